From an optimization exercise on the open Yosys and OpenROAD flow, aimed at small area, a short achievable clock period and few clock cycles; shortcuts taken in it are not production practice. Only simulation tests tie the RTL to the original design; equivalence was not proved. Runs are listed by start time; runs that overlapped did not see each other's results, and the first one shown may already differ from the original design. The series may have gaps, and a smaller design here may also do less where the tests do not look. Power figures rest on the tool's default switching activity, not on a simulated workload.

==> design/flow/design.v <==
`timescale 1ns/1ps
module tag_store_fsm (
  input  logic                     clk_i,
  input  logic                     rst_i,
  input  logic [(1 + 4 + $clog2(16) + 8 + 1)-1:0]     req_i,
  input  logic                     valid_i,
  output logic                     ready_o,
  output logic [(4 + 2 + 8)-1:0]     res_o,
  output logic                     valid_o,
  input  logic                     ready_i,
  output logic [(1 + 4 + $clog2(16) + 8 + 1)-1:0]     req_q_o,
  output logic                     rd_o,
  input  logic                     rd_done_i,
  input  logic [(4 + 2 + 8)-1:0]     result_i,
  input  logic                     hit_dirty_i,
  output logic                     wr_o,
  output logic [4-1:0]      wr_mask_o,
  output logic [(8 + 2)-1:0]   wr_entry_o
);
  localparam logic [1:0] IDLE  = 2'd0;
  localparam logic [1:0] READ  = 2'd1;
  localparam logic [1:0] RESP  = 2'd2;
  localparam logic [1:0] WRITE = 2'd3;
  logic [1:0]            state_q;
  logic [1:0]            state_d;
  logic [(1 + 4 + $clog2(16) + 8 + 1)-1:0]  req_q;
  logic [(4 + 2 + 8)-1:0]  res_q;
  logic                  hit_dirty_q;
  logic                  rd_q;
  logic                  accept;
  logic                  req_flush;
  logic [8-1:0]  req_tag;
  logic                  req_dirty;
  logic [4-1:0]   res_ind;
  logic                  res_hit;
  assign req_flush = req_q[(1 + 4 + $clog2(16) + 8 + 1)-1];
  assign req_tag   = req_q[1 +: 8];
  assign req_dirty = req_q[0];
  assign res_ind   = res_q[(4 + 2 + 8)-1 -: 4];
  assign res_hit   = res_q[8+1];
  assign accept = (state_q == IDLE) && valid_i;
  always_comb begin
    state_d = state_q;
    case (state_q)
      IDLE: begin
        if (valid_i) begin
          state_d = READ;
        end
      end
      READ: begin
        if (rd_done_i) begin
          state_d = RESP;
        end
      end
      RESP: begin
        if (ready_i) begin
          state_d = WRITE;
        end
      end
      default: begin
        state_d = IDLE;
      end
    endcase
  end
  always_ff @(posedge clk_i) begin
    if (rst_i) begin
      state_q <= IDLE;
      rd_q    <= 1'b0;
    end else begin
      state_q <= state_d;
      rd_q    <= accept;
    end
  end
  always_ff @(posedge clk_i) begin
    if (accept) begin
      req_q <= req_i;
    end
  end
  always_ff @(posedge clk_i) begin
    if ((state_q == READ) && rd_done_i) begin
      res_q       <= result_i;
      hit_dirty_q <= hit_dirty_i;
    end
  end
  assign ready_o = (state_q == IDLE);
  assign valid_o = (state_q == RESP);
  assign res_o   = res_q;
  assign req_q_o = req_q;
  assign rd_o    = rd_q;
  always_comb begin
    wr_o       = 1'b0;
    wr_mask_o  = res_ind;
    wr_entry_o = '0;
    if (state_q == WRITE) begin
      if (req_flush) begin
        wr_o = 1'b1;
      end else if (res_hit) begin
        if (req_dirty && !hit_dirty_q) begin
          wr_o       = 1'b1;
          wr_entry_o = {1'b1, 1'b1, req_tag};
        end
      end else if (|res_ind) begin
        wr_o       = 1'b1;
        wr_entry_o = {1'b1, req_dirty, req_tag};
      end
    end
  end
endmodule
`timescale 1ns/1ps
module tag_read_timer (
  input  logic clk_i,
  input  logic rst_i,
  input  logic start_i,
  output logic done_o
);
  localparam int unsigned cnt_w = $clog2(2 + 1);
  logic [cnt_w-1:0] cnt_q;
  logic             armed_q;
  always_ff @(posedge clk_i) begin
    if (rst_i) begin
      cnt_q   <= '0;
      armed_q <= 1'b0;
    end else if (start_i) begin
      cnt_q   <= cnt_w'(2 - 1);
      armed_q <= 1'b1;
    end else if (armed_q) begin
      if (cnt_q == '0) begin
        armed_q <= 1'b0;
      end else begin
        cnt_q <= cnt_q - 1'b1;
      end
    end
  end
  assign done_o = armed_q && (cnt_q == '0);
endmodule
`timescale 1ns/1ps
module tag_way_array (
  input  logic                                  clk_i,
  input  logic                                  rst_i,
  input  logic                                  rd_i,
  input  logic                                  wr_i,
  input  logic [$clog2(16)-1:0]                index_i,
  input  logic [4-1:0]                   wr_mask_i,
  input  logic [(8 + 2)-1:0]                wr_entry_i,
  output logic [4*(8 + 2)-1:0]       entries_o
);
  logic [4-1:0]              valid_q [16];
  logic [4-1:0]              dirty_mem [16];
  logic [4*8-1:0]    tag_mem [16];
  logic [4*(8 + 2)-1:0]  rd_pipe_q [2];
  always_ff @(posedge clk_i) begin
    if (rst_i) begin
      for (int s = 0; s < 16; s++) begin
        valid_q[s] <= '0;
      end
    end else if (wr_i) begin
      for (int w = 0; w < 4; w++) begin
        if (wr_mask_i[w]) begin
          valid_q[index_i][w] <= wr_entry_i[(8 + 2)-1];
        end
      end
    end
  end
  always_ff @(posedge clk_i) begin
    if (wr_i) begin
      for (int w = 0; w < 4; w++) begin
        if (wr_mask_i[w]) begin
          dirty_mem[index_i][w]                 <= wr_entry_i[8];
          tag_mem[index_i][w*8 +: 8] <= wr_entry_i[8-1:0];
        end
      end
    end
  end
  always_ff @(posedge clk_i) begin
    if (rd_i) begin
      for (int w = 0; w < 4; w++) begin
        rd_pipe_q[0][w*(8 + 2) +: (8 + 2)] <= {valid_q[index_i][w],
                                                       dirty_mem[index_i][w],
                                                       tag_mem[index_i][w*8 +: 8]};
      end
    end
    for (int k = 1; k < 2; k++) begin
      rd_pipe_q[k] <= rd_pipe_q[k-1];
    end
  end
  assign entries_o = rd_pipe_q[2-1];
endmodule
`timescale 1ns/1ps
module tag_compare_evict (
  input  logic                              clk_i,
  input  logic                              rst_i,
  input  logic [(1 + 4 + $clog2(16) + 8 + 1)-1:0]              req_q_i,
  input  logic [4*(8 + 2)-1:0]   entries_i,
  input  logic [4-1:0]               lock_i,
  input  logic                              miss_wr_i,
  output logic [(4 + 2 + 8)-1:0]              result_o,
  output logic                              hit_dirty_o
);
  logic                        req_flush;
  logic [4-1:0]         req_ind;
  logic [$clog2(16)-1:0]      req_index;
  logic [8-1:0]        req_tag;
  logic [4-1:0]         ent_valid;
  logic [4-1:0]         ent_dirty;
  logic [8-1:0]        ent_tag [4];
  logic [4-1:0]         hit_vec;
  logic [4-1:0]         eligible;
  logic [4-1:0]         free_vec;
  logic [$clog2(4)-1:0]    hit_num;
  logic [$clog2(4)-1:0]    flush_num;
  logic [$clog2(4)-1:0]    victim_num;
  logic                        victim_found;
  logic [$clog2(4)-1:0]    sel_num;
  logic [$clog2(4)-1:0]    rr_cur;
  logic [$clog2(4)-1:0]    victim_q;
  logic [$clog2(4)-1:0]    rr_q [16];
  assign req_flush = req_q_i[(1 + 4 + $clog2(16) + 8 + 1)-1];
  assign req_ind   = req_q_i[(1 + 4 + $clog2(16) + 8 + 1)-2 -: 4];
  assign req_index = req_q_i[8+1 +: $clog2(16)];
  assign req_tag   = req_q_i[1 +: 8];
  function automatic logic [$clog2(4)-1:0] first_set(input logic [4-1:0] vec);
    logic [$clog2(4)-1:0] num;
    num = '0;
    for (int i = 4 - 1; i >= 0; i--) begin
      if (vec[i]) begin
        num = i[$clog2(4)-1:0];
      end
    end
    first_set = num;
  endfunction
  always_comb begin
    for (int w = 0; w < 4; w++) begin
      ent_valid[w] = entries_i[w*(8 + 2) + (8 + 2) - 1];
      ent_dirty[w] = entries_i[w*(8 + 2) + 8];
      ent_tag[w]   = entries_i[w*(8 + 2) +: 8];
      hit_vec[w]   = req_ind[w] && ent_valid[w] && (ent_tag[w] == req_tag);
      free_vec[w]  = req_ind[w] && !lock_i[w] && !ent_valid[w];
    end
  end
  assign eligible  = req_ind & ~lock_i;
  assign hit_num   = first_set(hit_vec);
  assign flush_num = first_set(req_ind);
  assign rr_cur    = rr_q[req_index];
  always_comb begin
    logic [$clog2(4)-1:0] cand;
    cand         = '0;
    victim_num   = first_set(free_vec);
    victim_found = |free_vec;
    if (!victim_found) begin
      for (int i = 4 - 1; i >= 0; i--) begin
        cand = rr_cur + i[$clog2(4)-1:0];
        if (eligible[cand]) begin
          victim_num   = cand;
          victim_found = 1'b1;
        end
      end
    end
  end
  assign sel_num = req_flush ? flush_num : victim_num;
  always_comb begin
    result_o    = '0;
    hit_dirty_o = 1'b0;
    if (!req_flush && (|hit_vec)) begin
      result_o[(4 + 2 + 8)-1 -: 4] = hit_vec;
      result_o[8+1]             = 1'b1;
      hit_dirty_o                       = ent_dirty[hit_num];
    end else if (req_flush || victim_found) begin
      result_o[(4 + 2 + 8)-1 -: 4] = req_flush ? req_ind :
                                          (4'(1) << victim_num);
      result_o[8]               = ent_valid[sel_num] & ent_dirty[sel_num];
      result_o[8-1:0]           = ent_valid[sel_num] ? ent_tag[sel_num] : '0;
    end
  end
  always_ff @(posedge clk_i) begin
    victim_q <= victim_num;
  end
  always_ff @(posedge clk_i) begin
    if (rst_i) begin
      for (int s = 0; s < 16; s++) begin
        rr_q[s] <= '0;
      end
    end else if (miss_wr_i && !req_flush && !(|hit_vec)) begin
      rr_q[req_index] <= (victim_q == $clog2(4)'(4 - 1)) ? '0 : victim_q + 1'b1;
    end
  end
endmodule
`timescale 1ns/1ps
module tag_store_top (
  input  logic                   clk_i,
  input  logic                   rst_i,
  input  logic [(1 + 4 + $clog2(16) + 8 + 1)-1:0]   req_i,
  input  logic                   valid_i,
  output logic                   ready_o,
  input  logic [4-1:0]    lock_i,
  output logic [(4 + 2 + 8)-1:0]   res_o,
  output logic                   valid_o,
  input  logic                   ready_i
);
  logic [(1 + 4 + $clog2(16) + 8 + 1)-1:0]              req_q;
  logic                              rd;
  logic                              rd_done;
  logic                              wr;
  logic [4-1:0]               wr_mask;
  logic [(8 + 2)-1:0]            wr_entry;
  logic [4*(8 + 2)-1:0]   entries;
  logic [(4 + 2 + 8)-1:0]              result;
  logic                              hit_dirty;
  logic [4-1:0]               lock_q;
  always_ff @(posedge clk_i) begin
    if (valid_i && ready_o) begin
      lock_q <= lock_i;
    end
  end
  tag_store_fsm tag_store_fsm_inst (
    .clk_i       (clk_i),
    .rst_i       (rst_i),
    .req_i       (req_i),
    .valid_i     (valid_i),
    .ready_o     (ready_o),
    .res_o       (res_o),
    .valid_o     (valid_o),
    .ready_i     (ready_i),
    .req_q_o     (req_q),
    .rd_o        (rd),
    .rd_done_i   (rd_done),
    .result_i    (result),
    .hit_dirty_i (hit_dirty),
    .wr_o        (wr),
    .wr_mask_o   (wr_mask),
    .wr_entry_o  (wr_entry)
  );
  tag_read_timer tag_read_timer_inst (
    .clk_i   (clk_i),
    .rst_i   (rst_i),
    .start_i (rd),
    .done_o  (rd_done)
  );
  tag_way_array tag_way_array_inst (
    .clk_i      (clk_i),
    .rst_i      (rst_i),
    .rd_i       (rd),
    .wr_i       (wr),
    .index_i    (req_q[8+1 +: $clog2(16)]),
    .wr_mask_i  (wr_mask),
    .wr_entry_i (wr_entry),
    .entries_o  (entries)
  );
  tag_compare_evict tag_compare_evict_inst (
    .clk_i       (clk_i),
    .rst_i       (rst_i),
    .req_q_i     (req_q),
    .entries_i   (entries),
    .lock_i      (lock_q),
    .miss_wr_i   (wr),
    .result_o    (result),
    .hit_dirty_o (hit_dirty)
  );
endmodule
==> design/flow/run.sh <==
#!/bin/bash
# synth_recipe.tcl (not shown) runs the flow's synth.tcl, then flattens the netlist and writes it again
# the make line also repeats each setting of config.mk as NAME=value (left out here)
make -C /OpenROAD-flow-scripts/flow DESIGN_CONFIG=/design/flow/config.mk WORK_HOME=/design/flow/orfs CLKGATE_MAP_FILE= SYNTH_SCRIPT=/design/flow/synth_recipe.tcl finish
==> design/flow/config.mk <==
export PLATFORM = sky130hd
export DESIGN_NAME = tag_store_top
export DESIGN_NICKNAME = tag_store_top
export VERILOG_FILES = /design/flow/design.v
export SDC_FILE = /design/flow/constraint.sdc
export NUM_CORES = 4
export LEC_CHECK = 0
export CAP_MARGIN = 20
export CORE_MARGIN = 2
export CORE_UTILIZATION = 40
export SLEW_MARGIN = 20
==> design/flow/constraint.sdc <==
create_clock -name core_clock -period 7.0 [get_ports {clk_i}]
set_input_delay 1.4000 -clock core_clock [delete_from_list [all_inputs] [get_ports {clk_i}]]
set_output_delay 1.4000 -clock core_clock [all_outputs]
set_load 0.01 [all_outputs]
==> results_dict.tcl, run 1 <==
set metrics [dict create \
    final_cell_mix "edfxtp_1 (749), mux4_2 (204), nor2_1 (99), clkbuf_16 (82), nor3_1 (70)" \
    wire_per_inst_um 25.63 \
    cp.arrival_ns 4.31 \
    slew_viol_final 0 \
    setup_violations 0 \
    portBuffers 41 \
    place_inst 2630 \
    stdcell_count 2780 \
    cts.sinks 801 \
    path_common_cell "buf_4" \
    muxShareOfSynthArea_pct 15.65 \
    drive_gt1_share_pct 23.64 \
    pin_count 42 \
    synth_xor_area_share_pct 0.9097 \
    avgSynthCellArea_um2 19.54 \
    cts_setup_buffers 0 \
    core_um2 78870 \
    ant_nets 0 \
    syn_inst 1626 \
    r2r_cells 9 \
    antenna_found_initial 2 \
    grt_max_degree 147 \
    post_drt_via_cell_ratio 5.550 \
    synthArstFlopShare_pct 0 \
    status "finished clean" \
    path_max_fanout 87 \
    startpoint_type "primary input" \
    rows 103 \
    die_w_um 285.8 \
    nets 1700 \
    p_leak_nw 12.54 \
    synth_area_um2 31770 \
    cts_hold_buf 0 \
    hold_class "reg -> reg" \
    synthSimpleGateAreaFrac_pct 5.383 \
    rsz0062_at_grt "false" \
    path_class "in -> reg" \
    cp_cell_sequence "buf_2, buf_4, nand2b_2, buf_4, inv_1, nand2_1, or3_1, nor2_1" \
    routed_wl_mm 71.26 \
    grt_pass1_vias 15560 \
    clock_latency_ns 0.63 \
    synth_fa_ha_area_share_pct 0.2757 \
    num_vias 15430 \
    cts_root_buf "clkbuf_16" \
    drv_cap 0 \
    hpwl_mm 43.16 \
    gp_congestion 0.8808 \
    cts_made_buffers 80 \
    area.growth.synth_to_final_pct 13.43 \
    drt_iter0_drc 1696 \
    post_cts_resized 0 \
    powerDensity_nw_per_um2 315.4 \
    crit_slowest_cell "or3_1" \
    synth_cell_types 64 \
    die_y_um 285.8 \
    ir_drop_uv 159.2 \
    fin_crit_ns 3.963 \
    grt_use_total_pct 17.68 \
    worst_setup_path_end_kind "register" \
    drc 0 \
    fin_skew_ns 0.02699 \
    start_util_pct 40.28 \
    nFillCells 6596 \
    ys.flop_type "edfxtp_1" \
    cts_tree "built" \
    slew_headroom_pct 26.88 \
    synth_edf_count 749 \
    fin_crit_sh_pct 56.61 \
    max_freq_ghz 0.2524 \
    layout_commonest_cell "edfxtp_1" \
    ys_ff_latch 801 \
    die_area_um2 81700 \
    max_slew.worst_pin.slew_ns 1.093 \
    h-tree-depth 3 \
    syn-num-nets 1659 \
    cp.required_ns 7.34 \
    synth-compound-area-share_pct 2.052 \
    synth_warnings 7 \
    synth_comb_area_leader "multiplexers" \
    slowest_delay_ns 0.58 \
    setup_tns_ns 0 \
    hold_viol_final 0 \
    clk_path_buf_depth 3 \
    hold_path_depth 0 \
    yosysSeqAreaShare_pct 74.07 \
    num_antenna_cells 0 \
    clk_pin_slew_ns 0.06 \
    overflow 0 \
    first_pass_iters 5 \
    grt_first_pass_wirelength_mm 105.5 \
]
[logic make-up (layout without fill, tap and decap cells)]
| logic type | after synthesis | in the layout |
|---|---|---|
| xor+xnor | 33 | 33 |
| buf+inv | 131 | 235 |
| flops | 801 | 801 |
| simple gates | 345 | 345 |
| fa+ha+maj | 7 | 7 |
| mux | 232 | 232 |
| compound gates | 77 | 77 |
[layer usage]
metal,vias to the layer above,global-route usage (%),wire [um]
met2,548,27.77,34100
met1,8161,25.15,30860
met4,0,5.929,1776
li1,6614,-,-
met5,-,0,0
met3,105,3.134,4526
[area by class of cell]
cell class / count / area [um2] / area share, %
sequential: 801 / 23530 / 65.30
inverter: 12 / 45.04 / 0.1250
tap: 1050 / 1314 / 3.646
clock buffer: 100 / 2160 / 5.993
multi-input combinational: 694 / 7774 / 21.57
clock inverter: 45 / 467.9 / 1.299
timing repair buffer: 78 / 743.2 / 2.062
[cells in the mapped netlist (all sizes together), types with 3 or more instances]
master,count,area share [%]
edfxtp,749,71
mux4,208,15
nor2,117,1.4
clkbuf,86,1.0
nor3,70,1.1
or2,66,1.3
dfxtp,52,3.3
buf,33,0.50
nand2,26,0.32
xnor2,19,0.52
mux2,18,0.67
o21bai,17,0.40
xor2,14,0.39
nand3,13,0.20
inv,12,0.14
and3,10,0.20
o221a,10,0.35
a21o,9,0.21
and2,9,0.19
a21oi,8,0.13
nor2b,8,0.16
o21ai,8,0.14
ha,7,0.28
nand2b,7,0.15
mux2i,6,0.19
nand4,6,0.12
nor4,6,0.12
o211ai,3,0.087
o21a,3,0.075
or3,3,0.059
[through the flow]
stage / setup WS [ns] / hold WS (ns) / util (%) / power, mW / instance area (um2)
floorplan: 3.913 / 0.3233 / - / 6.755 / 31770
global route: 2.811 / 0.3475 / 45.69 / 11.76 / 36040
CTS: 3.153 / 0.3404 / 45.60 / 11.44 / 35960
detailed placement: 2.509 / 0.3269 / 42.26 / 7.194 / 33330
global placement: 2.613 / 0.3295 / 42.19 / 7.174 / 33270
finish: 3.037 / 0.3399 / 45.69 / 11.37 / 36040
[registers in the layout (all words and copies together), names as in the netlist, 4 cells and up, named ones only]
signal                        flops
tag_store_fsm_inst.req_q         18
tag_way_array_inst.dirty_mem     64
tag_way_array_inst.tag_mem      512
tag_compare_evict_inst.rr_q      32
tag_store_fsm_inst.res_q         14
tag_way_array_inst.valid_q       64
lock_q                            4
tag_way_array_inst.rd_pipe_q     80
[worst paths after layout]
kind	startpoint	to	slack (ns)
hold reg to reg	tag_way_array_inst.rd_pipe_q[0][20]	tag_way_array_inst.rd_pipe_q[1][20]	0.34
hold / removal	tag_way_array_inst.rd_pipe_q[0][20]	tag_way_array_inst.rd_pipe_q[1][20]	0.34
setup reg to reg	register	tag_store_fsm_inst.res_q[4]	3.22
setup / recovery	rst_i	tag_compare_evict_inst.rr_q[5][0]	3.04
[where the power goes]
part,switching (mW),leakage [nW],internal [mW]
registers,0.195,8.46,5.41
clock network,1.77,1.29,2.49
logic,0.814,2.79,0.689
[worst max-delay path: cells and delay by family]
family / cells / cell delay (ns)
AND/OR/NAND/NOR: 4 / 1.43
buffers and inverters: 4 / 1.38
Testbench counts, summed over its fixed seeds: cycles 71,992.
==> run 2: changes to the inputs <==
==> design/flow/design.v (replaced) <==
`timescale 1ns/1ps
module tag_store_top (
  input  logic                   clk_i,
  input  logic                   rst_i,
  input  logic [(1 + 4 + $clog2(16) + 8 + 1)-1:0]   req_i,
  input  logic                   valid_i,
  output logic                   ready_o,
  input  logic [4-1:0]    lock_i,
  output logic [(4 + 2 + 8)-1:0]   res_o,
  output logic                   valid_o,
  input  logic                   ready_i
);
  localparam int QD = 4;    
  logic       rdy_q;
  logic [2:0] cnt_q;
  logic       accept;
  logic       pop;
  assign accept = valid_i & rdy_q;
  assign pop    = valid_o & ready_i;
  always_ff @(posedge clk_i) begin
    if (rst_i) begin
      cnt_q <= '0;
      rdy_q <= 1'b1;
    end else begin
      cnt_q <= cnt_q + {2'b0, accept} - {2'b0, pop};
      rdy_q <= (cnt_q + {2'b0, accept} - {2'b0, pop}) < 3'(QD);
    end
  end
  assign ready_o = rdy_q;
  logic        a_v;
  logic [17:0] a_req;
  logic [3:0]  a_lock;
  logic [15:0] a_sel;
  always_ff @(posedge clk_i) begin
    if (rst_i) a_v <= 1'b0;
    else       a_v <= accept;
    a_req  <= req_i;
    a_lock <= lock_i;
    for (int s = 0; s < 16; s++) a_sel[s] <= (req_i[12:9] == 4'(s));
  end
  logic [3:0] a_ind, a_idx;
  logic [7:0] a_tag;
  assign a_ind = a_req[16:13];
  assign a_idx = a_req[12:9];
  assign a_tag = a_req[8:1];
  logic [3:0]  m_valid [16];
  logic [3:0]  m_dirty [16];
  logic [31:0] m_tags  [16];
  logic [1:0]  m_ptr   [16];
  logic        w_v;
  logic [3:0]  w_idx;
  logic [3:0]  w_valid, w_dirty, w_mod, w_clr;
  logic [31:0] w_tags;
  logic [1:0]  w_ptr;
  always_ff @(posedge clk_i) begin
    for (int s = 0; s < 16; s++) begin
      if (rst_i) begin
        m_valid[s] <= '0;
        m_ptr[s]   <= '0;
      end else if (w_v && (w_idx == 4'(s))) begin
        m_valid[s] <= w_valid;
        m_ptr[s]   <= w_ptr;
      end
      if (w_v && (w_idx == 4'(s))) begin
        m_dirty[s] <= w_dirty;
        m_tags[s]  <= w_tags;
      end
    end
  end
  logic [3:0]  rd_valid, rd_dirty;
  logic [31:0] rd_tags;
  logic [1:0]  rd_ptr;
  always_comb begin
    rd_valid = '0;
    rd_dirty = '0;
    rd_tags  = '0;
    rd_ptr   = '0;
    for (int s = 0; s < 16; s++) begin
      rd_valid = rd_valid | ({4{a_sel[s]}}  & m_valid[s]);
      rd_dirty = rd_dirty | ({4{a_sel[s]}}  & m_dirty[s]);
      rd_tags  = rd_tags  | ({32{a_sel[s]}} & m_tags[s]);
      rd_ptr   = rd_ptr   | ({2{a_sel[s]}}  & m_ptr[s]);
    end
  end
  logic        fwd;
  logic [3:0]  f_valid, f_dirty;
  logic [31:0] f_tags;
  logic [1:0]  f_ptr;
  assign fwd     = w_v && (w_idx == a_idx);
  assign f_valid = fwd ? w_valid : rd_valid;
  assign f_dirty = fwd ? w_dirty : rd_dirty;
  assign f_tags  = fwd ? w_tags  : rd_tags;
  assign f_ptr   = fwd ? w_ptr   : rd_ptr;
  logic        b_v, b_flush, b_dirty, b_same, b_eqprev;
  logic [3:0]  b_ind, b_elig, b_idx, b_hitpre;
  logic [7:0]  b_tag;
  logic [3:0]  b_valid, b_dirtyv;
  logic [31:0] b_tags;
  logic [1:0]  b_ptr;
  always_ff @(posedge clk_i) begin
    if (rst_i) b_v <= 1'b0;
    else       b_v <= a_v;
    b_flush  <= a_req[17];
    b_ind    <= a_ind;
    b_elig   <= a_ind & ~a_lock;
    b_idx    <= a_idx;
    b_tag    <= a_tag;
    b_dirty  <= a_req[0];
    b_same   <= b_v && (b_idx == a_idx);
    b_eqprev <= (b_tag == a_tag);
    for (int w = 0; w < 4; w++)
      b_hitpre[w] <= a_ind[w] & f_valid[w] & (f_tags[w*8 +: 8] == a_tag);
    b_valid  <= f_valid;
    b_dirtyv <= f_dirty;
    b_tags   <= f_tags;
    b_ptr    <= f_ptr;
  end
  logic [3:0]  c_valid, c_dirty, hit;
  logic [31:0] c_tags;
  logic [1:0]  c_ptr;
  assign c_valid = b_same ? w_valid : b_valid;
  assign c_dirty = b_same ? w_dirty : b_dirtyv;
  assign c_tags  = b_same ? w_tags  : b_tags;
  assign c_ptr   = b_same ? w_ptr   : b_ptr;
  always_comb begin
    for (int w = 0; w < 4; w++) begin
      if (b_same && w_mod[w]) hit[w] = b_ind[w] & b_eqprev;
      else if (b_same)        hit[w] = b_hitpre[w] & ~w_clr[w];
      else                    hit[w] = b_hitpre[w];
    end
  end
  logic       any_hit, found, hit_dirty;
  logic [3:0] free, vic_oh, rot_oh;
  logic [1:0] vic, fs, sel;
  assign any_hit = |hit;
  assign free    = b_elig & ~c_valid;
  assign found   = |b_elig;
  always_comb begin
    if (hit[0])      hit_dirty = c_dirty[0];
    else if (hit[1]) hit_dirty = c_dirty[1];
    else if (hit[2]) hit_dirty = c_dirty[2];
    else             hit_dirty = c_dirty[3];
    rot_oh = '0;
    for (int i = 3; i >= 0; i--) begin
      if (b_elig[2'(c_ptr + 2'(i))]) begin
        rot_oh = '0;
        rot_oh[2'(c_ptr + 2'(i))] = 1'b1;
      end
    end
    if (free[0])      vic_oh = 4'b0001;
    else if (free[1]) vic_oh = 4'b0010;
    else if (free[2]) vic_oh = 4'b0100;
    else if (free[3]) vic_oh = 4'b1000;
    else              vic_oh = rot_oh;
    vic = {vic_oh[3] | vic_oh[2], vic_oh[3] | vic_oh[1]};
    if (b_ind[0])      fs = 2'd0;
    else if (b_ind[1]) fs = 2'd1;
    else if (b_ind[2]) fs = 2'd2;
    else if (b_ind[3]) fs = 2'd3;
    else               fs = 2'd0;
  end
  assign sel = b_flush ? fs : vic;
  logic [13:0] c_res;
  logic        ev_valid;
  assign ev_valid = c_valid[sel];
  always_comb begin
    c_res = '0;
    if (!b_flush && any_hit) begin
      c_res[13:10] = hit;
      c_res[9]     = 1'b1;
    end else if (b_flush || found) begin
      c_res[13:10] = b_flush ? b_ind : vic_oh;
      c_res[8]     = ev_valid & c_dirty[sel];
      c_res[7:0]   = ev_valid ? c_tags[sel*8 +: 8] : 8'd0;
    end
  end
  logic [3:0]  n_valid, n_dirty, n_mod, n_clr;
  logic [31:0] n_tags;
  logic [1:0]  n_ptr;
  always_comb begin
    n_valid = c_valid;
    n_dirty = c_dirty;
    n_tags  = c_tags;
    n_ptr   = c_ptr;
    n_mod   = '0;
    n_clr   = '0;
    if (b_flush) begin
      n_valid = c_valid & ~b_ind;
      n_clr   = b_ind;
    end else if (any_hit) begin
      if (b_dirty && !hit_dirty) n_dirty = c_dirty | hit;
    end else if (found) begin
      n_valid = c_valid | vic_oh;
      for (int w = 0; w < 4; w++) begin
        if (vic_oh[w]) begin
          n_dirty[w]       = b_dirty;
          n_tags[w*8 +: 8] = b_tag;
        end
      end
      n_ptr = vic + 2'd1;
      n_mod = vic_oh;
    end
  end
  always_ff @(posedge clk_i) begin
    if (rst_i) w_v <= 1'b0;
    else       w_v <= b_v;
    w_idx   <= b_idx;
    w_valid <= n_valid;
    w_dirty <= n_dirty;
    w_tags  <= n_tags;
    w_ptr   <= n_ptr;
    w_mod   <= n_mod;
    w_clr   <= n_clr;
  end
  logic [13:0] q [QD];
  logic [2:0]  qn_q;
  logic        vo_q;
  logic [2:0]  qn_next;
  assign qn_next = qn_q + {2'b0, b_v} - {2'b0, pop};
  always_ff @(posedge clk_i) begin
    if (rst_i) begin
      qn_q <= '0;
      vo_q <= 1'b0;
    end else begin
      qn_q <= qn_next;
      vo_q <= qn_next != 3'd0;
    end
    for (int i = 0; i < QD; i++) begin
      if (pop) begin
        if (b_v && (qn_q == 3'(i + 1))) q[i] <= c_res;
        else if (i < QD - 1)            q[i] <= q[(i + 1) % QD];
      end else if (b_v && (qn_q == 3'(i))) begin
        q[i] <= c_res;
      end
    end
  end
  assign valid_o = vo_q;
  assign res_o   = q[0];
endmodule
==> run 2 against run 1 <==
Total power is 7.5% higher. Cell count is 37% higher. Largest cell class unchanged. Sequential share of layout area is 4.0 points lower. Count of clock-buffer cells in the layout increased by 22. Still clean on timing, DRC and antenna. First-iteration DRC count up 60%. Die area grew 9.1%. Clock skew fell by 0.0068 ns. Clock power increased by about 10%. Critical endpoint is now q[1][1]. Register-to-register slack got worse by 1.1 ns. Combinational power shrank 31%. Sequential power increased by 16%.
==> results_dict.tcl, run 2 <==
set metrics [dict create \
    status "finished clean" \
    rsz0062_at_grt "false" \
    portBuffers 41 \
    switching_share_pct 24.57 \
    grt_max_degree 107 \
    grt_use_total_pct 22.93 \
    powerDensity_nw_per_um2 310.9 \
    total_power_mw 12.22 \
    combPwrFrac_pct 8.5 \
    clkPwrFrac_pct 38.4 \
    die_area_um2 89130 \
    cts_root_buf "clkbuf_16" \
    reg_top3 "m_tags: 512 flops, m_dirty: 64 flops, m_valid: 64 flops" \
    stdcell_count 3795 \
    avgSynthCellArea_um2 13.63 \
    pin_count 42 \
    ir_drop_uv 204.0 \
    ys_ff_latch 901 \
    core_um2 86350 \
    ant_nets 0 \
    fin_crit_sh_pct 69.95 \
    drive_gt1_share_pct 10.53 \
    intPower_mw 9.218 \
    synth_cell_types 72 \
    ys.flop_type "edfxtp_1" \
    drv_cap 0 \
    hold_class "reg -> reg" \
    cts.sinks 901 \
    num_antenna_cells 0 \
    fin_util_pct 45.53 \
    path_class "reg -> reg" \
    slew_viol_final 0 \
    area.growth.synth_to_final_pct 13.28 \
    synth_warnings 6 \
    gp_congestion 0.9348 \
    synthMostInstantiatedCell "edfxtp_1" \
    h-tree-depth 3 \
    post_drt_via_cell_ratio 6.039 \
    rrSetupSlack_ns 2.10 \
    yosysSeqAreaShare_pct 69.39 \
    drt_iter0_drc 2708 \
    nets 2607 \
    cts_hold_buf 0 \
    cp.arrival_ns 5.49 \
    start_util_pct 40.19 \
    grt_first_pass_wirelength_mm 152.0 \
    synthArstFlopShare_pct 0 \
    cts_tree "built" \
    num_vias 22920 \
    pwr-share-seq_pct 53.1 \
    max_freq_ghz 0.2042 \
    place_ws_ns 2.246 \
    syn_inst 2546 \
    fin_skew_ns 0.02020 \
    largest_reg_flops 512 \
    synth_edf_count 604 \
    clock_latency_ns 0.65 \
    synth_top_cell_area_share_pct 52.26 \
    r2r_cells 11 \
    overflow 0 \
    worst_setup_path_end_kind "register" \
    post_cts_resized 0 \
    hpwl_mm 60.80 \
    synth_area_um2 34700 \
    slew_headroom_pct 25.18 \
    clk_pin_slew_ns 0.06 \
    startpoint_type "register" \
    setup_tns_ns 0 \
    yosys.area.top_type "edfxtp_1" \
    nFillCells 7548 \
    clk_path_buf_depth 3 \
    die_w_um 298.6 \
    cts_setup_buffers 0 \
    worst_slack_ns 2.103 \
    cts_made_buffers 91 \
    die_y_um 298.6 \
    fin_crit_ns 4.897 \
    grt_pass1_vias 22820 \
    p_leak_nw 12.80 \
    cp.required_ns 7.59 \
    routed_wl_mm 104.0 \
    syn-num-nets 2586 \
    first_pass_iters 8 \
    hold_path_depth 0 \
    power_switching_mw 3.003 \
    ys_top_cells_by_count "edfxtp_1 (604), dfxtp_1 (297), nor2_1 (216)" \
    drc 0 \
    final_cell_mix "edfxtp_1 (604), dfxtp_1 (280), nor2_1 (207), a22oi_1 (186), nand2_1 (159)" \
    synthTopCellsByArea "edfxtp_1 (52%), dfxtp_1 (17%), a22oi_1 (4.0%)" \
    antenna_found_initial 0 \
    path_max_fanout 18 \
    largest_register "m_tags" \
    setup_violations 0 \
    wire_per_inst_um 27.41 \
    rows 108 \
    hold_viol_final 0 \
    max_slew.worst_pin.slew_ns 1.122 \
    layout_commonest_cell "edfxtp_1" \
    place_inst 3629 \
]
## run 2: changes by cell type in the layout (fill, tap and decap cells not counted), sizes merged, moves of 53 or more
cell	previous run	this run
mux4	208	18
a22oi	0	188
nand2	26	159
dfxtp	52	297
nor3	70	17
a221oi	1	76
nor2	117	217
mux2i	6	124
a22o	0	94
or2	66	3
edfxtp	749	604
a21oi	8	130
o21ai	8	76
## run 2: stage by stage
stage	area (um2)	hold WS [ns]
final	39310	0.3250
after global routing	39310	0.3286
after CTS	39310	0.3276
after detailed placement	36440	0.3147
after global placement	36440	0.3147
after floorplan	34700	0.3096
## run 2: layout make-up
type                    count  area (um2)  area share (%)
flip-flops and latches    901       24110           61.32
multi-input cells        1454        9977           25.38
clock buffers             122        2474           6.292
well taps                1155        1445           3.676
repair buffers             95       813.3           2.069
clock inverters            44       399.1           1.015
inverters                  24       97.59          0.2482
## run 2: cell families after synthesis
kind of cell	share of synthesized area, %
AO/OA/AOI/OAI	14.34
XOR/XNOR	1.338
adder cells (fa/ha/maj)	0.5480
buffers and inverters	2.149
flip-flops	69.39
multiplexers	5.019
AND/OR/NAND/NOR	7.211
## run 2: final timing paths
kind / to / from
min: b_dirty / a_req[0]
min reg2reg: b_dirty / a_req[0]
max: q[1][1] / w_ptr[1]
max reg2reg: q[1][1] / w_ptr[1]
## run 2: per-layer routing
metal / wire, um / share of wire, % / global-route usage [%] / vias up
met5: 0 / 0 / 0 / -
met4: 3003 / 2.9 / 7.454 / 0
met3: 7088 / 6.8 / 3.024 / 196
met2: 51070 / 49 / 38.80 / 1036
met1: 42850 / 41 / 30.61 / 11770
li1: - / - / - / 9914
## run 2: critical path: stages (launching register included)
cell	delay (ns)
dfxtp_1	0.76
mux2i_2	0.35
ha_1	0.51
mux2i_1	0.27
mux2i_1	0.20
a2111o_1	0.47
o32ai_2	0.47
a211oi_1	0.17
o21a_1	0.45
or3_1	0.66
o221ai_1	0.33
o22a_1	0.18
## run 2: power groups by stage
stage	registers [mW]	logic [mW]	clock network (mW)
after global routing	6.53	1.13	4.96
final	6.49	1.03	4.70
after detailed placement	6.59	1.03	0
after floorplan	6.41	0.719	0
after CTS	6.48	1.03	4.75
after global placement	6.57	0.985	0
Testbench counts for the RTL of run 2, summed over its fixed seeds: cycles 12,024.
==> run 3: changes to the inputs <==
==> design/flow/design.v (replaced) <==
`timescale 1ns/1ps
module tag_store_top (
  input  logic                   clk_i,
  input  logic                   rst_i,
  input  logic [(1 + 4 + $clog2(16) + 8 + 1)-1:0]   req_i,
  input  logic                   valid_i,
  output logic                   ready_o,
  input  logic [4-1:0]    lock_i,
  output logic [(4 + 2 + 8)-1:0]   res_o,
  output logic                   valid_o,
  input  logic                   ready_i
);
  localparam int QD = 4;    
  function automatic logic [3:0] victim_oh(input logic [3:0] elig,
                                           input logic [3:0] valid,
                                           input logic [1:0] ptr);
    logic [3:0] free, rot;
    free = elig & ~valid;
    rot  = '0;
    for (int i = 3; i >= 0; i--) begin
      if (elig[2'(ptr + 2'(i))]) begin
        rot = '0;
        rot[2'(ptr + 2'(i))] = 1'b1;
      end
    end
    if (free[0])      victim_oh = 4'b0001;
    else if (free[1]) victim_oh = 4'b0010;
    else if (free[2]) victim_oh = 4'b0100;
    else if (free[3]) victim_oh = 4'b1000;
    else              victim_oh = rot;
  endfunction
  logic       rdy_q;
  logic [2:0] cnt_q;
  logic       accept;
  logic       pop;
  logic [2:0] cnt_next;
  assign accept   = valid_i & rdy_q;
  assign pop      = valid_o & ready_i;
  assign cnt_next = cnt_q + {2'b0, accept} - {2'b0, pop};
  always_ff @(posedge clk_i) begin
    if (rst_i) begin
      cnt_q <= '0;
      rdy_q <= 1'b1;
    end else begin
      cnt_q <= cnt_next;
      rdy_q <= cnt_next < 3'(QD);
    end
  end
  assign ready_o = rdy_q;
  logic        a_v;
  logic [17:0] a_req;
  logic [3:0]  a_lock;
  logic [15:0] a_sel;
  always_ff @(posedge clk_i) begin
    if (rst_i) a_v <= 1'b0;
    else       a_v <= accept;
    a_req  <= req_i;
    a_lock <= lock_i;
    for (int s = 0; s < 16; s++) a_sel[s] <= (req_i[12:9] == 4'(s));
  end
  logic [3:0] a_ind, a_idx, a_elig;
  logic [7:0] a_tag;
  assign a_ind  = a_req[16:13];
  assign a_idx  = a_req[12:9];
  assign a_tag  = a_req[8:1];
  assign a_elig = a_ind & ~a_lock;
  logic [3:0]  m_valid [16];
  logic [3:0]  m_dirty [16];
  logic [1:0]  m_ptr   [16];
  logic [7:0]  m_tag   [16][4];
  logic [3:0]  rd_valid, rd_dirty;
  logic [7:0]  rd_tag [4];
  logic [1:0]  rd_ptr;
  always_comb begin
    rd_valid = '0;
    rd_dirty = '0;
    rd_ptr   = '0;
    for (int w = 0; w < 4; w++) rd_tag[w] = '0;
    for (int s = 0; s < 16; s++) begin
      rd_valid = rd_valid | ({4{a_sel[s]}} & m_valid[s]);
      rd_dirty = rd_dirty | ({4{a_sel[s]}} & m_dirty[s]);
      rd_ptr   = rd_ptr   | ({2{a_sel[s]}} & m_ptr[s]);
      for (int w = 0; w < 4; w++) rd_tag[w] = rd_tag[w] | ({8{a_sel[s]}} & m_tag[s][w]);
    end
  end
  logic        b_v, b_flush, b_dirty, b_same, b_found;
  logic [3:0]  b_ind, b_idx, b_fsoh;
  logic [7:0]  b_tag;
  logic [3:0]  b_hit0, b_hitk, b_vic0;
  logic [3:0]  b_vick [4];
  logic [3:0]  b_valid0, b_dirtyv;
  logic [1:0]  b_ptr;
  logic [7:0]  b_tags [4];
  logic        same_n, eq_prev;
  logic [3:0]  v0, fsoh;
  assign same_n  = b_v && (b_idx == a_idx);
  assign eq_prev = (b_tag == a_tag);
  assign v0      = rd_valid & ~((same_n && b_flush) ? b_ind : 4'b0);
  always_comb begin
    if (a_ind[0])      fsoh = 4'b0001;
    else if (a_ind[1]) fsoh = 4'b0010;
    else if (a_ind[2]) fsoh = 4'b0100;
    else if (a_ind[3]) fsoh = 4'b1000;
    else               fsoh = 4'b0001;
  end
  always_ff @(posedge clk_i) begin
    if (rst_i) b_v <= 1'b0;
    else       b_v <= a_v;
    b_flush  <= a_req[17];
    b_ind    <= a_ind;
    b_idx    <= a_idx;
    b_tag    <= a_tag;
    b_dirty  <= a_req[0];
    b_same   <= same_n;
    b_found  <= |a_elig;
    b_fsoh   <= fsoh;
    for (int w = 0; w < 4; w++) begin
      b_hit0[w] <= a_ind[w] & v0[w] & (rd_tag[w] == a_tag);
      b_hitk[w] <= a_ind[w] & eq_prev;
      b_tags[w] <= rd_tag[w];
    end
    b_vic0   <= victim_oh(a_elig, v0, rd_ptr);
    for (int k = 0; k < 4; k++)
      b_vick[k] <= victim_oh(a_elig, rd_valid | (4'b0001 << k), 2'(k + 1));
    b_valid0 <= v0;
    b_dirtyv <= rd_dirty;
    b_ptr    <= rd_ptr;
  end
  logic [3:0]  w_valid, w_dirty, w_mod;
  logic [1:0]  w_ptr;
  logic [7:0]  w_tag;
  logic [3:0]  ms, hit, vic_oh, c_valid, c_dirty;
  logic [1:0]  c_ptr, vic;
  logic [7:0]  c_tag [4];
  logic        any_hit, hit_dirty;
  always_comb begin
    for (int w = 0; w < 4; w++) begin
      ms[w]    = b_same & w_mod[w];
      hit[w]   = ms[w] ? b_hitk[w] : b_hit0[w];
      c_tag[w] = ms[w] ? w_tag : b_tags[w];
    end
    any_hit = |hit;
    vic_oh  = b_vic0;
    if (|ms) begin
      vic_oh = '0;
      for (int k = 0; k < 4; k++) vic_oh = vic_oh | ({4{w_mod[k]}} & b_vick[k]);
    end
    c_valid = b_same ? w_valid : b_valid0;
    c_dirty = b_same ? w_dirty : b_dirtyv;
    c_ptr   = b_same ? w_ptr   : b_ptr;
    if (hit[0])      hit_dirty = c_dirty[0];
    else if (hit[1]) hit_dirty = c_dirty[1];
    else if (hit[2]) hit_dirty = c_dirty[2];
    else             hit_dirty = c_dirty[3];
  end
  assign vic = {vic_oh[3] | vic_oh[2], vic_oh[3] | vic_oh[1]};
  logic        lookup, refill, dirty_upd;
  logic [3:0]  refill_oh, n_valid, n_dirty, sel_oh, ev_oh;
  logic [1:0]  n_ptr;
  logic [13:0] c_res;
  logic [7:0]  etag;
  assign lookup    = ~b_flush;
  assign refill    = lookup & ~any_hit & b_found;
  assign refill_oh = {4{refill}} & vic_oh;
  assign dirty_upd = lookup & any_hit & b_dirty & ~hit_dirty;
  always_comb begin
    if (b_flush)     n_valid = c_valid & ~b_ind;
    else             n_valid = c_valid | refill_oh;
    if (dirty_upd)   n_dirty = c_dirty | hit;
    else if (refill) n_dirty = (c_dirty & ~vic_oh) | (vic_oh & {4{b_dirty}});
    else             n_dirty = c_dirty;
    n_ptr = refill ? vic + 2'd1 : c_ptr;
  end
  assign sel_oh = b_flush ? b_fsoh : vic_oh;
  assign ev_oh  = sel_oh & c_valid;
  always_comb begin
    etag = '0;
    for (int w = 0; w < 4; w++) etag = etag | ({8{ev_oh[w]}} & c_tag[w]);
    c_res = '0;
    if (lookup && any_hit) begin
      c_res[13:10] = hit;
      c_res[9]     = 1'b1;
    end else if (b_flush || b_found) begin
      c_res[13:10] = b_flush ? b_ind : vic_oh;
      c_res[8]     = |(ev_oh & c_dirty);
      c_res[7:0]   = etag;
    end
  end
  always_ff @(posedge clk_i) begin
    w_valid <= n_valid;
    w_dirty <= n_dirty;
    w_ptr   <= n_ptr;
    w_mod   <= refill_oh;
    w_tag   <= b_tag;
  end
  always_ff @(posedge clk_i) begin
    for (int s = 0; s < 16; s++) begin
      if (rst_i) begin
        m_valid[s] <= '0;
        m_ptr[s]   <= '0;
      end else if (b_v && (b_idx == 4'(s))) begin
        m_valid[s] <= n_valid;
        m_ptr[s]   <= n_ptr;
      end
      if (b_v && (b_idx == 4'(s))) begin
        m_dirty[s] <= n_dirty;
        for (int w = 0; w < 4; w++)
          if (refill_oh[w]) m_tag[s][w] <= b_tag;
      end
    end
  end
  logic [13:0] q [QD];
  logic [2:0]  qn_q;
  logic        vo_q;
  logic [2:0]  qn_next;
  assign qn_next = qn_q + {2'b0, b_v} - {2'b0, pop};
  always_ff @(posedge clk_i) begin
    if (rst_i) begin
      qn_q <= '0;
      vo_q <= 1'b0;
    end else begin
      qn_q <= qn_next;
      vo_q <= qn_next != 3'd0;
    end
    for (int i = 0; i < QD; i++) begin
      if (pop) begin
        if (b_v && (qn_q == 3'(i + 1))) q[i] <= c_res;
        else if (i < QD - 1)            q[i] <= q[(i + 1) % QD];
      end else if (b_v && (qn_q == 3'(i))) begin
        q[i] <= c_res;
      end
    end
  end
  assign valid_o = vo_q;
  assign res_o   = q[0];
endmodule
==> run 3 against run 2 <==
Critical path type unchanged. Die area shrank 4.1%. Flip-flop and latch count shrank 9. Total power shrank 4.4%. Count of clock-buffer cells in the layout shrank 4. Hold slack gained 0.0054 ns. Critical path depth shrank 5. Setup slack gained 0.96 ns. Final area shrank 4.1%. Clock power grew 2%.
==> results_dict.tcl, run 3 <==
set metrics [dict create \
    hold_class "reg -> reg" \
    cts_hold_buf 0 \
    nets 2463 \
    setup_violations 0 \
    num_vias 21240 \
    pin_count 42 \
    largest_reg_flops 512 \
    ir_drop_uv 173.7 \
    synthArstFlopShare_pct 0 \
    routed_wl_mm 93.89 \
    drc 0 \
    fin_crit_sh_pct 56.25 \
    die_y_um 292.4 \
    fin_area_um2 37700 \
    synth_warnings 10 \
    max_freq_ghz 0.2539 \
    yosysSeqAreaShare_pct 71.86 \
    area.growth.synth_to_final_pct 13.34 \
    synth_top_cell_area_share_pct 54.53 \
    synth_area_um2 33260 \
    synth_edf_count 604 \
    worst_setup_path_end_kind "register" \
    syn_inst 2407 \
    cts.sinks 892 \
    clock_latency_ns 0.66 \
    grt_pass1_vias 20840 \
    final_cell_mix "edfxtp_1 (604), dfxtp_1 (264), nor2_1 (243), a22oi_1 (145), nand2_1 (138)" \
    cp.arrival_ns 4.21 \
    cts_made_buffers 90 \
    yosys.area.top_type "edfxtp_1" \
    status "finished clean" \
    crit_slowest_cell "nor2_1" \
    synthTopCellsByArea "edfxtp_1 (55%), dfxtp_1 (17%), a22oi_1 (3.3%)" \
    powerDensity_nw_per_um2 309.9 \
    slew_headroom_pct 23.86 \
    clk_path_buf_depth 3 \
    cts_root_buf "clkbuf_16" \
    h-tree-depth 3 \
    rows 105 \
    max_slew.worst_pin.slew_ns 1.110 \
    grt_first_pass_wirelength_mm 137.6 \
    post_drt_via_cell_ratio 5.947 \
    slowest_delay_ns 1.01 \
    post_cts_resized 0 \
    synth_cell_types 64 \
    die_area_um2 85480 \
    syn-num-nets 2445 \
    rsz0062_at_grt "false" \
    critPathTopFamily "simple AND/OR/NAND/NOR gates" \
    drt_iter0_drc 2069 \
    synthMostInstantiatedCell "edfxtp_1" \
    core_um2 82240 \
    portBuffers 41 \
    startpoint_type "register" \
    reg_top3 "m_tag: 512 flops, m_dirty: 64 flops, m_valid: 64 flops" \
    grt_use_total_pct 21.72 \
    cts_tree "built" \
    cp.required_ns 7.27 \
    p_leak_nw 12.51 \
    ys_ff_latch 892 \
    wire_per_inst_um 26.29 \
    drive_gt1_share_pct 9.556 \
    avgSynthCellArea_um2 13.82 \
    path_max_fanout 21 \
    ys.flop_type "edfxtp_1" \
    path_class "reg -> reg" \
    largest_register "m_tag" \
    start_util_pct 40.44 \
    fin_skew_ns 0.02448 \
    overflow 0 \
    hpwl_mm 56.79 \
    fin_crit_ns 3.938 \
    antenna_found_initial 0 \
    slew_viol_final 0 \
    hold_viol_final 0 \
    cp_cell_sequence "buf_4, nand2_4, a2111oi_0, and4_1, nand3_2, nor2_1" \
    die_w_um 292.4 \
    gp_congestion 0.8218 \
    cts_setup_buffers 0 \
    setup_tns_ns 0 \
    layout_commonest_cell "edfxtp_1" \
    ys_top_cells_by_count "edfxtp_1 (604), dfxtp_1 (288), nor2_1 (244)" \
    clk_pin_slew_ns 0.06 \
    grt_max_degree 106 \
    ant_nets 0 \
    cp_num_buf_inv 1 \
    placed_cell_area_um2 34710 \
    num_antenna_cells 0 \
    drv_cap 0 \
    first_pass_iters 7 \
]
==> run 3: changes by cell type after synthesis, sizes merged, moves of 19 or more <==
| cell | previous run | this run |
|---|---|---|
| xor2 | 28 | 5 |
| a22oi | 188 | 145 |
| nor3 | 17 | 53 |
| nand2 | 159 | 140 |
| a211oi | 5 | 98 |
| a221oi | 76 | 102 |
| o21ai | 76 | 16 |
| mux2i | 124 | 50 |
| a21oi | 130 | 77 |
| nor2 | 217 | 245 |
==> run 3: metrics by stage <==
stage / cells / worst slack (ns) / power, mW / util (%) / hold slack (ns)
after floorplan: 2407 / 3.373 / 6.657 / - / 0.3096
after global placement: 3400 / 1.886 / 6.958 / 42.20 / 0.3127
after detailed placement: 3400 / 1.804 / 6.992 / 42.20 / 0.3136
after CTS: 3568 / 2.501 / 11.73 / 45.79 / 0.3275
after global routing: 3571 / 2.764 / 12.04 / 45.84 / 0.3457
final: 3571 / 3.062 / 11.68 / 45.84 / 0.3304
==> run 3: kinds of logic after synthesis <==
kind of cell    synth area share [%]
compound gates                 13.41
buf+inv                        2.238
simple gates                   8.923
mux                            1.809
xor+xnor                       1.264
fa+ha+maj                     0.4965
flops                          71.86
==> run 3: cell type report <==
cell class	instances	area [um2]
Tap cell	1070	1339
Multi-Input combinational cell	1322	8623
Fill cell	7166	44540
Sequential cell	892	23930
Timing Repair Buffer	79	704.4
Clock inverter	50	457.9
Inverter	40	150.1
Clock buffer	118	2492
==> run 3: per-layer routing <==
metal  routed length, um  track usage, %  up-vias
li1                    -               -     9318
met1               37860           28.16    10750
met2               45510           36.43      960
met3                6946           3.597      211
met4                3573           8.730        0
met5                   0               0        -
==> run 3: power by group <==
group / switching [mW] / internal, mW / total [mW]
Combinational: 0.536 / 0.312 / 0.848
Sequential: 0.142 / 5.90 / 6.04
Clock: 2.02 / 2.77 / 4.79
==> run 3: worst reg2reg max path: stages (launching register included) <==
cell and delay, ns:
dfxtp_1 0.35, buf_4 0.32, nand2_4 0.21, a2111oi_0 0.61, and4_1 0.53, nand3_2 0.53, nor2_1 1.02
==> run 3: path summary, 6_finish.rpt <==
| path | start | end | slack (ns) | depth (start not counted) |
|---|---|---|---|---|
| max | b_same | m_tag[10][7] | 3.06 | 6 |
| min | a_req[0] | b_dirty | 0.33 | 0 |
| max reg2reg | b_same | m_tag[10][7] | 3.06 | 6 |
| min reg2reg | a_req[0] | b_dirty | 0.33 | 0 |
Testbench counts for the RTL of run 3, summed over its fixed seeds: cycles 12,024.
==> run 4: changes to the inputs <==
--- a/design/flow/config.mk
+++ b/design/flow/config.mk
@@ -5,7 +5,9 @@
 export SDC_FILE = /design/flow/constraint.sdc
 export NUM_CORES = 4
 export LEC_CHECK = 0
+export ABC_CLOCK_PERIOD_IN_PS = 2600
 export CAP_MARGIN = 20
 export CORE_MARGIN = 2
 export CORE_UTILIZATION = 40
+export SETUP_SLACK_MARGIN = 4.4
 export SLEW_MARGIN = 20
==> run 4 against run 3 <==
Still clean. Hold slack worse by 0.0040 ns. Cell count is 2.7% higher. Via count rose by 4.4%. Register-to-register slack better by 1.1 ns. Global-route usage up 1.7 points. Critical path type unchanged.
==> results_dict.tcl, run 4 <==
set metrics [dict create \
    path_class "reg -> reg" \
    grt_first_pass_wirelength_mm 148.1 \
    num_antenna_cells 0 \
    drv_cap 0 \
    synthTopCellsByArea "edfxtp_1 (55%), dfxtp_1 (17%), a22oi_1 (3.3%)" \
    antenna_found_initial 2 \
    routed_wl_mm 101.8 \
    fin_util_pct 48.80 \
    rows 105 \
    syn-num-nets 2445 \
    p_leak_nw 13.21 \
    rsz0062_at_grt "true" \
    slew_headroom_pct 23.48 \
    cts_root_buf "clkbuf_16" \
    post_drt_via_cell_ratio 6.046 \
    cp.required_ns 7.58 \
    clock_latency_ns 0.67 \
    syn_inst 2407 \
    status "finished clean" \
    worst_setup_path_end_kind "register" \
    clk_pin_slew_ns 0.06 \
    place_inst 3396 \
    die_y_um 292.4 \
    ys.flop_type "edfxtp_1" \
    grt_use_total_pct 23.46 \
    yosysSeqAreaShare_pct 71.86 \
    rrSetupSlack_ns 4.16 \
    core_um2 82240 \
    avgSynthCellArea_um2 13.82 \
    path_max_fanout 35 \
    start_util_pct 40.44 \
    cp.arrival_ns 3.42 \
    startpoint_type "register" \
    synth_area_um2 33260 \
    wire_per_inst_um 27.75 \
    max_slew.worst_pin.slew_ns 1.148 \
    reg_top3 "m_tag: 512 flops, m_dirty: 64 flops, m_valid: 64 flops" \
    grt_pass1_vias 21720 \
    num_vias 22170 \
    clk_path_buf_depth 3 \
    drive_gt1_share_pct 19.91 \
    largest_register "m_tag" \
    cts_made_buffers 90 \
    synth_cell_types 64 \
    hold_class "reg -> reg" \
    synth_edf_count 604 \
    ys_top_cells_by_count "edfxtp_1 (604), dfxtp_1 (288), nor2_1 (244)" \
    area.growth.synth_to_final_pct 20.66 \
    hold_viol_final 0 \
    placed_cell_area_um2 34820 \
    yosys.area.top_type "edfxtp_1" \
    synth_warnings 10 \
    layout_commonest_cell "edfxtp_1" \
    fin_area_um2 40130 \
    portBuffers 41 \
    ant_nets 0 \
    final_cell_mix "edfxtp_1 (604), dfxtp_1 (256), nor2_1 (176), a22oi_1 (145), nand2_1 (132)" \
    drt_iter0_drc 2380 \
    die_area_um2 85480 \
    gp_congestion 0.8888 \
    largest_reg_flops 512 \
    synth_top_cell_area_share_pct 54.53 \
    slew_viol_final 0 \
    cts.sinks 892 \
    drc 0 \
    ir_drop_uv 186.6 \
    fin_skew_ns 0.02909 \
    fin_crit_ns 2.840 \
    hpwl_mm 60.19 \
    overflow 0 \
    first_pass_iters 5 \
    h-tree-depth 3 \
    max_freq_ghz 0.3522 \
    fin_crit_sh_pct 40.56 \
    setup_violations 0 \
    synthMostInstantiatedCell "edfxtp_1" \
    hold_slack_ns 0.3264 \
    die_w_um 292.4 \
    powerDensity_nw_per_um2 297.1 \
    stdcell_count 3667 \
    cts_tree "built" \
    ys_ff_latch 892 \
    pin_count 42 \
    setup_tns_ns 0 \
    nets 2560 \
    grt_max_degree 106 \
    synthArstFlopShare_pct 0 \
]
==> run 4: cell counts after synthesis <==
Identical to the previous run, type by type.
==> run 4: final timing paths <==
kind / startpoint / to / cells past startpoint
worst max register to register: a_sel[2] / b_vic0[2] / 10
worst max-delay path: a_sel[2] / b_vic0[2] / 10
worst min register to register: a_req[0] / b_dirty / 0
worst min-delay path: a_req[0] / b_dirty / 0
==> run 4: stage by stage <==
stage               total power [mW]  setup WS, ns
global route                   12.29         4.096
global placement               7.007         3.115
finish                         11.93         4.160
detailed placement             7.043         3.050
CTS                            11.92         4.176
floorplan                      6.694         3.969
==> run 4: logic make-up after synthesis <==
| family | synth area share [%] |
|---|---|
| AOI/OAI and AO/OA | 13.41 |
| xor gates and xnor gates | 1.264 |
| adders and majority gates | 0.4965 |
| buffers and inverters | 2.238 |
| DFF | 71.86 |
| muxes | 1.809 |
| and+or+nand+nor | 8.923 |
==> run 4: critical path, cell delays in order (launching register included) <==
cell and delay (ns):
dfxtp_2 0.51, buf_8 0.35, a221oi_2 0.15, nand4_4 0.20, clkinv_4 0.08, ha_4 0.28, mux4_2 0.58, o41ai_2 0.08
a21oi_1 0.07, or3_1 0.31, a21oi_1 0.12
==> run 4: where the power goes <==
group	internal, mW	leakage, nW	total [mW]	switching, mW
Sequential	5.90	7.85	6.08	0.178
Combinational	0.382	3.89	0.983	0.601
Clock	2.80	1.47	4.87	2.07
==> run 4: per-layer routing <==
layer	vias to the layer above	routed length [um]	track usage (%)
met1	11290	39530	30.31
li1	9541	-	-
met2	1111	49470	39.29
met3	227	8470	3.650
met5	-	0	0
met4	0	4299	10.18
==> run 4: area by class of cell <==
cell class,instances,area (um2)
Tap cell,1070,1339
Sequential cell,892,23980
Timing Repair Buffer,173,1879
Clock inverter,50,538.0
Fill cell,6936,42110
Multi-Input combinational cell,1324,9692
Timing Repair inverter,1,8.758
Clock buffer,117,2466
Inverter,40,235.2
==> run 4: what timing repair did <==
item,4_1_cts,5_1_grt
cloned,8,2
hold buffers,0,0
setup buffers,58,36
setup endpoints to repair,782,597
resized for setup,301,62
pin swaps,46,27
==> run 5: changes to the inputs <==
--- a/design/flow/design.v
+++ b/design/flow/design.v
@@ -14,15 +14,18 @@
   function automatic logic [3:0] victim_oh(input logic [3:0] elig,
                                            input logic [3:0] valid,
                                            input logic [1:0] ptr);
-    logic [3:0] free, rot;
+    logic [3:0] free, rot, r0, r1, r2, r3;
     free = elig & ~valid;
-    rot  = '0;
-    for (int i = 3; i >= 0; i--) begin
-      if (elig[2'(ptr + 2'(i))]) begin
-        rot = '0;
-        rot[2'(ptr + 2'(i))] = 1'b1;
-      end
-    end
+    r0 = elig[0] ? 4'b0001 : elig[1] ? 4'b0010 : elig[2] ? 4'b0100 : elig[3] ? 4'b1000 : 4'b0000;
+    r1 = elig[1] ? 4'b0010 : elig[2] ? 4'b0100 : elig[3] ? 4'b1000 : elig[0] ? 4'b0001 : 4'b0000;
+    r2 = elig[2] ? 4'b0100 : elig[3] ? 4'b1000 : elig[0] ? 4'b0001 : elig[1] ? 4'b0010 : 4'b0000;
+    r3 = elig[3] ? 4'b1000 : elig[0] ? 4'b0001 : elig[1] ? 4'b0010 : elig[2] ? 4'b0100 : 4'b0000;
+    case (ptr)
+      2'd0:    rot = r0;
+      2'd1:    rot = r1;
+      2'd2:    rot = r2;
+      default: rot = r3;
+    endcase
     if (free[0])      victim_oh = 4'b0001;
     else if (free[1]) victim_oh = 4'b0010;
     else if (free[2]) victim_oh = 4'b0100;
@@ -86,7 +89,9 @@
   logic        b_v, b_flush, b_dirty, b_same, b_found;
   logic [3:0]  b_ind, b_idx, b_fsoh;
   logic [7:0]  b_tag;
-  logic [3:0]  b_hit0, b_hitk, b_vic0;
+  logic [3:0]  b_hit0, b_hitk, b_vic0, b_ahitx;
+  logic        b_ahit0;
+  logic [3:0]  hit0_n, hitk_n;
   logic [3:0]  b_vick [4];
   logic [3:0]  b_valid0, b_dirtyv;
   logic [1:0]  b_ptr;
@@ -102,6 +107,12 @@
     else if (a_ind[2]) fsoh = 4'b0100;
     else if (a_ind[3]) fsoh = 4'b1000;
     else               fsoh = 4'b0001;
+  end
+  always_comb begin
+    for (int w = 0; w < 4; w++) begin
+      hit0_n[w] = a_ind[w] & v0[w] & (rd_tag[w] == a_tag);
+      hitk_n[w] = a_ind[w] & eq_prev;
+    end
   end
   always_ff @(posedge clk_i) begin
     if (rst_i) b_v <= 1'b0;
@@ -114,10 +125,12 @@
     b_same   <= same_n;
     b_found  <= |a_elig;
     b_fsoh   <= fsoh;
-    for (int w = 0; w < 4; w++) begin
-      b_hit0[w] <= a_ind[w] & v0[w] & (rd_tag[w] == a_tag);
-      b_hitk[w] <= a_ind[w] & eq_prev;
-      b_tags[w] <= rd_tag[w];
+    b_hit0   <= hit0_n;
+    b_hitk   <= hitk_n;
+    b_ahit0  <= |hit0_n;
+    for (int k = 0; k < 4; k++) begin
+      b_ahitx[k] <= (|(hit0_n & ~(4'b0001 << k))) | hitk_n[k];
+      b_tags[k]  <= rd_tag[k];
     end
     b_vic0   <= victim_oh(a_elig, v0, rd_ptr);
     for (int k = 0; k < 4; k++)
@@ -127,6 +140,7 @@
     b_ptr    <= rd_ptr;
   end
   logic [3:0]  w_valid, w_dirty, w_mod;
+  logic        w_any;
   logic [1:0]  w_ptr;
   logic [7:0]  w_tag;
   logic [3:0]  ms, hit, vic_oh, c_valid, c_dirty;
@@ -139,7 +153,8 @@
       hit[w]   = ms[w] ? b_hitk[w] : b_hit0[w];
       c_tag[w] = ms[w] ? w_tag : b_tags[w];
     end
-    any_hit = |hit;
+    if (b_same && w_any) any_hit = |(w_mod & b_ahitx);
+    else                 any_hit = b_ahit0;
     vic_oh  = b_vic0;
     if (|ms) begin
       vic_oh = '0;
@@ -148,10 +163,10 @@
     c_valid = b_same ? w_valid : b_valid0;
     c_dirty = b_same ? w_dirty : b_dirtyv;
     c_ptr   = b_same ? w_ptr   : b_ptr;
-    if (hit[0])      hit_dirty = c_dirty[0];
-    else if (hit[1]) hit_dirty = c_dirty[1];
-    else if (hit[2]) hit_dirty = c_dirty[2];
-    else             hit_dirty = c_dirty[3];
+    hit_dirty = (hit[0] & c_dirty[0]) |
+                (~hit[0] & hit[1] & c_dirty[1]) |
+                (~hit[0] & ~hit[1] & hit[2] & c_dirty[2]) |
+                (~hit[0] & ~hit[1] & ~hit[2] & c_dirty[3]);
   end
   assign vic = {vic_oh[3] | vic_oh[2], vic_oh[3] | vic_oh[1]};
   logic        lookup, refill, dirty_upd;
@@ -191,6 +206,7 @@
     w_dirty <= n_dirty;
     w_ptr   <= n_ptr;
     w_mod   <= refill_oh;
+    w_any   <= refill;
     w_tag   <= b_tag;
   end
   always_ff @(posedge clk_i) begin
==> design/flow/config.mk (replaced) <==
export PLATFORM = sky130hd
export DESIGN_NAME = tag_store_top
export DESIGN_NICKNAME = tag_store_top
export VERILOG_FILES = /design/flow/design.v
export SDC_FILE = /design/flow/constraint.sdc
export NUM_CORES = 4
export LEC_CHECK = 0
export ABC_CLOCK_PERIOD_IN_PS = 2500
export CAP_MARGIN = 20
export CORE_MARGIN = 2
export CORE_UTILIZATION = 40
export SETUP_SLACK_MARGIN = 4.5
export SLEW_MARGIN = 20
==> run 5 against run 4 <==
Maximum frequency up 9.0%. Clock power fell by 0.8%. Highest routed layer unchanged. Count of clock-buffer cells in the layout grew 13. Cell count down 0.49%. Largest power group unchanged. Total power rose by 0.43%. Synthesized cell count shrank 2.9%. Hold slack got worse by 0.00082 ns. Combinational power is 8% higher. Global-route usage down 0.76 points.
==> results_dict.tcl, run 5 <==
set metrics [dict create \
    stdcell_count 3649 \
    die_area_um2 84810 \
    cts.sinks 898 \
    die_w_um 291.2 \
    nFillCells 6720 \
    ys_top_cells_by_count "edfxtp_1 (604), dfxtp_1 (294), nor2_1 (220)" \
    combPwrFrac_pct 8.8 \
    placed_cell_area_um2 34550 \
    final_cell_mix "edfxtp_1 (604), dfxtp_1 (263), a22o_1 (154), nor2_1 (147), nand2_1 (128)" \
    rsz0062_at_grt "true" \
    gp_congestion 0.8583 \
    worstReg2RegStart "w_mod[1]" \
    synthTopCellsByArea "edfxtp_1 (55%), dfxtp_1 (18%), a221oi_1 (4.6%)" \
    slew_headroom_pct 35.32 \
    worst_setup_path_end_kind "register" \
    ant_nets 0 \
    worst_slack_ns 4.394 \
    cts_root_buf "clkbuf_16" \
    num_vias 22130 \
    place_inst 3328 \
    slew_viol_final 0 \
    hold_path_depth 0 \
    synthMostInstantiatedCell "edfxtp_1" \
    yosysSeqAreaShare_pct 72.80 \
    overflow 0 \
    rows 105 \
    total_power_mw 11.98 \
    avgSynthCellArea_um2 14.11 \
    hpwl_mm 58.02 \
    largest_register "m_tag" \
    post_drt_via_cell_ratio 6.064 \
    rrSetupSlack_ns 4.39 \
    layout_commonest_cell "edfxtp_1" \
    drv_cap 0 \
    grt_pass1_vias 21460 \
    powerDensity_nw_per_um2 293.5 \
    area.growth.synth_to_final_pct 23.65 \
    first_pass_iters 5 \
    cp.arrival_ns 3.14 \
    path_max_fanout 5 \
    start_util_pct 40.32 \
    synthArstFlopShare_pct 0 \
    ir_drop_uv 178.3 \
    hold_class "reg -> reg" \
    clk_pin_slew_ns 0.06 \
    clk_path_buf_depth 3 \
    cp.required_ns 7.53 \
    clkPwrFrac_pct 40.3 \
    hold_slack_ns 0.3256 \
    fin_area_um2 40800 \
    max_freq_ghz 0.3837 \
    place_ws_ns 3.144 \
    cts_hold_buf 0 \
    intPower_mw 9.113 \
    pin_count 42 \
    hold_path_end "b_flush" \
    hold_viol_final 0 \
    r2r_cells 10 \
    ys.flop_type "edfxtp_1" \
    yosys.area.top_type "edfxtp_1" \
    switching_share_pct 23.91 \
    h-tree-depth 3 \
    fin_util_pct 49.85 \
    synth_area_um2 33000 \
    power_switching_mw 2.863 \
    portBuffers 41 \
    largest_reg_flops 512 \
    synth_top_cell_area_share_pct 54.97 \
    syn-num-nets 2370 \
    setup_tns_ns 0 \
    drt_iter0_drc 2534 \
    wire_per_inst_um 28.03 \
    cts_tree "built" \
    synth_cell_types 66 \
    die_y_um 291.2 \
    ys_ff_latch 898 \
    drive_gt1_share_pct 23.50 \
    pwr-share-seq_pct 50.9 \
    routed_wl_mm 102.3 \
    rr_endpoint "q[2][2]" \
    status "finished clean" \
    antenna_found_initial 1 \
    cts_made_buffers 91 \
    clock_latency_ns 0.66 \
    min-delay-start "a_req[17]" \
    grt_use_total_pct 22.70 \
    nets 2536 \
    fin_crit_sh_pct 37.23 \
    synth_warnings 10 \
    num_antenna_cells 0 \
    drc 0 \
    grt_first_pass_wirelength_mm 143.2 \
    fin_crit_ns 2.606 \
    path_class "reg -> reg" \
    p_leak_nw 13.62 \
    startpoint_type "register" \
    fin_skew_ns 0.02337 \
    grt_max_degree 106 \
    core_um2 81850 \
    max_slew.worst_pin.slew_ns 0.9638 \
    setup_violations 0 \
    synth_edf_count 604 \
    reg_top3 "m_tag: 512 flops, m_dirty: 64 flops, m_valid: 64 flops" \
    syn_inst 2338 \
]
run 5: worst max path at each step:
| stage | cells after the start | from | end | slack [ns] |
|---|---|---|---|---|
| 4_1_cts | 1 | q[0][6] | res_o[6] | 4.39 |
| 6_report | 10 | w_mod[1] | q[2][2] | 4.39 |
| 3_5_place_dp | 7 | w_mod[2] | m_valid[8][3] | 3.14 |
| 5_1_grt | 10 | b_same | q[3][6] | 4.31 |
| 3_3_place_gp | 11 | ready_i | vo_q | 3.19 |
| 2_1_floorplan | 11 | ready_i | vo_q | 4.07 |
run 5: kinds of logic (layout without fill, tap and decap cells):
family	Yosys count	in the layout	share of synthesized area [%]
adder cells (fa/ha/maj)	6	6	0.2730
flip-flops	898	898	72.80
XOR/XNOR	49	49	1.301
buffers and inverters	206	438	2.419
multiplexers	41	41	1.247
AND/OR/NAND/NOR	524	528	7.242
AO/OA/AOI/OAI	614	619	14.72
run 5: critical path, cell delays in order (launching register included):
cell and delay (ns):
dfxtp_4 0.37, o41ai_4 0.38, buf_4 0.19, a21oi_2 0.07, a211oi_4 0.31, buf_4 0.18, buf_12 0.11, o22ai_1 0.06
or3_4 0.43, a221oi_1 0.30, a31oi_1 0.08
run 5: what timing repair did:
item / 4_1_cts / 5_1_grt
cloned: 6 / 10
pin swaps: 42 / 50
setup endpoints to repair: 762 / 723
resized for setup: 326 / 115
setup buffers: 69 / 67
run 5: power groups by stage:
stage               registers (mW)  logic (mW)  clock network (mW)
floorplan                     6.16       0.557                   0
CTS                           6.09       0.951                4.86
detailed placement            6.20       0.854                   0
finish                        6.09        1.06                4.83
global placement              6.19       0.825                   0
global route                  6.11        1.14                5.09
run 5: routing by layer:
layer  global-route usage (%)  part of all wire [%]  up-vias
li1                         -                     -     9484
met3                    3.612                   8.5      231
met1                    29.37                    39    11250
met4                    8.492                   3.6        0
met5                        0                     0        -
met2                    38.45                    49     1160
run 5: area by class of cell:
type / count / area (um2) / area share [%]
Clock inverter: 38 / 392.9 / 0.9629
Clock buffer: 130 / 2570 / 6.299
Timing Repair inverter: 1 / 8.758 / 0.02147
Multi-Input combinational cell: 1243 / 9726 / 23.84
Inverter: 51 / 266.5 / 0.6532
Timing Repair Buffer: 218 / 2401 / 5.885
Sequential cell: 898 / 24100 / 59.06
Tap cell: 1070 / 1339 / 3.281
Testbench counts for the RTL of run 5, summed over its fixed seeds: cycles 12,024.
==> run 6: changes to the inputs <==
--- a/design/flow/config.mk
+++ b/design/flow/config.mk
@@ -9,5 +9,8 @@
 export CAP_MARGIN = 20
 export CORE_MARGIN = 2
 export CORE_UTILIZATION = 40
+export CTS_BUF_LIST = sky130_fd_sc_hd__clkbuf_16
+export CTS_CLUSTER_DIAMETER = 80
+export CTS_CLUSTER_SIZE = 30
 export SETUP_SLACK_MARGIN = 4.5
 export SLEW_MARGIN = 20
==> run 6 against run 5 <==
Still clean on timing, DRC and antenna. Sequential share of layout area increased by 2.8 points. Die area is the same. Clock power decreased by 43%. Final area fell by 4.5%. Flip-flop and latch count unchanged. Area after synthesis is the same. Register-to-register slack is essentially flat. Combinational power barely moved. Total power is 17% lower. Synthesized cell count is the same. Largest power group unchanged. Highest routed layer unchanged.
==> results_dict.tcl, run 6 <==
set metrics [dict create \
    status "finished clean" \
    wl_met2_mm 49.19 \
    start_util_pct 40.32 \
    grt_use_total_pct 22.31 \
    grt_first_pass_wirelength_mm 140.9 \
    rsz0062_at_grt "true" \
    synthArstFlopShare_pct 0 \
    synth_xor_area_share_pct 1.301 \
    grt_pass1_vias 20770 \
    ant_nets 0 \
    yosys.area.top_type "edfxtp_1" \
    ys_top_cells_by_count "edfxtp_1 (604), dfxtp_1 (294), nor2_1 (220)" \
    place_ws_ns 3.144 \
    synth_top_cell_area_share_pct 54.97 \
    die_y_um 291.2 \
    drt_iter0_drc 2249 \
    ys.flop_type "edfxtp_1" \
    core_um2 81850 \
    drive_gt1_share_pct 22.27 \
    synth_edf_count 604 \
    startpoint_type "register" \
    die_area_um2 84810 \
    cp.arrival_ns 2.92 \
    cts_tree "built" \
    crit_end "q[3][6]" \
    largest_register "m_tag" \
    worst_setup_path_end_kind "register" \
    synth_area_um2 33000 \
    nets 2473 \
    ys_ff_latch 898 \
    fin_crit_ns 2.593 \
    cts_hold_buf 0 \
    reg_top3 "m_tag: 512 flops, m_dirty: 64 flops, m_valid: 64 flops" \
    r2r_cells 11 \
    avgSynthCellArea_um2 14.11 \
    cts.sinks 898 \
    stdcell_count 3535 \
    synthTopCellsByArea "edfxtp_1 (55%), dfxtp_1 (18%), a221oi_1 (4.6%)" \
    path_max_fanout 5 \
    synth_comb_area_leader "compound AO/OA/AOI/OAI gates" \
    h-tree-depth 2 \
    muxShareOfSynthArea_pct 1.247 \
    drv_cap 0 \
    synth_warnings 10 \
    max_slew.worst_pin.slew_ns 0.9646 \
    clock_latency_ns 0.63 \
    drt-met1-wl_mm 38.54 \
    powerDensity_nw_per_um2 254.6 \
    place_inst 3328 \
    synth_fa_ha_area_share_pct 0.2730 \
    layout_commonest_cell "edfxtp_1" \
    final_cell_mix "edfxtp_1 (604), dfxtp_1 (263), a22o_1 (154), nor2_1 (147), nand2_1 (122)" \
    synthSimpleGateAreaFrac_pct 7.242 \
    cts_made_buffers 38 \
    num_vias 21650 \
    syn_inst 2338 \
    pin_count 42 \
    clk_pin_slew_ns 0.12 \
    synthMostInstantiatedCell "edfxtp_1" \
    rrSetupSlack_ns 4.41 \
    hold_viol_final 0 \
    cts_root_buf "clkbuf_16" \
    setup_tns_ns 0 \
    fin_skew_ns 0.04612 \
    p_leak_nw 12.72 \
    min-delay-start "a_req[0]" \
    setup_violations 0 \
    rows 105 \
    ir_drop_uv 154.4 \
    fin_crit_sh_pct 37.04 \
    rr_endpoint "q[3][6]" \
    largest_reg_flops 512 \
    overflow 0 \
    slew_viol_final 0 \
    cp.required_ns 7.32 \
    synth_cell_types 66 \
    slew_headroom_pct 35.68 \
    startpoint "b_same" \
    syn-num-nets 2370 \
    hold_class "reg -> reg" \
    gp_congestion 0.8583 \
    post_drt_via_cell_ratio 6.124 \
    routed_wl_mm 99.56 \
    synth-compound-area-share_pct 14.72 \
    total_power_mw 9.923 \
    routed.top_layer "met4" \
    grt_max_degree 106 \
    max_freq_ghz 0.3857 \
    drc 0 \
    portBuffers 41 \
    num_antenna_cells 0 \
    hpwl_mm 58.02 \
    fin_util_pct 47.63 \
    wl_met3_mm 8.517 \
    die_w_um 291.2 \
    clk_path_buf_depth 3 \
    antenna_found_initial 1 \
    first_pass_iters 6 \
    path_class "reg -> reg" \
    yosysSeqAreaShare_pct 72.80 \
    worst_slack_ns 4.407 \
    worstReg2RegStart "b_same" \
    wire_per_inst_um 28.16 \
    area.growth.synth_to_final_pct 18.13 \
]
==> run 6: cell counts after synthesis <==
Identical to the previous run, type by type.
==> run 6: routing by layer <==
metal / GRT usage [%] / up-vias
met5: 0 / -
met4: 7.153 / 0
met3: 2.955 / 187
met2: 38.02 / 1203
met1: 29.56 / 10950
li1: - / 9311
==> run 6: layout make-up <==
type | count | area [um2]
Fill cell | 6915 | 42870
Sequential cell | 898 | 24100
Multi-Input combinational cell | 1243 | 9921
Timing Repair Buffer | 208 | 2170
Tap cell | 1070 | 1339
Clock buffer | 39 | 975.9
Inverter | 51 | 272.8
Clock inverter | 25 | 197.7
Timing Repair inverter | 1 | 8.758
==> run 6: power by group <==
part           leakage, nW  switching [mW]  total [mW]  internal, mW
registers             7.90           0.164        6.08          5.92
clock network        0.597            1.66        2.76          1.10
logic                 4.23           0.639        1.08         0.439
==> run 6: logic make-up (layout without fill, tap and decap cells) <==
logic type      count (synthesis)  count (layout)
flops                         898             898
compound gates                614             621
simple gates                  524             526
buf+inv                       206             324
xor+xnor                       49              49
mux                            41              41
fa+ha+maj                       6               6
==> run 6: through the flow <==
stage	instance area [um2]	hold WS (ns)
floorplan	33120	0.3096
global placement	34540	0.3156
detailed placement	34550	0.3132
CTS	37460	0.3348
global route	38980	0.3344
finish	38980	0.3296
==> run 6: how the worst min path moves through the flow <==
stage	slack (ns)	to	depth (start not counted)
global placement	0.32	b_flush	0
CTS	0.33	b_dirty	0
finish	0.33	b_dirty	0
global route	0.33	b_dirty	0
detailed placement	0.31	b_flush	0
floorplan	0.31	b_dirty	0
==> run 6: timing repair <==
action,4_1_cts,5_1_grt
pin swaps,46,49
resized for setup,327,172
setup buffers,68,57
setup endpoints to repair,777,682
cloned,7,10
==> run 6: critical path, stage by stage, from the launching register on <==
cell and delay [ns]:
dfxtp_4 0.42, buf_12 0.15, mux2i_4 0.31, buf_6 0.14
nor4bb_4 0.03, buf_4 0.18, a211oi_4 0.16, buf_6 0.17
o22ai_2 0.09, or3_4 0.42, nand2_2 0.11, o21ai_0 0.10
==> run 7: changes to the inputs <==
--- a/design/flow/config.mk
+++ b/design/flow/config.mk
@@ -8,9 +8,6 @@
 export ABC_CLOCK_PERIOD_IN_PS = 2500
 export CAP_MARGIN = 20
 export CORE_MARGIN = 2
-export CORE_UTILIZATION = 40
-export CTS_BUF_LIST = sky130_fd_sc_hd__clkbuf_16
-export CTS_CLUSTER_DIAMETER = 80
-export CTS_CLUSTER_SIZE = 30
+export CORE_UTILIZATION = 60
 export SETUP_SLACK_MARGIN = 4.5
 export SLEW_MARGIN = 20
==> run 7 against run 6 <==
Sequential power about the same. First-iteration DRC count increased by 43%. Via count increased by 4.7%. Setup slack got worse by 0.099 ns. Die area decreased by 33%. Area after synthesis unchanged. Critical endpoint is now q[3][1].
==> results_dict.tcl, run 7 <==
set metrics [dict create \
    post_drt_via_cell_ratio 6.899 \
    p_leak_nw 13.78 \
    avgSynthCellArea_um2 14.11 \
    nets 2549 \
    num_antenna_cells 0 \
    clk_path_buf_depth 3 \
    grt_use_total_pct 33.95 \
    hpwl_mm 54.92 \
    cp.required_ns 7.35 \
    largest_register "m_tag" \
    total_power_mw 12.03 \
    largest_reg_flops 512 \
    die_y_um 238.5 \
    cts.sinks 898 \
    setup_violations 0 \
    final_cell_mix "edfxtp_1 (604), dfxtp_1 (261), a22o_1 (154), nor2_1 (144), buf_4 (128)" \
    path_class "reg -> reg" \
    clock_latency_ns 0.65 \
    rsz0062_at_grt "true" \
    drt_iter0_drc 3206 \
    ir_drop_uv 245.4 \
    synth_cell_types 66 \
    grt_pass1_vias 20970 \
    synth_edf_count 604 \
    clk_pin_slew_ns 0.06 \
    hold_path_depth 0 \
    first_pass_iters 7 \
    synth_area_um2 33000 \
    drv_cap 0 \
    hold_viol_final 0 \
    overflow 0 \
    core_um2 54130 \
    ys_ff_latch 898 \
    routed_wl_mm 103.8 \
    powerDensity_nw_per_um2 294.0 \
    fin_crit_ns 2.692 \
    num_vias 22680 \
    slew_headroom_pct 35.54 \
    wire_per_inst_um 31.57 \
    worst_slack_ns 4.308 \
    die_area_um2 56890 \
    drive_gt1_share_pct 25.55 \
    ys_top_cells_by_count "edfxtp_1 (604), dfxtp_1 (294), nor2_1 (220)" \
    ant_nets 0 \
    yosysSeqAreaShare_pct 72.80 \
    portBuffers 41 \
    path_max_fanout 4 \
    worst_setup_path_end_kind "register" \
    gp_congestion 0.8910 \
    cts_root_buf "clkbuf_16" \
    place_ws_ns 3.120 \
    start_util_pct 60.96 \
    grt_max_degree 106 \
    setup_tns_ns 0 \
    nFillCells 3191 \
    syn-num-nets 2370 \
    drc 0 \
    die_w_um 238.5 \
    synth_top_cell_area_share_pct 54.97 \
    antenna_found_initial 1 \
    max_freq_ghz 0.3715 \
    reg_top3 "m_tag: 512 flops, m_dirty: 64 flops, m_valid: 64 flops" \
    h-tree-depth 3 \
    status "finished clean" \
    cts_tree "built" \
    area.growth.synth_to_final_pct 23.99 \
    rows 85 \
    fin_skew_ns 0.02770 \
    pin_count 42 \
    synth_warnings 10 \
    hold_class "reg -> reg" \
    grt_first_pass_wirelength_mm 140.7 \
    layout_commonest_cell "edfxtp_1" \
    slew_viol_final 0 \
    cts_hold_buf 0 \
    syn_inst 2338 \
    max_slew.worst_pin.slew_ns 0.9667 \
    yosys.area.top_type "edfxtp_1" \
    cp.arrival_ns 3.04 \
    hold_slack_ns 0.3382 \
    cts_made_buffers 87 \
    r2r_cells 11 \
    ys.flop_type "edfxtp_1" \
    startpoint_type "register" \
    synthTopCellsByArea "edfxtp_1 (55%), dfxtp_1 (18%), a221oi_1 (4.6%)" \
    synthMostInstantiatedCell "edfxtp_1" \
    synthArstFlopShare_pct 0 \
    fin_crit_sh_pct 38.45 \
]
-- run 7: worst paths after layout --
path | from | end | slack [ns]
worst min register to register | a_req[17] | b_flush | 0.34
worst max-delay path | b_same | q[3][1] | 4.31
worst max register to register | b_same | q[3][1] | 4.31
worst min-delay path | a_req[17] | b_flush | 0.34
-- run 7: critical path, cell delays in order (launching register included) --
cell and delay (ns):
dfxtp_4 0.36, buf_4 0.14, buf_4 0.13, buf_4 0.14, mux2i_4 0.30, nor4bb_4 0.11, buf_4 0.17, a211oi_4 0.32
o22ai_1 0.13, or3_4 0.40, nand2_2 0.10, o21ai_0 0.10
-- run 7: repair_timing --
item | in CTS | in global routing
pin swaps | 68 | 52
cloned | 6 | 15
gates resized for setup | 430 | 119
setup buffers | 91 | 59
setup endpoints to repair | 818 | 396
-- run 7: area by class of cell --
| class | count | area [um2] | area share, % |
|---|---|---|---|
| Sequential cell | 898 | 24100 | 58.91 |
| Multi-Input combinational cell | 1239 | 10050 | 24.56 |
| Timing Repair Buffer | 239 | 2680 | 6.550 |
| Clock buffer | 112 | 2354 | 5.752 |
| Tap cell | 696 | 870.8 | 2.128 |
| Clock inverter | 51 | 586.8 | 1.434 |
| Inverter | 51 | 262.8 | 0.6422 |
| Timing Repair inverter | 1 | 8.758 | 0.02141 |
-- run 7: cells by family (layout without fill, tap and decap cells) --
| family | count (synthesis) | after routing | share of synthesized area (%) |
|---|---|---|---|
| muxes | 41 | 41 | 1.247 |
| and+or+nand+nor | 524 | 525 | 7.242 |
| AOI/OAI and AO/OA | 614 | 618 | 14.72 |
| DFF | 898 | 898 | 72.80 |
| xor gates and xnor gates | 49 | 49 | 1.301 |
| buffers and inverters | 206 | 454 | 2.419 |
| adders and majority gates | 6 | 6 | 0.2730 |
-- run 7: metal layers --
layer / global-route usage [%] / wire length (um) / up-vias
met3: 5.958 / 10970 / 303
li1: - / - / 9512
met2: 53.44 / 48590 / 1575
met1: 48.16 / 39560 / 11280
met4: 12.06 / 4660 / 2
met5: 0 / 10 / -
-- run 7: report_power, final --
group	internal (mW)	switching [mW]	total (mW)	leakage (nW)
combinational	0.444	0.664	1.11	4.44
sequential	5.93	0.165	6.09	7.90
clock	2.80	2.02	4.83	1.44
total	9.17	2.85	12.0	13.8
-- run 7: stage by stage --
step | util [%] | cells | instance area, um2
after CTS | 72.64 | 3212 | 39320
after floorplan | - | 2338 | 33120
after global placement | 62.92 | 2952 | 34060
final | 75.58 | 3287 | 40910
after global routing | 75.58 | 3287 | 40910
after detailed placement | 62.94 | 2952 | 34070
==> run 8: changes to the inputs <==
--- a/design/flow/design.v
+++ b/design/flow/design.v
@@ -211,12 +211,9 @@
   end
   always_ff @(posedge clk_i) begin
     for (int s = 0; s < 16; s++) begin
-      if (rst_i) begin
-        m_valid[s] <= '0;
-        m_ptr[s]   <= '0;
-      end else if (b_v && (b_idx == 4'(s))) begin
-        m_valid[s] <= n_valid;
-        m_ptr[s]   <= n_ptr;
+      if (rst_i || (b_v && (b_idx == 4'(s)))) begin
+        m_valid[s] <= n_valid & {4{~rst_i}};
+        m_ptr[s]   <= n_ptr & {2{~rst_i}};
       end
       if (b_v && (b_idx == 4'(s))) begin
         m_dirty[s] <= n_dirty;
--- a/design/flow/config.mk
+++ b/design/flow/config.mk
@@ -8,6 +8,9 @@
 export ABC_CLOCK_PERIOD_IN_PS = 2500
 export CAP_MARGIN = 20
 export CORE_MARGIN = 2
-export CORE_UTILIZATION = 60
+export CORE_UTILIZATION = 40
+export CTS_BUF_LIST = sky130_fd_sc_hd__clkbuf_16
+export CTS_CLUSTER_DIAMETER = 80
+export CTS_CLUSTER_SIZE = 30
 export SETUP_SLACK_MARGIN = 4.5
 export SLEW_MARGIN = 20
==> run 8 against run 7 <==
Still clean. Clock skew rose by 0.0049 ns. Via count fell by 12%. Hold slack got worse by 0.0020 ns. First-iteration DRC count fell by 31%. Wire length fell by 7.6%. Register-to-register slack improved by 0.16 ns. Combinational power barely moved.
==> results_dict.tcl, run 8 <==
set metrics [dict create \
    status "finished clean" \
    hold_path_end "b_dirty" \
    rr_endpoint "m_dirty[7][2]" \
    drive_gt1_share_pct 19.78 \
    place_ws_ns 3.020 \
    wire_per_inst_um 29.40 \
    placed_cell_area_um2 34540 \
    cp_cell_sequence "buf_2" \
    start_util_pct 40.25 \
    pin_count 42 \
    ys_ff_latch 898 \
    rrSetupSlack_ns 4.47 \
    hold_viol_final 0 \
    avgSynthCellArea_um2 15.64 \
    cts_root_buf "clkbuf_16" \
    slew_headroom_pct 32.32 \
    cp.arrival_ns 1.22 \
    ys_top_cells_by_count "edfxtp_1 (700), dfxtp_1 (198), a221oi_1 (170)" \
    yosysSeqAreaShare_pct 75.85 \
    crit_slowest_cell "edfxtp_1" \
    drt_iter0_drc 2225 \
    clock_latency_ns 0.62 \
    worstReg2RegStart "w_mod[1]" \
    synth-compound-area-share_pct 12.96 \
    synth_top_cell_area_share_pct 63.81 \
    synthMostInstantiatedCell "edfxtp_1" \
    synth_fa_ha_area_share_pct 0.2735 \
    gp_congestion 0.8642 \
    ys.flop_type "edfxtp_1" \
    first_pass_iters 7 \
    fin_skew_ns 0.03256 \
    grt_use_total_pct 22.09 \
    die_area_um2 84660 \
    largest_register "m_tag" \
    hold_path_depth 0 \
    synthArstFlopShare_pct 0 \
    num_vias 19860 \
    clk_pin_slew_ns 0.11 \
    synth_area_um2 32940 \
    synthSimpleGateAreaFrac_pct 5.884 \
    startpoint_type "register" \
    min-delay-start "a_req[0]" \
    powerDensity_nw_per_um2 269.9 \
    slew_viol_final 0 \
    largest_reg_flops 512 \
    max_freq_ghz 0.3822 \
    core_um2 81850 \
    cts_tree "built" \
    syn_inst 2106 \
    grt_max_degree 67 \
    path_max_fanout 1 \
    drv_cap 0 \
    fin_crit_ns 2.616 \
    area.growth.synth_to_final_pct 15.39 \
    r2r_cells 8 \
    syn-num-nets 2138 \
    overflow 0 \
    setup_tns_ns 0 \
    path_class "reg -> out" \
    p_leak_nw 12.72 \
    worst_slack_ns 4.384 \
    cts.sinks 898 \
    yosys.area.top_type "edfxtp_1" \
    post_drt_via_cell_ratio 6.093 \
    die_y_um 291.0 \
    layout_commonest_cell "edfxtp_1" \
    slowest_delay_ns 0.44 \
    ant_nets 0 \
    synth_edf_count 700 \
    portBuffers 41 \
    synth_warnings 10 \
    cp.required_ns 5.60 \
    hold_class "reg -> reg" \
    h-tree-depth 2 \
    final_cell_mix "edfxtp_1 (700), dfxtp_1 (166), a22o_1 (149), a221oi_1 (117), nand2_1 (91)" \
    muxShareOfSynthArea_pct 1.565 \
    clk_path_buf_depth 3 \
    die_w_um 291.0 \
    rsz0062_at_grt "true" \
    fin_area_um2 38010 \
    synthTopCellsByArea "edfxtp_1 (64%), dfxtp_1 (12%), a221oi_1 (4.5%)" \
    synth_comb_area_leader "compound AO/OA/AOI/OAI gates" \
    cts_hold_buf 0 \
    cp_num_buf_inv 1 \
    synth_xor_area_share_pct 1.303 \
    grt_pass1_vias 19400 \
    setup_violations 0 \
    drc 0 \
    antenna_found_initial 1 \
    grt_first_pass_wirelength_mm 137.2 \
    synth_cell_types 61 \
    max_slew.worst_pin.slew_ns 1.015 \
    cts_made_buffers 39 \
    ir_drop_uv 162.2 \
    hpwl_mm 58.61 \
    nets 2197 \
    rows 105 \
    hold_slack_ns 0.3362 \
    critPathTopFamily "flip-flops" \
    reg_top3 "m_tag: 512 flops, m_dirty: 64 flops, m_valid: 64 flops" \
    fin_crit_sh_pct 37.37 \
    routed_wl_mm 95.85 \
    worst_setup_path_end_kind "output port" \
]
run 8: final cells by class:
cell class / count / area, um2
fillers: 6901 / 43840
clock inverters: 26 / 254.0
repair buffers: 150 / 1536
flip-flops and latches: 898 / 25070
well taps: 1070 / 1339
inverters: 46 / 188.9
clock buffers: 39 / 975.9
repair inverters: 1 / 8.758
diodes: 1 / 2.502
multi-input cells: 1029 / 8637
run 8: worst max path at each step:
stage | startpoint | endpoint | slack (ns) | cells past startpoint
global route | q[0][11] | res_o[11] | 4.33 | 1
finish | q[0][11] | res_o[11] | 4.38 | 1
floorplan | ready_i | vo_q | 4.09 | 11
CTS | w_mod[2] | m_valid[3][2] | 4.27 | 7
detailed placement | b_same | m_valid[11][0] | 3.02 | 6
global placement | b_same | m_valid[15][0] | 3.14 | 6
run 8: stage by stage:
step,cells,power (mW),util (%)
floorplan,2106,6.965,-
global placement,3114,7.341,42.19
detailed placement,3114,7.377,42.20
CTS,3231,10.18,45.06
global route,3259,10.60,46.44
finish,3260,10.26,46.44
run 8: power by group:
part | total (mW) | leakage [nW] | switching [mW] | internal [mW]
clock | 2.82 | 0.626 | 1.67 | 1.14
sequential | 6.31 | 8.11 | 0.222 | 6.09
combinational | 1.13 | 3.97 | 0.664 | 0.470
total | 10.3 | 12.7 | 2.56 | 7.70
run 8: worst reg2reg max path, cell delays in order (launching register included):
cell,delay [ns]
dfxtp_4,0.41
o41a_1,0.54
nand3_1,0.21
and2_1,0.28
nand2_1,0.13
buf_12,0.19
mux2_2,0.33
a21oi_4,0.15
buf_12,0.16
run 8: logic make-up after synthesis:
kind of cell,Yosys count
AOI/OAI and AO/OA,523
xor gates and xnor gates,49
adders and majority gates,6
buffers and inverters,180
DFF,898
muxes,51
and+or+nand+nor,399
run 8: repair_timing:
item | CTS | global route
setup buffers | 50 | 26
pin swaps | 33 | 27
gates cloned | 2 | 2
gates resized for setup | 259 | 162
endpoints found under the setup margin | 871 | 614
run 8: per-layer routing:
layer	up-vias	global-route usage, %	share of wire, %
met4	2	5.788	3.0
li1	8453	-	-
met3	157	3.222	8.2
met1	10310	29.93	41
met5	-	0	0.011
met2	941	37.32	48
Testbench counts for the RTL of run 8, summed over its fixed seeds: cycles 12,024.
==> run 9: changes to the inputs <==
--- a/design/flow/config.mk
+++ b/design/flow/config.mk
@@ -12,5 +12,5 @@
 export CTS_BUF_LIST = sky130_fd_sc_hd__clkbuf_16
 export CTS_CLUSTER_DIAMETER = 80
 export CTS_CLUSTER_SIZE = 30
-export SETUP_SLACK_MARGIN = 4.5
+export SETUP_SLACK_MARGIN = 4.3
 export SLEW_MARGIN = 20
==> run 9 against run 8 <==
Critical path depth unchanged. Clock skew down 0.0016 ns. Final area down 3.7%. Synthesized cell count unchanged. Critical path type unchanged. Register-to-register slack worse by 0.12 ns. Core utilization down 1.7 points. Die area unchanged. Still clean on timing, DRC and antenna. First-iteration DRC count up 3.0%. Via count down 1.5%.
==> results_dict.tcl, run 9 <==
set metrics [dict create \
    cts_root_buf "clkbuf_16" \
    fin_crit_sh_pct 37.90 \
    global_route.usage.met1_pct 29.19 \
    worst_setup_path_end_kind "output port" \
    synthTopCellsByArea "edfxtp_1 (64%), dfxtp_1 (12%), a221oi_1 (4.5%)" \
    clk_pin_slew_ns 0.11 \
    cp.arrival_ns 1.25 \
    synth_warnings 10 \
    synth_cell_types 61 \
    total_power_mw 10.11 \
    critPathTopFamily "flip-flops" \
    max_slew.worst_pin.slew_ns 0.9274 \
    gp_congestion 0.8612 \
    grt_first_pass_wirelength_mm 134.6 \
    drv_cap 0 \
    portBuffers 41 \
    p_leak_nw 12.20 \
    ys_ff_latch 898 \
    worst_slack_ns 4.347 \
    num_antenna_cells 0 \
    status "finished clean" \
    slew_viol_final 0 \
    rows 105 \
    combPwrFrac_pct 9.9 \
    cp.required_ns 5.60 \
    nets 2150 \
    hold_class "reg -> reg" \
    drive_gt1_share_pct 14.11 \
    avgSynthCellArea_um2 15.64 \
    first_pass_iters 5 \
    pwr-share-seq_pct 62.5 \
    cts_hold_buf 0 \
    overflow 0 \
    final_cell_mix "edfxtp_1 (700), dfxtp_1 (168), a22o_1 (152), a221oi_1 (150), nand2_1 (92)" \
    area.growth.synth_to_final_pct 11.12 \
    startpoint_type "register" \
    clock_latency_ns 0.61 \
    die_w_um 291.0 \
    start_util_pct 40.25 \
    wire_per_inst_um 29.32 \
    h-tree-depth 2 \
    fin_area_um2 36600 \
    max_freq_ghz 0.3769 \
    num_vias 19560 \
    place_inst 3111 \
    cts.sinks 898 \
    path_max_fanout 2 \
    largest_reg_flops 512 \
    intPower_mw 7.597 \
    post_drt_via_cell_ratio 6.091 \
    slowest_delay_ns 0.37 \
    place_ws_ns 2.975 \
    hold_viol_final 0 \
    rsz0062_at_grt "true" \
    drc 0 \
    die_area_um2 84660 \
    hpwl_mm 58.32 \
    clk_path_buf_depth 3 \
    largest_register "m_tag" \
    synthArstFlopShare_pct 0 \
    ir_drop_uv 159.9 \
    reg_top3 "m_tag: 512 flops, m_dirty: 64 flops, m_valid: 64 flops" \
    syn_inst 2106 \
    powerDensity_nw_per_um2 276.1 \
    setup_tns_ns 0 \
    yosysSeqAreaShare_pct 75.85 \
    cp_num_buf_inv 1 \
    yosys.area.top_type "edfxtp_1" \
    grt_max_degree 67 \
    drt_iter0_drc 2292 \
    crit_slowest_cell "dfxtp_4" \
    placed_cell_area_um2 34510 \
    grt_pass1_vias 18990 \
    switching_share_pct 24.84 \
    layout_commonest_cell "edfxtp_1" \
    setup_violations 0 \
    grt_use_total_pct 21.69 \
    synth_edf_count 700 \
    grt_use_met2_pct 35.80 \
    stdcell_count 3211 \
    ys.flop_type "edfxtp_1" \
    use_met3_pct 3.550 \
    synth_top_cell_area_share_pct 63.81 \
    ant_nets 0 \
    core_um2 81850 \
    synthMostInstantiatedCell "edfxtp_1" \
    slew_headroom_pct 38.17 \
    hold_slack_ns 0.3452 \
    cp_cell_sequence "dlygate4sd2_1" \
    cts_made_buffers 39 \
    ys_top_cells_by_count "edfxtp_1 (700), dfxtp_1 (198), a221oi_1 (170)" \
    syn-num-nets 2138 \
    path_class "reg -> out" \
    fin_skew_ns 0.03092 \
    die_y_um 291.0 \
    power_switching_mw 2.511 \
    nFillCells 6997 \
    fin_util_pct 44.72 \
    synth_area_um2 32940 \
    top_usage_layer "met2" \
    fin_crit_ns 2.653 \
    antenna_found_initial 0 \
    routed_wl_mm 94.16 \
    pin_count 42 \
    cts_tree "built" \
    clkPwrFrac_pct 27.5 \
]
## run 9: cell count changes in the layout (fill, tap and decap cells not counted), sizes merged
cell           previous run  this run
clkdlybuf4s50            22        23
buf                     124        65
clkbuf                   41        44
clkdlybuf4s15             1        11
diode                     1         0
clkinv                    7         6
dlygate4sd2               0         1
dlymetal6s2s              1         0
bufinv                    2         0
## run 9: worst paths after layout
check	start	to	slack, ns	cells after the start
max reg2reg	a_sel[11]	b_ahitx[2]	4.35	10
min	a_req[0]	b_dirty	0.35	0
max	vo_q	valid_o	4.35	1
min reg2reg	a_req[0]	b_dirty	0.35	0
## run 9: cell families (layout without fill, tap and decap cells)
logic type	after synthesis	in the layout	synth area share [%]
buffers and inverters	180	214	2.169
and+or+nand+nor	399	400	5.884
DFF	898	898	75.85
adders and majority gates	6	6	0.2735
AOI/OAI and AO/OA	523	523	12.96
xor gates and xnor gates	49	49	1.303
muxes	51	51	1.565
## run 9: layout make-up
| cell class | count | area (um2) | share of cell area, % |
|---|---|---|---|
| timing repair inverter | 1 | 8.758 | 0.02393 |
| clock inverter | 23 | 186.4 | 0.5093 |
| clock buffer | 41 | 1026 | 2.803 |
| sequential | 898 | 25060 | 68.46 |
| multi-input combinational | 1029 | 7843 | 21.43 |
| tap | 1070 | 1339 | 3.658 |
| timing repair buffer | 103 | 952.2 | 2.601 |
| inverter | 46 | 188.9 | 0.5162 |
## run 9: worst register-to-register path: stages, from the launching register on
cell,delay (ns)
dfxtp_2,0.42
buf_6,0.27
a22o_1,0.28
a221oi_1,0.42
nand4_1,0.15
buf_4,0.18
xor2_1,0.15
nor4_2,0.33
nand4_1,0.13
buf_4,0.20
nand4_1,0.09
## run 9: routing by layer
layer  share of wire [%]  vias up
met4                 3.3        0
li1                    -     8330
met5                   0        -
met1                  41    10120
met2                  48      957
met3                 7.8      153
## run 9: power by group through the flow
stage / Sequential, mW / Clock [mW] / Combinational [mW]
after detailed placement: 6.44 / 0 / 0.929
final: 6.32 / 2.78 / 1.00
after CTS: 6.32 / 2.82 / 0.983
after global placement: 6.44 / 0 / 0.904
after global routing: 6.35 / 2.97 / 1.09
after floorplan: 6.33 / 0 / 0.631
## run 9: repair_timing
item | in CTS | in global routing
gates cloned | 2 | 0
pin swaps | 19 | 10
setup buffers | 23 | 11
resized for setup | 148 | 46
endpoints found under the setup margin | 865 | 424
==> run 10: changes to the inputs <==
--- a/design/flow/design.v
+++ b/design/flow/design.v
@@ -87,7 +87,7 @@
     end
   end
   logic        b_v, b_flush, b_dirty, b_same, b_found;
-  logic [3:0]  b_ind, b_idx, b_fsoh;
+  logic [3:0]  b_ind, b_idx;
   logic [7:0]  b_tag;
   logic [3:0]  b_hit0, b_hitk, b_vic0, b_ahitx;
   logic        b_ahit0;
@@ -97,17 +97,10 @@
   logic [1:0]  b_ptr;
   logic [7:0]  b_tags [4];
   logic        same_n, eq_prev;
-  logic [3:0]  v0, fsoh;
+  logic [3:0]  v0;
   assign same_n  = b_v && (b_idx == a_idx);
   assign eq_prev = (b_tag == a_tag);
   assign v0      = rd_valid & ~((same_n && b_flush) ? b_ind : 4'b0);
-  always_comb begin
-    if (a_ind[0])      fsoh = 4'b0001;
-    else if (a_ind[1]) fsoh = 4'b0010;
-    else if (a_ind[2]) fsoh = 4'b0100;
-    else if (a_ind[3]) fsoh = 4'b1000;
-    else               fsoh = 4'b0001;
-  end
   always_comb begin
     for (int w = 0; w < 4; w++) begin
       hit0_n[w] = a_ind[w] & v0[w] & (rd_tag[w] == a_tag);
@@ -124,7 +117,6 @@
     b_dirty  <= a_req[0];
     b_same   <= same_n;
     b_found  <= |a_elig;
-    b_fsoh   <= fsoh;
     b_hit0   <= hit0_n;
     b_hitk   <= hitk_n;
     b_ahit0  <= |hit0_n;
@@ -186,7 +178,9 @@
     else             n_dirty = c_dirty;
     n_ptr = refill ? vic + 2'd1 : c_ptr;
   end
-  assign sel_oh = b_flush ? b_fsoh : vic_oh;
+  logic [3:0]  fsoh;
+  assign fsoh   = {b_ind[3] & ~|b_ind[2:0], b_ind[2] & ~|b_ind[1:0], b_ind[1] & ~b_ind[0], ~|b_ind[3:1] | b_ind[0]};
+  assign sel_oh = b_flush ? fsoh : vic_oh;
   assign ev_oh  = sel_oh & c_valid;
   always_comb begin
     etag = '0;
@@ -236,7 +230,9 @@
       vo_q <= qn_next != 3'd0;
     end
     for (int i = 0; i < QD; i++) begin
-      if (pop) begin
+      if (rst_i && (i == 0)) begin
+        q[i] <= '0;
+      end else if (pop) begin
         if (b_v && (qn_q == 3'(i + 1))) q[i] <= c_res;
         else if (i < QD - 1)            q[i] <= q[(i + 1) % QD];
       end else if (b_v && (qn_q == 3'(i))) begin
--- a/design/flow/config.mk
+++ b/design/flow/config.mk
@@ -12,5 +12,5 @@
 export CTS_BUF_LIST = sky130_fd_sc_hd__clkbuf_16
 export CTS_CLUSTER_DIAMETER = 80
 export CTS_CLUSTER_SIZE = 30
-export SETUP_SLACK_MARGIN = 4.3
+export SETUP_SLACK_MARGIN = 4.5
 export SLEW_MARGIN = 20
==> run 10 against run 9 <==
Largest power group unchanged. Global-route usage decreased by 0.065 points. Sequential power decreased by 2%. Hold slack improved by 0.029 ns. Clock power increased by 8.6%. Total power increased by 4.2%. Critical path depth increased by 11. Largest cell class unchanged. Clock skew increased by 0.033 ns. Non-clock buffer count increased by 113. Area after synthesis about the same. Maximum frequency increased by 4.7%. Count of clock-buffer cells in the layout increased by 1. Setup slack improved by 0.12 ns.
==> results_dict.tcl, run 10 <==
set metrics [dict create \
    synth_area_um2 32910 \
    grt_pass1_vias 19470 \
    largest_reg_flops 512 \
    switching_share_pct 25.16 \
    cp.arrival_ns 3.09 \
    cts.sinks 894 \
    die_area_um2 84590 \
    syn_inst 2141 \
    synthArstFlopShare_pct 0 \
    nets 2309 \
    yosys.area.top_type "edfxtp_1" \
    routed_wl_mm 94.79 \
    ys_top_cells_by_count "edfxtp_1 (686), dfxtp_1 (208), a22o_1 (159)" \
    fin_crit_ns 2.533 \
    wire_per_inst_um 28.09 \
    rows 105 \
    drv_cap 0 \
    grt_max_degree 67 \
    syn-num-nets 2173 \
    startpoint_type "register" \
    synth_top_cell_area_share_pct 62.59 \
    clock_latency_ns 0.62 \
    final_cell_mix "edfxtp_1 (686), dfxtp_1 (161), a22o_1 (157), a221oi_1 (98), buf_4 (95)" \
    synthMostInstantiatedCell "edfxtp_1" \
    ir_drop_uv 186.4 \
    intPower_mw 7.882 \
    fin_skew_ns 0.06367 \
    cp.required_ns 7.56 \
    cts_hold_buf 0 \
    rsz0062_at_grt "true" \
    ys_ff_latch 894 \
    start_util_pct 40.28 \
    gp_congestion 0.8262 \
    cp_cell_sequence "buf_12, buf_12, buf_12, a22o_1, a221oi_2, nand4_1, buf_6, xor2_2, nor4_4, nand4_1, buf_6, nand4_1" \
    slowest_delay_ns 0.37 \
    area.growth.synth_to_final_pct 20.23 \
    synth_warnings 10 \
    pin_count 42 \
    worst_setup_path_end_kind "register" \
    h-tree-depth 2 \
    path_max_fanout 5 \
    num_vias 20180 \
    setup_tns_ns 0 \
    cts_made_buffers 41 \
    avgSynthCellArea_um2 15.37 \
    fin_crit_sh_pct 36.19 \
    overflow 0 \
    clk_pin_slew_ns 0.11 \
    p_leak_nw 13.44 \
    yosysSeqAreaShare_pct 75.24 \
    total_power_mw 10.53 \
    synth_edf_count 686 \
    die_y_um 290.8 \
    hold_class "reg -> reg" \
    reg_top3 "m_tag: 512 flops, m_dirty: 64 flops, m_valid: 64 flops" \
    drt_iter0_drc 2257 \
    pwr-share-seq_pct 59.0 \
    core_um2 81720 \
    seq_area_um2 24870 \
    drive_gt1_share_pct 23.64 \
    synth_cell_types 64 \
    grt_first_pass_wirelength_mm 135.6 \
    power_switching_mw 2.649 \
    ant_nets 0 \
    path_class "reg -> reg" \
    hold_viol_final 0 \
    portBuffers 41 \
    slew_viol_final 0 \
    max_slew.worst_pin.slew_ns 0.9787 \
    setup_violations 0 \
    critPathTopFamily "buffers and inverters" \
    post_drt_via_cell_ratio 5.980 \
    slew_headroom_pct 32.89 \
    grt_use_total_pct 21.62 \
    first_pass_iters 5 \
    crit_slowest_cell "dfxtp_4" \
    cts_tree "built" \
    multiInputGateArea_um2 9119 \
    status "finished clean" \
    antenna_found_initial 1 \
    clkPwrFrac_pct 28.7 \
    cp_num_buf_inv 5 \
    powerDensity_nw_per_um2 266.2 \
    ys.flop_type "edfxtp_1" \
    synthTopCellsByArea "edfxtp_1 (63%), dfxtp_1 (13%), a22o_1 (4.2%)" \
    layout_commonest_cell "edfxtp_1" \
    combPwrFrac_pct 12.3 \
    die_w_um 290.8 \
    largest_register "m_tag" \
    hpwl_mm 55.96 \
    cts_root_buf "clkbuf_16" \
    max_freq_ghz 0.3948 \
    num_antenna_cells 0 \
    nFillCells 6777 \
    clk_path_buf_depth 3 \
    drc 0 \
]
## run 10: path summary, 6_finish.rpt
path / startpoint / to / slack [ns] / depth (start not counted)
max: a_sel[6] / b_ahitx[3] / 4.47 / 12
min reg2reg: a_req[12] / b_idx[3] / 0.37 / 0
max reg2reg: a_sel[6] / b_ahitx[3] / 4.47 / 12
min: a_req[12] / b_idx[3] / 0.37 / 0
## run 10: logic make-up (layout without fill, tap and decap cells)
| family | count (synthesis) | count (layout) | synth area share [%] |
|---|---|---|---|
| adder cells (fa/ha/maj) | 6 | 6 | 0.2737 |
| multiplexers | 59 | 59 | 1.844 |
| flip-flops | 894 | 894 | 75.24 |
| XOR/XNOR | 49 | 49 | 1.304 |
| AO/OA/AOI/OAI | 563 | 563 | 13.51 |
| buffers and inverters | 178 | 337 | 2.080 |
| AND/OR/NAND/NOR | 392 | 397 | 5.748 |
## run 10: stage by stage
stage	std cells	setup slack [ns]	hold WS, ns	cell area, um2	util (%)
finish	3375	4.467	0.3742	39570	48.42
global placement	3152	2.757	0.3537	34480	42.20
detailed placement	3152	2.727	0.3597	34480	42.20
CTS	3311	4.347	0.3784	38070	46.59
global route	3375	4.427	0.3775	39570	48.42
floorplan	2141	3.966	0.3096	33000	-
## run 10: layout make-up
type | instances | area share [%]
clock inverters | 29 | 0.9233
repair inverters | 2 | 0.05059
clock buffers | 42 | 2.656
flip-flops and latches | 894 | 62.84
inverters | 48 | 0.5375
well taps | 1070 | 3.383
multi-input cells | 1074 | 23.04
repair buffers | 216 | 6.567
## run 10: power groups by stage
stage	Combinational, mW	Clock, mW	Sequential [mW]
after floorplan	0.667	0	6.29
after global placement	0.990	0	6.32
after detailed placement	1.01	0	6.33
after CTS	1.18	3.06	6.21
after global routing	1.41	3.23	6.24
final	1.30	3.02	6.21
## run 10: per-layer routing
layer	wire length (um)	up-vias	global-route usage [%]
met1	38760	10420	29.42
met2	45740	892	35.57
met4	3048	2	7.064
li1	-	8742	-
met5	11	-	0
met3	7228	131	3.380
## run 10: worst reg2reg max path: stages, from the launching register on
cell      delay, ns
dfxtp_4        0.37
buf_12         0.14
buf_12         0.15
buf_12         0.13
a22o_1         0.24
a221oi_2       0.21
nand4_1        0.14
buf_6          0.17
xor2_2         0.16
nor4_4         0.35
nand4_1        0.16
buf_6          0.17
nand4_1        0.09
## run 10: timing repair
action	4_1_cts	5_1_grt
resized for setup	384	122
setup buffers	80	59
setup endpoints to repair	815	677
gates cloned	8	5
pin swaps	49	69
Testbench counts for the RTL of run 10, summed over its fixed seeds: cycles 12,024.
==> run 11: changes to the inputs <==
==> design/flow/config.mk (replaced) <==
export PLATFORM = sky130hd
export DESIGN_NAME = tag_store_top
export DESIGN_NICKNAME = tag_store_top
export VERILOG_FILES = /design/flow/design.v
export SDC_FILE = /design/flow/constraint.sdc
export NUM_CORES = 4
export LEC_CHECK = 0
export ABC_CLOCK_PERIOD_IN_PS = 2400
export CAP_MARGIN = 20
export CORE_MARGIN = 2
export CORE_UTILIZATION = 40
export CTS_BUF_LIST = sky130_fd_sc_hd__clkbuf_16
export CTS_CLUSTER_DIAMETER = 80
export CTS_CLUSTER_SIZE = 30
export SETUP_SLACK_MARGIN = 4.6
export SLEW_MARGIN = 20
==> run 11 against run 10 <==
Setup slack better by 0.025 ns. Count of clock-buffer cells in the layout down 1. Still clean. Critical path type unchanged. Largest cell class unchanged. Flip-flop and latch count unchanged. Via count up 0.65%. Largest power group unchanged.
==> results_dict.tcl, run 11 <==
set metrics [dict create \
    largest_reg_flops 512 \
    p_leak_nw 13.36 \
    fin_util_pct 48.42 \
    synth_edf_count 686 \
    fin_crit_ns 2.509 \
    synth_top_cell_area_share_pct 62.59 \
    synthMostInstantiatedCell "edfxtp_1" \
    gp_congestion 0.8361 \
    synthTopCellsByArea "edfxtp_1 (63%), dfxtp_1 (13%), a22o_1 (4.2%)" \
    clock_latency_ns 0.62 \
    cts_made_buffers 40 \
    num_vias 20320 \
    stdcell_count 3380 \
    startpoint_type "register" \
    worst_setup_path_end_kind "register" \
    path_max_fanout 17 \
    die_w_um 290.8 \
    cts_root_buf "clkbuf_16" \
    hold_class "reg -> reg" \
    die_area_um2 84590 \
    max_slew.worst_pin.slew_ns 0.8459 \
    slew_viol_final 0 \
    grt_pass1_vias 19580 \
    powerDensity_nw_per_um2 262.8 \
    fin_crit_sh_pct 35.84 \
    drive_gt1_share_pct 24.85 \
    drc 0 \
    syn-num-nets 2173 \
    post_drt_via_cell_ratio 6.010 \
    core_um2 81720 \
    rows 105 \
    ys_top_cells_by_count "edfxtp_1 (686), dfxtp_1 (208), a22o_1 (159)" \
    routed_wl_mm 97.46 \
    h-tree-depth 2 \
    cts_tree "built" \
    first_pass_iters 5 \
    ys.flop_type "edfxtp_1" \
    synthArstFlopShare_pct 0 \
    nFillCells 6784 \
    grt_first_pass_wirelength_mm 137.9 \
    start_util_pct 40.28 \
    clk_path_buf_depth 3 \
    status "finished clean" \
    cts.sinks 894 \
    layout_commonest_cell "edfxtp_1" \
    fin_skew_ns 0.05843 \
    setup_violations 0 \
    fin_area_um2 39560 \
    hpwl_mm 55.05 \
    antenna_found_initial 2 \
    synth_warnings 10 \
    total_power_mw 10.40 \
    grt_use_total_pct 22.08 \
    grt_max_degree 67 \
    placed_cell_area_um2 34630 \
    yosys.area.top_type "edfxtp_1" \
    pin_count 42 \
    ant_nets 0 \
    slew_headroom_pct 43.47 \
    cp.required_ns 7.37 \
    ir_drop_uv 194.7 \
    synth_cell_types 64 \
    yosysSeqAreaShare_pct 75.24 \
    syn_inst 2141 \
    area.growth.synth_to_final_pct 20.21 \
    portBuffers 41 \
    die_y_um 290.8 \
    ys_ff_latch 894 \
    num_antenna_cells 0 \
    nets 2316 \
    rsz0062_at_grt "true" \
    cts_hold_buf 0 \
    synth_area_um2 32910 \
    setup_tns_ns 0 \
    max_freq_ghz 0.3986 \
    path_class "reg -> reg" \
    wire_per_inst_um 28.83 \
    avgSynthCellArea_um2 15.37 \
    largest_register "m_tag" \
    final_cell_mix "edfxtp_1 (686), dfxtp_1 (161), a22o_1 (159), buf_4 (104), a221oi_1 (94)" \
    drv_cap 0 \
    cp.arrival_ns 2.88 \
    overflow 0 \
    clk_pin_slew_ns 0.11 \
    place_inst 3157 \
    reg_top3 "m_tag: 512 flops, m_dirty: 64 flops, m_valid: 64 flops" \
    hold_viol_final 0 \
    drt_iter0_drc 2303 \
]
[run 11: cell types whose count changed in the layout (fill, tap and decap cells not counted), moves of 5 or more]
cell,before,now
nand2_1,74,69
buf_4,95,104
inv_6,1,7
buf_6,23,34
dfxtp_2,30,35
buf_2,8,1
dfxtp_4,17,12
a221oi_4,11,4
a221oi_2,49,60
a21oi_2,4,10
nand2_2,11,16
mux2i_1,54,49
[run 11: kinds of logic after synthesis]
family          synth area share (%)
xor+xnor                       1.304
flops                          75.24
compound gates                 13.51
mux                            1.844
fa+ha+maj                     0.2737
buf+inv                        2.080
simple gates                   5.748
[run 11: worst paths after layout]
| check | startpoint | cells after the start | slack, ns | endpoint |
|---|---|---|---|---|
| worst min register to register | a_req[12] | 0 | 0.37 | b_idx[3] |
| worst max register to register | b_same | 12 | 4.49 | m_dirty[0][1] |
| worst min-delay path | a_req[12] | 0 | 0.37 | b_idx[3] |
| worst max-delay path | b_same | 12 | 4.49 | m_dirty[0][1] |
[run 11: power by group]
part	internal, mW	switching, mW
registers	6.05	0.176
logic	0.582	0.772
clock network	1.13	1.69
[run 11: cell type report]
| class | instances | area (um2) | share of cell area, % |
|---|---|---|---|
| Sequential cell | 894 | 24850 | 62.82 |
| Multi-Input combinational cell | 1073 | 9156 | 23.14 |
| Timing Repair Buffer | 225 | 2739 | 6.923 |
| Tap cell | 1070 | 1339 | 3.384 |
| Clock buffer | 41 | 1026 | 2.593 |
| Clock inverter | 27 | 230.2 | 0.5819 |
| Inverter | 48 | 202.7 | 0.5123 |
| Timing Repair inverter | 2 | 17.52 | 0.04428 |
[run 11: per-layer routing]
metal | vias to the layer above | track usage (%) | share of wire (%) | wire [um]
met5 | - | 0 | 0.013 | 13
li1 | 8776 | - | - | -
met3 | 157 | 2.937 | 7.8 | 7633
met1 | 10440 | 29.85 | 39 | 38480
met2 | 941 | 37.20 | 49 | 47680
met4 | 2 | 6.660 | 3.8 | 3655
[run 11: timing repair]
item,4_1_cts,5_1_grt
setup buffers,77,60
gates cloned,13,5
endpoints found under the setup margin,842,625
pin swaps,64,68
gates resized for setup,410,93
[run 11: metrics by stage]
stage	setup WS, ns	hold slack, ns
global placement	2.766	0.3572
detailed placement	2.684	0.3556
CTS	4.475	0.3705
finish	4.491	0.3691
floorplan	3.966	0.3096
global route	4.432	0.3762
[run 11: worst max-delay path, stage by stage (launching register included)]
cell and delay, ns:
dfxtp_4 0.38, buf_12 0.13, a21oi_2 0.06, a41oi_2 0.23
nor2_2 0.08, nand2_2 0.13, clkinvlp_4 0.29, nand2b_4 0.27
buf_12 0.17, inv_1 0.11, nand2_2 0.10, o221ai_4 0.10
buf_12 0.18
==> run 12: changes to the inputs <==
==> design/flow/config.mk (replaced) <==
export PLATFORM = sky130hd
export DESIGN_NAME = tag_store_top
export DESIGN_NICKNAME = tag_store_top
export VERILOG_FILES = /design/flow/design.v
export SDC_FILE = /design/flow/constraint.sdc
export NUM_CORES = 4
export LEC_CHECK = 0
export ABC_CLOCK_PERIOD_IN_PS = 2500
export CAP_MARGIN = 20
export CORE_MARGIN = 2
export CORE_UTILIZATION = 40
export CTS_BUF_LIST = sky130_fd_sc_hd__clkbuf_16
export CTS_CLUSTER_DIAMETER = 80
export CTS_CLUSTER_SIZE = 30
export SETUP_SLACK_MARGIN = 4.5
export SLEW_MARGIN = 20
export TNS_END_PERCENT = 30
==> run 12 against run 11 <==
Final area down 2.9%. Die area unchanged. Non-clock buffer count down 59. Register-to-register slack worse by 0.09 ns. Sequential power about the same. Clock skew up 0.0019 ns. Core utilization down 1.4 points. Sequential share of layout area up 1.9 points. Wire length down 3.5%. Critical endpoint is now m_valid[10][1].
==> results_dict.tcl, run 12 <==
set metrics [dict create \
    status "finished clean" \
    syn_inst 2141 \
    first_pass_iters 5 \
    stdcell_count 3326 \
    ys_top_cells_by_count "edfxtp_1 (686), dfxtp_1 (208), a22o_1 (159)" \
    max_freq_ghz 0.3843 \
    fin_crit_sh_pct 37.18 \
    wire_per_inst_um 28.29 \
    grt_first_pass_wirelength_mm 132.5 \
    cts_made_buffers 40 \
    start_util_pct 40.28 \
    die_w_um 290.8 \
    pin_count 42 \
    cp_cell_sequence "nor2b_1, nand2_1, nand2b_1" \
    core_um2 81720 \
    crit_cells 3 \
    cts.sinks 894 \
    ys.flop_type "edfxtp_1" \
    grt_max_degree 67 \
    nFillCells 6873 \
    hold_path_depth 0 \
    area.growth.synth_to_final_pct 16.70 \
    antenna_found_initial 1 \
    ir_drop_uv 170.1 \
    total_power_mw 10.32 \
    die_y_um 290.8 \
    yosysSeqAreaShare_pct 75.24 \
    synth_area_um2 32910 \
    hold_class "reg -> reg" \
    fin_crit_ns 2.602 \
    synthMostInstantiatedCell "edfxtp_1" \
    worst_slack_ns 4.398 \
    slew_headroom_pct 34.21 \
    overflow 0 \
    largest_register "m_tag" \
    startpoint_type "register" \
    synth_cell_types 64 \
    slew_viol_final 0 \
    yosys.area.top_type "edfxtp_1" \
    worst_setup_path_end_kind "register" \
    setup_tns_ns 0 \
    cts_hold_buf 0 \
    synth_edf_count 686 \
    hpwl_mm 56.75 \
    cp_num_buf_inv 0 \
    ys_ff_latch 894 \
    reg_top3 "m_tag: 512 flops, m_dirty: 64 flops, m_valid: 64 flops" \
    syn-num-nets 2173 \
    rsz0062_at_grt "true" \
    drt_iter0_drc 2090 \
    portBuffers 41 \
    synthTopCellsByArea "edfxtp_1 (63%), dfxtp_1 (13%), a22o_1 (4.2%)" \
    cp.required_ns 7.26 \
    final_cell_mix "edfxtp_1 (686), dfxtp_1 (162), a22o_1 (156), a221oi_1 (106), a21oi_1 (91)" \
    post_drt_via_cell_ratio 5.985 \
    avgSynthCellArea_um2 15.37 \
    hold_slack_ns 0.3356 \
    grt_pass1_vias 19090 \
    hold_viol_final 0 \
    fin_skew_ns 0.06035 \
    place_inst 3154 \
    max_slew.worst_pin.slew_ns 0.9845 \
    cp.arrival_ns 2.86 \
    setup_violations 0 \
    clk_pin_slew_ns 0.10 \
    p_leak_nw 12.95 \
    synth_warnings 10 \
    slowest_delay_ns 0.66 \
    path_class "reg -> reg" \
    num_vias 19910 \
    clk_path_buf_depth 3 \
    ant_nets 0 \
    routed_wl_mm 94.08 \
    synthArstFlopShare_pct 0 \
    drv_cap 0 \
    layout_commonest_cell "edfxtp_1" \
    h-tree-depth 2 \
    drive_gt1_share_pct 21.24 \
    nets 2258 \
    gp_congestion 0.8433 \
    cts_tree "built" \
    critPathTopFamily "simple AND/OR/NAND/NOR gates" \
    die_area_um2 84590 \
    crit_slowest_cell "nand2b_1" \
    clock_latency_ns 0.64 \
    path_max_fanout 8 \
    rows 105 \
    grt_use_total_pct 21.08 \
    synth_top_cell_area_share_pct 62.59 \
    place_ws_ns 2.724 \
    powerDensity_nw_per_um2 268.6 \
    drc 0 \
    r2r_cells 3 \
    cts_root_buf "clkbuf_16" \
    largest_reg_flops 512 \
]
==> run 12: cell counts after synthesis <==
Identical to the previous run, type by type.
==> run 12: worst paths after layout <==
path / from / to / slack [ns]
setup / recovery: b_idx[1] / m_valid[10][1] / 4.40
hold / removal: a_req[17] / b_flush / 0.34
setup reg to reg: b_idx[1] / m_valid[10][1] / 4.40
hold reg to reg: a_req[17] / b_flush / 0.34
==> run 12: layer usage <==
metal  routed length (um)  GRT usage [%]  share of wire (%)  vias up
li1                     -              -                  -     8658
met1                37820          28.18                 40    10160
met2                45250          34.62                 48      925
met3                 7496          3.663                8.0      159
met4                 3501          7.620                3.7        2
met5                    9              0             0.0096        -
==> run 12: logic make-up after synthesis <==
logic type,after synthesis,share of synthesized area (%)
buffers and inverters,178,2.080
AND/OR/NAND/NOR,392,5.748
multiplexers,59,1.844
adder cells (fa/ha/maj),6,0.2737
XOR/XNOR,49,1.304
AO/OA/AOI/OAI,563,13.51
flip-flops,894,75.24
==> run 12: area by class of cell <==
class                           instances  area (um2)  share of cell area, %
Antenna cell                            1       2.502               0.006515
Clock buffer                           42        1051                  2.736
Clock inverter                         29       247.7                 0.6450
Inverter                               48       200.2                 0.5212
Multi-Input combinational cell       1074        8897                  23.17
Sequential cell                       894       24860                  64.74
Tap cell                             1070        1339                  3.486
Timing Repair Buffer                  166        1789                  4.658
Timing Repair inverter                  2       17.52                0.04561
==> run 12: report_power, final <==
group          switching, mW  internal, mW
Sequential             0.170          6.04
Clock                   1.70          1.15
Combinational          0.736         0.517
Total                   2.60          7.72
==> run 12: per-stage QoR <==
stage | instance area [um2] | utilization, %
final | 38410 | 47.00
after floorplan | 32980 | -
after CTS | 36970 | 45.25
after global placement | 34490 | 42.20
after detailed placement | 34490 | 42.20
after global routing | 38410 | 47.00
==> run 12: repair_timing <==
| action | in CTS | in global routing |
|---|---|---|
| endpoints found under the setup margin | 851 | 713 |
| gates cloned | 3 | 7 |
| setup buffers | 34 | 56 |
| pin swaps | 30 | 44 |
| gates resized for setup | 236 | 227 |
==> run 13: changes to the inputs <==
--- a/design/flow/config.mk
+++ b/design/flow/config.mk
@@ -8,10 +8,9 @@
 export ABC_CLOCK_PERIOD_IN_PS = 2500
 export CAP_MARGIN = 20
 export CORE_MARGIN = 2
-export CORE_UTILIZATION = 40
+export CORE_UTILIZATION = 50
 export CTS_BUF_LIST = sky130_fd_sc_hd__clkbuf_16
 export CTS_CLUSTER_DIAMETER = 80
 export CTS_CLUSTER_SIZE = 30
 export SETUP_SLACK_MARGIN = 4.5
 export SLEW_MARGIN = 20
-export TNS_END_PERCENT = 30
==> run 13 against run 12 <==
Final area rose by 1.2%. Clock power barely moved. Largest cell class unchanged. Wire length rose by 5.7%. Total power rose by 1.0%. Maximum frequency rose by 0.90%. Count of clock-buffer cells in the layout fell by 2. Still clean.
==> results_dict.tcl, run 13 <==
set metrics [dict create \
    hold_slack_ns 0.3361 \
    cts_root_buf "clkbuf_16" \
    crit_end "q[3][0]" \
    place_ws_ns 2.755 \
    r2r_cells 9 \
    die_y_um 260.6 \
    rrSetupSlack_ns 4.42 \
    path_class "reg -> reg" \
    slew_headroom_pct 31.98 \
    overflow 0 \
    hpwl_mm 56.14 \
    worstReg2RegStart "b_same" \
    area.growth.synth_to_final_pct 18.05 \
    synth_edf_count 686 \
    ys.flop_type "edfxtp_1" \
    slew_viol_final 0 \
    ant_nets 0 \
    num_vias 20540 \
    total_power_mw 10.42 \
    pin_count 42 \
    hold_class "reg -> reg" \
    largest_register "m_tag" \
    grt_pass1_vias 19360 \
    cp.arrival_ns 2.97 \
    max_freq_ghz 0.3877 \
    hold_path_depth 0 \
    cts_hold_buf 0 \
    layout_commonest_cell "edfxtp_1" \
    drc 0 \
    reg_top3 "m_tag: 512 flops, m_dirty: 64 flops, m_valid: 64 flops" \
    core_um2 65510 \
    cts_made_buffers 39 \
    max_slew.worst_pin.slew_ns 1.017 \
    fin_skew_ns 0.03700 \
    routed_wl_mm 99.48 \
    start_util_pct 50.24 \
    synth_area_um2 32910 \
    h-tree-depth 2 \
    setup_tns_ns 0 \
    cts_tree "built" \
    yosys.area.top_type "edfxtp_1" \
    synthTopCellsByArea "edfxtp_1 (63%), dfxtp_1 (13%), a22o_1 (4.2%)" \
    synthMostInstantiatedCell "edfxtp_1" \
    drt_iter0_drc 2697 \
    grt_max_degree 67 \
    synth_top_cell_area_share_pct 62.59 \
    ir_drop_uv 167.2 \
    clock_latency_ns 0.63 \
    fin_area_um2 38850 \
    largest_reg_flops 512 \
    drive_gt1_share_pct 23.92 \
    post_drt_via_cell_ratio 6.544 \
    synth_cell_types 64 \
    rows 94 \
    powerDensity_nw_per_um2 268.3 \
    rr_endpoint "q[3][0]" \
    die_area_um2 67890 \
    syn_inst 2141 \
    synthArstFlopShare_pct 0 \
    grt_first_pass_wirelength_mm 136.2 \
    worst_slack_ns 4.421 \
    die_w_um 260.6 \
    path_max_fanout 9 \
    place_inst 2946 \
    antenna_found_initial 0 \
    ys_top_cells_by_count "edfxtp_1 (686), dfxtp_1 (208), a22o_1 (159)" \
    num_antenna_cells 0 \
    clk_pin_slew_ns 0.11 \
    yosysSeqAreaShare_pct 75.24 \
    syn-num-nets 2173 \
    cp.required_ns 7.39 \
    cts.sinks 894 \
    hold_viol_final 0 \
    status "finished clean" \
    worst_setup_path_end_kind "register" \
    fin_crit_ns 2.579 \
    p_leak_nw 13.17 \
    nets 2283 \
    avgSynthCellArea_um2 15.37 \
    final_cell_mix "edfxtp_1 (686), dfxtp_1 (162), a22o_1 (158), a221oi_1 (89), buf_4 (87)" \
    startpoint "b_same" \
    wire_per_inst_um 31.70 \
    fin_crit_sh_pct 36.84 \
    drv_cap 0 \
    rsz0062_at_grt "true" \
    fin_util_pct 59.31 \
    synth_warnings 10 \
    stdcell_count 3138 \
    startpoint_type "register" \
    slowest_delay_ns 0.40 \
    portBuffers 41 \
    cp_cell_sequence "buf_4, mux2_2, and3_1, a311oi_4, buf_12, o22a_1, o211ai_4, buf_6, a22o_1" \
    grt_use_total_pct 27.69 \
    gp_congestion 0.8459 \
    placed_cell_area_um2 34230 \
    crit_slowest_cell "dfxtp_4" \
    ys_ff_latch 894 \
    first_pass_iters 8 \
    setup_violations 0 \
    clk_path_buf_depth 3 \
]
[run 13: cell counts after synthesis]
No cell type changed its count.
[run 13: power by group]
group | switching (mW) | internal, mW | total (mW)
Combinational | 0.786 | 0.553 | 1.34
Sequential | 0.182 | 6.04 | 6.23
Clock | 1.69 | 1.17 | 2.86
Total | 2.66 | 7.77 | 10.4
[run 13: per-layer routing]
| metal | track usage [%] | routed length [um] | part of all wire, % |
|---|---|---|---|
| met2 | 46.52 | 48140 | 48 |
| met5 | 0 | 119 | 0.12 |
| met4 | 7.111 | 3330 | 3.3 |
| met1 | 37.94 | 39470 | 40 |
| met3 | 4.283 | 8416 | 8.5 |
[run 13: worst min-delay path by stage]
stage              start      end
2_1_floorplan   a_req[0]  b_dirty
3_3_place_gp   a_req[17]  b_flush
3_5_place_dp   a_req[17]  b_flush
4_1_cts        a_req[17]  b_flush
5_1_grt        a_req[17]  b_flush
6_report       a_req[17]  b_flush
[run 13: what timing repair did]
action	in CTS	in global routing
gates cloned	6	12
endpoints found under the hold margin	0	0
endpoints found under the setup margin	795	689
gates resized for setup	343	184
setup buffers	65	45
pin swaps	49	66
[run 13: cell type report]
class / instances / area [um2]
fillers: 4823 / 26660
flip-flops and latches: 894 / 24860
multi-input cells: 1076 / 9239
repair buffers: 190 / 2196
well taps: 864 / 1081
clock buffers: 40 / 1001
clock inverters: 24 / 252.7
inverters: 48 / 200.2
repair inverters: 2 / 17.52
[run 13: logic make-up (layout without fill, tap and decap cells)]
kind of cell	Yosys count	count (layout)	share of synthesized area, %
flops	894	894	75.24
compound gates	563	564	13.51
simple gates	392	398	5.748
buf+inv	178	304	2.080
mux	59	59	1.844
xor+xnor	49	49	1.304
fa+ha+maj	6	6	0.2737
[run 13: worst max-delay path: cells and delay by family, from the launching register on]
| family | cells | cell delay [ns] |
|---|---|---|
| DFF | 1 | 0.40 |
| muxes | 1 | 0.39 |
| AOI/OAI and AO/OA | 4 | 0.89 |
| buffers and inverters | 3 | 0.45 |
| and+or+nand+nor | 1 | 0.22 |
==> run 14: changes to the inputs <==
--- a/design/flow/config.mk
+++ b/design/flow/config.mk
@@ -8,9 +8,10 @@
 export ABC_CLOCK_PERIOD_IN_PS = 2500
 export CAP_MARGIN = 20
 export CORE_MARGIN = 2
-export CORE_UTILIZATION = 50
+export CORE_UTILIZATION = 40
 export CTS_BUF_LIST = sky130_fd_sc_hd__clkbuf_16
 export CTS_CLUSTER_DIAMETER = 80
-export CTS_CLUSTER_SIZE = 30
+export CTS_CLUSTER_SIZE = 25
 export SETUP_SLACK_MARGIN = 4.5
 export SLEW_MARGIN = 20
+export TNS_END_PERCENT = 30
==> run 14 against run 13 <==
Count of clock-buffer cells in the layout increased by 7. Clock skew increased by 0.0018 ns. Sequential share of layout area is 0.26 points higher. Maximum frequency decreased by 0.75%. Flip-flop and latch count unchanged. Clock power increased by 3%. Synthesized cell count stayed put. Register-to-register slack worse by 0.02 ns. Largest cell class unchanged.
==> results_dict.tcl, run 14 <==
set metrics [dict create \
    portBuffers 41 \
    largest_reg_flops 512 \
    largest_register "m_tag" \
    synth_cell_types 64 \
    ys_ff_latch 894 \
    synth_edf_count 686 \
    routed_wl_mm 96.15 \
    grt_pass1_vias 19110 \
    multiInputGateArea_um2 8884 \
    hold_slack_ns 0.3316 \
    placed_cell_area_um2 34490 \
    rrSetupSlack_ns 4.40 \
    syn_inst 2141 \
    critPathTopFamily "simple AND/OR/NAND/NOR gates" \
    slew_headroom_pct 38.57 \
    crit_cells 8 \
    drv_cap 0 \
    worstReg2RegStart "a_sel[0]" \
    yosysSeqAreaShare_pct 75.24 \
    first_pass_iters 5 \
    rsz0062_at_grt "true" \
    gp_congestion 0.8433 \
    cts_root_buf "clkbuf_16" \
    setup_tns_ns 0 \
    antenna_found_initial 0 \
    hold_class "reg -> reg" \
    wire_per_inst_um 28.77 \
    startpoint_type "register" \
    r2r_cells 8 \
    drive_gt1_share_pct 21.70 \
    overflow 0 \
    path_common_cell "nand4_1" \
    drc 0 \
    use_met3_pct 3.357 \
    fin_crit_ns 2.599 \
    nets 2276 \
    p_leak_nw 13.13 \
    reg_top3 "m_tag: 512 flops, m_dirty: 64 flops, m_valid: 64 flops" \
    fin_crit_sh_pct 37.12 \
    core_um2 81720 \
    synth_area_um2 32910 \
    clk_path_buf_depth 3 \
    cp_num_buf_inv 1 \
    crit_slowest_cell "dfxtp_4" \
    max_freq_ghz 0.3848 \
    cts_made_buffers 45 \
    cts_hold_buf 0 \
    grt_use_met2_pct 35.20 \
    post_drt_via_cell_ratio 6.030 \
    cts.sinks 894 \
    intPower_mw 7.849 \
    h-tree-depth 2 \
    slew_viol_final 0 \
    die_area_um2 84590 \
    grt_max_degree 67 \
    final_cell_mix "edfxtp_1 (686), dfxtp_1 (162), a22o_1 (157), a221oi_1 (100), buf_4 (91)" \
    ys.flop_type "edfxtp_1" \
    die_w_um 290.8 \
    min-delay-start "a_req[17]" \
    clock_latency_ns 0.63 \
    power_switching_mw 2.609 \
    powerDensity_nw_per_um2 270.3 \
    max_slew.worst_pin.slew_ns 0.8958 \
    layout_commonest_cell "edfxtp_1" \
    pin_count 42 \
    seq_area_um2 24860 \
    clkPwrFrac_pct 28.3 \
    cp.required_ns 7.56 \
    grt_use_total_pct 21.18 \
    cp_cell_sequence "buf_12, a22o_1, a221oi_2, nand4_1, xor2_1, nor4_2, nand4_1, nand4_1" \
    pwr-share-seq_pct 59.5 \
    ys_top_cells_by_count "edfxtp_1 (686), dfxtp_1 (208), a22o_1 (159)" \
    nFillCells 6878 \
    path_class "reg -> reg" \
    synthMostInstantiatedCell "edfxtp_1" \
    die_y_um 290.8 \
    startpoint "a_sel[0]" \
    grt_first_pass_wirelength_mm 133.1 \
    worst_setup_path_end_kind "register" \
    num_vias 20150 \
    syn-num-nets 2173 \
    stdcell_count 3342 \
    combPwrFrac_pct 12.2 \
    rr_endpoint "b_ahitx[2]" \
    synthArstFlopShare_pct 0 \
    synth_warnings 10 \
    yosys.area.top_type "edfxtp_1" \
    ir_drop_uv 170.0 \
    start_util_pct 40.28 \
    clk_pin_slew_ns 0.10 \
    synthTopCellsByArea "edfxtp_1 (63%), dfxtp_1 (13%), a22o_1 (4.2%)" \
    top_usage_layer "met2" \
    ant_nets 0 \
    hold_viol_final 0 \
    place_inst 3154 \
    status "finished clean" \
    num_antenna_cells 0 \
    cts_tree "built" \
    global_route.usage.met1_pct 28.53 \
    drt_iter0_drc 2269 \
    avgSynthCellArea_um2 15.37 \
    setup_violations 0 \
    area.growth.synth_to_final_pct 17.56 \
    crit_end "b_ahitx[2]" \
    hpwl_mm 56.75 \
    fin_area_um2 38690 \
    cp.arrival_ns 3.16 \
    rows 105 \
    slowest_delay_ns 0.43 \
    switching_share_pct 24.95 \
    path_max_fanout 8 \
    fin_skew_ns 0.03880 \
    synth_top_cell_area_share_pct 62.59 \
]
## run 14: cell counts after synthesis
Identical to the previous run, type by type.
## run 14: kinds of logic after synthesis
group	after synthesis	synth area share, %
xor gates and xnor gates	49	1.304
muxes	59	1.844
AOI/OAI and AO/OA	563	13.51
DFF	894	75.24
buffers and inverters	178	2.080
and+or+nand+nor	392	5.748
adders and majority gates	6	0.2737
## run 14: worst min-delay path by stage
| stage | endpoint | cells past startpoint | slack [ns] |
|---|---|---|---|
| after global routing | b_flush | 0 | 0.34 |
| after detailed placement | b_flush | 0 | 0.31 |
| final | b_flush | 0 | 0.33 |
| after floorplan | b_dirty | 0 | 0.31 |
| after CTS | b_flush | 0 | 0.34 |
| after global placement | b_flush | 0 | 0.31 |
## run 14: power groups by stage
stage	registers, mW	clock network (mW)	logic (mW)
5_1_grt	6.25	3.18	1.37
2_1_floorplan	6.29	0	0.665
4_1_cts	6.21	3.00	1.12
3_3_place_gp	6.32	0	0.994
6_report	6.22	2.96	1.27
3_5_place_dp	6.33	0	1.02
## run 14: worst reg2reg max path, delay by kind of cell (launching register included)
family          cells  cell delay [ns]
buf+inv             1             0.20
simple gates        4             1.18
xor+xnor            1             0.22
compound gates      2             0.51
flops               1             0.43
## run 14: layout make-up
| cell class | count | share of cell area [%] |
|---|---|---|
| repair buffers | 180 | 5.161 |
| inverters | 48 | 0.5174 |
| clock buffers | 47 | 3.040 |
| well taps | 1070 | 3.460 |
| repair inverters | 2 | 0.04528 |
| clock inverters | 28 | 0.5562 |
| flip-flops and latches | 894 | 64.26 |
| multi-input cells | 1073 | 22.96 |
## run 14: what timing repair did
action	CTS	global route
gates cloned	3	10
resized for setup	240	224
setup buffers	34	66
setup endpoints to repair	854	657
pin swaps	31	36
## run 14: routing by layer
metal,vias up,part of all wire [%]
met3,152,8.5
met1,10300,40
met5,-,0
met4,0,3.7
met2,1019,48
li1,8682,-
## run 14: per-stage QoR
stage          util, %  power (mW)  worst slack (ns)
2_1_floorplan        -       6.957             3.962
3_3_place_gp     42.20       7.318             2.787
3_5_place_dp     42.20       7.354             2.724
4_1_cts          45.39       10.33             4.280
5_1_grt          47.35       10.80             4.347
6_report         47.35       10.46             4.401
==> run 15: changes to the inputs <==
--- a/design/flow/config.mk
+++ b/design/flow/config.mk
@@ -9,9 +9,9 @@
 export CAP_MARGIN = 20
 export CORE_MARGIN = 2
 export CORE_UTILIZATION = 40
-export CTS_BUF_LIST = sky130_fd_sc_hd__clkbuf_16
-export CTS_CLUSTER_DIAMETER = 80
-export CTS_CLUSTER_SIZE = 25
+export CTS_BUF_LIST = sky130_fd_sc_hd__clkbuf_8 sky130_fd_sc_hd__clkbuf_16
+export CTS_CLUSTER_DIAMETER = 60
+export CTS_CLUSTER_SIZE = 20
 export SETUP_SLACK_MARGIN = 4.5
 export SLEW_MARGIN = 20
 export TNS_END_PERCENT = 30
==> run 15 against run 14 <==
Wire length increased by 0.60%. Flip-flop and latch count unchanged. Area after synthesis unchanged. Highest routed layer unchanged. Largest power group unchanged. Combinational power hardly changed. Critical path type unchanged. Total power is 4.3% higher. Setup slack worse by 0.00085 ns. Critical path depth up 1. First-iteration DRC count stayed put. Non-clock buffer count fell by 4.
==> results_dict.tcl, run 15 <==
set metrics [dict create \
    fin_crit_sh_pct 37.14 \
    rows 105 \
    gp_congestion 0.8433 \
    layout_commonest_cell "edfxtp_1" \
    r2r_cells 9 \
    synth_edf_count 686 \
    drt_iter0_drc 2269 \
    place_ws_ns 2.724 \
    reg_top3 "m_tag: 512 flops, m_dirty: 64 flops, m_valid: 64 flops" \
    ant_nets 0 \
    largest_reg_flops 512 \
    total_power_mw 10.91 \
    wire_per_inst_um 28.74 \
    ys_top_cells_by_count "edfxtp_1 (686), dfxtp_1 (208), a22o_1 (159)" \
    worstReg2RegStart "b_same" \
    cts_root_buf "clkbuf_16" \
    grt_use_total_pct 21.27 \
    die_area_um2 84590 \
    fin_crit_ns 2.599 \
    grt_first_pass_wirelength_mm 133.7 \
    start_util_pct 40.28 \
    cp.arrival_ns 2.88 \
    cts.sinks 894 \
    cp.required_ns 7.28 \
    status "finished clean" \
    h-tree-depth 2 \
    fin_util_pct 47.81 \
    rrSetupSlack_ns 4.40 \
    ys.flop_type "edfxtp_1" \
    synth_area_um2 32910 \
    num_vias 20360 \
    post_drt_via_cell_ratio 6.048 \
    grt_max_degree 67 \
    first_pass_iters 6 \
    syn_inst 2141 \
    hold_viol_final 0 \
    slew_headroom_pct 37.56 \
    syn-num-nets 2173 \
    synthArstFlopShare_pct 0 \
    synthTopCellsByArea "edfxtp_1 (63%), dfxtp_1 (13%), a22o_1 (4.2%)" \
    powerDensity_nw_per_um2 279.2 \
    area.growth.synth_to_final_pct 18.70 \
    yosysSeqAreaShare_pct 75.24 \
    setup_tns_ns 0 \
    clk_path_buf_depth 3 \
    ys_ff_latch 894 \
    synthMostInstantiatedCell "edfxtp_1" \
    worst_slack_ns 4.401 \
    hold_path_end "b_flush" \
    routed_wl_mm 96.73 \
    nets 2285 \
    fin_skew_ns 0.03997 \
    stdcell_count 3366 \
    ir_drop_uv 202.9 \
    p_leak_nw 13.34 \
    drc 0 \
    cts_tree "built" \
    rsz0062_at_grt "true" \
    place_inst 3154 \
    drv_cap 0 \
    synth_top_cell_area_share_pct 62.59 \
    worst_setup_path_end_kind "register" \
    overflow 0 \
    yosys.area.top_type "edfxtp_1" \
    rr_endpoint "m_tag[53][1]" \
    nFillCells 6802 \
    path_class "reg -> reg" \
    avgSynthCellArea_um2 15.37 \
    hpwl_mm 56.75 \
    setup_violations 0 \
    drive_gt1_share_pct 22.58 \
    pin_count 42 \
    clk_pin_slew_ns 0.08 \
    hold_path_depth 0 \
    core_um2 81720 \
    min-delay-start "a_req[17]" \
    hold_class "reg -> reg" \
    die_w_um 290.8 \
    synth_warnings 10 \
    cts_made_buffers 58 \
    slew_viol_final 0 \
    clock_latency_ns 0.67 \
    max_freq_ghz 0.3847 \
    path_max_fanout 15 \
    grt_pass1_vias 19330 \
    die_y_um 290.8 \
    largest_register "m_tag" \
    portBuffers 41 \
    startpoint_type "register" \
    antenna_found_initial 1 \
    synth_cell_types 64 \
    final_cell_mix "edfxtp_1 (686), dfxtp_1 (161), a22o_1 (156), a221oi_1 (100)" \
    max_slew.worst_pin.slew_ns 0.9105 \
]
[run 15: area by class of cell]
cell class | instances | area (um2) | share of cell area, %
sequential | 894 | 24860 | 63.64
multi-input combinational | 1073 | 8889 | 22.75
timing repair buffer | 176 | 1962 | 5.022
clock buffer | 60 | 1490 | 3.815
tap | 1070 | 1339 | 3.427
clock inverter | 41 | 302.8 | 0.7751
inverter | 48 | 200.2 | 0.5125
timing repair inverter | 2 | 17.52 | 0.04484
antenna | 2 | 5.005 | 0.01281
[run 15: how the worst max path moves through the flow]
stage	start	endpoint
after global routing	b_same	m_tag[53][5]
after CTS	a_sel[7]	b_ahitx[2]
after floorplan	ready_i	vo_q
final	b_same	m_tag[53][1]
after detailed placement	ready_i	vo_q
after global placement	ready_i	rdy_q
[run 15: repair_timing]
item | 4_1_cts | 5_1_grt
hold buffers | 0 | 0
pin swaps | 31 | 34
setup buffers | 32 | 63
endpoints found under the setup margin | 859 | 616
cloned | 3 | 11
gates resized for setup | 238 | 233
[run 15: power breakdown]
| group | internal (mW) | switching [mW] |
|---|---|---|
| sequential | 6.05 | 0.174 |
| combinational | 0.523 | 0.740 |
| clock | 1.59 | 1.84 |
| total | 8.16 | 2.75 |
[run 15: per-layer routing]
layer  up-vias  routed length [um]  share of wire [%]  global-route usage (%)
met2      1132               46800                 48                   35.63
li1       8729                   -                  -                       -
met3       168                8240                8.5                   3.235
met1     10330               38250                 40                   28.64
met5         -                   0                  0                       0
met4         0                3437                3.6                   6.483
[run 15: critical path, cell delays in order (launching register included)]
cell and delay (ns):
dfxtp_4 0.42, clkbuf_4 0.25, a41oi_4 0.15, nor2_2 0.16, nand2_2 0.12, clkinvlp_4 0.12
buf_4 0.25, nand2b_4 0.11, buf_12 0.18, nor2_2 0.42
[run 15: stage by stage]
| step | area, um2 | hold slack (ns) |
|---|---|---|
| 2_1_floorplan | 32980 | 0.3096 |
| 3_3_place_gp | 34490 | 0.3114 |
| 3_5_place_dp | 34490 | 0.3147 |
| 4_1_cts | 37470 | 0.3332 |
| 5_1_grt | 39060 | 0.3361 |
| 6_report | 39070 | 0.3306 |
[run 15: kinds of logic (layout without fill, tap and decap cells)]
logic type | count (synthesis) | count (layout) | synth area share (%)
flip-flops | 894 | 894 | 75.24
other | 0 | 2 | 0
buffers and inverters | 178 | 327 | 2.080
multiplexers | 59 | 59 | 1.844
AO/OA/AOI/OAI | 563 | 563 | 13.51
adder cells (fa/ha/maj) | 6 | 6 | 0.2737
XOR/XNOR | 49 | 49 | 1.304
AND/OR/NAND/NOR | 392 | 396 | 5.748
==> run 16: changes to the inputs <==
--- a/design/flow/design.v
+++ b/design/flow/design.v
@@ -87,7 +87,7 @@
     end
   end
   logic        b_v, b_flush, b_dirty, b_same, b_found;
-  logic [3:0]  b_ind, b_idx;
+  logic [3:0]  b_ind, b_idx, b_fsoh;
   logic [7:0]  b_tag;
   logic [3:0]  b_hit0, b_hitk, b_vic0, b_ahitx;
   logic        b_ahit0;
@@ -97,10 +97,17 @@
   logic [1:0]  b_ptr;
   logic [7:0]  b_tags [4];
   logic        same_n, eq_prev;
-  logic [3:0]  v0;
+  logic [3:0]  v0, fsoh;
   assign same_n  = b_v && (b_idx == a_idx);
   assign eq_prev = (b_tag == a_tag);
   assign v0      = rd_valid & ~((same_n && b_flush) ? b_ind : 4'b0);
+  always_comb begin
+    if (a_ind[0])      fsoh = 4'b0001;
+    else if (a_ind[1]) fsoh = 4'b0010;
+    else if (a_ind[2]) fsoh = 4'b0100;
+    else if (a_ind[3]) fsoh = 4'b1000;
+    else               fsoh = 4'b0001;
+  end
   always_comb begin
     for (int w = 0; w < 4; w++) begin
       hit0_n[w] = a_ind[w] & v0[w] & (rd_tag[w] == a_tag);
@@ -117,6 +124,7 @@
     b_dirty  <= a_req[0];
     b_same   <= same_n;
     b_found  <= |a_elig;
+    b_fsoh   <= fsoh;
     b_hit0   <= hit0_n;
     b_hitk   <= hitk_n;
     b_ahit0  <= |hit0_n;
@@ -178,9 +186,7 @@
     else             n_dirty = c_dirty;
     n_ptr = refill ? vic + 2'd1 : c_ptr;
   end
-  logic [3:0]  fsoh;
-  assign fsoh   = {b_ind[3] & ~|b_ind[2:0], b_ind[2] & ~|b_ind[1:0], b_ind[1] & ~b_ind[0], ~|b_ind[3:1] | b_ind[0]};
-  assign sel_oh = b_flush ? fsoh : vic_oh;
+  assign sel_oh = b_flush ? b_fsoh : vic_oh;
   assign ev_oh  = sel_oh & c_valid;
   always_comb begin
     etag = '0;
@@ -230,9 +236,7 @@
       vo_q <= qn_next != 3'd0;
     end
     for (int i = 0; i < QD; i++) begin
-      if (rst_i && (i == 0)) begin
-        q[i] <= '0;
-      end else if (pop) begin
+      if (pop) begin
         if (b_v && (qn_q == 3'(i + 1))) q[i] <= c_res;
         else if (i < QD - 1)            q[i] <= q[(i + 1) % QD];
       end else if (b_v && (qn_q == 3'(i))) begin
--- a/design/flow/config.mk
+++ b/design/flow/config.mk
@@ -9,9 +9,9 @@
 export CAP_MARGIN = 20
 export CORE_MARGIN = 2
 export CORE_UTILIZATION = 40
-export CTS_BUF_LIST = sky130_fd_sc_hd__clkbuf_8 sky130_fd_sc_hd__clkbuf_16
-export CTS_CLUSTER_DIAMETER = 60
-export CTS_CLUSTER_SIZE = 20
+export CTS_BUF_LIST = sky130_fd_sc_hd__clkbuf_16
+export CTS_CLUSTER_DIAMETER = 80
+export CTS_CLUSTER_SIZE = 30
+export GPL_ROUTABILITY_DRIVEN = 0
 export SETUP_SLACK_MARGIN = 4.5
 export SLEW_MARGIN = 20
-export TNS_END_PERCENT = 30
==> run 16 against run 15 <==
Sequential power grew 1%. Combinational power fell by about 10%. Largest power group unchanged. Clock skew about the same. Clock power is 17% lower. Die area is essentially flat. First-iteration DRC count up 14%. Count of clock-buffer cells in the layout decreased by 19. Global-route usage increased by 0.72 points. Core utilization down 0.93 points. Still clean on timing, DRC and antenna.
==> results_dict.tcl, run 16 <==
set metrics [dict create \
    die_y_um 291.0 \
    hold_class "reg -> reg" \
    drt_iter0_drc 2583 \
    antenna_found_initial 1 \
    ys.flop_type "edfxtp_1" \
    core_um2 81850 \
    cp_num_buf_inv 1 \
    grt_pass1_vias 19240 \
    max_slew.worst_pin.slew_ns 0.9759 \
    die_area_um2 84660 \
    synthArstFlopShare_pct 0 \
    status "finished clean" \
    synth_top_cell_area_share_pct 63.81 \
    grt_first_pass_wirelength_mm 137.2 \
    fin_crit_sh_pct 37.46 \
    cts_root_buf "clkbuf_16" \
    grt_max_degree 67 \
    synthMostInstantiatedCell "edfxtp_1" \
    drv_cap 0 \
    drc 0 \
    pwr-share-seq_pct 61.3 \
    cp_cell_sequence "buf_2" \
    cp.arrival_ns 1.22 \
    reg_top3 "m_tag: 512 flops, m_dirty: 64 flops, m_valid: 64 flops" \
    synthSimpleGateAreaFrac_pct 5.884 \
    post_drt_via_cell_ratio 6.116 \
    path_class "reg -> out" \
    slowest_delay_ns 0.43 \
    h-tree-depth 2 \
    rsz0062_at_grt "true" \
    hold_slack_ns 0.3382 \
    routed_wl_mm 99.08 \
    ir_drop_uv 148.5 \
    startpoint_type "register" \
    largest_reg_flops 512 \
    clk_pin_slew_ns 0.11 \
    path_max_fanout 1 \
    synth-compound-area-share_pct 12.96 \
    area.growth.synth_to_final_pct 16.47 \
    nFillCells 6840 \
    seq_area_um2 25080 \
    ys_ff_latch 898 \
    slew_viol_final 0 \
    grt_use_total_pct 21.99 \
    drive_gt1_share_pct 20.35 \
    syn-num-nets 2138 \
    hpwl_mm 57.98 \
    yosys.area.top_type "edfxtp_1" \
    portBuffers 41 \
    clk_path_buf_depth 3 \
    rows 105 \
    pin_count 42 \
    synth_cell_types 61 \
    cts_made_buffers 39 \
    final_cell_mix "edfxtp_1 (700), dfxtp_1 (166), a22o_1 (147), a221oi_1 (116), nand2_1 (88)" \
    synthTopCellsByArea "edfxtp_1 (64%), dfxtp_1 (12%), a221oi_1 (4.5%)" \
    yosysSeqAreaShare_pct 75.85 \
    muxShareOfSynthArea_pct 1.565 \
    synth_warnings 10 \
    die_w_um 291.0 \
    num_vias 20010 \
    syn_inst 2106 \
    worst_setup_path_end_kind "output port" \
    powerDensity_nw_per_um2 268.5 \
    wire_per_inst_um 30.28 \
    ant_nets 0 \
    multiInputGateArea_um2 8762 \
    slew_headroom_pct 34.94 \
    first_pass_iters 6 \
    setup_tns_ns 0 \
    fin_skew_ns 0.03976 \
    max_freq_ghz 0.3814 \
    power_switching_mw 2.601 \
    intPower_mw 7.699 \
    switching_share_pct 25.25 \
    clkPwrFrac_pct 27.7 \
    synth_comb_area_leader "compound AO/OA/AOI/OAI gates" \
    synth_edf_count 700 \
    cts.sinks 898 \
    setup_violations 0 \
    ys_top_cells_by_count "edfxtp_1 (700), dfxtp_1 (198), a221oi_1 (170)" \
    synth_fa_ha_area_share_pct 0.2735 \
    synth_area_um2 32940 \
    cp.required_ns 5.60 \
    start_util_pct 40.25 \
    avgSynthCellArea_um2 15.64 \
    p_leak_nw 12.81 \
    cts_tree "built" \
    synth_xor_area_share_pct 1.303 \
    nets 2206 \
    combPwrFrac_pct 11.0 \
    fin_crit_ns 2.622 \
    hold_viol_final 0 \
    layout_commonest_cell "edfxtp_1" \
    critPathTopFamily "flip-flops" \
    crit_slowest_cell "edfxtp_1" \
    clock_latency_ns 0.63 \
    largest_register "m_tag" \
    overflow 0 \
    cts_hold_buf 0 \
]
==> run 16: cell count changes in the layout (fill, tap and decap cells not counted), moves of 19 or more <==
cell       change
buf_4         -19
a21oi_1       -64
nor2_4        +19
clkbuf_16     -19
nor2_2        -21
dfxtp_2       -23
==> run 16: timing repair <==
| item | 4_1_cts | 5_1_grt |
|---|---|---|
| gates cloned | 2 | 11 |
| resized for setup | 266 | 182 |
| pin swaps | 34 | 27 |
| endpoints found under the hold margin | 0 | 0 |
| setup buffers | 38 | 37 |
| setup endpoints to repair | 861 | 550 |
==> run 16: layer usage <==
layer / GRT usage (%) / share of wire, % / vias to the layer above
met1: 29.69 / 40 / 10310
met5: 0 / 0.013 / -
met2: 36.17 / 47 / 1018
met3: 3.528 / 8.4 / 190
li1: - / - / 8498
met4: 7.696 / 4.4 / 2
==> run 16: cell families (layout without fill, tap and decap cells) <==
group                    Yosys count  after routing
AO/OA/AOI/OAI                    523            524
AND/OR/NAND/NOR                  399            400
buffers and inverters            180            273
XOR/XNOR                          49             49
multiplexers                      51             51
other                              0              1
flip-flops                       898            898
adder cells (fa/ha/maj)            6              6
==> run 16: area by class of cell <==
type,instances,area share [%]
diodes,1,0.006523
clock buffers,41,2.674
clock inverters,27,0.5838
inverters,46,0.4925
multi-input cells,1030,22.84
flip-flops and latches,898,65.38
well taps,1070,3.490
repair buffers,158,4.514
repair inverters,1,0.02283
==> run 16: path summary, 6_finish.rpt <==
path | from | endpoint | slack, ns | cells after the start
max reg2reg | b_same | m_valid[15][2] | 4.44 | 9
min reg2reg | a_req[17] | b_flush | 0.34 | 0
min | a_req[17] | b_flush | 0.34 | 0
max | q[0][11] | res_o[11] | 4.38 | 1
==> run 16: worst register-to-register path: stages, from the launching register on <==
cell	delay, ns
dfxtp_4	0.44
clkbuf_4	0.23
o41a_1	0.29
nand3_2	0.21
and2_4	0.25
nand2_1	0.12
buf_12	0.24
o21ai_2	0.16
nor2b_4	0.19
buf_12	0.18
==> run 16: per-stage QoR <==
step / cells / cell area (um2) / setup WS, ns / utilization, % / power, mW
6_report: 3272 / 38360 / 4.378 / 46.87 / 10.30
5_1_grt: 3271 / 38360 / 4.337 / 46.87 / 10.62
4_1_cts: 3223 / 36900 / 4.281 / 45.08 / 10.23
3_5_place_dp: 3115 / 34550 / 3.147 / 42.21 / 7.383
3_3_place_gp: 3115 / 34540 / 3.182 / 42.20 / 7.343
2_1_floorplan: 2106 / 33050 / 4.095 / - / 6.965
==> run 16: power by group through the flow <==
stage | sequential, mW | clock [mW] | combinational (mW)
final | 6.31 | 2.85 | 1.13
after global routing | 6.35 | 3.05 | 1.23
after CTS | 6.31 | 2.88 | 1.04
after detailed placement | 6.43 | 0 | 0.948
after global placement | 6.42 | 0 | 0.919
after floorplan | 6.33 | 0 | 0.631
Testbench counts for the RTL of run 16, summed over its fixed seeds: cycles 12,024.
==> run 17: changes to the inputs <==
--- a/design/flow/config.mk
+++ b/design/flow/config.mk
@@ -12,6 +12,6 @@
 export CTS_BUF_LIST = sky130_fd_sc_hd__clkbuf_16
 export CTS_CLUSTER_DIAMETER = 80
 export CTS_CLUSTER_SIZE = 30
-export GPL_ROUTABILITY_DRIVEN = 0
-export SETUP_SLACK_MARGIN = 4.5
+export SETUP_SLACK_MARGIN = 4.55
 export SLEW_MARGIN = 20
+export TNS_END_PERCENT = 50
==> run 17 against run 16 <==
Highest routed layer is now met4. Critical path depth unchanged. Flip-flop and latch count unchanged. Sequential share of layout area decreased by 0.36 points. Sequential power is essentially flat. Count of clock-buffer cells in the layout up 1. Maximum frequency increased by 0.78%. Final area grew 0.52%. Critical path type unchanged. Non-clock buffer count is 19 higher. Area after synthesis is the same. Cell count is 0.64% higher. Clock skew fell by 0.0057 ns.
==> results_dict.tcl, run 17 <==
set metrics [dict create \
    start_util_pct 40.25 \
    setup_violations 0 \
    die_area_um2 84660 \
    synth_cell_types 61 \
    rr_endpoint "m_tag[18][1]" \
    first_pass_iters 6 \
    p_leak_nw 12.97 \
    rrSetupSlack_ns 4.46 \
    ys_ff_latch 898 \
    h-tree-depth 2 \
    ir_drop_uv 172.7 \
    cts_tree "built" \
    hold_viol_final 0 \
    hold_path_depth 0 \
    portBuffers 41 \
    crit_cells 1 \
    fin_skew_ns 0.03408 \
    worstReg2RegStart "w_mod[1]" \
    avgSynthCellArea_um2 15.64 \
    cts_made_buffers 39 \
    grt_pass1_vias 19210 \
    routed_wl_mm 99.08 \
    clk_pin_slew_ns 0.12 \
    fin_area_um2 38560 \
    path_class "reg -> out" \
    synth_top_cell_area_share_pct 63.81 \
    slew_viol_final 0 \
    largest_reg_flops 512 \
    antenna_found_initial 0 \
    fin_crit_sh_pct 37.16 \
    cts.sinks 898 \
    max_slew.worst_pin.slew_ns 1.090 \
    pin_count 42 \
    cp_cell_sequence "buf_2" \
    synth_edf_count 700 \
    min-delay-start "a_req[0]" \
    core_um2 81850 \
    crit_slowest_cell "edfxtp_1" \
    nFillCells 6897 \
    overflow 0 \
    max_freq_ghz 0.3844 \
    worst_slack_ns 4.398 \
    path_max_fanout 1 \
    synth_warnings 10 \
    syn_inst 2106 \
    cts_hold_buf 0 \
    die_y_um 291.0 \
    cp_num_buf_inv 1 \
    slowest_delay_ns 0.42 \
    slew_headroom_pct 27.32 \
    cp.arrival_ns 1.20 \
    final_cell_mix "edfxtp_1 (700), dfxtp_1 (165), a22o_1 (151), a221oi_1 (116), nand2_1 (90)" \
    cp.required_ns 5.60 \
    hold_class "reg -> reg" \
    wire_per_inst_um 30.09 \
    synthMostInstantiatedCell "edfxtp_1" \
    status "finished clean" \
    gp_congestion 0.8782 \
    synthArstFlopShare_pct 0 \
    synthTopCellsByArea "edfxtp_1 (64%), dfxtp_1 (12%), a221oi_1 (4.5%)" \
    post_drt_via_cell_ratio 6.150 \
    num_vias 20250 \
    powerDensity_nw_per_um2 268.9 \
    die_w_um 291.0 \
    area.growth.synth_to_final_pct 17.07 \
    nets 2228 \
    grt_use_total_pct 21.65 \
    layout_commonest_cell "edfxtp_1" \
    hold_path_end "b_dirty" \
    place_ws_ns 3.170 \
    hpwl_mm 58.78 \
    yosysSeqAreaShare_pct 75.85 \
    r2r_cells 7 \
    drive_gt1_share_pct 20.79 \
    largest_register "m_tag" \
    rows 105 \
    ys_top_cells_by_count "edfxtp_1 (700), dfxtp_1 (198), a221oi_1 (170)" \
    drv_cap 0 \
    rsz0062_at_grt "true" \
    grt_first_pass_wirelength_mm 135.4 \
    drt_iter0_drc 2593 \
    drc 0 \
    fin_crit_ns 2.602 \
    startpoint_type "register" \
    critPathTopFamily "flip-flops" \
    placed_cell_area_um2 34560 \
    ant_nets 0 \
    grt_max_degree 67 \
    clk_path_buf_depth 3 \
    hold_slack_ns 0.3410 \
    syn-num-nets 2138 \
    synth_area_um2 32940 \
    cts_root_buf "clkbuf_16" \
    fin_util_pct 47.11 \
    clock_latency_ns 0.62 \
    setup_tns_ns 0 \
    ys.flop_type "edfxtp_1" \
    reg_top3 "m_tag: 512 flops, m_dirty: 64 flops, m_valid: 64 flops" \
    worst_setup_path_end_kind "output port" \
    yosys.area.top_type "edfxtp_1" \
]
## run 17: cell counts after synthesis
Identical to the previous run, type by type.
## run 17: how the worst max path moves through the flow
stage | slack (ns) | to | from
after floorplan | 4.09 | vo_q | ready_i
after global placement | 3.14 | m_valid[15][0] | b_same
after detailed placement | 3.17 | vo_q | ready_i
after CTS | 4.35 | b_ahit0 | a_sel[14]
after global routing | 4.31 | m_tag[51][7] | w_mod[0]
final | 4.40 | res_o[13] | q[0][13]
## run 17: layout make-up
cell class	count	area (um2)	area share [%]
Antenna cell	1	2.502	0.006489
Clock buffer	42	1051	2.726
Clock inverter	25	251.5	0.6522
Inverter	46	188.9	0.4899
Multi-Input combinational cell	1033	8662	22.46
Sequential cell	898	25070	65.02
Tap cell	1070	1339	3.472
Timing Repair Buffer	177	1986	5.149
Timing Repair inverter	1	8.758	0.02271
## run 17: power breakdown
group	internal (mW)	total, mW	switching [mW]
logic	0.468	1.17	0.697
clock network	1.24	2.91	1.67
registers	6.09	6.29	0.207
## run 17: layer usage
| layer | vias up | wire length (um) | GRT usage, % |
|---|---|---|---|
| li1 | 8533 | - | - |
| met1 | 10470 | 39890 | 30.02 |
| met2 | 1080 | 47430 | 35.87 |
| met3 | 167 | 8033 | 3.001 |
| met4 | 0 | 3726 | 5.788 |
| met5 | - | 0 | 0 |
## run 17: what timing repair did
action / 4_1_cts / 5_1_grt
setup buffers: 39 / 53
setup endpoints to repair: 891 / 557
pin swaps: 30 / 35
gates resized for setup: 247 / 175
endpoints found under the hold margin: 0 / 0
gates cloned: 2 / 15
## run 17: kinds of logic after synthesis
family | share of synthesized area [%]
AO/OA/AOI/OAI | 12.96
XOR/XNOR | 1.303
adder cells (fa/ha/maj) | 0.2735
buffers and inverters | 2.169
flip-flops | 75.85
multiplexers | 1.565
AND/OR/NAND/NOR | 5.884
## run 17: stage by stage
stage	power, mW	instances
final	10.37	3293
after detailed placement	7.378	3116
after global placement	7.340	3116
after global routing	10.69	3292
after floorplan	6.967	2106
after CTS	10.27	3224
==> run 18: changes to the inputs <==
--- a/design/flow/design.v
+++ b/design/flow/design.v
@@ -87,31 +87,23 @@
     end
   end
   logic        b_v, b_flush, b_dirty, b_same, b_found;
-  logic [3:0]  b_ind, b_idx, b_fsoh;
+  logic [3:0]  b_ind, b_idx;
   logic [7:0]  b_tag;
-  logic [3:0]  b_hit0, b_hitk, b_vic0, b_ahitx;
-  logic        b_ahit0;
-  logic [3:0]  hit0_n, hitk_n;
+  logic [3:0]  b_hit0, b_vic0;
+  logic        b_eqprev;
+  logic [3:0]  hit0_n;
   logic [3:0]  b_vick [4];
   logic [3:0]  b_valid0, b_dirtyv;
   logic [1:0]  b_ptr;
   logic [7:0]  b_tags [4];
   logic        same_n, eq_prev;
-  logic [3:0]  v0, fsoh;
+  logic [3:0]  v0;
   assign same_n  = b_v && (b_idx == a_idx);
   assign eq_prev = (b_tag == a_tag);
   assign v0      = rd_valid & ~((same_n && b_flush) ? b_ind : 4'b0);
   always_comb begin
-    if (a_ind[0])      fsoh = 4'b0001;
-    else if (a_ind[1]) fsoh = 4'b0010;
-    else if (a_ind[2]) fsoh = 4'b0100;
-    else if (a_ind[3]) fsoh = 4'b1000;
-    else               fsoh = 4'b0001;
-  end
-  always_comb begin
     for (int w = 0; w < 4; w++) begin
       hit0_n[w] = a_ind[w] & v0[w] & (rd_tag[w] == a_tag);
-      hitk_n[w] = a_ind[w] & eq_prev;
     end
   end
   always_ff @(posedge clk_i) begin
@@ -124,14 +116,9 @@
     b_dirty  <= a_req[0];
     b_same   <= same_n;
     b_found  <= |a_elig;
-    b_fsoh   <= fsoh;
     b_hit0   <= hit0_n;
-    b_hitk   <= hitk_n;
-    b_ahit0  <= |hit0_n;
-    for (int k = 0; k < 4; k++) begin
-      b_ahitx[k] <= (|(hit0_n & ~(4'b0001 << k))) | hitk_n[k];
-      b_tags[k]  <= rd_tag[k];
-    end
+    b_eqprev <= eq_prev;
+    for (int k = 0; k < 4; k++) b_tags[k] <= rd_tag[k];
     b_vic0   <= victim_oh(a_elig, v0, rd_ptr);
     for (int k = 0; k < 4; k++)
       b_vick[k] <= victim_oh(a_elig, rd_valid | (4'b0001 << k), 2'(k + 1));
@@ -140,7 +127,6 @@
     b_ptr    <= rd_ptr;
   end
   logic [3:0]  w_valid, w_dirty, w_mod;
-  logic        w_any;
   logic [1:0]  w_ptr;
   logic [7:0]  w_tag;
   logic [3:0]  ms, hit, vic_oh, c_valid, c_dirty;
@@ -150,11 +136,10 @@
   always_comb begin
     for (int w = 0; w < 4; w++) begin
       ms[w]    = b_same & w_mod[w];
-      hit[w]   = ms[w] ? b_hitk[w] : b_hit0[w];
+      hit[w]   = ms[w] ? (b_ind[w] & b_eqprev) : b_hit0[w];
       c_tag[w] = ms[w] ? w_tag : b_tags[w];
     end
-    if (b_same && w_any) any_hit = |(w_mod & b_ahitx);
-    else                 any_hit = b_ahit0;
+    any_hit = |hit;
     vic_oh  = b_vic0;
     if (|ms) begin
       vic_oh = '0;
@@ -186,7 +171,9 @@
     else             n_dirty = c_dirty;
     n_ptr = refill ? vic + 2'd1 : c_ptr;
   end
-  assign sel_oh = b_flush ? b_fsoh : vic_oh;
+  logic [3:0]  fsoh;
+  assign fsoh   = {b_ind[3] & ~|b_ind[2:0], b_ind[2] & ~|b_ind[1:0], b_ind[1] & ~b_ind[0], ~|b_ind[3:1] | b_ind[0]};
+  assign sel_oh = b_flush ? fsoh : vic_oh;
   assign ev_oh  = sel_oh & c_valid;
   always_comb begin
     etag = '0;
@@ -206,7 +193,6 @@
     w_dirty <= n_dirty;
     w_ptr   <= n_ptr;
     w_mod   <= refill_oh;
-    w_any   <= refill;
     w_tag   <= b_tag;
   end
   always_ff @(posedge clk_i) begin
@@ -236,7 +222,9 @@
       vo_q <= qn_next != 3'd0;
     end
     for (int i = 0; i < QD; i++) begin
-      if (pop) begin
+      if (rst_i && (i == 0)) begin
+        q[i] <= '0;
+      end else if (pop) begin
         if (b_v && (qn_q == 3'(i + 1))) q[i] <= c_res;
         else if (i < QD - 1)            q[i] <= q[(i + 1) % QD];
       end else if (b_v && (qn_q == 3'(i))) begin
--- a/design/flow/config.mk
+++ b/design/flow/config.mk
@@ -12,6 +12,5 @@
 export CTS_BUF_LIST = sky130_fd_sc_hd__clkbuf_16
 export CTS_CLUSTER_DIAMETER = 80
 export CTS_CLUSTER_SIZE = 30
-export SETUP_SLACK_MARGIN = 4.55
+export SETUP_SLACK_MARGIN = 4.5
 export SLEW_MARGIN = 20
-export TNS_END_PERCENT = 50
==> run 18 against run 17 <==
Die area shrank 1.0%. Largest power group unchanged. Still clean. Combinational power is essentially flat. Flip-flop and latch count shrank 13. Critical endpoint is now m_valid[10][1]. Synthesized cell count grew 1.1%. Sequential power shrank 1%. Hold slack gained 0.018 ns. Core utilization shrank 0.12 points. Sequential share of layout area grew 0.16 points.
==> results_dict.tcl, run 18 <==
set metrics [dict create \
    syn_inst 2129 \
    grt_use_total_pct 22.30 \
    grt_first_pass_wirelength_mm 135.9 \
    die_w_um 289.5 \
    synthTopCellsByArea "edfxtp_1 (63%), dfxtp_1 (12%), a22oi_1 (4.4%)" \
    final_cell_mix "edfxtp_1 (686), a22oi_1 (178), dfxtp_1 (152), nand2_1 (102), a22o_1 (79)" \
    nets 2244 \
    cts_hold_buf 0 \
    routed.top_layer "met4" \
    core_um2 80550 \
    clk_pin_slew_ns 0.11 \
    cp.arrival_ns 2.75 \
    grt_pass1_vias 19490 \
    r2r_cells 3 \
    slowest_delay_ns 0.65 \
    slew_viol_final 0 \
    crit_slowest_cell "nand2b_1" \
    clkPwrFrac_pct 28.8 \
    num_vias 20060 \
    syn-num-nets 2161 \
    ant_nets 0 \
    pin_count 42 \
    switching_share_pct 25.32 \
    synth_edf_count 686 \
    hold_class "reg -> reg" \
    cp_cell_sequence "nor2b_1, nand2_1, nand2b_1" \
    clk_path_buf_depth 3 \
    combPwrFrac_pct 11.0 \
    synth_cell_types 72 \
    cts.sinks 885 \
    drive_gt1_share_pct 19.07 \
    worst_slack_ns 4.498 \
    path_max_fanout 8 \
    yosys.area.top_type "edfxtp_1" \
    hold_path_depth 0 \
    synthArstFlopShare_pct 0 \
    avgSynthCellArea_um2 15.31 \
    layout_commonest_cell "edfxtp_1" \
    synth_area_um2 32600 \
    die_y_um 289.5 \
    rsz0062_at_grt "true" \
    portBuffers 41 \
    antenna_found_initial 0 \
    setup_violations 0 \
    wl_met2_mm 44.49 \
    synth_top_cell_area_share_pct 63.19 \
    cts_root_buf "clkbuf_16" \
    cp.required_ns 7.25 \
    yosysSeqAreaShare_pct 75.41 \
    pwr-share-seq_pct 60.2 \
    setup_tns_ns 0 \
    wl_met3_mm 8.807 \
    drt_iter0_drc 2652 \
    power_switching_mw 2.610 \
    intPower_mw 7.698 \
    max_freq_ghz 0.3997 \
    overflow 0 \
    fin_crit_sh_pct 35.74 \
    cts_tree "built" \
    post_drt_via_cell_ratio 6.082 \
    critPathTopFamily "simple AND/OR/NAND/NOR gates" \
    wire_per_inst_um 28.69 \
    cp_num_buf_inv 0 \
    ir_drop_uv 162.3 \
    crit_cells 3 \
    fin_crit_ns 2.502 \
    grt_max_degree 67 \
    hold_viol_final 0 \
    powerDensity_nw_per_um2 272.3 \
    start_util_pct 40.47 \
    cts_made_buffers 40 \
    synthMostInstantiatedCell "edfxtp_1" \
    largest_register "m_tag" \
    num_antenna_cells 0 \
    path_class "reg -> reg" \
    clock_latency_ns 0.63 \
    p_leak_nw 12.57 \
    drc 0 \
    slew_headroom_pct 38.66 \
    place_ws_ns 3.145 \
    drv_cap 0 \
    hpwl_mm 56.85 \
    ys_ff_latch 885 \
    max_slew.worst_pin.slew_ns 0.9201 \
    hold_slack_ns 0.3593 \
    h-tree-depth 2 \
    first_pass_iters 6 \
    nFillCells 6736 \
    drt-met1-wl_mm 38.31 \
    die_area_um2 83800 \
    startpoint_type "register" \
    worst_setup_path_end_kind "register" \
    largest_reg_flops 512 \
    ys_top_cells_by_count "edfxtp_1 (686), dfxtp_1 (199), a22oi_1 (190)" \
    place_inst 3137 \
    reg_top3 "m_tag: 512 flops, m_dirty: 64 flops, m_valid: 64 flops" \
    synth_warnings 10 \
    area.growth.synth_to_final_pct 16.10 \
    stdcell_count 3299 \
    ys.flop_type "edfxtp_1" \
    routed_wl_mm 94.65 \
    fin_skew_ns 0.05335 \
    rows 104 \
    gp_congestion 0.8629 \
    status "finished clean" \
]
run 18: power groups by stage:
stage | Combinational [mW] | Sequential (mW) | Clock, mW
floorplan | 0.647 | 6.23 | 0
global placement | 0.935 | 6.30 | 0
detailed placement | 0.959 | 6.32 | 0
CTS | 1.08 | 6.20 | 3.00
global route | 1.23 | 6.24 | 3.17
finish | 1.14 | 6.20 | 2.97
run 18: worst register-to-register path: cells and delay by family (launching register included):
kind,cells,cell delay [ns]
flip-flops,1,0.56
AND/OR/NAND/NOR,3,1.58
run 18: kinds of logic after synthesis:
logic type                 after synthesis  share of synthesized area (%)
buffers and inverters                  155                          1.976
DFF                                    885                          75.41
AOI/OAI and AO/OA                      526                          12.46
xor gates and xnor gates                49                          1.316
and+or+nand+nor                        452                          6.832
adders and majority gates                6                         0.2763
muxes                                   56                          1.731
run 18: final timing paths:
| check | start | slack [ns] | endpoint |
|---|---|---|---|
| worst max-delay path | b_idx[1] | 4.50 | m_valid[10][1] |
| worst max register to register | b_idx[1] | 4.50 | m_valid[10][1] |
| worst min register to register | a_req[0] | 0.36 | b_dirty |
| worst min-delay path | a_req[0] | 0.36 | b_dirty |
run 18: layout make-up:
type                            instances  area (um2)  share of cell area [%]
Multi-Input combinational cell       1091        8428                   22.27
Timing Repair Buffer                  154        1884                   4.978
Clock inverter                         26       292.8                  0.7735
Inverter                               39       165.2                  0.4363
Sequential cell                       885       24670                   65.18
Clock buffer                           43        1076                   2.843
Tap cell                             1060        1326                   3.504
Timing Repair inverter                  1       8.758                 0.02314
run 18: layer usage:
| layer | global-route usage (%) | vias up |
|---|---|---|
| met5 | 0 | - |
| met4 | 6.933 | 0 |
| met3 | 4.504 | 156 |
| met2 | 35.78 | 1074 |
| met1 | 30.62 | 10290 |
| li1 | - | 8545 |
run 18: what timing repair did:
| action | in CTS | in global routing |
|---|---|---|
| resized for setup | 308 | 73 |
| pin swaps | 57 | 21 |
| setup buffers | 75 | 14 |
| setup endpoints to repair | 815 | 791 |
| cloned | 3 | 1 |
run 18: per-stage QoR:
| stage | cell area (um2) | utilization [%] | power [mW] |
|---|---|---|---|
| after floorplan | 32740 | - | 6.881 |
| after global placement | 34190 | 42.45 | 7.239 |
| after detailed placement | 34200 | 42.46 | 7.274 |
| after CTS | 37420 | 46.46 | 10.28 |
| after global routing | 37850 | 46.99 | 10.64 |
| final | 37850 | 46.99 | 10.31 |
Testbench counts for the RTL of run 18, summed over its fixed seeds: cycles 12,024.
==> run 19: changes to the inputs <==
--- a/design/flow/config.mk
+++ b/design/flow/config.mk
@@ -14,3 +14,4 @@
 export CTS_CLUSTER_SIZE = 30
 export SETUP_SLACK_MARGIN = 4.5
 export SLEW_MARGIN = 20
+export TNS_END_PERCENT = 30
==> run 19 against run 18 <==
Still clean on timing, DRC and antenna. Clock power is 3% lower. First-iteration DRC count grew 3.4%. Die area is the same. Register-to-register slack got worse by 0.13 ns. Hold slack got worse by 0.0081 ns. Flip-flop and latch count did not move. Via count grew 1.0%. Wire length increased by 5.3%. Global-route usage shrank 0.16 points. Sequential share of layout area about the same. Non-clock buffer count fell by 1. Total power fell by 0.28%. Largest cell class unchanged.
==> results_dict.tcl, run 19 <==
set metrics [dict create \
    status "finished clean" \
    startpoint "q[0][12]" \
    cp.arrival_ns 1.24 \
    setup_tns_ns 0 \
    wire_per_inst_um 30.15 \
    synthArstFlopShare_pct 0 \
    start_util_pct 40.47 \
    drv_cap 0 \
    rsz0062_at_grt "true" \
    hpwl_mm 56.93 \
    grt_use_total_pct 22.15 \
    worstReg2RegStart "b_idx[2]" \
    pin_count 42 \
    cts_hold_buf 0 \
    largest_reg_flops 512 \
    cts_made_buffers 39 \
    nFillCells 6718 \
    clk_path_buf_depth 3 \
    ys_ff_latch 885 \
    synthTopCellsByArea "edfxtp_1 (63%), dfxtp_1 (12%), a22oi_1 (4.4%)" \
    slew_headroom_pct 32.87 \
    final_cell_mix "edfxtp_1 (686), a22oi_1 (176), dfxtp_1 (163), nand2_1 (103), a22o_1 (79)" \
    core_um2 80550 \
    reg_top3 "m_tag: 512 flops, m_dirty: 64 flops, m_valid: 64 flops" \
    num_antenna_cells 0 \
    yosysSeqAreaShare_pct 75.41 \
    ys.flop_type "edfxtp_1" \
    synth_edf_count 686 \
    synth_warnings 10 \
    syn_inst 2129 \
    routed_wl_mm 99.62 \
    syn-num-nets 2161 \
    hold_class "reg -> reg" \
    drt_iter0_drc 2742 \
    fin_crit_sh_pct 37.67 \
    layout_commonest_cell "edfxtp_1" \
    cts.sinks 885 \
    antenna_found_initial 3 \
    overflow 0 \
    max_freq_ghz 0.3793 \
    cp_cell_sequence "clkdlybuf4s15_1" \
    path_max_fanout 2 \
    p_leak_nw 12.58 \
    fin_skew_ns 0.03428 \
    first_pass_iters 5 \
    synth_cell_types 72 \
    post_drt_via_cell_ratio 6.134 \
    r2r_cells 3 \
    startpoint_type "register" \
    yosys.area.top_type "edfxtp_1" \
    grt_pass1_vias 19190 \
    worst_setup_path_end_kind "output port" \
    num_vias 20270 \
    cts_root_buf "clkbuf_16" \
    clock_latency_ns 0.62 \
    switching_share_pct 25.42 \
    synthMostInstantiatedCell "edfxtp_1" \
    ir_drop_uv 159.5 \
    grt_max_degree 67 \
    pwr-share-seq_pct 60.4 \
    rr_endpoint "m_valid[12][1]" \
    powerDensity_nw_per_um2 271.4 \
    critPathTopFamily "flip-flops" \
    setup_violations 0 \
    ys_top_cells_by_count "edfxtp_1 (686), dfxtp_1 (199), a22oi_1 (190)" \
    clk_pin_slew_ns 0.09 \
    die_w_um 289.5 \
    combPwrFrac_pct 11.6 \
    ant_nets 0 \
    cp_num_buf_inv 1 \
    path_class "reg -> out" \
    crit_cells 1 \
    cts_tree "built" \
    slowest_delay_ns 0.37 \
    max_slew.worst_pin.slew_ns 1.005 \
    fin_crit_ns 2.637 \
    h-tree-depth 2 \
    power_switching_mw 2.613 \
    hold_viol_final 0 \
    cp.required_ns 5.60 \
    avgSynthCellArea_um2 15.31 \
    portBuffers 41 \
    gp_congestion 0.8841 \
    drc 0 \
    crit_slowest_cell "dfxtp_1" \
    synth_area_um2 32600 \
    clkPwrFrac_pct 28.1 \
    largest_register "m_tag" \
    area.growth.synth_to_final_pct 16.18 \
    rrSetupSlack_ns 4.37 \
    drive_gt1_share_pct 18.76 \
    die_y_um 289.5 \
    grt_first_pass_wirelength_mm 134.8 \
    die_area_um2 83800 \
    slew_viol_final 0 \
    rows 104 \
    nets 2245 \
    synth_top_cell_area_share_pct 63.19 \
    crit_end "res_o[12]" \
    hold_slack_ns 0.3512 \
    intPower_mw 7.666 \
]
run 19: final cells by class:
type,instances,area [um2],share of cell area (%)
Clock inverter,32,299.0,0.7895
Timing Repair Buffer,153,1798,4.747
Inverter,39,165.2,0.4361
Sequential cell,885,24670,65.14
Timing Repair inverter,1,8.758,0.02312
Tap cell,1060,1326,3.502
Clock buffer,40,1001,2.643
Multi-Input combinational cell,1094,8603,22.71
run 19: logic make-up after synthesis:
kind of cell / share of synthesized area (%)
adder cells (fa/ha/maj): 0.2763
AO/OA/AOI/OAI: 12.46
AND/OR/NAND/NOR: 6.832
multiplexers: 1.731
XOR/XNOR: 1.316
buffers and inverters: 1.976
flip-flops: 75.41
run 19: timing repair:
| item | in CTS | in global routing |
|---|---|---|
| pin swaps | 10 | 37 |
| setup buffers | 15 | 63 |
| cloned | 5 | 12 |
| resized for setup | 215 | 187 |
| setup endpoints to repair | 823 | 835 |
run 19: worst min-delay path by stage:
stage | cells after the start | from | slack [ns] | end
floorplan | 0 | a_req[0] | 0.31 | b_dirty
finish | 0 | a_req[0] | 0.35 | b_dirty
global route | 0 | a_req[0] | 0.35 | b_dirty
global placement | 0 | a_req[0] | 0.32 | b_dirty
detailed placement | 0 | a_req[0] | 0.31 | b_dirty
CTS | 0 | a_req[0] | 0.35 | b_dirty
run 19: routing by layer:
metal | GRT usage (%) | vias up | share of wire (%)
met3 | 4.220 | 195 | 10
met1 | 29.59 | 10230 | 37
met4 | 7.191 | 0 | 4.0
met5 | 0 | - | 0
li1 | - | 8555 | -
met2 | 36.50 | 1282 | 48
run 19: power groups by stage:
stage	Combinational [mW]	Sequential, mW	Clock, mW
6_report	1.19	6.20	2.88
4_1_cts	1.04	6.20	2.90
3_3_place_gp	0.936	6.31	0
5_1_grt	1.28	6.24	3.08
2_1_floorplan	0.645	6.23	0
3_5_place_dp	0.962	6.32	0
run 19: per-stage QoR:
stage / instances / cell area, um2 / total power, mW / worst slack (ns) / util [%]
after floorplan: 2129 / 32680 / 6.878 / 3.932 / -
after global placement: 3136 / 34110 / 7.248 / 2.594 / 42.35
after detailed placement: 3137 / 34140 / 7.283 / 2.358 / 42.38
after CTS: 3229 / 36340 / 10.13 / 4.316 / 45.11
after global routing: 3304 / 37880 / 10.60 / 4.310 / 47.02
final: 3304 / 37880 / 10.28 / 4.363 / 47.02
==> run 20: changes to the inputs <==
--- a/design/flow/config.mk
+++ b/design/flow/config.mk
@@ -12,6 +12,5 @@
 export CTS_BUF_LIST = sky130_fd_sc_hd__clkbuf_16
 export CTS_CLUSTER_DIAMETER = 80
 export CTS_CLUSTER_SIZE = 30
-export SETUP_SLACK_MARGIN = 4.5
+export SETUP_SLACK_MARGIN = 4.65
 export SLEW_MARGIN = 20
-export TNS_END_PERCENT = 30
==> run 20 against run 19 <==
Synthesized cell count did not move. Wire length rose by 0.63%. Via count rose by 2.7%. Combinational power rose by 19%. Sequential power barely moved. Non-clock buffer count rose by 108. Clock skew rose by 0.0013 ns. First-iteration DRC count fell by 3.0%. Critical endpoint is now m_dirty[5][2]. Largest power group unchanged.
==> results_dict.tcl, run 20 <==
set metrics [dict create \
    status "finished clean" \
    synth-compound-area-share_pct 12.46 \
    layout_commonest_cell "edfxtp_1" \
    synthMostInstantiatedCell "edfxtp_1" \
    clk_pin_slew_ns 0.11 \
    syn_inst 2129 \
    avgSynthCellArea_um2 15.31 \
    start_util_pct 40.47 \
    hold_viol_final 0 \
    setup_violations 0 \
    clk_path_buf_depth 3 \
    portBuffers 41 \
    rsz0062_at_grt "true" \
    fin_util_pct 50.48 \
    ys_ff_latch 885 \
    antenna_found_initial 0 \
    synthArstFlopShare_pct 0 \
    grt_pass1_vias 20230 \
    drv_cap 0 \
    synthTopCellsByArea "edfxtp_1 (63%), dfxtp_1 (12%), a22oi_1 (4.4%)" \
    fin_area_um2 40660 \
    hold_class "reg -> reg" \
    fin_skew_ns 0.03560 \
    syn-num-nets 2161 \
    synthSimpleGateAreaFrac_pct 6.831 \
    cts.sinks 885 \
    overflow 0 \
    synth_warnings 10 \
    synth_edf_count 686 \
    die_y_um 289.5 \
    cts_root_buf "clkbuf_16" \
    synth_area_um2 32600 \
    grt_first_pass_wirelength_mm 141.6 \
    powerDensity_nw_per_um2 263.6 \
    slew_headroom_pct 37.05 \
    pin_count 42 \
    nets 2359 \
    startpoint_type "register" \
    drt_iter0_drc 2661 \
    cts_made_buffers 42 \
    cts_tree "built" \
    path_class "reg -> reg" \
    ys.flop_type "edfxtp_1" \
    reg_top3 "m_tag: 512 flops, m_dirty: 64 flops, m_valid: 64 flops" \
    synth_fa_ha_area_share_pct 0.2763 \
    muxShareOfSynthArea_pct 1.731 \
    intPower_mw 7.942 \
    worst_setup_path_end_kind "register" \
    setup_tns_ns 0 \
    switching_share_pct 25.91 \
    drc 0 \
    num_vias 20820 \
    post_drt_via_cell_ratio 6.092 \
    yosys.area.top_type "edfxtp_1" \
    cp.arrival_ns 2.99 \
    p_leak_nw 13.64 \
    largest_register "m_tag" \
    ant_nets 0 \
    synth_cell_types 72 \
    die_w_um 289.5 \
    synth_comb_area_leader "compound AO/OA/AOI/OAI gates" \
    die_area_um2 83800 \
    num_antenna_cells 0 \
    slew_viol_final 0 \
    core_um2 80550 \
    cts_hold_buf 0 \
    final_cell_mix "edfxtp_1 (686), a22oi_1 (181), dfxtp_1 (152), nand2_1 (97), buf_12 (95)" \
    synth_xor_area_share_pct 1.316 \
    largest_reg_flops 512 \
    rows 104 \
    power_switching_mw 2.778 \
    cp.required_ns 7.39 \
    pwr-share-seq_pct 57.9 \
    max_freq_ghz 0.3852 \
    h-tree-depth 2 \
    fin_crit_ns 2.596 \
    nFillCells 6377 \
    hpwl_mm 56.57 \
    area.growth.synth_to_final_pct 24.72 \
    ir_drop_uv 185.3 \
    fin_crit_sh_pct 37.08 \
    wire_per_inst_um 29.34 \
    routed_wl_mm 100.2 \
    ys_top_cells_by_count "edfxtp_1 (686), dfxtp_1 (199), a22oi_1 (190)" \
    hold_path_depth 0 \
    combPwrFrac_pct 13.2 \
    placed_cell_area_um2 34470 \
    first_pass_iters 5 \
    synth_top_cell_area_share_pct 63.19 \
    clock_latency_ns 0.63 \
    grt_use_total_pct 23.30 \
    path_max_fanout 9 \
    max_slew.worst_pin.slew_ns 0.9420 \
    drive_gt1_share_pct 26.69 \
    clkPwrFrac_pct 28.8 \
    gp_congestion 0.8559 \
    yosysSeqAreaShare_pct 75.41 \
    r2r_cells 9 \
    grt_max_degree 67 \
]
-- run 20: changes by cell type in the layout (fill, tap and decap cells not counted), sizes merged --
cell / change
or2: +1
bufbuf: +1
bufinv: -1
buf: +125
dlymetal6s2s: -1
and3: -1
inv: -7
clkinv: +4
o21ai: +3
clkdlybuf4s15: -1
dlygate4sd2: -11
clkinvlp: +1
-- run 20: stage by stage --
stage               instances  setup slack [ns]  power [mW]  hold slack, ns
detailed placement       3140             3.146       7.287          0.3243
floorplan                2129             3.932       6.894          0.3096
CTS                      3364             4.473       10.55          0.3496
global route             3417             4.335       11.05          0.3618
global placement         3139             3.185       7.247          0.3117
finish                   3417             4.404       10.72          0.3423
-- run 20: cell families (layout without fill, tap and decap cells) --
group,after synthesis,count (layout)
AO/OA/AOI/OAI,526,530
XOR/XNOR,49,49
adder cells (fa/ha/maj),6,6
buffers and inverters,155,375
flip-flops,885,885
multiplexers,56,56
AND/OR/NAND/NOR,452,456
-- run 20: worst paths after layout --
| path | start | end | slack [ns] |
|---|---|---|---|
| hold reg to reg | a_req[0] | b_dirty | 0.34 |
| setup / recovery | w_mod[3] | m_dirty[5][2] | 4.40 |
| hold / removal | a_req[0] | b_dirty | 0.34 |
| setup reg to reg | w_mod[3] | m_dirty[5][2] | 4.40 |
-- run 20: cell type report --
class	instances	area, um2	share of cell area, %
clock buffers	45	1126	2.769
clock inverters	29	337.8	0.8308
inverters	39	200.2	0.4923
multi-input cells	1097	9148	22.50
flip-flops and latches	885	24700	60.74
well taps	1060	1326	3.262
repair buffers	261	3817	9.388
repair inverters	1	8.758	0.02154
-- run 20: what timing repair did --
action	4_1_cts	5_1_grt
cloned	19	8
pin swaps	89	60
setup buffers	131	45
gates resized for setup	405	119
endpoints found under the setup margin	847	766
-- run 20: worst max-delay path, stage by stage (launching register included) --
cell      delay, ns
dfxtp_4        0.40
o41ai_4        0.55
a21oi_1        0.20
a21o_1         0.34
nand2_8        0.20
buf_12         0.19
clkinv_8       0.07
nand2_4        0.07
o221ai_4       0.15
buf_12         0.18
-- run 20: power by group through the flow --
stage / registers [mW] / clock network [mW] / logic (mW)
3_5_place_dp: 6.33 / 0 / 0.958
6_report: 6.21 / 3.09 / 1.42
3_3_place_gp: 6.32 / 0 / 0.932
2_1_floorplan: 6.23 / 0 / 0.661
5_1_grt: 6.25 / 3.29 / 1.51
4_1_cts: 6.20 / 3.12 / 1.23
-- run 20: metal layers --
metal,track usage (%),routed length (um),vias to the layer above
met3,3.472,8921,207
met5,0,0,-
met1,31.72,39860,10710
met2,38.22,47790,1101
met4,8.067,3677,0
li1,-,-,8798
==> run 21: changes to the inputs <==
--- a/design/flow/config.mk
+++ b/design/flow/config.mk
@@ -12,5 +12,5 @@
 export CTS_BUF_LIST = sky130_fd_sc_hd__clkbuf_16
 export CTS_CLUSTER_DIAMETER = 80
 export CTS_CLUSTER_SIZE = 30
-export SETUP_SLACK_MARGIN = 4.65
+export SETUP_SLACK_MARGIN = 4.4
 export SLEW_MARGIN = 20
==> run 21 against run 20 <==
Still clean on timing, DRC and antenna. Maximum frequency fell by 3.7%. Flip-flop and latch count did not move. Clock power fell by 6%. Count of clock-buffer cells in the layout fell by 5. Critical endpoint is now m_tag[48][1]. Largest cell class unchanged.
==> results_dict.tcl, run 21 <==
set metrics [dict create \
    status "finished clean" \
    reg_top3 "m_tag: 512 flops, m_dirty: 64 flops, m_valid: 64 flops" \
    gp_congestion 0.8841 \
    antenna_found_initial 1 \
    post_drt_via_cell_ratio 6.104 \
    die_area_um2 83800 \
    fin_skew_ns 0.03782 \
    path_class "reg -> reg" \
    start_util_pct 40.47 \
    rsz0062_at_grt "true" \
    overflow 0 \
    ys_ff_latch 885 \
    pin_count 42 \
    hold_class "reg -> reg" \
    portBuffers 41 \
    wire_per_inst_um 30.80 \
    hold_viol_final 0 \
    multiInputGateArea_um2 8349 \
    yosysSeqAreaShare_pct 75.41 \
    max_freq_ghz 0.3710 \
    slew_viol_final 0 \
    ys.flop_type "edfxtp_1" \
    drive_gt1_share_pct 18.23 \
    routed_wl_mm 101.4 \
    largest_register "m_tag" \
    synth_warnings 10 \
    final_cell_mix "edfxtp_1 (686), a22oi_1 (177), dfxtp_1 (153), nand2_1 (102), a22o_1 (79)" \
    synth_top_cell_area_share_pct 63.19 \
    synth_area_um2 32600 \
    num_vias 20090 \
    worst_slack_ns 4.305 \
    grt_use_total_pct 22.30 \
    clock_latency_ns 0.63 \
    synthTopCellsByArea "edfxtp_1 (63%), dfxtp_1 (12%), a22oi_1 (4.4%)" \
    cts_root_buf "clkbuf_16" \
    synthMostInstantiatedCell "edfxtp_1" \
    fin_crit_ns 2.695 \
    drt_iter0_drc 2514 \
    powerDensity_nw_per_um2 273.1 \
    syn_inst 2129 \
    startpoint_type "register" \
    grt_first_pass_wirelength_mm 135.1 \
    path_max_fanout 8 \
    synth_edf_count 686 \
    cp.required_ns 7.26 \
    clk_path_buf_depth 3 \
    cts.sinks 885 \
    grt_max_degree 67 \
    yosys.area.top_type "edfxtp_1" \
    grt_pass1_vias 19230 \
    syn-num-nets 2161 \
    nets 2233 \
    core_um2 80550 \
    p_leak_nw 12.48 \
    avgSynthCellArea_um2 15.31 \
    die_w_um 289.5 \
    cp.arrival_ns 2.96 \
    fin_crit_sh_pct 38.50 \
    ant_nets 0 \
    synth_cell_types 72 \
    h-tree-depth 2 \
    worst_setup_path_end_kind "register" \
    layout_commonest_cell "edfxtp_1" \
    setup_violations 0 \
    synthArstFlopShare_pct 0 \
    cts_made_buffers 39 \
    rows 104 \
    ir_drop_uv 151.5 \
    largest_reg_flops 512 \
    ys_top_cells_by_count "edfxtp_1 (686), dfxtp_1 (199), a22oi_1 (190)" \
    max_slew.worst_pin.slew_ns 1.063 \
    place_ws_ns 2.358 \
    die_y_um 289.5 \
    hpwl_mm 56.93 \
    area.growth.synth_to_final_pct 15.05 \
    drv_cap 0 \
    setup_tns_ns 0 \
    cts_tree "built" \
    slew_headroom_pct 28.96 \
    hold_slack_ns 0.3511 \
    first_pass_iters 6 \
    num_antenna_cells 0 \
    clk_pin_slew_ns 0.11 \
    drc 0 \
    nFillCells 6757 \
    seq_area_um2 24690 \
]
run 21: layout make-up:
type / count / share of cell area (%)
sequential: 885 / 65.84
timing repair inverter: 1 / 0.02335
tap: 1060 / 3.536
inverter: 39 / 0.4403
clock buffer: 40 / 2.669
timing repair buffer: 141 / 4.437
clock inverter: 32 / 0.7973
multi-input combinational: 1094 / 22.26
run 21: path summary, 6_finish.rpt:
| path | start | to | slack (ns) | depth (start not counted) |
|---|---|---|---|---|
| worst max-delay path | b_idx[2] | m_tag[48][1] | 4.30 | 3 |
| worst min register to register | a_req[0] | b_dirty | 0.35 | 0 |
| worst min-delay path | a_req[0] | b_dirty | 0.35 | 0 |
| worst max register to register | b_idx[2] | m_tag[48][1] | 4.30 | 3 |
run 21: layer usage:
| metal | wire [um] | part of all wire [%] | vias to the layer above | global-route usage [%] |
|---|---|---|---|---|
| met3 | 10550 | 10 | 210 | 4.228 |
| met1 | 37900 | 37 | 10120 | 29.59 |
| li1 | - | - | 8533 | - |
| met2 | 48210 | 48 | 1233 | 36.59 |
| met5 | 0 | 0 | - | 0 |
| met4 | 4736 | 4.7 | 0 | 8.131 |
run 21: report_power, final:
| group | leakage [nW] | internal, mW | total (mW) | switching, mW |
|---|---|---|---|---|
| combinational | 3.80 | 0.443 | 1.15 | 0.703 |
| sequential | 8.00 | 5.99 | 6.20 | 0.208 |
| clock | 0.687 | 1.20 | 2.90 | 1.70 |
| total | 12.5 | 7.63 | 10.2 | 2.61 |
run 21: kinds of logic after synthesis:
kind of cell,after synthesis,synth area share (%)
AOI/OAI and AO/OA,526,12.46
xor gates and xnor gates,49,1.316
adders and majority gates,6,0.2763
buffers and inverters,155,1.976
DFF,885,75.41
muxes,56,1.731
and+or+nand+nor,452,6.832
run 21: per-stage QoR:
step	total power, mW	area, um2	util [%]	std cells
3_3_place_gp	7.248	34110	42.35	3136
6_report	10.24	37510	46.57	3292
2_1_floorplan	6.878	32680	-	2129
4_1_cts	10.16	36520	45.34	3237
5_1_grt	10.55	37510	46.57	3292
3_5_place_dp	7.283	34140	42.38	3137
run 21: timing repair:
action                                  CTS  global route
endpoints found under the setup margin  797           562
gates resized for setup                 276           107
endpoints found under the hold margin     0             0
gates cloned                              6            14
setup buffers                            22            41
pin swaps                                13            18
hold buffers                              0             0
run 21: worst max-delay path, cell delays in order (launching register included):
cell and delay (ns):
dfxtp_1 0.60, nor2b_1 0.38, nand2_1 0.71, nor2_2 0.64
==> run 22: changes to the inputs <==
--- a/design/flow/config.mk
+++ b/design/flow/config.mk
@@ -12,5 +12,6 @@
 export CTS_BUF_LIST = sky130_fd_sc_hd__clkbuf_16
 export CTS_CLUSTER_DIAMETER = 80
 export CTS_CLUSTER_SIZE = 30
-export SETUP_SLACK_MARGIN = 4.4
+export GPL_TIMING_DRIVEN = 0
+export SETUP_SLACK_MARGIN = 4.5
 export SLEW_MARGIN = 20
==> run 22 against run 21 <==
Hold slack got worse by 0.016 ns. Cell count rose by 4.7%. Register-to-register slack improved by 0.095 ns. First-iteration DRC count rose by 9.3%. Via count rose by 3.6%. Combinational power rose by 15%. Critical path depth rose by 10. Non-clock buffer count rose by 162. Final area rose by 4.8%. Sequential share of layout area fell by 3.1 points.
==> results_dict.tcl, run 22 <==
set metrics [dict create \
    fin_crit_sh_pct 37.49 \
    wire_per_inst_um 29.69 \
    total_power_mw 10.39 \
    ys.flop_type "edfxtp_1" \
    grt_use_total_pct 23.89 \
    crit_slowest_cell "fa_2" \
    final_cell_mix "edfxtp_1 (686), a22oi_1 (187), dfxtp_1 (155), buf_4 (106), nand2_1 (100)" \
    r2r_cells 10 \
    core_um2 80550 \
    start_util_pct 40.47 \
    cp.required_ns 7.50 \
    hold_path_end "b_flush" \
    first_pass_iters 6 \
    die_y_um 289.5 \
    syn-num-nets 2161 \
    synth_warnings 10 \
    hold_path_depth 0 \
    largest_reg_flops 512 \
    switching_share_pct 25.21 \
    cts.sinks 885 \
    die_area_um2 83800 \
    ys_ff_latch 885 \
    ys_top_cells_by_count "edfxtp_1 (686), dfxtp_1 (199), a22oi_1 (190)" \
    drc 0 \
    rsz0062_at_grt "true" \
    setup_tns_ns 0 \
    combPwrFrac_pct 12.7 \
    drv_cap 0 \
    nets 2394 \
    placed_cell_area_um2 34650 \
    grt_pass1_vias 19830 \
    pin_count 42 \
    yosysSeqAreaShare_pct 75.41 \
    ir_drop_uv 164.0 \
    drive_gt1_share_pct 23.45 \
    ant_nets 0 \
    setup_violations 0 \
    overflow 0 \
    yosys.area.top_type "edfxtp_1" \
    max_freq_ghz 0.3811 \
    cts_root_buf "clkbuf_16" \
    synth_cell_types 72 \
    syn_inst 2129 \
    path_max_fanout 3 \
    max_slew.worst_pin.slew_ns 1.006 \
    h-tree-depth 2 \
    worst_setup_path_end_kind "register" \
    avgSynthCellArea_um2 15.31 \
    routed_wl_mm 102.4 \
    grt_max_degree 67 \
    cp_cell_sequence "buf_8, nand2_8, inv_8, clkbuf_16, clkbuf_16, buf_12, ha_4, inv_2, ha_4, inv_2, fa_2, xnor2_2, or2_4" \
    rows 104 \
    path_class "in -> reg" \
    hpwl_mm 65.24 \
    portBuffers 40 \
    clk_path_buf_depth 3 \
    status "finished clean" \
    num_antenna_cells 0 \
    intPower_mw 7.768 \
    area.growth.synth_to_final_pct 20.60 \
    power_switching_mw 2.618 \
    synthMostInstantiatedCell "edfxtp_1" \
    pwr-share-seq_pct 59.3 \
    cts_made_buffers 39 \
    rrSetupSlack_ns 4.40 \
    fin_area_um2 39320 \
    startpoint_type "primary input" \
    synthArstFlopShare_pct 0 \
    hold_class "reg -> reg" \
    grt_first_pass_wirelength_mm 143.6 \
    hold_viol_final 0 \
    synth_edf_count 686 \
    worstReg2RegStart "a_sel[2]" \
    slowest_delay_ns 0.34 \
    cp.arrival_ns 3.13 \
    p_leak_nw 13.33 \
    gp_congestion 0.8882 \
    slew_headroom_pct 32.79 \
    powerDensity_nw_per_um2 264.2 \
    antenna_found_initial 2 \
    clk_pin_slew_ns 0.09 \
    clkPwrFrac_pct 27.9 \
    post_drt_via_cell_ratio 6.036 \
    reg_top3 "m_tag: 512 flops, m_dirty: 64 flops, m_valid: 64 flops" \
    synth_top_cell_area_share_pct 63.19 \
    layout_commonest_cell "edfxtp_1" \
    rr_endpoint "b_hit0[2]" \
    synth_area_um2 32600 \
    slew_viol_final 0 \
    clock_latency_ns 0.62 \
    largest_register "m_tag" \
    min-delay-start "a_req[17]" \
    drt_iter0_drc 2747 \
    fin_crit_ns 2.624 \
    fin_skew_ns 0.04022 \
    synthTopCellsByArea "edfxtp_1 (63%), dfxtp_1 (12%), a22oi_1 (4.4%)" \
    num_vias 20810 \
    die_w_um 289.5 \
    cts_tree "built" \
]
[run 22: layer usage]
layer	vias to the layer above	track usage, %	part of all wire, %
met3	209	4.677	10
met4	2	8.054	3.9
li1	8847	-	-
met2	1179	39.17	47
met1	10580	31.88	39
met5	-	0	0.013
[run 22: worst max path at each step]
stage	start	end	slack, ns
6_report	ready_i	rdy_q	4.38
5_1_grt	a_sel[13]	b_hit0[2]	4.31
4_1_cts	ready_i	vo_q	4.38
3_5_place_dp	a_sel[6]	b_hit0[2]	2.67
3_3_place_gp	a_sel[6]	b_hit0[2]	2.57
2_1_floorplan	ready_i	vo_q	3.93
[run 22: what timing repair did]
action / 4_1_cts / 5_1_grt
setup buffers: 103 / 34
setup endpoints to repair: 860 / 661
gates resized for setup: 485 / 100
pin swaps: 78 / 37
hold buffers: 0 / 0
gates cloned: 3 / 5
[run 22: area by class of cell]
cell class                 count  area (um2)
buffer                       116        1016
clock buffer                  42        1051
clock inverter                25       247.7
fill                        6638       41230
inverter                      39       166.4
multi-input combinational   1094        8617
sequential                   885       24660
tap                         1060        1326
timing repair buffer         187        2232
[run 22: metrics by stage]
| step | util [%] | instances | setup slack (ns) | hold slack (ns) |
|---|---|---|---|---|
| 4_1_cts | 47.82 | 3409 | 4.379 | 0.3377 |
| 5_1_grt | 48.81 | 3448 | 4.314 | 0.3420 |
| 3_3_place_gp | 42.80 | 3229 | 2.570 | 0.3151 |
| 2_1_floorplan | - | 2129 | 3.932 | 0.3096 |
| 3_5_place_dp | 43.02 | 3236 | 2.674 | 0.3214 |
| 6_report | 48.81 | 3448 | 4.376 | 0.3354 |
[run 22: kinds of logic after synthesis]
logic type	count (synthesis)	synth area share (%)
flops	885	75.41
xor+xnor	49	1.316
compound gates	526	12.46
mux	56	1.731
simple gates	452	6.832
fa+ha+maj	6	0.2763
buf+inv	155	1.976
[run 22: power groups by stage]
stage	Clock [mW]	Sequential, mW	Combinational [mW]
6_report	2.90	6.16	1.32
5_1_grt	3.07	6.19	1.42
4_1_cts	2.90	6.16	1.20
3_5_place_dp	0	6.27	1.04
3_3_place_gp	0	6.28	0.982
2_1_floorplan	0	6.23	0.647
[run 22: critical path: cells and delay by family]
kind                     cells  cell delay (ns)
adder cells (fa/ha/maj)      3             0.65
XOR/XNOR                     1             0.14
AND/OR/NAND/NOR              2             0.31
buffers and inverters        7             0.62
==> run 23: changes to the inputs <==
--- a/design/flow/config.mk
+++ b/design/flow/config.mk
@@ -11,7 +11,7 @@
 export CORE_UTILIZATION = 40
 export CTS_BUF_LIST = sky130_fd_sc_hd__clkbuf_16
 export CTS_CLUSTER_DIAMETER = 80
-export CTS_CLUSTER_SIZE = 30
-export GPL_TIMING_DRIVEN = 0
+export CTS_CLUSTER_SIZE = 25
+export PLACE_DENSITY = 0.7
 export SETUP_SLACK_MARGIN = 4.5
 export SLEW_MARGIN = 20
==> run 23 against run 22 <==
Still clean on timing, DRC and antenna. Combinational power fell by 9.8%. Register-to-register slack gained 0.07 ns. Maximum frequency is 3.9% higher. Final area is 3.3% lower. Synthesized cell count is the same. Sequential share of layout area up 2.3 points. Sequential power up 0.8%. Non-clock buffer count fell by 155. Setup slack better by 0.098 ns. Wire length shrank 6.0%. Count of clock-buffer cells in the layout stayed put.
==> results_dict.tcl, run 23 <==
set metrics [dict create \
    path_common_cell "buf_12" \
    hold_slack_ns 0.3347 \
    cp.required_ns 7.35 \
    routed_wl_mm 96.22 \
    yosysSeqAreaShare_pct 75.41 \
    grt_pass1_vias 19620 \
    setup_tns_ns 0 \
    synth_xor_area_share_pct 1.316 \
    synthArstFlopShare_pct 0 \
    pwr-share-seq_pct 61.0 \
    fin_crit_sh_pct 36.08 \
    fin_crit_ns 2.526 \
    drc 0 \
    startpoint_type "register" \
    layout_commonest_cell "edfxtp_1" \
    area.growth.synth_to_final_pct 16.58 \
    path_max_fanout 7 \
    worst_setup_path_end_kind "register" \
    overflow 0 \
    start_util_pct 40.47 \
    largest_reg_flops 512 \
    switching_share_pct 25.01 \
    ys_top_cells_by_count "edfxtp_1 (686), dfxtp_1 (199), a22oi_1 (190)" \
    drive_gt1_share_pct 19.26 \
    max_slew.worst_pin.slew_ns 0.9523 \
    fin_util_pct 47.19 \
    slowest_delay_ns 0.39 \
    placed_cell_area_um2 34200 \
    power_switching_mw 2.544 \
    clkPwrFrac_pct 27.3 \
    die_area_um2 83800 \
    synth_fa_ha_area_share_pct 0.2763 \
    grt_max_degree 67 \
    pin_count 42 \
    synth-compound-area-share_pct 12.46 \
    clock_latency_ns 0.64 \
    muxShareOfSynthArea_pct 1.731 \
    drv_cap 0 \
    drt_iter0_drc 2628 \
    hold_viol_final 0 \
    synthTopCellsByArea "edfxtp_1 (63%), dfxtp_1 (12%), a22oi_1 (4.4%)" \
    num_antenna_cells 0 \
    nFillCells 6576 \
    post_drt_via_cell_ratio 6.216 \
    cts_hold_buf 0 \
    powerDensity_nw_per_um2 267.7 \
    hold_class "reg -> reg" \
    max_freq_ghz 0.3959 \
    die_y_um 289.5 \
    ys_ff_latch 885 \
    synth_edf_count 686 \
    cp_cell_sequence "buf_12, and4_4, a2111oi_4, and3_4, o21ai_4, buf_12, buf_8, nor2_4, buf_12" \
    nets 2242 \
    clk_path_buf_depth 3 \
    num_vias 20470 \
    rsz0062_at_grt "true" \
    intPower_mw 7.629 \
    clk_pin_slew_ns 0.10 \
    ys.flop_type "edfxtp_1" \
    yosys.area.top_type "edfxtp_1" \
    place_ws_ns 3.155 \
    synthMostInstantiatedCell "edfxtp_1" \
    synth_area_um2 32600 \
    slew_headroom_pct 36.36 \
    crit_slowest_cell "dfxtp_4" \
    fin_skew_ns 0.04049 \
    p_leak_nw 12.60 \
    reg_top3 "m_tag: 512 flops, m_dirty: 64 flops, m_valid: 64 flops" \
    status "finished clean" \
    synth_comb_area_leader "compound AO/OA/AOI/OAI gates" \
    grt_use_total_pct 21.52 \
    synth_top_cell_area_share_pct 63.19 \
    worst_slack_ns 4.474 \
    combPwrFrac_pct 11.7 \
    synth_warnings 10 \
    slew_viol_final 0 \
    portBuffers 41 \
    cts_tree "built" \
    synth_cell_types 72 \
    cts.sinks 885 \
    grt_first_pass_wirelength_mm 132.6 \
    syn-num-nets 2161 \
    ant_nets 0 \
    gp_congestion 0.8783 \
    wire_per_inst_um 29.22 \
    final_cell_mix "edfxtp_1 (686), a22oi_1 (169), dfxtp_1 (152), nand2_1 (105), a22o_1 (79)" \
    antenna_found_initial 0 \
    path_class "reg -> reg" \
    largest_register "m_tag" \
    fin_area_um2 38010 \
    rows 104 \
    cts_root_buf "clkbuf_16" \
    setup_violations 0 \
    first_pass_iters 6 \
    cts_made_buffers 42 \
    synthSimpleGateAreaFrac_pct 6.831 \
    ir_drop_uv 161.9 \
    syn_inst 2129 \
    h-tree-depth 2 \
    cp.arrival_ns 2.87 \
    die_w_um 289.5 \
    hpwl_mm 54.51 \
    core_um2 80550 \
    avgSynthCellArea_um2 15.31 \
]
-- run 23: cell counts after synthesis --
Identical to the previous run, type by type.
-- run 23: routing by layer --
metal  wire (um)  vias up  part of all wire (%)  global-route usage, %
li1            -     8545                     -                      -
met1       35000    10310                    36                  28.61
met2       45480     1367                    47                  35.14
met3       10960      245                    11                  3.866
met4        4770        0                   5.0                  8.466
met5           0        -                     0                      0
-- run 23: kinds of logic (layout without fill, tap and decap cells) --
family,Yosys count,in the layout
AND/OR/NAND/NOR,452,454
XOR/XNOR,49,49
buffers and inverters,155,255
flip-flops,885,885
adder cells (fa/ha/maj),6,6
AO/OA/AOI/OAI,526,528
multiplexers,56,56
-- run 23: layout make-up --
type	instances	area, um2	share of cell area [%]
clock buffer	42	1051	2.765
timing repair buffer	148	2002	5.267
clock inverter	25	176.4	0.4642
inverter	39	170.2	0.4477
tap	1060	1326	3.490
sequential	885	24690	64.98
timing repair inverter	1	8.758	0.02304
multi-input combinational	1093	8577	22.57
-- run 23: critical path, delay by kind of cell, from the launching register on --
family	cells	cell delay (ns)
and+or+nand+nor	3	0.71
buffers and inverters	4	0.64
AOI/OAI and AO/OA	2	0.51
DFF	1	0.39
-- run 23: what timing repair did --
item / 4_1_cts / 5_1_grt
gates resized for setup: 314 / 124
setup buffers: 37 / 31
setup endpoints to repair: 797 / 805
gates cloned: 5 / 16
pin swaps: 30 / 52
-- run 23: final timing paths --
| kind | slack (ns) | cells past startpoint | from | endpoint |
|---|---|---|---|---|
| min | 0.33 | 0 | a_req[17] | b_flush |
| min reg2reg | 0.33 | 0 | a_req[17] | b_flush |
| max reg2reg | 4.47 | 9 | b_same | m_tag[36][2] |
| max | 4.47 | 9 | b_same | m_tag[36][2] |
-- run 23: power by group through the flow --
stage / registers [mW] / clock network [mW] / logic (mW)
after floorplan: 6.23 / 0 / 0.647
after global placement: 6.31 / 0 / 0.919
after detailed placement: 6.33 / 0 / 0.947
after CTS: 6.20 / 2.78 / 1.06
after global routing: 6.24 / 2.95 / 1.28
final: 6.21 / 2.78 / 1.19
-- run 23: metrics by stage --
stage                     std cells  power (mW)
after CTS                      3246       10.05
after global placement         3137       7.230
after global routing           3293       10.46
after detailed placement       3137       7.273
after floorplan                2129       6.881
final                          3293       10.17
==> run 24: changes to the inputs <==
--- a/design/flow/config.mk
+++ b/design/flow/config.mk
@@ -12,6 +12,6 @@
 export CTS_BUF_LIST = sky130_fd_sc_hd__clkbuf_16
 export CTS_CLUSTER_DIAMETER = 80
 export CTS_CLUSTER_SIZE = 25
-export PLACE_DENSITY = 0.7
+export PLACE_DENSITY = 0.75
 export SETUP_SLACK_MARGIN = 4.5
 export SLEW_MARGIN = 20
==> run 24 against run 23 <==
Still clean. Via count up 3.1%. Sequential power about the same. Non-clock buffer count up 24. Count of clock-buffer cells in the layout up 1. Setup slack worse by 0.048 ns. Hold slack better by 0.0048 ns. Critical endpoint is now m_dirty[11][1]. Largest power group unchanged.
==> results_dict.tcl, run 24 <==
set metrics [dict create \
    status "finished clean" \
    ir_drop_uv 165.5 \
    ys.flop_type "edfxtp_1" \
    cp.arrival_ns 2.90 \
    worst_setup_path_end_kind "register" \
    stdcell_count 3320 \
    synth_warnings 10 \
    routed_wl_mm 97.00 \
    post_drt_via_cell_ratio 6.355 \
    cts.sinks 885 \
    grt_pass1_vias 19560 \
    first_pass_iters 7 \
    layout_commonest_cell "edfxtp_1" \
    crit_slowest_cell "o41ai_4" \
    synthMostInstantiatedCell "edfxtp_1" \
    seq_area_um2 24700 \
    path_class "reg -> reg" \
    max_freq_ghz 0.3885 \
    num_antenna_cells 0 \
    syn_inst 2129 \
    rows 104 \
    startpoint_type "register" \
    slew_headroom_pct 38.71 \
    num_vias 21100 \
    slowest_delay_ns 0.45 \
    hpwl_mm 54.14 \
    portBuffers 41 \
    setup_violations 0 \
    nFillCells 6396 \
    syn-num-nets 2161 \
    ys_ff_latch 885 \
    antenna_found_initial 0 \
    ys_top_cells_by_count "edfxtp_1 (686), dfxtp_1 (199), a22oi_1 (190)" \
    drive_gt1_share_pct 20.13 \
    grt_use_total_pct 21.03 \
    die_w_um 289.5 \
    die_area_um2 83800 \
    setup_tns_ns 0 \
    path_max_fanout 14 \
    reg_top3 "m_tag: 512 flops, m_dirty: 64 flops, m_valid: 64 flops" \
    max_slew.worst_pin.slew_ns 0.9171 \
    yosys.area.top_type "edfxtp_1" \
    place_inst 3138 \
    p_leak_nw 12.69 \
    ant_nets 0 \
    cts_tree "built" \
    largest_register "m_tag" \
    cts_hold_buf 0 \
    synth_area_um2 32600 \
    synth_cell_types 72 \
    hold_viol_final 0 \
    core_um2 80550 \
    yosysSeqAreaShare_pct 75.41 \
    critPathTopFamily "compound AO/OA/AOI/OAI gates" \
    grt_max_degree 67 \
    synthArstFlopShare_pct 0 \
    pin_count 42 \
    grt_first_pass_wirelength_mm 130.7 \
    synth_edf_count 686 \
    clk_pin_slew_ns 0.10 \
    cts_root_buf "clkbuf_16" \
    final_cell_mix "edfxtp_1 (686), a22oi_1 (164), dfxtp_1 (152), nand2_1 (104), a22o_1 (79)" \
    rsz0062_at_grt "true" \
    fin_crit_ns 2.574 \
    drv_cap 0 \
    overflow 0 \
    drt_iter0_drc 3036 \
    hold_class "reg -> reg" \
    synth_top_cell_area_share_pct 63.19 \
    cp_num_buf_inv 3 \
    area.growth.synth_to_final_pct 17.00 \
    fin_crit_sh_pct 36.77 \
    start_util_pct 40.47 \
    avgSynthCellArea_um2 15.31 \
    drc 0 \
    wire_per_inst_um 29.22 \
    largest_reg_flops 512 \
    fin_util_pct 47.36 \
    powerDensity_nw_per_um2 268.3 \
    cp.required_ns 7.32 \
    gp_congestion 0.8987 \
    die_y_um 289.5 \
    h-tree-depth 2 \
    slew_viol_final 0 \
    cts_made_buffers 43 \
    clock_latency_ns 0.62 \
    multiInputGateArea_um2 8601 \
    nets 2267 \
    synthTopCellsByArea "edfxtp_1 (63%), dfxtp_1 (12%), a22oi_1 (4.4%)" \
    cp_cell_sequence "o41ai_4, buf_4, a21oi_1, a21oi_2, nand2b_4, buf_12, inv_4, o21ai_4, o21ai_2" \
    clk_path_buf_depth 3 \
    fin_skew_ns 0.03082 \
]
-- run 24: stage by stage --
step / setup slack (ns) / hold WS (ns) / area, um2 / power, mW
after floorplan: 3.932 / 0.3096 / 32740 / 6.881
after global placement: 3.145 / 0.3153 / 34190 / 7.223
after detailed placement: 3.080 / 0.3157 / 34190 / 7.279
after CTS: 4.388 / 0.3457 / 36690 / 10.06
after global routing: 4.375 / 0.3480 / 38140 / 10.52
final: 4.426 / 0.3395 / 38140 / 10.23
-- run 24: kinds of logic (layout without fill, tap and decap cells) --
logic type      Yosys count  count (layout)  share of synthesized area (%)
flops                   885             885                          75.41
compound gates          526             527                          12.46
simple gates            452             455                          6.832
buf+inv                 155             282                          1.976
mux                      56              56                          1.731
xor+xnor                 49              49                          1.316
fa+ha+maj                 6               6                         0.2763
-- run 24: cell type report --
class                   instances  area share, %
clock buffers                  43          2.821
clock inverters                27         0.4330
inverters                      39         0.4330
multi-input cells            1093          22.55
flip-flops and latches        885          64.75
well taps                    1060          3.477
repair buffers                172          5.517
repair inverters                1        0.02296
-- run 24: worst register-to-register path: cells and delay by family, from the launching register on --
family | cells | cell delay (ns)
buf+inv | 3 | 0.45
compound gates | 5 | 1.21
flops | 1 | 0.41
simple gates | 1 | 0.21
-- run 24: path summary, 6_finish.rpt --
kind | from | endpoint | slack, ns | cells after the start
worst max register to register | w_mod[0] | m_dirty[11][1] | 4.43 | 9
worst min-delay path | a_req[17] | b_flush | 0.34 | 0
worst max-delay path | w_mod[0] | m_dirty[11][1] | 4.43 | 9
worst min register to register | a_req[17] | b_flush | 0.34 | 0
-- run 24: where the power goes --
part | leakage, nW | switching (mW) | internal (mW)
clock network | 0.680 | 1.63 | 1.15
logic | 4.01 | 0.720 | 0.511
registers | 8.00 | 0.225 | 5.99
total | 12.7 | 2.58 | 7.65
-- run 24: metal layers --
| layer | wire (um) | global-route usage [%] | share of wire [%] | vias to the layer above |
|---|---|---|---|---|
| li1 | - | - | - | 8577 |
| met5 | 0 | 0 | 0 | - |
| met2 | 44900 | 34.24 | 46 | 1730 |
| met3 | 13280 | 4.079 | 14 | 343 |
| met1 | 32740 | 27.76 | 34 | 10450 |
| met4 | 6085 | 8.466 | 6.3 | 0 |
-- run 24: what timing repair did --
action | CTS | global route
gates resized for setup | 329 | 113
cloned | 3 | 15
endpoints found under the setup margin | 810 | 784
setup buffers | 23 | 71
pin swaps | 23 | 32
==> run 25: changes to the inputs <==
--- a/design/flow/config.mk
+++ b/design/flow/config.mk
@@ -12,6 +12,6 @@
 export CTS_BUF_LIST = sky130_fd_sc_hd__clkbuf_16
 export CTS_CLUSTER_DIAMETER = 80
 export CTS_CLUSTER_SIZE = 25
-export PLACE_DENSITY = 0.75
+export PLACE_DENSITY = 0.65
 export SETUP_SLACK_MARGIN = 4.5
 export SLEW_MARGIN = 20
==> run 25 against run 24 <==
Sequential share of layout area up 0.94 points. Total power down 0.94%. Flip-flop and latch count unchanged. Area after synthesis unchanged. Wire length about the same. First-iteration DRC count down 12%. Highest routed layer unchanged.
==> results_dict.tcl, run 25 <==
set metrics [dict create \
    status "finished clean" \
    synth_edf_count 686 \
    grt_pass1_vias 19260 \
    worst_setup_path_end_kind "register" \
    rsz0062_at_grt "true" \
    intPower_mw 7.589 \
    rows 104 \
    switching_share_pct 25.13 \
    slowest_delay_ns 0.79 \
    fin_crit_sh_pct 38.50 \
    cts.sinks 885 \
    drt_iter0_drc 2673 \
    total_power_mw 10.14 \
    hold_viol_final 0 \
    overflow 0 \
    setup_tns_ns 0 \
    antenna_found_initial 0 \
    slew_viol_final 0 \
    ir_drop_uv 173.4 \
    fin_skew_ns 0.03378 \
    fin_area_um2 37600 \
    clock_latency_ns 0.63 \
    yosysSeqAreaShare_pct 75.41 \
    seq_area_um2 24700 \
    p_leak_nw 12.45 \
    synth_cell_types 72 \
    area.growth.synth_to_final_pct 15.34 \
    layout_commonest_cell "edfxtp_1" \
    hpwl_mm 55.34 \
    ys_top_cells_by_count "edfxtp_1 (686), dfxtp_1 (199), a22oi_1 (190)" \
    grt_max_degree 67 \
    clk_path_buf_depth 3 \
    synth-compound-area-share_pct 12.46 \
    grt_first_pass_wirelength_mm 132.7 \
    start_util_pct 40.47 \
    synthMostInstantiatedCell "edfxtp_1" \
    avgSynthCellArea_um2 15.31 \
    routed_wl_mm 96.96 \
    setup_violations 0 \
    nets 2222 \
    ys.flop_type "edfxtp_1" \
    grt_use_total_pct 21.65 \
    post_drt_via_cell_ratio 6.150 \
    die_w_um 289.5 \
    synthTopCellsByArea "edfxtp_1 (63%), dfxtp_1 (12%), a22oi_1 (4.4%)" \
    max_slew.worst_pin.slew_ns 1.147 \
    drc 0 \
    pin_count 42 \
    fin_crit_ns 2.695 \
    synth_comb_area_leader "compound AO/OA/AOI/OAI gates" \
    synth_warnings 10 \
    cp.required_ns 7.28 \
    portBuffers 41 \
    powerDensity_nw_per_um2 269.6 \
    cts_made_buffers 42 \
    core_um2 80550 \
    ys_ff_latch 885 \
    num_vias 20130 \
    crit_slowest_cell "nand3_1" \
    hold_class "reg -> reg" \
    cts_root_buf "clkbuf_16" \
    synth_fa_ha_area_share_pct 0.2763 \
    reg_top3 "m_tag: 512 flops, m_dirty: 64 flops, m_valid: 64 flops" \
    cts_hold_buf 0 \
    ant_nets 0 \
    combPwrFrac_pct 11.6 \
    drive_gt1_share_pct 18.16 \
    die_area_um2 83800 \
    worst_slack_ns 4.305 \
    power_switching_mw 2.548 \
    syn_inst 2129 \
    cp.arrival_ns 2.98 \
    syn-num-nets 2161 \
    wire_per_inst_um 29.62 \
    place_ws_ns 3.154 \
    clk_pin_slew_ns 0.10 \
    synthArstFlopShare_pct 0 \
    slew_headroom_pct 23.35 \
    num_antenna_cells 0 \
    die_y_um 289.5 \
    h-tree-depth 2 \
    muxShareOfSynthArea_pct 1.731 \
    first_pass_iters 5 \
    synthSimpleGateAreaFrac_pct 6.831 \
    largest_register "m_tag" \
    max_freq_ghz 0.3711 \
    clkPwrFrac_pct 27.1 \
    placed_cell_area_um2 34200 \
    cp_cell_sequence "buf_4, nor3b_1, nand3_1, nor2_4" \
    yosys.area.top_type "edfxtp_1" \
    gp_congestion 0.8879 \
    drv_cap 0 \
    multiInputGateArea_um2 8507 \
    startpoint_type "register" \
    synth_top_cell_area_share_pct 63.19 \
    largest_reg_flops 512 \
    synth_area_um2 32600 \
    path_max_fanout 11 \
    path_class "reg -> reg" \
    pwr-share-seq_pct 61.2 \
    synth_xor_area_share_pct 1.316 \
    nFillCells 6705 \
    final_cell_mix "edfxtp_1 (686), a22oi_1 (169), dfxtp_1 (152), nand2_1 (107), a22o_1 (79)" \
    cts_tree "built" \
]
run 25: changes by cell type in the layout (fill, tap and decap cells not counted), moves of 5 or more:
cell,delta
buf_4,-35
buf_6,-7
inv_1,-6
a22oi_1,+5
a22oi_2,-5
nand2_2,-5
run 25: kinds of logic (layout without fill, tap and decap cells):
| logic type | count (synthesis) | count (layout) |
|---|---|---|
| flip-flops | 885 | 885 |
| AO/OA/AOI/OAI | 526 | 526 |
| AND/OR/NAND/NOR | 452 | 454 |
| buffers and inverters | 155 | 238 |
| multiplexers | 56 | 56 |
| XOR/XNOR | 49 | 49 |
| adder cells (fa/ha/maj) | 6 | 6 |
run 25: power groups by stage:
stage	Clock [mW]	Combinational, mW	Sequential, mW
2_1_floorplan	0	0.647	6.23
6_report	2.75	1.18	6.20
3_3_place_gp	0	0.930	6.31
4_1_cts	2.77	1.08	6.20
5_1_grt	2.94	1.27	6.24
3_5_place_dp	0	0.954	6.32
run 25: path summary, 6_finish.rpt:
path | from | to | slack, ns | cells past startpoint
worst max-delay path | b_v | m_tag[24][3] | 4.31 | 4
worst min-delay path | a_req[17] | b_flush | 0.34 | 0
worst max register to register | b_v | m_tag[24][3] | 4.31 | 4
worst min register to register | a_req[17] | b_flush | 0.34 | 0
run 25: cell type report:
cell class                 instances  area share (%)
clock buffer                      42           2.795
sequential                       885           65.68
tap                             1060           3.527
multi-input combinational       1091           22.62
timing repair buffer             130           4.509
inverter                          39          0.4492
clock inverter                    26          0.3893
timing repair inverter             1         0.02329
run 25: timing repair:
item	CTS	global route
gates cloned	3	11
endpoints found under the hold margin	0	0
gates resized for setup	306	121
setup buffers	28	26
endpoints found under the setup margin	775	471
pin swaps	28	20
run 25: critical path: cells and delay by family, from the launching register on:
kind          cells  cell delay [ns]
buf+inv           1             0.21
flops             1             0.32
simple gates      3             1.83
run 25: routing by layer:
metal  global-route usage (%)  up-vias  part of all wire, %
met5                        0        -                    0
met4                    6.482        0                  3.4
met3                    3.228      172                   10
met2                    36.22     1229                   49
met1                    29.27    10240                   38
li1                         -     8495                    -
run 25: metrics by stage:
stage	util [%]	hold slack [ns]	std cells
detailed placement	42.46	0.3150	3138
CTS	45.46	0.3386	3237
floorplan	-	0.3096	2129
finish	46.68	0.3366	3274
global placement	42.46	0.3171	3138
global route	46.68	0.3409	3274
==> run 26: changes to the inputs <==
--- a/design/flow/config.mk
+++ b/design/flow/config.mk
@@ -8,10 +8,10 @@
 export ABC_CLOCK_PERIOD_IN_PS = 2500
 export CAP_MARGIN = 20
 export CORE_MARGIN = 2
-export CORE_UTILIZATION = 40
+export CORE_UTILIZATION = 45
 export CTS_BUF_LIST = sky130_fd_sc_hd__clkbuf_16
 export CTS_CLUSTER_DIAMETER = 80
 export CTS_CLUSTER_SIZE = 25
-export PLACE_DENSITY = 0.65
+export PLACE_DENSITY = 0.7
 export SETUP_SLACK_MARGIN = 4.5
 export SLEW_MARGIN = 20
==> run 26 against run 25 <==
Still clean. Flip-flop and latch count unchanged. Via count is 1.8% higher. Global-route usage rose by 2.7 points. Hold slack worse by 0.028 ns. Sequential power hardly changed. Combinational power barely moved. Cell count down 2.4%. Wire length is 4.0% lower. Critical path type unchanged.
==> results_dict.tcl, run 26 <==
set metrics [dict create \
    status "finished clean" \
    synthArstFlopShare_pct 0 \
    power_switching_mw 2.571 \
    worst_setup_path_end_kind "register" \
    path_max_fanout 17 \
    pin_count 42 \
    largest_reg_flops 512 \
    fin_area_um2 37800 \
    max_freq_ghz 0.3945 \
    num_antenna_cells 0 \
    gp_congestion 0.8844 \
    syn-num-nets 2161 \
    h-tree-depth 2 \
    cts.sinks 885 \
    largest_register "m_tag" \
    wire_per_inst_um 29.14 \
    nets 2252 \
    clock_latency_ns 0.63 \
    synth_warnings 10 \
    drive_gt1_share_pct 19.83 \
    cts_made_buffers 43 \
    avgSynthCellArea_um2 15.31 \
    path_class "reg -> reg" \
    combPwrFrac_pct 11.7 \
    setup_tns_ns 0 \
    placed_cell_area_um2 34090 \
    slew_viol_final 0 \
    ant_nets 0 \
    max_slew.worst_pin.slew_ns 0.9143 \
    yosys.area.top_type "edfxtp_1" \
    grt_first_pass_wirelength_mm 134.1 \
    drt_iter0_drc 2886 \
    area.growth.synth_to_final_pct 15.93 \
    powerDensity_nw_per_um2 270.3 \
    cts_root_buf "clkbuf_16" \
    synth_area_um2 32600 \
    antenna_found_initial 0 \
    portBuffers 41 \
    hold_viol_final 0 \
    grt_use_total_pct 24.38 \
    switching_share_pct 25.16 \
    startpoint_type "register" \
    start_util_pct 45.53 \
    synth_cell_types 72 \
    core_um2 71610 \
    ir_drop_uv 184.4 \
    synthMostInstantiatedCell "edfxtp_1" \
    hpwl_mm 54.06 \
    cp.required_ns 7.37 \
    synth_top_cell_area_share_pct 63.19 \
    synthTopCellsByArea "edfxtp_1 (63%), dfxtp_1 (12%), a22oi_1 (4.4%)" \
    die_y_um 273.2 \
    die_area_um2 74620 \
    fin_crit_sh_pct 36.21 \
    setup_violations 0 \
    rsz0062_at_grt "true" \
    hold_class "reg -> reg" \
    die_w_um 273.2 \
    drc 0 \
    yosysSeqAreaShare_pct 75.41 \
    clk_path_buf_depth 3 \
    ys_ff_latch 885 \
    ys.flop_type "edfxtp_1" \
    post_drt_via_cell_ratio 6.418 \
    rows 98 \
    routed_wl_mm 93.07 \
    grt_pass1_vias 19710 \
    clkPwrFrac_pct 27.5 \
    reg_top3 "m_tag: 512 flops, m_dirty: 64 flops, m_valid: 64 flops" \
    intPower_mw 7.646 \
    fin_skew_ns 0.02946 \
    p_leak_nw 12.63 \
    first_pass_iters 6 \
    overflow 0 \
    grt_max_degree 67 \
    clk_pin_slew_ns 0.10 \
    cp.arrival_ns 2.90 \
    pwr-share-seq_pct 60.8 \
    final_cell_mix "edfxtp_1 (686), a22oi_1 (178), dfxtp_1 (152), nand2_1 (101), a22o_1 (79)" \
    nFillCells 5661 \
    slew_headroom_pct 39.05 \
    num_vias 20500 \
    cts_tree "built" \
    synth_edf_count 686 \
    layout_commonest_cell "edfxtp_1" \
    ys_top_cells_by_count "edfxtp_1 (686), dfxtp_1 (199), a22oi_1 (190)" \
    syn_inst 2129 \
    cts_hold_buf 0 \
    fin_crit_ns 2.535 \
    drv_cap 0 \
]
==> run 26: what timing repair did <==
item | CTS | global route
resized for setup | 336 | 79
gates cloned | 9 | 1
setup endpoints to repair | 786 | 619
endpoints found under the hold margin | 0 | 0
pin swaps | 36 | 33
setup buffers | 39 | 48
==> run 26: layout make-up <==
| class | instances | area, um2 | area share (%) |
|---|---|---|---|
| clock buffers | 43 | 1076 | 2.847 |
| clock inverters | 26 | 173.9 | 0.4601 |
| inverters | 39 | 167.7 | 0.4436 |
| multi-input cells | 1093 | 8558 | 22.64 |
| flip-flops and latches | 885 | 24680 | 65.29 |
| well taps | 950 | 1189 | 3.145 |
| repair buffers | 157 | 1946 | 5.148 |
| repair inverters | 1 | 8.758 | 0.02317 |
==> run 26: worst paths after layout <==
kind                               start            end  slack, ns  cells past startpoint
worst max-delay path            w_mod[0]  m_dirty[9][0]       4.47                      9
worst min-delay path            a_req[0]        b_dirty       0.31                      0
worst max register to register  w_mod[0]  m_dirty[9][0]       4.47                      9
worst min register to register  a_req[0]        b_dirty       0.31                      0
==> run 26: routing by layer <==
| metal | share of wire (%) | routed length, um | global-route usage [%] | up-vias |
|---|---|---|---|---|
| met5 | 0 | 0 | 0 | - |
| met4 | 4.7 | 4409 | 9.937 | 0 |
| met3 | 11 | 10110 | 4.991 | 258 |
| met2 | 47 | 44160 | 39.47 | 1377 |
| met1 | 37 | 34390 | 32.24 | 10310 |
| li1 | - | - | - | 8555 |
==> run 26: stage by stage <==
step | cells | util (%) | setup slack, ns | power, mW | hold WS [ns]
2_1_floorplan | 2129 | - | 3.932 | 6.881 | 0.3096
3_3_place_gp | 3026 | 47.54 | 3.187 | 7.224 | 0.3184
3_5_place_dp | 3028 | 47.61 | 3.132 | 7.270 | 0.3161
4_1_cts | 3145 | 51.68 | 4.265 | 10.11 | 0.3084
5_1_grt | 3194 | 52.78 | 4.391 | 10.51 | 0.3316
6_report | 3194 | 52.78 | 4.465 | 10.22 | 0.3088
==> run 26: kinds of logic (layout without fill, tap and decap cells) <==
logic type	after synthesis	count (layout)	synth area share, %
AOI/OAI and AO/OA	526	526	12.46
xor gates and xnor gates	49	49	1.316
adders and majority gates	6	6	0.2763
buffers and inverters	155	266	1.976
DFF	885	885	75.41
muxes	56	56	1.731
and+or+nand+nor	452	456	6.832
==> run 26: power by group through the flow <==
stage | logic (mW) | clock network, mW | registers [mW]
floorplan | 0.647 | 0 | 6.23
global placement | 0.915 | 0 | 6.31
detailed placement | 0.949 | 0 | 6.32
CTS | 1.10 | 2.81 | 6.21
global route | 1.28 | 2.99 | 6.24
finish | 1.20 | 2.81 | 6.21
==> run 26: worst max-delay path, stage by stage (launching register included) <==
cell     delay, ns
dfxtp_4       0.40
o41ai_4       0.48
buf_4         0.19
a21oi_1       0.09
o21ai_4       0.31
buf_12        0.23
o21ai_0       0.17
nand2_1       0.16
o21ai_4       0.08
buf_12        0.15
==> run 27: changes to the inputs <==
--- a/design/flow/config.mk
+++ b/design/flow/config.mk
@@ -8,10 +8,10 @@
 export ABC_CLOCK_PERIOD_IN_PS = 2500
 export CAP_MARGIN = 20
 export CORE_MARGIN = 2
-export CORE_UTILIZATION = 45
+export CORE_UTILIZATION = 40
 export CTS_BUF_LIST = sky130_fd_sc_hd__clkbuf_16
-export CTS_CLUSTER_DIAMETER = 80
-export CTS_CLUSTER_SIZE = 25
+export CTS_CLUSTER_DIAMETER = 70
+export CTS_CLUSTER_SIZE = 28
 export PLACE_DENSITY = 0.7
 export SETUP_SLACK_MARGIN = 4.5
 export SLEW_MARGIN = 20
==> run 27 against run 26 <==
First-iteration DRC count down 3.7%. Flip-flop and latch count unchanged. Setup slack better by 0.014 ns. Wire length up 4.1%. Via count about the same. Non-clock buffer count down 4. Register-to-register slack about the same. Total power up 0.29%. Clock skew up 0.014 ns. Core utilization down 5.6 points.
==> results_dict.tcl, run 27 <==
set metrics [dict create \
    rr_endpoint "m_dirty[4][0]" \
    max_freq_ghz 0.3967 \
    num_vias 20510 \
    nets 2247 \
    synth_area_um2 32600 \
    path_class "reg -> reg" \
    largest_register "m_tag" \
    worstReg2RegStart "w_mod[3]" \
    overflow 0 \
    syn_inst 2129 \
    hold_class "reg -> reg" \
    startpoint_type "register" \
    crit_cells 10 \
    gp_congestion 0.8783 \
    setup_tns_ns 0 \
    startpoint "w_mod[3]" \
    crit_end "m_dirty[4][0]" \
    grt_pass1_vias 19520 \
    core_um2 80550 \
    ys.flop_type "edfxtp_1" \
    place_ws_ns 3.155 \
    ys_top_cells_by_count "edfxtp_1 (686), dfxtp_1 (199), a22oi_1 (190)" \
    clock_latency_ns 0.64 \
    cts.sinks 885 \
    yosysSeqAreaShare_pct 75.41 \
    area.growth.synth_to_final_pct 16.53 \
    cp_cell_sequence "o41ai_4, buf_4, buf_4, a21oi_1, o21ai_1, buf_12, o21ai_0, nand2_1, o21ai_4, buf_12" \
    pin_count 42 \
    worst_setup_path_end_kind "register" \
    rsz0062_at_grt "true" \
    first_pass_iters 5 \
    clk_pin_slew_ns 0.10 \
    p_leak_nw 12.61 \
    largest_reg_flops 512 \
    crit_slowest_cell "o41ai_4" \
    drc 0 \
    synth_warnings 10 \
    synth_edf_count 686 \
    start_util_pct 40.47 \
    fin_crit_ns 2.521 \
    cts_root_buf "clkbuf_16" \
    wire_per_inst_um 29.31 \
    synthArstFlopShare_pct 0 \
    hold_viol_final 0 \
    ant_nets 0 \
    slowest_delay_ns 0.45 \
    slew_viol_final 0 \
    critPathTopFamily "compound AO/OA/AOI/OAI gates" \
    worst_slack_ns 4.479 \
    setup_violations 0 \
    drive_gt1_share_pct 19.96 \
    die_y_um 289.5 \
    reg_top3 "m_tag: 512 flops, m_dirty: 64 flops, m_valid: 64 flops" \
    synth_top_cell_area_share_pct 63.19 \
    avgSynthCellArea_um2 15.31 \
    h-tree-depth 2 \
    die_area_um2 83800 \
    ys_ff_latch 885 \
    drv_cap 0 \
    synth_cell_types 72 \
    slew_headroom_pct 34.01 \
    fin_crit_sh_pct 36.01 \
    layout_commonest_cell "edfxtp_1" \
    path_max_fanout 21 \
    cp.required_ns 7.37 \
    portBuffers 41 \
    syn-num-nets 2161 \
    final_cell_mix "edfxtp_1 (686), a22oi_1 (173), dfxtp_1 (153), nand2_1 (103), a22o_1 (79)" \
    fin_skew_ns 0.04393 \
    drt_iter0_drc 2778 \
    powerDensity_nw_per_um2 269.7 \
    antenna_found_initial 0 \
    grt_max_degree 67 \
    rows 104 \
    nFillCells 6589 \
    synthTopCellsByArea "edfxtp_1 (63%), dfxtp_1 (12%), a22oi_1 (4.4%)" \
    status "finished clean" \
    clk_path_buf_depth 3 \
    grt_use_total_pct 21.37 \
    grt_first_pass_wirelength_mm 131.9 \
    ir_drop_uv 172.8 \
    post_drt_via_cell_ratio 6.205 \
    routed_wl_mm 96.90 \
    min-delay-start "a_req[17]" \
    cp.arrival_ns 2.89 \
    cts_hold_buf 0 \
    cts_tree "built" \
    max_slew.worst_pin.slew_ns 0.9874 \
    die_w_um 289.5 \
    cts_made_buffers 42 \
    synthMostInstantiatedCell "edfxtp_1" \
    hpwl_mm 54.51 \
    r2r_cells 10 \
    rrSetupSlack_ns 4.48 \
    cp_num_buf_inv 4 \
    yosys.area.top_type "edfxtp_1" \
]
## run 27: cell counts after synthesis
Identical to the previous run, type by type.
## run 27: through the flow
stage	cell area, um2	hold WS, ns	instances	total power, mW	util (%)
after floorplan	32740	0.3096	2129	6.881	-
final	37990	0.3353	3306	10.25	47.16
after CTS	36730	0.3392	3244	10.13	45.60
after detailed placement	34200	0.3164	3137	7.273	42.45
after global placement	34190	0.3124	3137	7.230	42.45
after global routing	37990	0.3417	3305	10.55	47.16
## run 27: final cells by class
cell class / count / area (um2) / share of cell area (%)
clock inverter: 31 / 257.7 / 0.6785
timing repair buffer: 153 / 1944 / 5.118
antenna: 1 / 2.502 / 0.006587
sequential: 885 / 24700 / 65.02
tap: 1060 / 1326 / 3.491
timing repair inverter: 1 / 8.758 / 0.02306
clock buffer: 43 / 1076 / 2.832
inverter: 39 / 166.4 / 0.4380
multi-input combinational: 1093 / 8508 / 22.40
## run 27: metal layers
metal | global-route usage [%] | vias up | routed length, um
met5 | 0 | - | 0
met4 | 7.294 | 0 | 4375
met3 | 3.693 | 227 | 11270
met2 | 35.61 | 1371 | 46340
met1 | 28.33 | 10350 | 34910
li1 | - | 8569 | -
## run 27: power breakdown
| group | switching, mW | total (mW) | internal [mW] |
|---|---|---|---|
| combinational | 0.706 | 1.17 | 0.466 |
| sequential | 0.210 | 6.20 | 5.99 |
| clock | 1.69 | 2.87 | 1.18 |
| total | 2.61 | 10.2 | 7.64 |
## run 27: cell families (layout without fill, tap and decap cells)
| logic type | Yosys count | after routing | share of synthesized area, % |
|---|---|---|---|
| flops | 885 | 885 | 75.41 |
| buf+inv | 155 | 267 | 1.976 |
| other cells | 0 | 1 | 0 |
| fa+ha+maj | 6 | 6 | 0.2763 |
| simple gates | 452 | 455 | 6.832 |
| mux | 56 | 56 | 1.731 |
| xor+xnor | 49 | 49 | 1.316 |
| compound gates | 526 | 527 | 12.46 |
## run 27: timing repair
action | 4_1_cts | 5_1_grt
cloned | 4 | 12
gates resized for setup | 311 | 109
pin swaps | 24 | 42
endpoints found under the setup margin | 797 | 807
setup buffers | 29 | 49
## run 27: how the worst min path moves through the flow
stage	end	slack, ns	cells past startpoint
after floorplan	b_dirty	0.31	0
after global placement	b_flush	0.31	0
after detailed placement	b_flush	0.32	0
after CTS	b_flush	0.34	0
after global routing	b_flush	0.34	0
final	b_flush	0.34	0
==> run 28: changes to the inputs <==
--- a/design/flow/config.mk
+++ b/design/flow/config.mk
@@ -10,8 +10,8 @@
 export CORE_MARGIN = 2
 export CORE_UTILIZATION = 40
 export CTS_BUF_LIST = sky130_fd_sc_hd__clkbuf_16
-export CTS_CLUSTER_DIAMETER = 70
-export CTS_CLUSTER_SIZE = 28
+export CTS_CLUSTER_DIAMETER = 80
+export CTS_CLUSTER_SIZE = 25
 export PLACE_DENSITY = 0.7
-export SETUP_SLACK_MARGIN = 4.5
+export SETUP_SLACK_MARGIN = 4.55
 export SLEW_MARGIN = 20
==> run 28 against run 27 <==
Total power is 1.4% higher. Non-clock buffer count grew 53. Critical path type unchanged. Combinational power is 13% higher. Highest routed layer is now met5. Count of clock-buffer cells in the layout grew 1.
==> results_dict.tcl, run 28 <==
set metrics [dict create \
    rows 104 \
    h-tree-depth 2 \
    worst_slack_ns 4.429 \
    cts_hold_buf 0 \
    grt_pass1_vias 19980 \
    worst_setup_path_end_kind "register" \
    yosysSeqAreaShare_pct 75.41 \
    startpoint_type "register" \
    synth_area_um2 32600 \
    cp.arrival_ns 2.95 \
    drt_iter0_drc 2762 \
    pin_count 42 \
    synth_edf_count 686 \
    grt_use_total_pct 21.88 \
    die_w_um 289.5 \
    hold_class "reg -> reg" \
    grt_first_pass_wirelength_mm 134.6 \
    start_util_pct 40.47 \
    syn-num-nets 2161 \
    status "finished clean" \
    drc 0 \
    antenna_found_initial 1 \
    cts_tree "built" \
    layout_commonest_cell "edfxtp_1" \
    fin_crit_ns 2.571 \
    clock_latency_ns 0.63 \
    area.growth.synth_to_final_pct 19.90 \
    nets 2301 \
    synthTopCellsByArea "edfxtp_1 (63%), dfxtp_1 (12%), a22oi_1 (4.4%)" \
    synth_top_cell_area_share_pct 63.19 \
    clk_pin_slew_ns 0.10 \
    num_antenna_cells 0 \
    hold_viol_final 0 \
    fin_crit_sh_pct 36.73 \
    slew_headroom_pct 37.67 \
    reg_top3 "m_tag: 512 flops, m_dirty: 64 flops, m_valid: 64 flops" \
    portBuffers 41 \
    syn_inst 2129 \
    setup_violations 0 \
    synth_cell_types 72 \
    rsz0062_at_grt "true" \
    drv_cap 0 \
    fin_skew_ns 0.04778 \
    num_vias 20940 \
    max_freq_ghz 0.3889 \
    synth_warnings 10 \
    synthMostInstantiatedCell "edfxtp_1" \
    hpwl_mm 53.82 \
    max_slew.worst_pin.slew_ns 0.9327 \
    cts.sinks 885 \
    routed_wl_mm 96.60 \
    ir_drop_uv 198.0 \
    cts_root_buf "clkbuf_16" \
    p_leak_nw 13.09 \
    die_y_um 289.5 \
    ant_nets 0 \
    cp.required_ns 7.38 \
    ys.flop_type "edfxtp_1" \
    gp_congestion 0.8792 \
    avgSynthCellArea_um2 15.31 \
    die_area_um2 83800 \
    ys_top_cells_by_count "edfxtp_1 (686), dfxtp_1 (199), a22oi_1 (190)" \
    final_cell_mix "edfxtp_1 (686), a22oi_1 (173), dfxtp_1 (152), nand2_1 (104), a22o_1 (79)" \
    first_pass_iters 5 \
    drive_gt1_share_pct 21.65 \
    clk_path_buf_depth 3 \
    synthArstFlopShare_pct 0 \
    cts_made_buffers 43 \
    wire_per_inst_um 28.78 \
    place_ws_ns 3.150 \
    post_drt_via_cell_ratio 6.240 \
    powerDensity_nw_per_um2 265.7 \
    largest_reg_flops 512 \
    slew_viol_final 0 \
    ys_ff_latch 885 \
    setup_tns_ns 0 \
    path_max_fanout 9 \
    path_class "reg -> reg" \
    yosys.area.top_type "edfxtp_1" \
    core_um2 80550 \
    largest_register "m_tag" \
    grt_max_degree 67 \
    overflow 0 \
]
run 28: cell count changes in the layout (fill, tap and decap cells not counted), sizes merged, moves of 2 or more:
cell and change:
clkinvlp -2, inv +5, clkbuf -2, clkinv -7
buf +55
run 28: kinds of logic after synthesis:
logic type      synth area share [%]
flops                          75.41
simple gates                   6.832
fa+ha+maj                     0.2763
mux                            1.731
compound gates                 12.46
buf+inv                        1.976
xor+xnor                       1.316
run 28: final timing paths:
kind	start	to	slack, ns	depth (start not counted)
min	a_req[17]	b_flush	0.35	0
max reg2reg	w_mod[0]	m_dirty[0][2]	4.43	10
max	w_mod[0]	m_dirty[0][2]	4.43	10
min reg2reg	a_req[17]	b_flush	0.35	0
run 28: repair_timing:
item | in CTS | in global routing
gates resized for setup | 369 | 77
pin swaps | 59 | 53
cloned | 11 | 8
setup endpoints to repair | 804 | 650
setup buffers | 79 | 48
run 28: layout make-up:
type	instances	area, um2
tap	1060	1326
timing repair inverter	1	8.758
clock buffer	44	1101
sequential	885	24680
fill	6399	41460
inverter	39	187.7
timing repair buffer	206	2929
multi-input combinational	1093	8663
clock inverter	28	191.4
run 28: routing by layer:
layer,global-route usage [%],vias to the layer above,share of wire (%)
met2,35.76,1421,48
met4,8.557,2,3.7
li1,-,8656,-
met5,0,-,0.0083
met1,28.46,10650,36
met3,4.850,216,12
run 28: critical path, cell delays in order, from the launching register on:
cell,delay [ns]
dfxtp_2,0.48
a21boi_1,0.16
nor4b_2,0.45
and3_4,0.32
buf_12,0.13
nand2_8,0.09
buf_16,0.18
clkinv_8,0.05
o221ai_4,0.16
buf_6,0.18
buf_12,0.12
run 28: through the flow:
stage               util, %  power (mW)  hold slack (ns)  area [um2]  std cells
finish                48.53       10.39           0.3463       39090       3356
global route          48.53       10.67           0.3639       39090       3356
global placement      42.54       7.231           0.3166       34260       3138
detailed placement    42.54       7.276           0.3188       34260       3138
CTS                   47.05       10.25           0.3376       37900       3300
floorplan                 -       6.887           0.3096       32820       2129
run 28: power by group:
part | total (mW) | leakage (nW) | internal (mW) | switching (mW)
logic | 1.32 | 4.40 | 0.567 | 0.752
clock network | 2.86 | 0.701 | 1.21 | 1.65
registers | 6.21 | 7.99 | 5.99 | 0.211
==> run 29: changes to the inputs <==
--- a/design/flow/config.mk
+++ b/design/flow/config.mk
@@ -13,5 +13,5 @@
 export CTS_CLUSTER_DIAMETER = 80
 export CTS_CLUSTER_SIZE = 25
 export PLACE_DENSITY = 0.7
-export SETUP_SLACK_MARGIN = 4.55
+export SETUP_SLACK_MARGIN = 4.45
 export SLEW_MARGIN = 20
==> run 29 against run 28 <==
Synthesized cell count unchanged. Count of clock-buffer cells in the layout fell by 1. Die area stayed put. Combinational power is 15% lower. Final area shrank 4.9%. Flip-flop and latch count unchanged. Via count decreased by 3.8%. Global-route usage fell by 0.45 points. Highest routed layer is now met4.
==> results_dict.tcl, run 29 <==
set metrics [dict create \
    largest_reg_flops 512 \
    overflow 0 \
    setup_violations 0 \
    place_ws_ns 3.092 \
    slowest_delay_ns 0.45 \
    ant_nets 0 \
    largest_register "m_tag" \
    worst_slack_ns 4.486 \
    max_freq_ghz 0.3978 \
    startpoint_type "register" \
    path_class "reg -> reg" \
    post_drt_via_cell_ratio 6.155 \
    synthArstFlopShare_pct 0 \
    slew_headroom_pct 34.93 \
    cts_root_buf "clkbuf_16" \
    pin_count 42 \
    core_um2 80550 \
    grt_use_total_pct 21.43 \
    worst_setup_path_end_kind "register" \
    num_antenna_cells 0 \
    total_power_mw 10.07 \
    rr_endpoint "b_vic0[0]" \
    start_util_pct 40.47 \
    placed_cell_area_um2 34110 \
    fin_area_um2 37160 \
    setup_tns_ns 0 \
    startpoint "a_sel[14]" \
    critPathTopFamily "compound AO/OA/AOI/OAI gates" \
    fin_crit_ns 2.514 \
    grt_max_degree 67 \
    synthTopCellsByArea "edfxtp_1 (63%), dfxtp_1 (12%), a22oi_1 (4.4%)" \
    crit_end "b_vic0[0]" \
    layout_commonest_cell "edfxtp_1" \
    fin_util_pct 46.13 \
    drv_cap 0 \
    cp.required_ns 7.50 \
    ir_drop_uv 166.7 \
    path_max_fanout 42 \
    cts_tree "built" \
    slew_viol_final 0 \
    nets 2220 \
    rrSetupSlack_ns 4.49 \
    clk_pin_slew_ns 0.09 \
    reg_top3 "m_tag: 512 flops, m_dirty: 64 flops, m_valid: 64 flops" \
    ys.flop_type "edfxtp_1" \
    rsz0062_at_grt "true" \
    die_area_um2 83800 \
    drive_gt1_share_pct 17.55 \
    cts_made_buffers 42 \
    avgSynthCellArea_um2 15.31 \
    ys_top_cells_by_count "edfxtp_1 (686), dfxtp_1 (199), a22oi_1 (190)" \
    crit_slowest_cell "a2bb2oi_1" \
    nFillCells 6671 \
    portBuffers 41 \
    cts.sinks 885 \
    crit_cells 8 \
    grt_first_pass_wirelength_mm 132.4 \
    first_pass_iters 8 \
    r2r_cells 8 \
    drc 0 \
    die_y_um 289.5 \
    synth_top_cell_area_share_pct 63.19 \
    max_slew.worst_pin.slew_ns 0.9761 \
    num_vias 20130 \
    grt_pass1_vias 19460 \
    worstReg2RegStart "a_sel[14]" \
    clk_path_buf_depth 3 \
    yosys.area.top_type "edfxtp_1" \
    fin_skew_ns 0.03254 \
    hpwl_mm 55.36 \
    synth_area_um2 32600 \
    synth_edf_count 686 \
    status "finished clean" \
    cp.arrival_ns 3.01 \
    powerDensity_nw_per_um2 271.1 \
    hold_viol_final 0 \
    hold_class "reg -> reg" \
    area.growth.synth_to_final_pct 13.97 \
    routed_wl_mm 91.40 \
    yosysSeqAreaShare_pct 75.41 \
    fin_crit_sh_pct 35.92 \
    final_cell_mix "edfxtp_1 (686), a22oi_1 (175), dfxtp_1 (154), nand2_1 (106), a22o_1 (79)" \
    syn_inst 2129 \
    antenna_found_initial 1 \
    p_leak_nw 12.30 \
    synthMostInstantiatedCell "edfxtp_1" \
    h-tree-depth 2 \
    syn-num-nets 2161 \
    cp_num_buf_inv 2 \
    rows 104 \
    die_w_um 289.5 \
    clock_latency_ns 0.62 \
    gp_congestion 0.9109 \
    synth_warnings 10 \
    wire_per_inst_um 27.94 \
    synth_cell_types 72 \
    cp_cell_sequence "buf_8, a22oi_1, nand2_1, nor3_2, clkinv_1, a2bb2oi_1, a21oi_1, o41ai_1" \
    drt_iter0_drc 2749 \
    ys_ff_latch 885 \
]
-- run 29: cell counts after synthesis --
No cell type changed its count.
-- run 29: power by group --
group / switching [mW] / internal, mW
logic: 0.676 / 0.445
clock network: 1.61 / 1.14
registers: 0.213 / 5.99
-- run 29: area by class of cell --
class	instances	area, um2	area share [%]
Sequential cell	885	24680	66.42
Tap cell	1060	1326	3.570
Timing Repair Buffer	128	1353	3.640
Inverter	39	167.7	0.4512
Timing Repair inverter	1	8.758	0.02357
Clock inverter	24	147.6	0.3974
Clock buffer	43	1076	2.896
Multi-Input combinational cell	1091	8397	22.60
-- run 29: kinds of logic after synthesis --
kind of cell | count (synthesis) | synth area share, %
DFF | 885 | 75.41
AOI/OAI and AO/OA | 526 | 12.46
and+or+nand+nor | 452 | 6.832
buffers and inverters | 155 | 1.976
muxes | 56 | 1.731
xor gates and xnor gates | 49 | 1.316
adders and majority gates | 6 | 0.2763
-- run 29: layer usage --
layer  GRT usage (%)  vias up  wire length (um)
li1                -     8484                 -
met1           28.69    10100             34230
met2           34.52     1361             43290
met3           3.969      194             10230
met4           8.724        0              3665
met5               0        -                 0
-- run 29: repair_timing --
action	CTS	global route
pin swaps	25	23
hold buffers	0	0
setup buffers	32	32
gates resized for setup	338	49
setup endpoints to repair	790	677
gates cloned	4	0
-- run 29: worst reg2reg max path: cells and delay by family, from the launching register on --
kind	cells	cell delay (ns)
compound gates	4	1.08
buf+inv	2	0.55
flops	1	0.33
simple gates	2	0.44
-- run 29: worst min-delay path by stage --
stage | from | endpoint | slack (ns) | depth (start not counted)
6_report | a_req[17] | b_flush | 0.34 | 0
5_1_grt | a_req[17] | b_flush | 0.36 | 0
4_1_cts | a_req[17] | b_flush | 0.35 | 0
3_5_place_dp | a_req[17] | b_flush | 0.32 | 0
3_3_place_gp | a_req[17] | b_flush | 0.34 | 0
2_1_floorplan | a_req[0] | b_dirty | 0.31 | 0
-- run 29: per-stage QoR --
step | std cells | hold slack [ns]
6_report | 3271 | 0.3436
5_1_grt | 3271 | 0.3557
4_1_cts | 3239 | 0.3494
3_5_place_dp | 3136 | 0.3223
3_3_place_gp | 3136 | 0.3369
2_1_floorplan | 2129 | 0.3096
==> run 30: changes to the inputs <==
--- a/design/flow/config.mk
+++ b/design/flow/config.mk
@@ -9,9 +9,9 @@
 export CAP_MARGIN = 20
 export CORE_MARGIN = 2
 export CORE_UTILIZATION = 40
-export CTS_BUF_LIST = sky130_fd_sc_hd__clkbuf_16
+export CTS_BUF_LIST = sky130_fd_sc_hd__clkbuf_8 sky130_fd_sc_hd__clkbuf_16
 export CTS_CLUSTER_DIAMETER = 80
 export CTS_CLUSTER_SIZE = 25
 export PLACE_DENSITY = 0.7
-export SETUP_SLACK_MARGIN = 4.45
+export SETUP_SLACK_MARGIN = 4.5
 export SLEW_MARGIN = 20
==> run 30 against run 29 <==
Still clean. Die area stayed put. Cell count grew 0.67%. Area after synthesis unchanged. Final area grew 2.3%. Clock power increased by 1%. Wire length is 5.3% higher. Critical path type unchanged. Largest cell class unchanged. Largest power group unchanged. Highest routed layer unchanged.
==> results_dict.tcl, run 30 <==
set metrics [dict create \
    clkPwrFrac_pct 27.3 \
    h-tree-depth 2 \
    hpwl_mm 54.51 \
    worst_slack_ns 4.474 \
    drc 0 \
    syn-num-nets 2161 \
    post_drt_via_cell_ratio 6.216 \
    synthTopCellsByArea "edfxtp_1 (63%), dfxtp_1 (12%), a22oi_1 (4.4%)" \
    intPower_mw 7.629 \
    multiInputGateArea_um2 8577 \
    fin_area_um2 38010 \
    synth_area_um2 32600 \
    ant_nets 0 \
    synth_top_cell_area_share_pct 63.19 \
    path_max_fanout 7 \
    max_freq_ghz 0.3959 \
    yosysSeqAreaShare_pct 75.41 \
    hold_viol_final 0 \
    avgSynthCellArea_um2 15.31 \
    reg_top3 "m_tag: 512 flops, m_dirty: 64 flops, m_valid: 64 flops" \
    yosys.area.top_type "edfxtp_1" \
    ir_drop_uv 161.9 \
    layout_commonest_cell "edfxtp_1" \
    core_um2 80550 \
    rr_endpoint "m_tag[36][2]" \
    slew_headroom_pct 36.36 \
    setup_tns_ns 0 \
    portBuffers 41 \
    worst_setup_path_end_kind "register" \
    synth_warnings 10 \
    ys_top_cells_by_count "edfxtp_1 (686), dfxtp_1 (199), a22oi_1 (190)" \
    fin_crit_ns 2.526 \
    antenna_found_initial 0 \
    hold_path_depth 0 \
    synthArstFlopShare_pct 0 \
    overflow 0 \
    die_w_um 289.5 \
    num_vias 20470 \
    status "finished clean" \
    wire_per_inst_um 29.22 \
    place_inst 3137 \
    setup_violations 0 \
    worstReg2RegStart "b_same" \
    switching_share_pct 25.01 \
    nFillCells 6576 \
    max_slew.worst_pin.slew_ns 0.9523 \
    combPwrFrac_pct 11.7 \
    power_switching_mw 2.544 \
    cts.sinks 885 \
    total_power_mw 10.17 \
    cts_tree "built" \
    hold_path_end "b_flush" \
    largest_register "m_tag" \
    ys.flop_type "edfxtp_1" \
    grt_max_degree 67 \
    grt_use_total_pct 21.52 \
    routed_wl_mm 96.22 \
    placed_cell_area_um2 34200 \
    seq_area_um2 24690 \
    num_antenna_cells 0 \
    cts_made_buffers 42 \
    synth_cell_types 72 \
    grt_first_pass_wirelength_mm 132.6 \
    powerDensity_nw_per_um2 267.7 \
    p_leak_nw 12.60 \
    cp.required_ns 7.35 \
    pwr-share-seq_pct 61.0 \
    die_y_um 289.5 \
    startpoint_type "register" \
    rrSetupSlack_ns 4.47 \
    drive_gt1_share_pct 19.26 \
    area.growth.synth_to_final_pct 16.58 \
    clk_path_buf_depth 3 \
    hold_class "reg -> reg" \
    pin_count 42 \
    gp_congestion 0.8783 \
    final_cell_mix "edfxtp_1 (686), a22oi_1 (169), dfxtp_1 (152), nand2_1 (105), a22o_1 (79)" \
    path_class "reg -> reg" \
    slew_viol_final 0 \
    min-delay-start "a_req[17]" \
    drt_iter0_drc 2628 \
    synth_edf_count 686 \
    die_area_um2 83800 \
    stdcell_count 3293 \
    cts_root_buf "clkbuf_16" \
    cts_hold_buf 0 \
    grt_pass1_vias 19620 \
    clk_pin_slew_ns 0.10 \
    ys_ff_latch 885 \
    rsz0062_at_grt "true" \
    fin_crit_sh_pct 36.08 \
    cp.arrival_ns 2.87 \
    nets 2242 \
    drv_cap 0 \
    synthMostInstantiatedCell "edfxtp_1" \
    r2r_cells 9 \
    largest_reg_flops 512 \
    rows 104 \
    syn_inst 2129 \
    start_util_pct 40.47 \
    first_pass_iters 6 \
    place_ws_ns 3.155 \
    fin_skew_ns 0.04049 \
    clock_latency_ns 0.64 \
]
[run 30: cell counts after synthesis]
No cell type changed its count.
[run 30: final cells by class]
class / instances / share of cell area, %
clock buffers: 42 / 2.765
well taps: 1060 / 3.490
repair inverters: 1 / 0.02304
inverters: 39 / 0.4477
multi-input cells: 1093 / 22.57
repair buffers: 148 / 5.267
flip-flops and latches: 885 / 64.98
clock inverters: 25 / 0.4642
[run 30: worst max-delay path, stage by stage (launching register included)]
cell,delay (ns)
dfxtp_4,0.39
buf_12,0.14
and4_4,0.19
a2111oi_4,0.34
and3_4,0.35
o21ai_4,0.17
buf_12,0.20
buf_8,0.13
nor2_4,0.17
buf_12,0.17
[run 30: routing by layer]
layer	up-vias	share of wire (%)	track usage, %
met5	-	0	0
met2	1367	47	35.14
met3	245	11	3.866
met4	0	5.0	8.466
met1	10310	36	28.61
li1	8545	-	-
[run 30: kinds of logic (layout without fill, tap and decap cells)]
group | count (synthesis) | after routing | synth area share, %
AO/OA/AOI/OAI | 526 | 528 | 12.46
XOR/XNOR | 49 | 49 | 1.316
adder cells (fa/ha/maj) | 6 | 6 | 0.2763
buffers and inverters | 155 | 255 | 1.976
flip-flops | 885 | 885 | 75.41
multiplexers | 56 | 56 | 1.731
AND/OR/NAND/NOR | 452 | 454 | 6.832
[run 30: through the flow]
step	hold WS, ns	utilization (%)
finish	0.3347	47.19
global route	0.3412	47.19
CTS	0.3388	45.69
detailed placement	0.3164	42.45
global placement	0.3124	42.45
floorplan	0.3096	-
[run 30: worst max-delay path by stage]
stage               startpoint            end  slack (ns)  depth (start not counted)
floorplan              ready_i           vo_q        3.93                         12
global placement       ready_i          rdy_q        3.20                         10
detailed placement     ready_i           vo_q        3.15                         11
CTS                        b_v  m_valid[7][1]        4.40                          4
global route            b_same   m_tag[36][2]        4.43                          9
finish                  b_same   m_tag[36][2]        4.47                          9
[run 30: power by group through the flow]
| stage | registers [mW] | clock network [mW] | logic (mW) |
|---|---|---|---|
| detailed placement | 6.33 | 0 | 0.947 |
| CTS | 6.20 | 2.78 | 1.06 |
| finish | 6.21 | 2.78 | 1.19 |
| floorplan | 6.23 | 0 | 0.647 |
| global route | 6.24 | 2.95 | 1.28 |
| global placement | 6.31 | 0 | 0.919 |
[run 30: timing repair]
item                                    in CTS  in global routing
endpoints found under the setup margin     797                805
cloned                                       5                 16
setup buffers                               37                 31
gates resized for setup                    314                124
pin swaps                                   30                 52
==> run 31: changes to the inputs <==
--- a/design/flow/config.mk
+++ b/design/flow/config.mk
@@ -8,8 +8,8 @@
 export ABC_CLOCK_PERIOD_IN_PS = 2500
 export CAP_MARGIN = 20
 export CORE_MARGIN = 2
-export CORE_UTILIZATION = 40
-export CTS_BUF_LIST = sky130_fd_sc_hd__clkbuf_8 sky130_fd_sc_hd__clkbuf_16
+export CORE_UTILIZATION = 35
+export CTS_BUF_LIST = sky130_fd_sc_hd__clkbuf_16
 export CTS_CLUSTER_DIAMETER = 80
 export CTS_CLUSTER_SIZE = 25
 export PLACE_DENSITY = 0.7
==> run 31 against run 30 <==
Still clean. Hold slack better by 0.0024 ns. Count of clock-buffer cells in the layout is 1 higher. Sequential power hardly changed. Total power is 0.54% higher. Register-to-register slack worse by 0.10 ns. Maximum frequency is 3.9% lower. Critical path depth is 6 lower. Critical path type unchanged.
==> results_dict.tcl, run 31 <==
set metrics [dict create \
    h-tree-depth 2 \
    hold_path_end "b_flush" \
    ys.flop_type "edfxtp_1" \
    reg_top3 "m_tag: 512 flops, m_dirty: 64 flops, m_valid: 64 flops" \
    gp_congestion 0.9480 \
    die_w_um 309.2 \
    start_util_pct 35.46 \
    clock_latency_ns 0.65 \
    overflow 0 \
    num_vias 20640 \
    synthMostInstantiatedCell "edfxtp_1" \
    hold_path_depth 0 \
    drc 0 \
    setup_tns_ns 0 \
    ant_nets 0 \
    hpwl_mm 55.98 \
    synth_edf_count 686 \
    grt_first_pass_wirelength_mm 133.6 \
    top_usage_layer "met2" \
    cp.arrival_ns 2.92 \
    nFillCells 8086 \
    clk_path_buf_depth 3 \
    worst_setup_path_end_kind "register" \
    layout_commonest_cell "edfxtp_1" \
    rows 111 \
    die_y_um 309.2 \
    drive_gt1_share_pct 18.37 \
    cts_root_buf "clkbuf_16" \
    synth_area_um2 32600 \
    cts_made_buffers 43 \
    rr_endpoint "m_valid[13][0]" \
    routed_wl_mm 94.43 \
    power_switching_mw 2.562 \
    cts_hold_buf 0 \
    status "finished clean" \
    wire_per_inst_um 27.09 \
    grt_use_met2_pct 30.50 \
    slew_headroom_pct 33.35 \
    ir_drop_uv 152.3 \
    cp.required_ns 7.29 \
    hold_class "reg -> reg" \
    synth_warnings 10 \
    use_met3_pct 3.878 \
    r2r_cells 3 \
    grt_max_degree 67 \
    pwr-share-seq_pct 60.8 \
    largest_register "m_tag" \
    pin_count 42 \
    slew_viol_final 0 \
    fin_skew_ns 0.04553 \
    syn-num-nets 2161 \
    seq_area_um2 24680 \
    setup_violations 0 \
    synthArstFlopShare_pct 0 \
    drv_cap 0 \
    rrSetupSlack_ns 4.37 \
    switching_share_pct 25.04 \
    portBuffers 41 \
    yosysSeqAreaShare_pct 75.41 \
    cts.sinks 885 \
    p_leak_nw 12.57 \
    clk_pin_slew_ns 0.10 \
    path_class "reg -> reg" \
    combPwrFrac_pct 11.3 \
    yosys.area.top_type "edfxtp_1" \
    powerDensity_nw_per_um2 269.5 \
    rsz0062_at_grt "true" \
    largest_reg_flops 512 \
    core_um2 91940 \
    clkPwrFrac_pct 27.9 \
    cts_tree "built" \
    syn_inst 2129 \
    hold_viol_final 0 \
    synthTopCellsByArea "edfxtp_1 (63%), dfxtp_1 (12%), a22oi_1 (4.4%)" \
    intPower_mw 7.666 \
    ys_top_cells_by_count "edfxtp_1 (686), dfxtp_1 (199), a22oi_1 (190)" \
    ys_ff_latch 885 \
    min-delay-start "a_req[17]" \
    nets 2246 \
    antenna_found_initial 1 \
    synth_cell_types 72 \
    max_freq_ghz 0.3805 \
    first_pass_iters 8 \
    drt_iter0_drc 3239 \
    fin_crit_sh_pct 37.54 \
    path_max_fanout 8 \
    die_area_um2 95600 \
    num_antenna_cells 0 \
    global_route.usage.met1_pct 25.01 \
    multiInputGateArea_um2 8468 \
    max_slew.worst_pin.slew_ns 0.9974 \
    grt_use_total_pct 18.84 \
    synth_top_cell_area_share_pct 63.19 \
    grt_pass1_vias 19750 \
    total_power_mw 10.23 \
    avgSynthCellArea_um2 15.31 \
    final_cell_mix "edfxtp_1 (686), a22oi_1 (179), dfxtp_1 (154), nand2_1 (104), a22o_1 (79)" \
    fin_crit_ns 2.628 \
    startpoint_type "register" \
    area.growth.synth_to_final_pct 16.39 \
    worstReg2RegStart "b_idx[2]" \
    post_drt_via_cell_ratio 5.921 \
]
==> run 31: cell counts after synthesis <==
Identical to the previous run, type by type.
==> run 31: area by class of cell <==
| class | count | area share [%] |
|---|---|---|
| Sequential cell | 885 | 65.04 |
| Tap cell | 1243 | 4.099 |
| Inverter | 39 | 0.4386 |
| Clock buffer | 43 | 2.836 |
| Clock inverter | 31 | 0.6100 |
| Timing Repair Buffer | 150 | 4.636 |
| Multi-Input combinational cell | 1094 | 22.32 |
| Timing Repair inverter | 1 | 0.02308 |
==> run 31: power by group through the flow <==
stage	Combinational (mW)	Sequential, mW	Clock [mW]
after floorplan	0.647	6.23	0
after global placement	0.911	6.32	0
after detailed placement	0.944	6.33	0
after CTS	1.07	6.21	2.87
after global routing	1.25	6.24	3.04
final	1.16	6.21	2.86
==> run 31: cell families (layout without fill, tap and decap cells) <==
| logic type | count (synthesis) | count (layout) | synth area share (%) |
|---|---|---|---|
| AOI/OAI and AO/OA | 526 | 526 | 12.46 |
| xor gates and xnor gates | 49 | 49 | 1.316 |
| adders and majority gates | 6 | 6 | 0.2763 |
| buffers and inverters | 155 | 264 | 1.976 |
| DFF | 885 | 885 | 75.41 |
| muxes | 56 | 56 | 1.731 |
| and+or+nand+nor | 452 | 457 | 6.832 |
==> run 31: routing by layer <==
layer	share of wire (%)	wire length (um)
met1	37	35030
met5	0.024	23
met4	4.0	3750
met2	47	44550
met3	12	11070
==> run 31: how the worst max path moves through the flow <==
stage	start	to	slack (ns)	cells after the start
final	b_idx[2]	m_valid[13][0]	4.37	3
after global routing	b_idx[2]	m_valid[13][0]	4.37	3
after CTS	b_v	m_tag[26][3]	4.35	4
after detailed placement	b_same	m_valid[10][2]	2.93	5
after global placement	b_same	m_valid[0][2]	2.65	5
after floorplan	ready_i	vo_q	3.93	12
==> run 31: repair_timing <==
| action | 4_1_cts | 5_1_grt |
|---|---|---|
| setup buffers | 49 | 33 |
| resized for setup | 289 | 119 |
| pin swaps | 37 | 17 |
| endpoints found under the setup margin | 780 | 801 |
| cloned | 4 | 6 |
==> run 31: worst max-delay path, cell delays in order (launching register included) <==
cell      delay [ns]
dfxtp_1         0.57
nor2b_1         0.37
nand2_1         0.64
nand2b_1        0.69
==> run 31: metrics by stage <==
step / util (%) / area, um2 / hold slack, ns / setup slack [ns] / cells
floorplan: - / 32740 / 0.3096 / 3.932 / 2129
global placement: 37.43 / 34420 / 0.3144 / 2.653 / 3320
detailed placement: 37.44 / 34420 / 0.3267 / 2.926 / 3320
CTS: 40.34 / 37080 / 0.3419 / 4.347 / 3447
global route: 41.27 / 37950 / 0.3466 / 4.370 / 3486
finish: 41.27 / 37950 / 0.3371 / 4.372 / 3486

-- static timing again, ports no longer ideal --
In the flow no input, the clock included, has a driving cell. The finished layouts below were timed again as built, in two steps. Step 1 (the two cells are an assumption about what drives the block):
set clk [get_ports {clk_i}]
set_driving_cell -lib_cell sky130_fd_sc_hd__clkbuf_16 $clk
set_driving_cell -lib_cell sky130_fd_sc_hd__buf_2 [delete_from_list [all_inputs] $clk]
Step 2 adds t to the input delays and takes it off the output delays; t is the mean of the earliest and latest rising clock arrival at the registers after step 1. Input paths then give back, and output paths get back, about the clock's delay inside the block. Three values: ideal ports, drivers, drivers and shift; two values: the first two.
run | t (ns) | setup WS [ns] | slew at the worst register clock pin (ns)
run 1 | 0.681 | 3.037 / 3.078 / 2.397 | 0.06 / 0.06
run 2 | 0.708 | 2.103 / 2.103 / 2.103 | 0.07 / 0.07
run 3 | 0.716 | 3.062 / 3.062 / 2.426 | 0.07 / 0.07
run 4 | 0.722 | 4.160 / 4.160 / 3.855 | 0.07 / 0.07
run 5 | 0.718 | 4.394 / 4.359 / 3.907 | 0.07 / 0.07
run 6 | 0.679 | 4.407 / 4.377 / 3.914 | 0.12 / 0.12
run 7 | 0.702 | 4.308 / 4.308 / 3.885 | 0.07 / 0.07
run 8 | 0.673 | 4.384 / 4.317 / 3.882 | 0.12 / 0.12
run 9 | 0.666 | 4.347 / 4.278 / 3.768 | 0.12 / 0.12
run 10 | 0.661 | 4.467 / 4.452 / 3.937 | 0.12 / 0.12
run 11 | 0.663 | 4.491 / 4.441 / 3.942 | 0.12 / 0.12
run 12 | 0.675 | 4.398 / 4.355 / 3.851 | 0.12 / 0.12
run 13 | 0.672 | 4.421 / 4.421 / 3.926 | 0.12 / 0.12
run 14 | 0.673 | 4.401 / 4.348 / 3.862 | 0.10 / 0.10
run 15 | 0.714 | 4.401 / 4.401 / 3.730 | 0.09 / 0.09
run 16 | 0.679 | 4.378 / 4.309 / 3.924 | 0.12 / 0.12
run 17 | 0.671 | 4.398 / 4.332 / 3.883 | 0.12 / 0.12
run 18 | 0.673 | 4.498 / 4.439 / 3.866 | 0.12 / 0.12
run 19 | 0.666 | 4.363 / 4.304 / 3.772 | 0.12 / 0.12
run 20 | 0.688 | 4.404 / 4.404 / 3.948 | 0.12 / 0.12
run 21 | 0.677 | 4.305 / 4.305 / 3.853 | 0.12 / 0.12
run 22 | 0.667 | 4.376 / 4.398 / 3.731 | 0.12 / 0.12
run 23 | 0.677 | 4.474 / 4.454 / 3.882 | 0.11 / 0.11
run 24 | 0.658 | 4.426 / 4.426 / 3.895 | 0.10 / 0.10
run 25 | 0.671 | 4.305 / 4.305 / 3.887 | 0.10 / 0.10
run 26 | 0.668 | 4.465 / 4.460 / 3.852 | 0.11 / 0.11
run 27 | 0.683 | 4.479 / 4.463 / 3.875 | 0.11 / 0.11
run 28 | 0.663 | 4.429 / 4.429 / 3.917 | 0.11 / 0.11
run 29 | 0.659 | 4.486 / 4.456 / 3.871 | 0.10 / 0.10
run 30 | 0.677 | 4.474 / 4.454 / 3.882 | 0.11 / 0.11
run 31 | 0.691 | 4.372 / 4.372 / 3.932 | 0.11 / 0.11
After both steps setup and hold are still met in every run listed. For run 15, which loses most, drivers alone change the setup slack by 0.000 ns; drivers and shift together by -0.671 ns.
